What follows belongs to an exercise in optimizing a design on an open flow for small area, a short achievable clock period and few clock cycles; a production flow would make more cautious choices. RTL that was checked went through simulation tests only; none was proved equivalent to the original. The runs stand in the order in which they began. Some may have run side by side, so a run need not build on the results above it, and the first need not be the original design. Not every run is shown, and edits may drop behaviour that the tests do not exercise. Function not checked in runs 2 to 6, 13, 14, 18 and 25: the RTL went through the layout flow alone. Power figures rest on the tool's default switching activity, not on a simulated workload.

==> run.sh <==
#!/bin/bash
# synth_recipe.tcl (not shown) runs the flow's synth.tcl, then flattens the netlist and writes it again
# the make line also repeats each setting of config.mk as NAME=value (left out here)
make -C /OpenROAD-flow-scripts/flow DESIGN_CONFIG=/design/flow/config.mk WORK_HOME=/design/flow/orfs CLKGATE_MAP_FILE= SYNTH_SCRIPT=/design/flow/synth_recipe.tcl finish
==> config.mk <==
export PLATFORM = sky130hd
export DESIGN_NAME = bmp24_stream_writer
export DESIGN_NICKNAME = bmp24_stream_writer
export VERILOG_FILES = /design/flow/design.v
export SDC_FILE = /design/flow/constraint.sdc
export NUM_CORES = 4
export LEC_CHECK = 0
export CAP_MARGIN = 20
export CORE_MARGIN = 2
export CORE_UTILIZATION = 40
export SLEW_MARGIN = 20
==> constraint.sdc <==
create_clock -name core_clock -period 7.5 [get_ports {clk}]
set_input_delay 1.5000 -clock core_clock [delete_from_list [all_inputs] [get_ports {clk}]]
set_output_delay 1.5000 -clock core_clock [all_outputs]
set_load 0.01 [all_outputs]
==> design.v <==
`default_nettype none
package bsw_pkg;
  localparam int CFG_W     = 15;   
  localparam int CFG_IDX_W = 1;    
  localparam int COLOUR_W  = 17;   
  localparam int BYTE_W    = 8;
  localparam int PIXEL_W     = 3 * COLOUR_W;
  localparam int FILE_WORD_W = BYTE_W + 2;
  localparam int MAX_DIMENSION_DEFAULT = 16384;
endpackage
`default_nettype wire
`default_nettype none
module bmp24_stream_writer #(
  parameter int MAX_DIMENSION = bsw_pkg::MAX_DIMENSION_DEFAULT
) (
  input  wire logic                          clk,
  input  wire logic                          rst,
  input  wire logic                          cfg_write,
  input  wire logic [bsw_pkg::CFG_IDX_W-1:0] cfg_index,
  input  wire logic [bsw_pkg::CFG_W-1:0]     cfg_data,
  input  wire logic                          pixel_valid,
  output logic                               pixel_stall,
  input  wire logic [bsw_pkg::PIXEL_W-1:0]   pixel,
  output logic                               file_valid,
  input  wire logic                          file_stall,
  output logic [bsw_pkg::FILE_WORD_W-1:0]    file_word
);
  function automatic logic [14:0] clamp_dim(input logic [14:0] v);
    if (v[14] && (v[13:0] != '0)) clamp_dim = 15'h4000;
    else if (v == '0)             clamp_dim = 15'd1;
    else                          clamp_dim = v;
  endfunction
  function automatic logic [7:0] to_byte(input logic [16:0] v);
    logic [7:0] a;
    logic [7:0] b;
    logic       dec;
    a   = v[15:8];
    b   = v[7:0];
    dec = (a >= b) && (a != 8'd0);
    to_byte = v[16] ? 8'hFF : a - {7'd0, dec};
  endfunction
  logic [14:0] w_q;
  logic [14:0] h_q;
  logic [14:0] cfg_clamped;
  assign cfg_clamped = clamp_dim(cfg_data);
  always_ff @(posedge clk) begin
    if (rst) begin
      w_q <= 15'd1;
      h_q <= 15'd1;
    end else if (cfg_write) begin
      if (cfg_index) h_q <= cfg_clamped;
      else           w_q <= cfg_clamped;
    end
  end
  logic [14:0] ma;
  logic [14:0] mb;
  logic [3:0]  mcnt;
  logic [13:0] row_words;
  logic [15:0] msum;
  logic        mdone;
  assign row_words = {w_q[14:2], 1'b0} + {1'b0, w_q[14:2]} + {12'd0, w_q[1:0]};
  assign msum      = {1'b0, ma} + (mb[0] ? {2'b0, row_words} : 16'd0);
  assign mdone     = (mcnt == 4'd0);
  always_ff @(posedge clk) begin
    if (rst) begin
      ma   <= 15'd0;
      mb   <= 15'd14;
      mcnt <= 4'd0;
    end else if (cfg_write) begin
      ma   <= 15'd13;
      mb   <= cfg_index ? cfg_clamped : h_q;
      mcnt <= 4'd15;
    end else if (!mdone) begin
      ma   <= msum[15:1];
      mb   <= {msum[0], mb[14:1]};
      mcnt <= mcnt - 4'd1;
    end
  end
  logic [13:0] col;
  logic [13:0] row;
  logic        hdr;        
  logic [14:0] col_inc;
  logic [14:0] row_inc;
  logic        col_last;
  logic        row_last;
  logic        hv;         
  logic        accept;
  assign col_inc  = {1'b0, col} + 15'd1;
  assign row_inc  = {1'b0, row} + 15'd1;
  assign col_last = (col_inc == w_q);
  assign row_last = (row_inc == h_q);
  assign accept   = pixel_valid && !hv;
  always_ff @(posedge clk) begin
    if (rst) begin
      col <= '0;
      row <= '0;
      hdr <= 1'b1;
    end else if (accept) begin
      col <= col_last ? 14'd0 : col_inc[13:0];
      if (col_last) row <= row_last ? 14'd0 : row_inc[13:0];
      hdr <= col_last && row_last;
    end
  end
  logic [5:0] pos;
  logic [7:0] hb;
  logic [7:0] hg;
  logic [7:0] hr;
  logic [1:0] hpad;
  logic       heoi;        
  logic [7:0] cb;
  logic       adv;
  logic       emit;
  logic       is_last;
  logic [7:0] nbyte;
  logic       ov;
  logic [7:0] od;
  logic       ol;
  logic       oe;
  assign cb      = to_byte(pixel[16:0]);
  assign adv     = !ov || !file_stall;
  assign emit    = hv && adv && (mdone || pos != 6'd2);
  assign is_last = (pos[5:2] == 4'b1110) && (pos[1:0] == hpad);
  always_comb begin
    unique case (pos)
      6'd0:  nbyte = 8'h42;
      6'd1:  nbyte = 8'h4D;
      6'd2:  nbyte = heoi ? 8'h3A : {mb[5:0], 2'b10};
      6'd3:  nbyte = heoi ? 8'h00 : mb[13:6];
      6'd4:  nbyte = heoi ? 8'h00 : {ma[6:0], mb[14]};
      6'd5:  nbyte = heoi ? 8'h00 : ma[14:7];
      6'd10: nbyte = 8'd54;
      6'd14: nbyte = 8'd40;
      6'd18: nbyte = heoi ? 8'h01 : w_q[7:0];
      6'd19: nbyte = heoi ? 8'h00 : {1'b0, w_q[14:8]};
      6'd22: nbyte = heoi ? 8'h01 : h_q[7:0];
      6'd23: nbyte = heoi ? 8'h00 : {1'b0, h_q[14:8]};
      6'd26: nbyte = 8'd1;
      6'd28: nbyte = 8'd24;
      6'd54: nbyte = hb;
      6'd55: nbyte = hg;
      6'd56: nbyte = hr;
      default: nbyte = 8'h00;
    endcase
  end
  always_ff @(posedge clk) begin
    if (rst) begin
      hv <= 1'b0;
      ov <= 1'b0;
    end else if (accept) begin
      hv <= 1'b1;
      if (adv) ov <= 1'b1;
    end else if (emit) begin
      ov <= 1'b1;
      if (is_last) hv <= 1'b0;
    end else if (adv) begin
      ov <= 1'b0;
    end
  end
  always_ff @(posedge clk) begin
    if (accept) begin
      hb   <= cb;
      hg   <= to_byte(pixel[33:17]);
      hr   <= to_byte(pixel[50:34]);
      hpad <= col_last ? w_q[1:0] : 2'd0;
      heoi <= col_last && row_last;
      pos  <= hdr ? {5'd0, adv} : (adv ? 6'd55 : 6'd54);
    end else if (emit) begin
      pos  <= pos + 6'd1;
    end
  end
  always_ff @(posedge clk) begin
    if (accept) begin
      if (adv) begin
        od <= hdr ? 8'h42 : cb;
        ol <= 1'b0;
        oe <= 1'b0;
      end
    end else if (emit) begin
      od <= nbyte;
      ol <= is_last;
      oe <= is_last && heoi;
    end
  end
  assign pixel_stall = hv;
  assign file_valid  = ov;
  assign file_word   = {od, ol, oe};
endmodule
`default_nettype wire
==> results of run 1 <==
[layer usage]
layer	up-vias	global-route usage, %	part of all wire, %	routed length, um
li1	4612	-	-	-
met2	367	37.8	46	14100
met4	0	8.05	2.9	881
met1	4490	31.6	45	13600
met3	48	3.23	6.2	1900
met5	-	0	0	0
[Yosys cell counts, drive strengths merged, types with 36 or more instances]
master	number	area, um^2
edfxtp	43	1290
xnor2	41	359
a21oi	98	490
ha	76	951
dfxtp	95	1900
nand2	141	529
nand3	53	280
inv	57	214
clkbuf	51	193
nor2	73	274
and3	36	230
o21ai	44	220
[area by class of cell]
cell class,count,area share [%]
multi-input cells,964,54.5
flip-flops and latches,138,27.4
repair buffers,93,7.75
clock buffers,19,3.89
well taps,330,3.54
inverters,59,1.90
clock inverters,13,1.11
[registers in the layout, indices dropped and copies added, names as in the netlist, 2 cells and up]
name,count
col,14
h_q,15
hb,8
hg,8
hpad,2
hr,8
ma,15
mb,15
mcnt,4
od,8
pos,6
row,14
w_q,15
[power groups by stage]
| stage | combinational (mW) | clock, mW | sequential (mW) |
|---|---|---|---|
| after floorplan | 0.269 | 0 | 0.860 |
| after global placement | 0.394 | 0 | 0.888 |
| after detailed placement | 0.396 | 0 | 0.889 |
| after CTS | 0.399 | 0.863 | 0.872 |
| after global routing | 0.444 | 0.894 | 0.879 |
| final | 0.401 | 0.857 | 0.874 |
[worst max-delay path: stages, from the launching register on]
cell       delay [ns]
dfxtp_1          0.51
fa_1             0.49
ha_1             0.23
a21o_1           0.16
a21o_1           0.20
a2111oi_0        0.39
nor3_1           0.16
a21oi_1          0.19
xnor2_1          0.07
and2_1           0.16
ha_1             0.33
a21o_1           0.19
o41ai_1          0.42
o21ai_0          0.22
nor4_1           0.26
nor3_1           0.10
nand3b_1         0.17
[cells by family after synthesis]
logic type | after synthesis
AND/OR/NAND/NOR | 500
flip-flops | 138
buffers and inverters | 130
AO/OA/AOI/OAI | 306
multiplexers | 14
XOR/XNOR | 65
adder cells (fa/ha/maj) | 79
[final timing paths]
| path | start | to | slack, ns |
|---|---|---|---|
| hold / removal | ma[6] | ma[6] | 0.51 |
| setup / recovery | w_q[2] | ma[13] | 3.12 |
| setup reg to reg | w_q[2] | ma[13] | 3.12 |
| hold reg to reg | ma[6] | ma[6] | 0.51 |
==> impl_results.md, run 1 <==
* Post-synthesis compound-gate area fraction at 20.1%
* Number of placed I/O pins at 84
* Row cnt at 58
* Post-synthesis mux area share at 1.39%
* Die Span Y at 163 um
* Signed area change from the synthesized netlist to the final layout at 15.7%
* Worst rel slew slack at 29.9%
* Element type at the critical path start: flip-flop
* Initial antenna violation count at 0
* Number of enable-type register cells in the synthesized netlist at 43
* Worst Hold Depth at 2
* Detailed router's first-iteration violation count at 977
* Die X-Extent at 163 um
* Leakage at 4.48 nW
* Post-DR vias/cell at 5.89
* Congestion Overflow GR at 0
* Routed vias at 9,517
* CTS tree: done
* Starting density of the core at 40.4%
* Combined area of the multi-input logic cells at 6360 um^2
* Skew final at 0.0128 ns
* CTS H-tree depth at 4
* Combined flip-flop and latch cell area at 3190 um^2
* Register share of total power at 41.0%
* Highest clock rate at 228 MHz
* Number of clock buffers inserted by TritonCTS at 17
* Combinational Power Share at 18.8%
* Sequential area share after synthesis at 31.6%
* Diode insertion count for antenna repair at 0
* Worst-skew pair later-pin latency at 0.44 ns
* Period minus WS final at 4.38 ns
* Ratio of cells with drive above 1 in the final layout at 4.51%
* Hold WS at 0.508 ns
* CTS clk-pin slew, worst paths at 0.07 ns
* Setup WS pre-CTS at 2.93 ns
* Areal power density over the cells at 183 nW/um^2
* Unrepaired setup endpoints after global routing: false
* VDD IR max at 0.000174 V
* Leading cell type in the layout, fill and taps excluded: nand2_1
* Number of endpoints with negative hold slack in the final report at 0
* Maximum number of pins on one net before global-route repair at 44
* Syn Area/Cell at 8.19 um^2
* Post-synthesis simple-gate area fraction at 25.8%
* Total Routing Usage GR at 23.2%
* Post-detailed-routing wire length at 30,400 um
* Category of the critical setup timing path: flip-flop to flip-flop
* Postcts setup bufs at 0
* Total setup violations reported at the end of the flow at 0
* Wirelength per Cell at 18.8 um
* Fin crit share at 58.4%
* Critical-path maximum fanout at 7
* Number of max-cap violations at 0
* Number of register bits inferred by synthesis at 138
* Worst-case setup margin in the final layout at 3.12 ns
* Net switching power figure at 666 uW
* WP data arrival at 4.70 ns
* Total die area at 26,500 um^2
* Number of warnings reported in the yosys synthesis log at 1
* Number of antenna-violating nets in the routed design at 0
* Wire length of the first global-routing pass at 48,300 um
* Maximum clock path buffer count at 2
* Total power of the final layout at 2.13 mW
* Worst Hold Class: flip-flop to flip-flop
* Slew Viols, Final at 0
* Part of the total power dissipated in the clock network at 40.2%
* Post-synthesis instance area at 10,100 um^2
* Final core utilization at 46.8%
* Post-route cell area at 11,700 um^2
* Final instance count without filler cells at 1,616
* Adder-cell share of the synthesized area at 10.0%
* Vias in the first global route at 8,749
* Worst Path Required at 7.82 ns
* Core ar. at 25,000 um^2
* Clock Sinks at 138
* Transition time of the tightest slew-check pin at 1.05 ns
* Sum of negative setup slack at 0 ns
* Distinct cell type count of the synthesized netlist at 73
* Weighted congestion reported at the end of routability-driven placement at 0.904
* Post-Place Cells at 1,584
* Share of synthesized flip-flops with an asynchronous set or reset at 0%
* Most used flip-flop cell after synthesis: dfxtp_1
* Net Count, Synth at 1,383
* Sw Share at 31.2%
* Total iterations of the first detailed-routing run at 6
* Crit end category: flip-flop
* Filler cells at 2,481
* Combinational family with the most area after synthesis: simple AND/OR/NAND/NOR gates
* Share of the synthesized netlist area taken by xor and xnor gates at 5.64%
* Clock root buffer master: clkbuf_16
* Port buffer count at 83
* Internal Power at 1.47 mW
* Placement-stage cell area at 11,100 um^2
* Resize count post-CTS at 0
* Worst-case reg-to-reg path depth at 16
* Synthesized instance count at 1,232
* Post-detailed-route DRC marker count at 0
* Final #Nets at 1,424
* Hpwl dp at 22,500 um
* Leading cell types in the layout, fill and taps excluded: nand2_1, a21oi_1, dfxtp_1
* Run status: finished clean
* Number of hold buffers added after CTS at 0
Testbench counts, summed over its fixed seeds: cycles 195,641.
==> run 2: changes to the inputs <==
--- a/design.v
+++ b/design.v
@@ -32,2 +32,36 @@
   endfunction
+  function automatic logic [14:0] inc14(input logic [13:0] x);
+    logic c;
+    c = 1'b1;
+    for (int i = 0; i < 14; i++) begin
+      inc14[i] = x[i] ^ c;
+      c        = c & x[i];
+    end
+    inc14[14] = c;
+  endfunction
+  function automatic logic [5:0] inc6(input logic [5:0] x);
+    logic c;
+    c = 1'b1;
+    for (int i = 0; i < 6; i++) begin
+      inc6[i] = x[i] ^ c;
+      c       = c & x[i];
+    end
+  endfunction
+  function automatic logic [3:0] dec4(input logic [3:0] x);
+    logic b;
+    b = 1'b1;
+    for (int i = 0; i < 4; i++) begin
+      dec4[i] = x[i] ^ b;
+      b       = b & ~x[i];
+    end
+  endfunction
+  function automatic logic [15:0] add16(input logic [15:0] x, input logic [15:0] y,
+                                        input logic ci);
+    logic c;
+    c = ci;
+    for (int i = 0; i < 16; i++) begin
+      add16[i] = x[i] ^ y[i] ^ c;
+      c        = (x[i] & y[i]) | (c & (x[i] ^ y[i]));
+    end
+  endfunction
   function automatic logic [7:0] to_byte(input logic [16:0] v);
@@ -36,6 +70,16 @@
     logic       dec;
+    logic       ge;
+    logic [7:0] am1;
+    logic       bw;
     a   = v[15:8];
     b   = v[7:0];
-    dec = (a >= b) && (a != 8'd0);
-    to_byte = v[16] ? 8'hFF : a - {7'd0, dec};
+    ge  = 1'b1;
+    for (int i = 0; i < 8; i++) ge = (a[i] & ~b[i]) | (~(a[i] ^ b[i]) & ge);
+    bw  = 1'b1;
+    for (int i = 0; i < 8; i++) begin
+      am1[i] = a[i] ^ bw;
+      bw     = bw & ~a[i];
+    end
+    dec = ge && (a != 8'd0);
+    to_byte = v[16] ? 8'hFF : (dec ? am1 : a);
   endfunction
@@ -55,23 +99,29 @@
   logic [14:0] ma;
-  logic [14:0] mb;
+  logic [15:0] mb;
+  logic        mborrow;
   logic [3:0]  mcnt;
-  logic [13:0] row_words;
+  logic        rbit;
+  logic        rborrow;
   logic [15:0] msum;
   logic        mdone;
-  assign row_words = {w_q[14:2], 1'b0} + {1'b0, w_q[14:2]} + {12'd0, w_q[1:0]};
-  assign msum      = {1'b0, ma} + (mb[0] ? {2'b0, row_words} : 16'd0);
-  assign mdone     = (mcnt == 4'd0);
-  always_ff @(posedge clk) begin
-    if (rst) begin
-      ma   <= 15'd0;
-      mb   <= 15'd14;
-      mcnt <= 4'd0;
+  assign rbit    = mb[0] ^ mb[2] ^ mborrow;
+  assign rborrow = (~mb[0] & mb[2]) | (~(mb[0] ^ mb[2]) & mborrow);
+  assign msum    = add16({1'b0, ma}, rbit ? {1'b0, h_q} : 16'd0, 1'b0);
+  assign mdone   = (mcnt == 4'd0);
+  always_ff @(posedge clk) begin
+    if (rst) begin
+      ma      <= 15'd0;
+      mb      <= {14'd14, 2'b00};
+      mborrow <= 1'b0;
+      mcnt    <= 4'd0;
     end else if (cfg_write) begin
-      ma   <= 15'd13;
-      mb   <= cfg_index ? cfg_clamped : h_q;
-      mcnt <= 4'd15;
+      ma      <= 15'd13;
+      mb      <= {1'b0, cfg_index ? w_q : cfg_clamped};
+      mborrow <= 1'b0;
+      mcnt    <= 4'd14;
     end else if (!mdone) begin
-      ma   <= msum[15:1];
-      mb   <= {msum[0], mb[14:1]};
-      mcnt <= mcnt - 4'd1;
+      ma      <= msum[15:1];
+      mb      <= {msum[0], mb[15:1]};
+      mborrow <= rborrow;
+      mcnt    <= dec4(mcnt);
     end
@@ -87,4 +137,4 @@
   logic        accept;
-  assign col_inc  = {1'b0, col} + 15'd1;
-  assign row_inc  = {1'b0, row} + 15'd1;
+  assign col_inc  = inc14(col);
+  assign row_inc  = inc14(row);
   assign col_last = (col_inc == w_q);
@@ -126,6 +176,6 @@
       6'd1:  nbyte = 8'h4D;
-      6'd2:  nbyte = heoi ? 8'h3A : {mb[5:0], 2'b10};
-      6'd3:  nbyte = heoi ? 8'h00 : mb[13:6];
-      6'd4:  nbyte = heoi ? 8'h00 : {ma[6:0], mb[14]};
-      6'd5:  nbyte = heoi ? 8'h00 : ma[14:7];
+      6'd2:  nbyte = heoi ? 8'h3A : {mb[7:2], 2'b10};
+      6'd3:  nbyte = heoi ? 8'h00 : mb[15:8];
+      6'd4:  nbyte = heoi ? 8'h00 : ma[7:0];
+      6'd5:  nbyte = heoi ? 8'h00 : {1'b0, ma[14:8]};
       6'd10: nbyte = 8'd54;
@@ -167,3 +217,3 @@
     end else if (emit) begin
-      pos  <= pos + 6'd1;
+      pos  <= inc6(pos);
     end
==> run 2 against run 1 <==
  * Global-route usage down 2.3 points
  * Final cell count down 17%
  * First-iteration DRC count down 40%
  * Routed wire length down 22%
  * Clock power down 0.5%
  * Critical path depth up 8
  * Critical endpoint unchanged
  * Largest cell class unchanged
  * Sequential power up 2.5%
==> impl_results.md, run 2 <==
* Skew final at 0.00752 ns
* CTS clk-pin slew, worst paths at 0.06 ns
* Crit path largest cell delay at 0.64 ns
* Number of placed I/O pins at 84
* Final #Nets at 1,214
* Starting density of the core at 40.5%
* Largest area contributor in the netlist: dfxtp_1
* Stages on worst setup path at 24
* Total setup violations reported at the end of the flow at 0
* Distinct cell type count of the synthesized netlist at 68
* Post-synthesis mux area share at 1.75%
* Highest clock rate at 150 MHz
* Most used standard cells in the synthesized netlist: nand2_1, dfxtp_1, nor2_1
* Crit path buffers/inverters at 6
* Most flops, register: mb
* Hpwl dp at 17,300 um
* Worst-skew pair later-pin latency at 0.43 ns
* Ratio of cells with drive above 1 in the final layout at 6.19%
* Most frequent CP cell: fa_1
* VDD IR max at 0.000145 V
* Net Count, Synth at 1,166
* Post-detailed-route DRC marker count at 0
* Congestion Overflow GR at 0
* Number of max-cap violations at 0
* Number of register bits inferred by synthesis at 140
* Worst-case setup margin in the final layout at 0.818 ns
* Die Span Y at 152 um
* Areal power density over the cells at 206 nW/um^2
* Post-DR vias/cell at 5.57
* Postcts setup bufs at 0
* Number of enable-type register cells in the synthesized netlist at 43
* Diode insertion count for antenna repair at 0
* Cell family with most CP delay: adder cells
* Routed vias at 7,501
* Number of clock buffers inserted by TritonCTS at 17
* Post-detailed-routing wire length at 23,800 um
* Total die area at 23,200 um^2
* Post-synthesis instance area at 8790 um^2
* WP data arrival at 7.02 ns
* Wire length of the first global-routing pass at 38,500 um
* Sequential area share after synthesis at 36.8%
* Most used flip-flop cell after synthesis: dfxtp_1
* Slew Viols, Final at 0
* Port buffer count at 83
* Synthesized instance count at 1,005
* Hold path endpoint: col[2]
* Share of synthesized flip-flops with an asynchronous set or reset at 0%
* Fin crit share at 89.1%
* Most common cell in the netlist: nand2_1
* Final core utilization at 47.7%
* Detailed router's first-iteration violation count at 589
* Leading cell type in the layout, fill and taps excluded: nand2_1
* Clock root buffer master: clkbuf_16
* Worst min-delay path startpoint: col[2]
* Fraction of synthesized cell area taken by the top area cell type at 22.1%
* Max reg flops at 16
* Combinational family with the most area after synthesis: simple AND/OR/NAND/NOR gates
* Die X-Extent at 152 um
* Element type at the critical path start: flip-flop
* Maximum number of pins on one net before global-route repair at 68
* Critical-path maximum fanout at 15
* Crit end category: flip-flop
* Total iterations of the first detailed-routing run at 6
* Worst-case reg-to-reg path depth at 24
* Leading cell types in the layout, fill and taps excluded: nand2_1, dfxtp_1, nor2_1
* Worst Hold Depth at 2
* Syn Area/Cell at 8.74 um^2
* Worst-path cell with the longest stage delay: fa_1
* Post-synthesis simple-gate area fraction at 19.7%
* Resize count post-CTS at 0
* Number of endpoints with negative hold slack in the final report at 0
* Core ar. at 21,700 um^2
* Cells along the critical path: inv_1, fa_1, and2_1, ha_1, fa_1, inv_1, fa_1, fa_1, fa_1, inv_1, fa_1, fa_1, fa_1, fa_1, fa_1, fa_1, fa_1, inv_1, fa_1, inv_1, fa_1, inv_1, fa_1, a211oi_1
* Leakage at 4.31 nW
* Initial antenna violation count at 0
* Total power of the final layout at 2.13 mW
* Most area-consuming cells after synthesis: dfxtp_1, edfxtp_1, ha_1
* Signed area change from the synthesized netlist to the final layout at 17.7%
* End of the worst register-to-register path: ma[13]
* Wirelength per Cell at 17.7 um
* Category of the critical setup timing path: flip-flop to flip-flop
* Setup WS pre-CTS at 0.795 ns
* Number of warnings reported in the yosys synthesis log at 1
* Worst Hold Class: flip-flop to flip-flop
* Source of the worst register-to-register timing path: mb[2]
* Weighted congestion reported at the end of routability-driven placement at 0.905
* Share of the synthesized netlist area taken by xor and xnor gates at 3.49%
* Clock Sinks at 140
* Maximum clock path buffer count at 2
* Adder-cell share of the synthesized area at 14.0%
* Transition time of the tightest slew-check pin at 0.883 ns
* CTS tree: done
* CTS H-tree depth at 4
* Hold WS at 0.461 ns
* Period minus WS final at 6.68 ns
* Total Routing Usage GR at 20.9%
* Row cnt at 54
* Number of antenna-violating nets in the routed design at 0
* Vias in the first global route at 7,126
* Unrepaired setup endpoints after global routing: false
* Run status: finished clean
* Worst rel slew slack at 41.1%
* Post-synthesis compound-gate area fraction at 18.4%
* Sum of negative setup slack at 0 ns
* Worst Path Required at 7.84 ns
* Number of hold buffers added after CTS at 0
* Worst-case register-to-register setup slack at 0.82 ns
-- run 2: final cells by class --
class / instances / area, um^2
repair buffers: 90 / 878
clock inverters: 9 / 110
flip-flops and latches: 140 / 3230
clock buffers: 23 / 489
multi-input cells: 738 / 5030
inverters: 66 / 248
fillers: 2102 / 11300
well taps: 280 / 350
-- run 2: worst max path at each step --
stage                from     end  slack, ns
finish              mb[2]  ma[13]       0.82
global route        mb[2]  ma[13]       0.40
CTS                 mb[2]  ma[13]       0.81
detailed placement  mb[2]  ma[13]       0.79
global placement    mb[2]  ma[13]       0.94
floorplan           mb[2]  ma[13]       1.11
-- run 2: kinds of logic (layout without fill, tap and decap cells) --
kind of cell	Yosys count	in the layout
DFF	140	140
buffers and inverters	127	188
AOI/OAI and AO/OA	243	243
xor gates and xnor gates	35	35
adders and majority gates	89	89
muxes	15	15
and+or+nand+nor	356	356
-- run 2: per-stage QoR --
step / std cells / area, um^2
detailed placement: 1314 / 9740
CTS: 1346 / 10300
global route: 1346 / 10300
floorplan: 1005 / 8790
finish: 1346 / 10300
global placement: 1313 / 9740
-- run 2: metal layers --
| layer | vias up | part of all wire, % | global-route usage, % |
|---|---|---|---|
| li1 | 3684 | - | - |
| met4 | 0 | 3.2 | 8.72 |
| met5 | - | 0 | 0 |
| met3 | 49 | 5.2 | 4.15 |
| met2 | 213 | 45 | 32.1 |
| met1 | 3555 | 47 | 28.9 |
-- run 2: report_power, final --
part	switching [mW]	internal (mW)	total, mW	leakage (nW)
Combinational	0.224	0.160	0.384	2.82
Sequential	0.0605	0.835	0.896	1.20
Clock	0.326	0.527	0.853	0.293
Total	0.611	1.52	2.13	4.31
-- run 2: worst reg2reg max path, stage by stage, from the launching register on --
cell and delay [ns]:
dfxtp_1 0.37, inv_1 0.09, fa_1 0.64, and2_1 0.24, ha_1 0.19, fa_1 0.38
inv_1 0.08, fa_1 0.20, fa_1 0.19, fa_1 0.17, inv_1 0.05, fa_1 0.38
fa_1 0.39, fa_1 0.39, fa_1 0.39, fa_1 0.38, fa_1 0.39, fa_1 0.36
inv_1 0.08, fa_1 0.17, inv_1 0.05, fa_1 0.34, inv_1 0.07, fa_1 0.40
a211oi_1 0.20
==> run 3: changes to the inputs <==
--- a/design.v
+++ b/design.v
@@ -66,9 +66,6 @@
   endfunction
-  function automatic logic [7:0] to_byte(input logic [16:0] v);
+  function automatic logic [8:0] to_ad(input logic [16:0] v);
     logic [7:0] a;
     logic [7:0] b;
-    logic       dec;
     logic       ge;
-    logic [7:0] am1;
-    logic       bw;
     a   = v[15:8];
@@ -77,9 +74,11 @@
     for (int i = 0; i < 8; i++) ge = (a[i] & ~b[i]) | (~(a[i] ^ b[i]) & ge);
-    bw  = 1'b1;
+    to_ad = {a | {8{v[16]}}, ge && (a != 8'd0) && !v[16]};
+  endfunction
+  function automatic logic [7:0] ad_byte(input logic [8:0] ad);
+    logic bw;
+    bw = ad[0];
     for (int i = 0; i < 8; i++) begin
-      am1[i] = a[i] ^ bw;
-      bw     = bw & ~a[i];
-    end
-    dec = ge && (a != 8'd0);
-    to_byte = v[16] ? 8'hFF : (dec ? am1 : a);
+      ad_byte[i] = ad[i+1] ^ bw;
+      bw         = bw & ~ad[i+1];
+    end
   endfunction
@@ -98,4 +97,4 @@
   end
-  logic [14:0] ma;
-  logic [15:0] mb;
+  logic [14:0] x;
+  logic [15:0] y;
   logic        mborrow;
@@ -106,26 +105,3 @@
   logic        mdone;
-  assign rbit    = mb[0] ^ mb[2] ^ mborrow;
-  assign rborrow = (~mb[0] & mb[2]) | (~(mb[0] ^ mb[2]) & mborrow);
-  assign msum    = add16({1'b0, ma}, rbit ? {1'b0, h_q} : 16'd0, 1'b0);
-  assign mdone   = (mcnt == 4'd0);
-  always_ff @(posedge clk) begin
-    if (rst) begin
-      ma      <= 15'd0;
-      mb      <= {14'd14, 2'b00};
-      mborrow <= 1'b0;
-      mcnt    <= 4'd0;
-    end else if (cfg_write) begin
-      ma      <= 15'd13;
-      mb      <= {1'b0, cfg_index ? w_q : cfg_clamped};
-      mborrow <= 1'b0;
-      mcnt    <= 4'd14;
-    end else if (!mdone) begin
-      ma      <= msum[15:1];
-      mb      <= {msum[0], mb[15:1]};
-      mborrow <= rborrow;
-      mcnt    <= dec4(mcnt);
-    end
-  end
-  logic [13:0] col;
-  logic [13:0] row;
+  logic        mstart;
   logic        hdr;        
@@ -133,2 +109,3 @@
   logic [14:0] row_inc;
+  logic        w_one;
   logic        col_last;
@@ -137,15 +114,46 @@
   logic        accept;
-  assign col_inc  = inc14(col);
-  assign row_inc  = inc14(row);
-  assign col_last = (col_inc == w_q);
-  assign row_last = (row_inc == h_q);
+  logic        size_out;   
+  logic [5:0] pos;
+  logic       heoi;        
+  logic       emit;
+  assign rbit    = y[0] ^ y[2] ^ mborrow;
+  assign rborrow = (~y[0] & y[2]) | (~(y[0] ^ y[2]) & mborrow);
+  assign msum    = {1'b0, x} + (rbit ? {1'b0, h_q} : 16'd0);
+  assign mdone   = (mcnt == 4'd0);
+  assign col_inc  = inc14(x[13:0]);
+  assign row_inc  = inc14(y[13:0]);
+  assign w_one    = (w_q == 15'd1);
+  assign col_last = hdr ? w_one : (col_inc == w_q);
+  assign row_last = hdr ? (h_q == 15'd1) : (row_inc == h_q);
   assign accept   = pixel_valid && !hv;
-  always_ff @(posedge clk) begin
-    if (rst) begin
-      col <= '0;
-      row <= '0;
+  assign mstart   = cfg_write || (accept && col_last && row_last);
+  assign size_out = emit && (pos == 6'd5) && !heoi;
+  always_ff @(posedge clk) begin
+    if (rst) begin
+      x       <= 15'd0;
+      y       <= {14'd14, 2'b00};
+      mborrow <= 1'b0;
+      mcnt    <= 4'd0;
+    end else if (mstart) begin
+      x       <= 15'd13;
+      y       <= {1'b0, (cfg_write && !cfg_index) ? cfg_clamped : w_q};
+      mborrow <= 1'b0;
+      mcnt    <= 4'd14;
+    end else if (!mdone) begin
+      x       <= msum[15:1];
+      y       <= {msum[0], y[15:1]};
+      mborrow <= rborrow;
+      mcnt    <= dec4(mcnt);
+    end else if (size_out) begin
+      x       <= {14'd0, !w_one};
+      y       <= {15'd0, w_one};
+    end else if (accept && !hdr) begin
+      x       <= col_last ? 15'd0 : col_inc;
+      if (col_last) y <= {1'b0, row_inc};
+    end
+  end
+  always_ff @(posedge clk) begin
+    if (rst) begin
       hdr <= 1'b1;
     end else if (accept) begin
-      col <= col_last ? 14'd0 : col_inc[13:0];
-      if (col_last) row <= row_last ? 14'd0 : row_inc[13:0];
       hdr <= col_last && row_last;
@@ -153,11 +161,10 @@
   end
-  logic [5:0] pos;
-  logic [7:0] hb;
-  logic [7:0] hg;
-  logic [7:0] hr;
+  logic [8:0] hb;
+  logic [8:0] hg;
+  logic [8:0] hr;
   logic [1:0] hpad;
-  logic       heoi;        
-  logic [7:0] cb;
+  logic [8:0] cb;
+  logic [8:0] psel;
+  logic [7:0] pbyte;
   logic       adv;
-  logic       emit;
   logic       is_last;
@@ -168,3 +175,5 @@
   logic       oe;
-  assign cb      = to_byte(pixel[16:0]);
+  assign cb      = to_ad(pixel[16:0]);
+  assign psel    = accept ? cb : (pos[1] ? (pos[0] ? hg : hb) : hr);
+  assign pbyte   = ad_byte(psel);
   assign adv     = !ov || !file_stall;
@@ -176,6 +185,6 @@
       6'd1:  nbyte = 8'h4D;
-      6'd2:  nbyte = heoi ? 8'h3A : {mb[7:2], 2'b10};
-      6'd3:  nbyte = heoi ? 8'h00 : mb[15:8];
-      6'd4:  nbyte = heoi ? 8'h00 : ma[7:0];
-      6'd5:  nbyte = heoi ? 8'h00 : {1'b0, ma[14:8]};
+      6'd2:  nbyte = heoi ? 8'h3A : {y[7:2], 2'b10};
+      6'd3:  nbyte = heoi ? 8'h00 : y[15:8];
+      6'd4:  nbyte = heoi ? 8'h00 : x[7:0];
+      6'd5:  nbyte = heoi ? 8'h00 : {1'b0, x[14:8]};
       6'd10: nbyte = 8'd54;
@@ -188,5 +197,5 @@
       6'd28: nbyte = 8'd24;
-      6'd54: nbyte = hb;
-      6'd55: nbyte = hg;
-      6'd56: nbyte = hr;
+      6'd54: nbyte = pbyte;
+      6'd55: nbyte = pbyte;
+      6'd56: nbyte = pbyte;
       default: nbyte = 8'h00;
@@ -211,4 +220,4 @@
       hb   <= cb;
-      hg   <= to_byte(pixel[33:17]);
-      hr   <= to_byte(pixel[50:34]);
+      hg   <= to_ad(pixel[33:17]);
+      hr   <= to_ad(pixel[50:34]);
       hpad <= col_last ? w_q[1:0] : 2'd0;
@@ -223,3 +232,3 @@
       if (adv) begin
-        od <= hdr ? 8'h42 : cb;
+        od <= hdr ? 8'h42 : pbyte;
         ol <= 1'b0;
--- a/config.mk
+++ b/config.mk
@@ -10,2 +10,3 @@
 export CORE_UTILIZATION = 40
+export SETUP_SLACK_MARGIN = 4.5
 export SLEW_MARGIN = 20
==> run 3 against run 2 <==
  * Still clean on timing, DRC and antenna
  * Critical path depth fell by 2
  * Sequential cell count down 25
  * Synthesized area down 6.5%
  * Largest cell class unchanged
  * Highest routed layer unchanged
==> impl_results.md, run 3 <==
* Most flops, register: y
* Post-DR vias/cell at 5.70
* Worst Path Required at 7.81 ns
* Gr busiest metal: met2
* Net Count, Synth at 1,085
* Placement-stage cell area at 9750 um^2
* Total power of the final layout at 2.17 mW
* Cells along the critical path: ha_4, ha_4, ha_4, ha_4, ha_4, ha_4, ha_4, ha_4, ha_4, ha_4, ha_4, ha_4, ha_4, nor4bb_2, a31oi_1, o32ai_1, nand4_1, nor4b_4, buf_4, nor2_4, buf_12, mux2_4
* Number of clock buffers inserted by TritonCTS at 17
* Number of enable-type register cells in the synthesized netlist at 46
* Diode insertion count for antenna repair at 0
* Register share of total power at 35.5%
* Hpwl dp at 19,000 um
* Crit path buffers/inverters at 2
* Routed vias at 7,524
* Most common cell in the netlist: nand2_1
* Congestion Overflow GR at 0
* Weighted congestion reported at the end of routability-driven placement at 0.973
* Run status: finished clean
* Internal Power at 1.52 mW
* Slew Viols, Final at 0
* Unrepaired setup endpoints after global routing: true
* Critical-path maximum fanout at 6
* Port buffer count at 83
* Sequential area share after synthesis at 33.6%
* Clock Sinks at 115
* Period minus WS final at 4.17 ns
* End of the worst register-to-register path: y[8]
* Worst-skew pair later-pin latency at 0.42 ns
* Met2 Use GR at 36.4%
* Worst-path cell with the longest stage delay: dfxtp_4
* Net switching power figure at 648 uW
* Skew final at 0.00922 ns
* CTS H-tree depth at 4
* Fin crit share at 55.6%
* Areal power density over the cells at 196 nW/um^2
* Crit path largest cell delay at 0.35 ns
* Total Routing Usage GR at 24.1%
* Syn Area/Cell at 8.80 um^2
* Ratio of cells with drive above 1 in the final layout at 22.6%
* Crit path capture: y[8]
* CTS tree: done
* Number of antenna-violating nets in the routed design at 0
* Maximum number of pins on one net before global-route repair at 34
* Post-detailed-route DRC marker count at 0
* Worst-case reg-to-reg path depth at 22
* Part of the total power dissipated in the clock network at 39.2%
* Number of hold buffers added after CTS at 0
* Initial antenna violation count at 0
* Fraction of synthesized cell area taken by the top area cell type at 16.8%
* Crit end category: flip-flop
* Synthesized instance count at 934
* Crit. Startpoint: y[0]
* Maximum clock path buffer count at 2
* Number of endpoints with negative hold slack in the final report at 0
* Leakage at 4.28 nW
* Signed area change from the synthesized netlist to the final layout at 34.5%
* Post-route cell area at 11,100 um^2
* WP data arrival at 4.48 ns
* Element type at the critical path start: flip-flop
* Wirelength per Cell at 19.6 um
* Worst Hold Depth at 2
* Total setup violations reported at the end of the flow at 0
* Worst min-delay path startpoint: mborrow
* Cell family with most CP delay: adder cells
* Worst Hold Class: flip-flop to flip-flop
* Post-detailed-routing wire length at 25,900 um
* Die X-Extent at 147 um
* Total die area at 21,700 um^2
* Combined flip-flop and latch cell area at 2780 um^2
* Core ar. at 20,200 um^2
* Stages on worst setup path at 22
* Row cnt at 52
* Leading cell type in the layout, fill and taps excluded: nand2_1
* CTS clk-pin slew, worst paths at 0.05 ns
* Transition time of the tightest slew-check pin at 0.916 ns
* Most area-consuming cells after synthesis: dfxtp_1, edfxtp_1, ha_1
* Sw Share at 29.9%
* Number of register bits inferred by synthesis at 115
* Combined area of the multi-input logic cells at 5920 um^2
* Met3 capacity usage during global routing at 5.28%
* Share of synthesized flip-flops with an asynchronous set or reset at 0%
* Most used flip-flop cell after synthesis: dfxtp_1
* Worst-case register-to-register setup slack at 3.33 ns
* Final #Nets at 1,188
* Highest clock rate at 240 MHz
* Max reg flops at 16
* Category of the critical setup timing path: flip-flop to flip-flop
* Vias in the first global route at 7,188
* Number of max-cap violations at 0
* Die Span Y at 147 um
* Post-synthesis instance area at 8220 um^2
* Largest area contributor in the netlist: dfxtp_1
* Source of the worst register-to-register timing path: y[0]
* Most frequent CP cell: ha_4
* Most used standard cells in the synthesized netlist: nand2_1, nor2_1, ha_1
* Total iterations of the first detailed-routing run at 5
* Combinational Power Share at 25.3%
* Worst rel slew slack at 38.9%
* Number of placed I/O pins at 84
* VDD IR max at 0.000164 V
* Sum of negative setup slack at 0 ns
* Number of warnings reported in the yosys synthesis log at 1
* Distinct cell type count of the synthesized netlist at 72
* Clock root buffer master: clkbuf_16
* Leading cell types in the layout, fill and taps excluded: nand2_1, nor2_1, dfxtp_1
* Detailed router's first-iteration violation count at 610
* Wire length of the first global-routing pass at 40,600 um
* Filler cells at 1,803
* Starting density of the core at 40.7%
* Met1 Usage GRT at 34.3%
-- run 3: cell types whose count changed in the layout (fill, tap and decap cells not counted), sizes merged, moves of 12 or more --
cell           change
buf               +43
inv               -34
dfxtp             -28
clkdlybuf4s50     -24
nand2             -24
or2               +22
and3              -17
o21ai             +15
a21oi             -13
fa                -13
a31oi             -12
nor4              +12
-- run 3: per-layer routing --
metal	vias to the layer above	share of wire, %
met2	296	44
met4	0	2.2
li1	3661	-
met3	42	6.8
met1	3525	47
met5	-	0
-- run 3: how the worst min path moves through the flow --
stage	slack [ns]	end
finish	0.53	mborrow
detailed placement	0.53	mborrow
CTS	0.52	mborrow
floorplan	0.47	h_q[0]
global route	0.56	mborrow
global placement	0.52	mborrow
-- run 3: power groups by stage --
| stage | Sequential (mW) | Clock (mW) | Combinational (mW) |
|---|---|---|---|
| detailed placement | 0.791 | 0 | 0.459 |
| CTS | 0.775 | 0.860 | 0.507 |
| global placement | 0.791 | 0 | 0.457 |
| global route | 0.775 | 0.888 | 0.598 |
| floorplan | 0.751 | 0 | 0.340 |
| finish | 0.770 | 0.849 | 0.547 |
-- run 3: tightest hold or removal path: cells and delay by family (launching register included) --
| kind | cells | cell delay [ns] |
|---|---|---|
| flops | 1 | 0.30 |
| simple gates | 1 | 0.13 |
| compound gates | 1 | 0.05 |
-- run 3: cell families (layout without fill, tap and decap cells) --
group	after synthesis	in the layout	share of synthesized area (%)
mux	36	36	4.92
fa+ha+maj	79	79	12.2
flops	115	115	33.6
buf+inv	81	196	4.51
simple gates	352	353	22.3
xor+xnor	37	37	3.94
compound gates	234	234	18.5
-- run 3: stage by stage --
| stage | cells | hold WS [ns] | utilization, % | setup WS, ns |
|---|---|---|---|---|
| 3_3_place_gp | 1246 | 0.517 | 48.3 | 2.54 |
| 6_report | 1320 | 0.532 | 54.8 | 3.33 |
| 3_5_place_dp | 1246 | 0.525 | 48.3 | 2.52 |
| 2_1_floorplan | 934 | 0.465 | - | 3.23 |
| 4_1_cts | 1312 | 0.524 | 53.6 | 3.34 |
| 5_1_grt | 1320 | 0.563 | 54.8 | 3.12 |
-- run 3: repair_timing --
item	in CTS	in global routing
setup endpoints to repair	95	79
gates cloned	2	0
setup buffers	32	8
resized for setup	67	49
pin swaps	49	38
-- run 3: area by class of cell --
type                    count  share of cell area [%]
inverters                  35                    1.27
repair buffers            129                    11.5
clock buffers              22                    4.11
clock inverters            10                    1.41
multi-input cells         739                    53.5
well taps                 270                    3.06
flip-flops and latches    115                    25.1
==> run 4: changes to the inputs <==
--- a/design.v
+++ b/design.v
@@ -120,3 +120,3 @@
   assign rborrow = (~y[0] & y[2]) | (~(y[0] ^ y[2]) & mborrow);
-  assign msum    = {1'b0, x} + (rbit ? {1'b0, h_q} : 16'd0);
+  assign msum    = add16({1'b0, x}, rbit ? {1'b0, h_q} : 16'd0, 1'b0);
   assign mdone   = (mcnt == 4'd0);
==> run 4 against run 3 <==
  * Still clean
  * Via count is 1.8% lower
  * Clock power hardly changed
  * Sequential power is 2% higher
  * Final cell count is 3.3% lower
  * Register-to-register slack worse by 1.8 ns
  * Synthesized area is 3.3% lower
  * Die area is 3.2% lower
  * Highest routed layer unchanged
==> impl_results.md, run 4 <==
* Final instance count without filler cells at 1,277
* Most used standard cells in the synthesized netlist: nand2_1, nor2_1, dfxtp_1
* Element type at the critical path start: flip-flop
* Fin crit share at 79.2%
* Worst-skew pair later-pin latency at 0.43 ns
* Post-Place Cells at 1,195
* Share of synthesized flip-flops with an asynchronous set or reset at 0%
* Routed vias at 7,385
* Weighted congestion reported at the end of routability-driven placement at 0.958
* Ratio of cells with drive above 1 in the final layout at 26.8%
* Period minus WS final at 5.94 ns
* Final core utilization at 56.2%
* Wire length of the first global-routing pass at 40,200 um
* Post-detailed-route DRC marker count at 0
* Total iterations of the first detailed-routing run at 6
* Max reg flops at 16
* Areal power density over the cells at 204 nW/um^2
* Worst Hold Class: flip-flop to flip-flop
* Maximum number of pins on one net before global-route repair at 57
* Number of clock buffers inserted by TritonCTS at 17
* CTS tree: done
* Worst-case reg-to-reg path depth at 28
* WP data arrival at 6.29 ns
* Worst rel slew slack at 49.6%
* Final #Nets at 1,149
* Most used flip-flop cell after synthesis: dfxtp_1
* Skew final at 0.0111 ns
* Worst-case register-to-register setup slack at 1.56 ns
* Number of enable-type register cells in the synthesized netlist at 46
* Crit. Startpoint: y[2]
* Unrepaired setup endpoints after global routing: true
* Filler cells at 1,750
* Most area-consuming cells after synthesis: dfxtp_1, edfxtp_1, ha_1
* Largest area contributor in the netlist: dfxtp_1
* Slew Viols, Final at 0
* Post-detailed-routing wire length at 26,100 um
* Row cnt at 51
* Highest clock rate at 168 MHz
* Congestion Overflow GR at 0
* Number of placed I/O pins at 84
* Starting density of the core at 40.8%
* Category of the critical setup timing path: flip-flop to flip-flop
* Distinct cell type count of the synthesized netlist at 77
* Source of the worst register-to-register timing path: y[2]
* Crit path largest cell delay at 0.45 ns
* Initial antenna violation count at 0
* Port buffer count at 83
* Core ar. at 19,500 um^2
* Clock root buffer master: clkbuf_16
* Most common cell in the netlist: nand2_1
* Post-synthesis instance area at 7950 um^2
* Number of hold buffers added after CTS at 0
* Signed area change from the synthesized netlist to the final layout at 37.6%
* Transition time of the tightest slew-check pin at 0.756 ns
* Worst-path cell with the longest stage delay: fa_2
* Leading cell type in the layout, fill and taps excluded: nand2_1
* CTS clk-pin slew, worst paths at 0.06 ns
* Sum of negative setup slack at 0 ns
* Crit end category: flip-flop
* Total Routing Usage GR at 24.4%
* Detailed router's first-iteration violation count at 741
* Worst Path Required at 7.85 ns
* VDD IR max at 0.000183 V
* End of the worst register-to-register path: x[13]
* Run status: finished clean
* CTS H-tree depth at 4
* Most flops, register: y
* Number of endpoints with negative hold slack in the final report at 0
* Crit path capture: x[13]
* Fraction of synthesized cell area taken by the top area cell type at 17.4%
* Post-DR vias/cell at 5.78
* Number of max-cap violations at 0
* Die Span Y at 145 um
* Maximum clock path buffer count at 2
* Die X-Extent at 145 um
* Sequential area share after synthesis at 34.8%
* Vias in the first global route at 7,010
* Most frequent CP cell: fa_2
* Leading cell types in the layout, fill and taps excluded: nand2_1, nor2_1, dfxtp_1
* Total die area at 21,000 um^2
* Number of warnings reported in the yosys synthesis log at 1
* Syn Area/Cell at 8.93 um^2
* Synthesized instance count at 890
* Net Count, Synth at 1,040
* Clock Sinks at 115
* Critical-path maximum fanout at 2
* Wirelength per Cell at 20.4 um
* Leakage at 4.07 nW
* Diode insertion count for antenna repair at 0
* Number of antenna-violating nets in the routed design at 0
* Number of register bits inferred by synthesis at 115
* Total setup violations reported at the end of the flow at 0
* Hpwl dp at 18,200 um
run 4: changes by cell type after synthesis, moves of 9 or more:
cell      change
clkbuf_1     +11
a22oi_1      +15
a21oi_1      -18
nor2b_1       +9
fa_1         +13
nor2_1       -10
a21o_1       -11
nor4_1        -9
inv_1        +16
ha_1         -14
run 4: final cells by class:
class,instances,area [um^2],share of cell area [%]
clock buffers,22,497,4.54
clock inverters,10,116,1.06
inverters,52,216,1.98
multi-input cells,677,5710,52.2
flip-flops and latches,115,2770,25.4
well taps,265,332,3.03
repair buffers,136,1290,11.8
run 4: timing repair:
item	CTS	global route
gates resized for setup	119	42
setup endpoints to repair	112	69
gates cloned	5	1
setup buffers	22	22
pin swaps	48	19
run 4: report_power, final:
| part | switching, mW | internal (mW) |
|---|---|---|
| combinational | 0.322 | 0.282 |
| sequential | 0.0765 | 0.706 |
| clock | 0.309 | 0.539 |
run 4: kinds of logic after synthesis:
group / share of synthesized area (%)
muxes: 2.19
xor gates and xnor gates: 3.09
AOI/OAI and AO/OA: 20.1
DFF: 34.8
buffers and inverters: 5.40
adders and majority gates: 13.7
and+or+nand+nor: 20.7
run 4: worst min-delay path by stage:
stage                   end  cells past startpoint    start
floorplan           mcnt[0]                      1  mcnt[0]
global placement    mcnt[0]                      1  mcnt[0]
detailed placement  mcnt[0]                      1  mcnt[0]
CTS                 mcnt[0]                      1  mcnt[0]
global route        mcnt[0]                      1  mcnt[0]
finish              mcnt[0]                      1  mcnt[0]
run 4: through the flow:
step	hold WS [ns]	power [mW]	worst slack [ns]	instance area (um^2)
after floorplan	0.469	1.12	1.55	8420
after global placement	0.518	1.28	1.38	9380
after detailed placement	0.527	1.29	1.34	9380
after CTS	0.531	2.19	1.58	10600
after global routing	0.554	2.33	1.30	10900
final	0.524	2.23	1.56	10900
run 4: metal layers:
metal / vias up / track usage, % / wire [um]
met5: - / 0 / 0
met4: 0 / 8.27 / 770
met3: 65 / 6.64 / 2370
met2: 341 / 36.8 / 11400
met1: 3501 / 33.7 / 11500
li1: 3478 / - / -
run 4: worst max-delay path: cells and delay by family (launching register included):
kind	cells	cell delay (ns)
simple gates	3	0.43
flops	1	0.34
compound gates	1	0.05
fa+ha+maj	16	4.61
buf+inv	8	0.40
==> run 5: changes to the inputs <==
--- a/design.v
+++ b/design.v
@@ -32,35 +32,14 @@
   endfunction
-  function automatic logic [14:0] inc14(input logic [13:0] x);
-    logic c;
-    c = 1'b1;
-    for (int i = 0; i < 14; i++) begin
-      inc14[i] = x[i] ^ c;
-      c        = c & x[i];
-    end
-    inc14[14] = c;
+  function automatic logic inc_eq(input logic [14:0] x, input logic [14:0] k);
+    logic [15:0] d;
+    d = {1'b0, x ^ k};
+    inc_eq = d[0];
+    for (int i = 0; i < 15; i++) begin
+      if (d[i+1] && !d[i])         inc_eq = 1'b0;
+      if (d[i] && d[i+1] && !x[i]) inc_eq = 1'b0;
+      if (d[i] && !d[i+1] && x[i]) inc_eq = 1'b0;
+    end
   endfunction
   function automatic logic [5:0] inc6(input logic [5:0] x);
-    logic c;
-    c = 1'b1;
-    for (int i = 0; i < 6; i++) begin
-      inc6[i] = x[i] ^ c;
-      c       = c & x[i];
-    end
-  endfunction
-  function automatic logic [3:0] dec4(input logic [3:0] x);
-    logic b;
-    b = 1'b1;
-    for (int i = 0; i < 4; i++) begin
-      dec4[i] = x[i] ^ b;
-      b       = b & ~x[i];
-    end
-  endfunction
-  function automatic logic [15:0] add16(input logic [15:0] x, input logic [15:0] y,
-                                        input logic ci);
-    logic c;
-    c = ci;
-    for (int i = 0; i < 16; i++) begin
-      add16[i] = x[i] ^ y[i] ^ c;
-      c        = (x[i] & y[i]) | (c & (x[i] ^ y[i]));
-    end
+    for (int i = 0; i < 6; i++) inc6[i] = x[i] ^ (&(x | ~((6'd1 << i) - 6'd1)));
   endfunction
@@ -72,4 +51,3 @@
     b   = v[7:0];
-    ge  = 1'b1;
-    for (int i = 0; i < 8; i++) ge = (a[i] & ~b[i]) | (~(a[i] ^ b[i]) & ge);
+    ge  = (a >= b);
     to_ad = {a | {8{v[16]}}, ge && (a != 8'd0) && !v[16]};
@@ -77,8 +55,4 @@
   function automatic logic [7:0] ad_byte(input logic [8:0] ad);
-    logic bw;
-    bw = ad[0];
-    for (int i = 0; i < 8; i++) begin
-      ad_byte[i] = ad[i+1] ^ bw;
-      bw         = bw & ~ad[i+1];
-    end
+    for (int i = 0; i < 8; i++)
+      ad_byte[i] = ad[i+1] ^ (ad[0] && ((ad[8:1] & ((8'd1 << i) - 8'd1)) == 8'd0));
   endfunction
@@ -107,4 +81,3 @@
   logic        hdr;        
-  logic [14:0] col_inc;
-  logic [14:0] row_inc;
+  logic [15:0] add_a;
   logic        w_one;
@@ -120,9 +93,8 @@
   assign rborrow = (~y[0] & y[2]) | (~(y[0] ^ y[2]) & mborrow);
-  assign msum    = add16({1'b0, x}, rbit ? {1'b0, h_q} : 16'd0, 1'b0);
+  assign add_a   = (mdone && col_last) ? y : {1'b0, x};
+  assign msum    = add_a + ((!mdone && rbit) ? {1'b0, h_q} : 16'd0) + {15'd0, mdone};
   assign mdone   = (mcnt == 4'd0);
-  assign col_inc  = inc14(x[13:0]);
-  assign row_inc  = inc14(y[13:0]);
   assign w_one    = (w_q == 15'd1);
-  assign col_last = hdr ? w_one : (col_inc == w_q);
-  assign row_last = hdr ? (h_q == 15'd1) : (row_inc == h_q);
+  assign col_last = hdr ? w_one : inc_eq(x, w_q);
+  assign row_last = hdr ? (h_q == 15'd1) : inc_eq(y[14:0], h_q);
   assign accept   = pixel_valid && !hv;
@@ -145,3 +117,3 @@
       mborrow <= rborrow;
-      mcnt    <= dec4(mcnt);
+      mcnt    <= mcnt - 4'd1;
     end else if (size_out) begin
@@ -150,4 +122,4 @@
     end else if (accept && !hdr) begin
-      x       <= col_last ? 15'd0 : col_inc;
-      if (col_last) y <= {1'b0, row_inc};
+      x       <= col_last ? 15'd0 : msum[14:0];
+      if (col_last) y <= msum;
     end
--- a/config.mk
+++ b/config.mk
@@ -10,3 +10,3 @@
 export CORE_UTILIZATION = 40
-export SETUP_SLACK_MARGIN = 4.5
+export SETUP_SLACK_MARGIN = 5
 export SLEW_MARGIN = 20
==> run 5 against run 4 <==
  * Utilization rose by 1.2 points
  * Final cell count rose by 14%
  * First-iteration DRC count rose by 35%
  * Sequential share of layout area fell by 2.0 points
  * Synthesized area rose by 7.4%
  * Fmax rose by 38%
  * Largest power group unchanged
==> impl_results.md, run 5 <==
* Post-detailed-route DRC marker count at 0
* Number of antenna-violating nets in the routed design at 0
* Number of endpoints with negative hold slack in the final report at 0
* Number of register bits inferred by synthesis at 115
* Net Count, Synth at 1,159
* Final core utilization at 57.4%
* End of the worst register-to-register path: x[13]
* Fraction of synthesized cell area taken by the top area cell type at 16.2%
* Signed area change from the synthesized netlist to the final layout at 40.9%
* Number of enable-type register cells in the synthesized netlist at 46
* Die X-Extent at 150 um
* Internal Power at 1.55 mW
* Most frequent CP cell: fa_2
* Post-DR vias/cell at 6.05
* Weighted congestion reported at the end of routability-driven placement at 0.991
* Highest clock rate at 232 MHz
* Most used standard cells in the synthesized netlist: nand2_1, a21oi_1, nor2_1
* Worst-skew pair later-pin latency at 0.43 ns
* Number of placed I/O pins at 84
* Total die area at 22,500 um^2
* Share of synthesized flip-flops with an asynchronous set or reset at 0%
* Final #Nets at 1,294
* Critical-path maximum fanout at 5
* Maximum number of pins on one net before global-route repair at 51
* Starting density of the core at 40.7%
* Clock Sinks at 115
* Clock root buffer master: clkbuf_16
* Vias in the first global route at 8,308
* Synthesized instance count at 1,037
* Largest area contributor in the netlist: dfxtp_1
* Most flops, register: y
* Congestion Overflow GR at 0
* Stages on worst setup path at 17
* CTS clk-pin slew, worst paths at 0.06 ns
* Combined area of the multi-input logic cells at 6580 um^2
* Fin crit share at 57.4%
* Routed vias at 8,832
* Die Span Y at 150 um
* Initial antenna violation count at 1
* Detailed router's first-iteration violation count at 1,003
* Hold path endpoint: mborrow
* Total setup violations reported at the end of the flow at 0
* Sw Share at 33.9%
* VDD IR max at 0.000175 V
* Transition time of the tightest slew-check pin at 0.924 ns
* Max reg flops at 16
* Syn Area/Cell at 8.23 um^2
* Most area-consuming cells after synthesis: dfxtp_1, edfxtp_1, ha_1
* Post-detailed-routing wire length at 32,700 um
* Net switching power figure at 797 uW
* WP data arrival at 4.62 ns
* Run status: finished clean
* Leading cell types in the layout, fill and taps excluded: nand2_1, nor2_1, buf_4
* Cells along the critical path: xor2_4, mux2i_1, nand2_1, or4_4, nor2_4, o21ai_4, mux2_4, fa_2, fa_2, a211oi_2, o211ai_1, a21o_1, a31o_2, a21oi_2, xnor2_2, a22oi_1, a21oi_1
* Number of max-cap violations at 0
* Most common cell in the netlist: nand2_1
* Leakage at 4.88 nW
* Element type at the critical path start: flip-flop
* Filler cells at 1,930
* Source of the worst register-to-register timing path: x[2]
* Hpwl dp at 21,800 um
* Ratio of cells with drive above 1 in the final layout at 33.1%
* Worst Hold Class: flip-flop to flip-flop
* Number of clock buffers inserted by TritonCTS at 17
* Worst Path Required at 7.81 ns
* Port buffer count at 83
* Areal power density over the cells at 196 nW/um^2
* Sequential area share after synthesis at 32.4%
* Part of the total power dissipated in the clock network at 35.6%
* Worst-path cell with the longest stage delay: or4_4
* Core ar. at 21,000 um^2
* Total Routing Usage GR at 29.1%
* Diode insertion count for antenna repair at 0
* Crit path largest cell delay at 0.52 ns
* Register share of total power at 33.4%
* Combinational Power Share at 31.0%
* Unrepaired setup endpoints after global routing: true
* Worst rel slew slack at 37.8%
* Crit end category: flip-flop
* Wirelength per Cell at 22.4 um
* Worst-case register-to-register setup slack at 3.19 ns
* Slew Viols, Final at 0
* Worst min-delay path startpoint: mborrow
* Maximum clock path buffer count at 2
* Row cnt at 53
* Wire length of the first global-routing pass at 49,200 um
* Total iterations of the first detailed-routing run at 8
* Worst Hold Depth at 2
* CTS H-tree depth at 4
* Post-synthesis instance area at 8540 um^2
* CTS tree: done
* Number of hold buffers added after CTS at 0
* Hold WS at 0.500 ns
* Number of warnings reported in the yosys synthesis log at 1
* Skew final at 0.0107 ns
* Sum of negative setup slack at 0 ns
* Category of the critical setup timing path: flip-flop to flip-flop
* Distinct cell type count of the synthesized netlist at 75
* Worst-case reg-to-reg path depth at 17
* Crit path buffers/inverters at 0
* Cell family with most CP delay: compound AO/OA/AOI/OAI gates
* Period minus WS final at 4.31 ns
* Combined flip-flop and latch cell area at 2810 um^2
* Most used flip-flop cell after synthesis: dfxtp_1
* Leading cell type in the layout, fill and taps excluded: nand2_1
-- run 5: cell types whose count changed after synthesis, moves of 16 or more --
cell and delta:
ha_1 -16, nand2_1 +18, and3_1 +21, nor2b_1 +26, a21oi_1 +33, nor3_1 +16, mux2_2 +20
-- run 5: what timing repair did --
item	CTS	global route
pin swaps	101	75
endpoints found under the setup margin	112	77
hold endpoints to repair	0	0
gates resized for setup	274	87
gates cloned	2	1
setup buffers	59	17
-- run 5: worst max-delay path by stage --
stage	startpoint	endpoint	slack (ns)
CTS	x[8]	x[13]	3.22
floorplan	w_q[2]	x[13]	3.40
global route	w_q[2]	x[13]	3.10
finish	x[2]	x[13]	3.19
global placement	w_q[8]	x[13]	2.90
detailed placement	w_q[2]	x[13]	2.87
-- run 5: cells by family after synthesis --
group | count (synthesis) | share of synthesized area, %
AO/OA/AOI/OAI | 268 | 20.3
XOR/XNOR | 43 | 4.41
adder cells (fa/ha/maj) | 51 | 7.71
buffers and inverters | 96 | 4.46
flip-flops | 115 | 32.4
multiplexers | 43 | 5.39
AND/OR/NAND/NOR | 421 | 25.4
-- run 5: through the flow --
stage               instance area [um^2]  total power, mW  std cells  worst slack, ns
floorplan                           9030             1.16       1037             3.40
detailed placement                  9970             1.36       1349             2.87
global route                       12000             2.44       1460             3.10
global placement                    9970             1.37       1349             2.90
CTS                                11600             2.30       1442             3.22
finish                             12000             2.35       1460             3.19
-- run 5: worst min-delay path, cell delays in order, from the launching register on --
cell,delay (ns)
dfxtp_1,0.31
nor2_1,0.10
a211oi_1,0.05
-- run 5: power groups by stage --
stage	sequential (mW)	clock [mW]	combinational (mW)
finish	0.785	0.837	0.730
global route	0.787	0.867	0.782
CTS	0.778	0.843	0.681
detailed placement	0.800	0	0.565
global placement	0.800	0	0.570
floorplan	0.752	0	0.410
-- run 5: cell type report --
| class | count | share of cell area [%] |
|---|---|---|
| clock buffer | 24 | 4.10 |
| clock inverter | 8 | 0.811 |
| inverter | 41 | 1.85 |
| multi-input combinational | 828 | 54.7 |
| sequential | 115 | 23.3 |
| tap | 275 | 2.86 |
| timing repair buffer | 168 | 12.2 |
| timing repair inverter | 1 | 0.135 |
-- run 5: per-layer routing --
metal / up-vias / global-route usage, % / wire length, um
li1: 4063 / - / -
met1: 4209 / 41.0 / 14200
met2: 466 / 43.2 / 14100
met3: 92 / 7.71 / 3330
met4: 2 / 9.25 / 1050
met5: - / 0 / 10
==> run 6: changes to the inputs <==
--- a/config.mk
+++ b/config.mk
@@ -10,3 +10,3 @@
 export CORE_UTILIZATION = 40
-export SETUP_SLACK_MARGIN = 5
+export SETUP_SLACK_MARGIN = 4.5
 export SLEW_MARGIN = 20
==> run 6 against run 5 <==
  * Critical endpoint unchanged
  * Count of clock-buffer cells in the layout is 6 lower
  * Clock skew shrank 0.0019 ns
  * Via count down 0.15%
  * Critical path type unchanged
  * Synthesized cell count did not move
  * Still clean
  * Utilization is 1.3 points lower
  * Final cell count fell by 0.55%
  * First-iteration DRC count grew 14%
  * Worst setup slack worse by 0.059 ns
==> impl_results.md, run 6 <==
* Register share of total power at 34.2%
* Signed area change from the synthesized netlist to the final layout at 37.8%
* Placement-stage cell area at 9790 um^2
* Maximum clock path buffer count at 2
* Sum of negative setup slack at 0 ns
* Post-route cell area at 11,800 um^2
* Fraction of synthesized cell area taken by the top area cell type at 16.2%
* Filler cells at 1,922
* CTS clk-pin slew, worst paths at 0.06 ns
* Congestion Overflow GR at 0
* Most used standard cells in the synthesized netlist: nand2_1, a21oi_1, nor2_1
* Vias in the first global route at 8,205
* Most area-consuming cells after synthesis: dfxtp_1, edfxtp_1, ha_1
* Starting density of the core at 40.7%
* Skew final at 0.00882 ns
* Die X-Extent at 150 um
* Maximum number of pins on one net before global-route repair at 51
* Number of endpoints with negative hold slack in the final report at 0
* Share of synthesized flip-flops with an asynchronous set or reset at 0%
* WP data arrival at 4.71 ns
* Post-DR vias/cell at 6.07
* Synthesized instance count at 1,037
* Row cnt at 53
* Setup WS pre-CTS at 2.28 ns
* Highest clock rate at 229 MHz
* Most common cell in the netlist: nand2_1
* Total Routing Usage GR at 27.9%
* Wirelength per Cell at 21.7 um
* Total setup violations reported at the end of the flow at 0
* Largest area contributor in the netlist: dfxtp_1
* CTS H-tree depth at 4
* Wire length of the first global-routing pass at 47,200 um
* Total power of the final layout at 2.31 mW
* Post-detailed-route DRC marker count at 0
* Worst-path cell with the longest stage delay: or4_4
* Distinct cell type count of the synthesized netlist at 75
* Clock root buffer master: clkbuf_16
* Weighted congestion reported at the end of routability-driven placement at 0.973
* Net Count, Synth at 1,159
* Final #Nets at 1,286
* Crit end category: flip-flop
* Ratio of cells with drive above 1 in the final layout at 27.4%
* Core ar. at 21,000 um^2
* Number of enable-type register cells in the synthesized netlist at 46
* Sequential area share after synthesis at 32.4%
* Initial antenna violation count at 1
* Die Span Y at 150 um
* Element type at the critical path start: flip-flop
* Leakage at 4.66 nW
* Number of register bits inferred by synthesis at 115
* Combinational Power Share at 29.8%
* Total iterations of the first detailed-routing run at 9
* Cells along the critical path: xor2_4, mux2i_2, nand2_1, or4_4, nor2_4, o21ai_4, mux2_4, fa_2, fa_2, a211oi_2, o211ai_1, a21o_1, a31o_2, a21oi_2, xnor2_2, a22oi_1, a21oi_1
* VDD IR max at 0.000154 V
* Syn Area/Cell at 8.23 um^2
* Worst rel slew slack at 39.7%
* Most used flip-flop cell after synthesis: dfxtp_1
* Crit path largest cell delay at 0.54 ns
* Number of antenna-violating nets in the routed design at 0
* CTS tree: done
* Internal Power at 1.52 mW
* Worst Hold Class: flip-flop to flip-flop
* Number of placed I/O pins at 84
* Diode insertion count for antenna repair at 0
* Critical-path maximum fanout at 5
* Unrepaired setup endpoints after global routing: true
* Total die area at 22,500 um^2
* Max reg flops at 16
* Detailed router's first-iteration violation count at 1,139
* Slew Viols, Final at 0
* Number of max-cap violations at 0
* Most frequent CP cell: fa_2
* Most flops, register: y
* Clock Sinks at 115
* Hpwl dp at 20,900 um
* Post-synthesis instance area at 8540 um^2
* Port buffer count at 83
* Hold WS at 0.504 ns
* Areal power density over the cells at 197 nW/um^2
* Run status: finished clean
* Period minus WS final at 4.36 ns
* Worst-skew pair later-pin latency at 0.43 ns
* Routed vias at 8,819
* Number of warnings reported in the yosys synthesis log at 1
* Number of clock buffers inserted by TritonCTS at 17
* Worst-case setup margin in the final layout at 3.14 ns
* Fin crit share at 58.2%
* Worst Path Required at 7.85 ns
* Transition time of the tightest slew-check pin at 0.901 ns
* Category of the critical setup timing path: flip-flop to flip-flop
* Post-detailed-routing wire length at 31,600 um
* Sw Share at 34.2%
* Net switching power figure at 790 uW
* Worst-case register-to-register setup slack at 3.14 ns
* Leading cell type in the layout, fill and taps excluded: nand2_1
* Part of the total power dissipated in the clock network at 36.0%
* Leading cell types in the layout, fill and taps excluded: nand2_1, nor2_1, a21oi_1
run 6: cell count changes in the layout (fill, tap and decap cells not counted), moves of 6 or more:
cell,previous run,this run
a21oi_1,66,72
buf_2,17,4
buf_4,72,64
buf_6,17,10
clkdlybuf4s50_1,21,56
dfxtp_2,16,10
dlymetal6s2s_1,16,6
inv_1,25,31
nand2_1,94,105
run 6: cell type report:
type	instances	area, um^2	area share, %
Tap cell	275	344	2.93
Timing Repair inverter	1	16.3	0.138
Clock buffer	18	429	3.65
Multi-Input combinational cell	828	6310	53.6
Inverter	41	194	1.65
Sequential cell	115	2810	23.9
Clock inverter	14	168	1.43
Timing Repair Buffer	160	1490	12.7
run 6: logic make-up after synthesis:
family / Yosys count / share of synthesized area, %
xor+xnor: 43 / 4.41
simple gates: 421 / 25.4
fa+ha+maj: 51 / 7.71
compound gates: 268 / 20.3
buf+inv: 96 / 4.46
flops: 115 / 32.4
mux: 43 / 5.39
run 6: timing repair:
item                                    in CTS  in global routing
gates resized for setup                    151                 83
cloned                                       4                  0
endpoints found under the setup margin      92                 49
hold buffers                                 0                  0
pin swaps                                   67                 63
setup buffers                               53                 17
run 6: critical path: cells and delay by family, from the launching register on:
family,cells,cell delay [ns]
AO/OA/AOI/OAI,8,1.43
XOR/XNOR,2,0.34
adder cells (fa/ha/maj),2,0.77
flip-flops,1,0.41
multiplexers,2,0.59
AND/OR/NAND/NOR,3,0.74
run 6: routing by layer:
metal | share of wire (%) | GRT usage (%) | wire [um] | vias up
li1 | - | - | - | 4048
met1 | 42 | 38.9 | 13400 | 4178
met2 | 44 | 41.5 | 13800 | 508
met3 | 11 | 7.71 | 3480 | 85
met4 | 2.8 | 9.06 | 896 | 0
met5 | 0 | 0 | 0 | -
run 6: final timing paths:
kind / startpoint / endpoint / cells past startpoint
max: w_q[2] / x[13] / 17
min: mcnt[3] / mcnt[3] / 2
max reg2reg: w_q[2] / x[13] / 17
min reg2reg: mcnt[3] / mcnt[3] / 2
run 6: power groups by stage:
stage          registers (mW)  logic [mW]  clock network (mW)
2_1_floorplan           0.752       0.393                   0
3_3_place_gp            0.807       0.526                   0
3_5_place_dp            0.806       0.528                   0
4_1_cts                 0.783       0.629               0.835
5_1_grt                 0.792       0.742               0.864
6_report                0.791       0.689               0.832
run 6: through the flow:
stage	cells	util, %
after global placement	1345	46.7
after detailed placement	1345	46.7
after CTS	1434	53.9
after global routing	1452	56.1
final	1452	56.1
after floorplan	1037	-
==> run 7: changes to the inputs <==
--- a/design.v
+++ b/design.v
@@ -79,2 +79,4 @@
   logic        mdone;
+  logic        madd;
+  logic [14:0] wsel;
   logic        mstart;
@@ -87,2 +89,4 @@
   logic        accept;
+  logic        pend;       
+  logic        clq;        
   logic        size_out;   
@@ -91,7 +95,6 @@
   logic       emit;
-  assign rbit    = y[0] ^ y[2] ^ mborrow;
   assign rborrow = (~y[0] & y[2]) | (~(y[0] ^ y[2]) & mborrow);
-  assign add_a   = (mdone && col_last) ? y : {1'b0, x};
-  assign msum    = add_a + ((!mdone && rbit) ? {1'b0, h_q} : 16'd0) + {15'd0, mdone};
-  assign mdone   = (mcnt == 4'd0);
+  assign rbit    = y[1] ^ y[3] ^ rborrow;
+  assign add_a   = (mdone && clq) ? y : {1'b0, x};
+  assign msum    = add_a + ({1'b0, h_q & {15{madd}}} | {15'd0, mdone});
   assign w_one    = (w_q == 15'd1);
@@ -100,3 +103,4 @@
   assign accept   = pixel_valid && !hv;
-  assign mstart   = cfg_write || (accept && col_last && row_last);
+  assign mstart   = cfg_write || (pend && heoi);
+  assign wsel     = (cfg_write && !cfg_index) ? cfg_clamped : w_q;
   assign size_out = emit && (pos == 6'd5) && !heoi;
@@ -108,7 +112,11 @@
       mcnt    <= 4'd0;
+      mdone   <= 1'b1;
+      madd    <= 1'b0;
     end else if (mstart) begin
       x       <= 15'd13;
-      y       <= {1'b0, (cfg_write && !cfg_index) ? cfg_clamped : w_q};
+      y       <= {1'b0, wsel};
       mborrow <= 1'b0;
       mcnt    <= 4'd14;
+      mdone   <= 1'b0;
+      madd    <= wsel[0] ^ wsel[2];
     end else if (!mdone) begin
@@ -118,2 +126,4 @@
       mcnt    <= mcnt - 4'd1;
+      mdone   <= (mcnt == 4'd1);
+      madd    <= rbit && (mcnt != 4'd1);
     end else if (size_out) begin
@@ -121,13 +131,16 @@
       y       <= {15'd0, w_one};
-    end else if (accept && !hdr) begin
-      x       <= col_last ? 15'd0 : msum[14:0];
-      if (col_last) y <= msum;
-    end
-  end
-  always_ff @(posedge clk) begin
-    if (rst) begin
-      hdr <= 1'b1;
-    end else if (accept) begin
-      hdr <= col_last && row_last;
-    end
+    end else if (pend && pos[5]) begin
+      x       <= clq ? 15'd0 : msum[14:0];
+      if (clq) y <= msum;
+    end
+  end
+  always_ff @(posedge clk) begin
+    if (rst) begin
+      hdr  <= 1'b1;
+      pend <= 1'b0;
+    end else begin
+      pend <= accept;
+      if (accept) hdr <= col_last && row_last;
+    end
+    if (accept) clq <= col_last;
   end
--- a/config.mk
+++ b/config.mk
@@ -10,3 +10,2 @@
 export CORE_UTILIZATION = 40
-export SETUP_SLACK_MARGIN = 4.5
 export SLEW_MARGIN = 20
==> run 7 against run 6 <==
  * Hold slack got worse by 0.018 ns
  * Power fell by 11%
  * Count of clock-buffer cells in the layout rose by 2
  * Via count fell by 5.5%
  * Still clean on timing, DRC and antenna
  * Critical path type is now input port to flip-flop
  * Utilization fell by 8.4 points
  * Critical path depth fell by 8
  * Register-to-register slack improved by 0.23 ns
==> impl_results.md, run 7 <==
* Transition time of the tightest slew-check pin at 1.05 ns
* Fraction of synthesized cell area taken by the top area cell type at 16.5%
* Number of hold buffers added after CTS at 0
* Adder-cell share of the synthesized area at 7.52%
* Number of register bits inferred by synthesis at 119
* Total power of the final layout at 2.06 mW
* Cells along the critical path: clkdlybuf4s50_1, nand2b_1, clkinv_1, buf_4, a21oi_1, and4_1, nand3_1, xnor2_1, o22ai_1
* Post-synthesis compound-gate area fraction at 23.1%
* Number of endpoints with negative hold slack in the final report at 0
* Category of the critical setup timing path: input port to flip-flop
* Post-DR vias/cell at 5.98
* Leading cell type in the layout, fill and taps excluded: nand2_1
* Period minus WS final at 4.25 ns
* Diode insertion count for antenna repair at 0
* Unrepaired setup endpoints after global routing: false
* Number of antenna-violating nets in the routed design at 0
* Post-detailed-routing wire length at 28,300 um
* Met2 wirelength from detailed routing at 11,900 um
* Routed vias at 8,336
* Total setup violations reported at the end of the flow at 0
* Detailed router's first-iteration violation count at 878
* Signed area change from the synthesized netlist to the final layout at 17.8%
* Net Count, Synth at 1,175
* Met3 WL at 2300 um
* Largest area contributor in the netlist: dfxtp_1
* Source of the worst register-to-register timing path: mdone
* CTS H-tree depth at 4
* Number of max-cap violations at 0
* CTS tree: done
* Worst-path cell with the longest stage delay: nand2b_1
* Slew Viols, Final at 0
* CTS clk-pin slew, worst paths at 0.06 ns
* Syn Area/Cell at 8.33 um^2
* Highest metal layer used by the detailed router: met4
* Maximum clock path buffer count at 2
* Sum of negative setup slack at 0 ns
* Wire length of the first global-routing pass at 44,000 um
* Most used flip-flop cell after synthesis: dfxtp_1
* Number of placed I/O pins at 84
* Post-synthesis simple-gate area fraction at 22.7%
* Maximum number of pins on one net before global-route repair at 49
* Most area-consuming cells after synthesis: dfxtp_1, edfxtp_1, ha_1
* Critical-path maximum fanout at 47
* Total Routing Usage GR at 24.2%
* Number of clock buffers inserted by TritonCTS at 17
* Post-route cell area at 10,300 um^2
* Run status: finished clean
* Total iterations of the first detailed-routing run at 6
* Congestion Overflow GR at 0
* Worst Hold Class: flip-flop to flip-flop
* Number of warnings reported in the yosys synthesis log at 1
* Combined flip-flop and latch cell area at 2850 um^2
* Combinational family with the most area after synthesis: compound AO/OA/AOI/OAI gates
* Row cnt at 54
* Total die area at 23,100 um^2
* Worst Path Required at 7.65 ns
* Initial antenna violation count at 0
* Filler cells at 2,166
* Routed length on met1 at 13,300 um
* Leading cell types in the layout, fill and taps excluded: nand2_1, a21oi_1, nor2_1
* Port buffer count at 83
* Core ar. at 21,600 um^2
* Worst-case setup margin in the final layout at 3.25 ns
* Vias in the first global route at 7,776
* Share of the synthesized netlist area taken by xor and xnor gates at 4.79%
* Post-synthesis instance area at 8760 um^2
* Crit. Startpoint: pixel_valid
* Final instance count without filler cells at 1,395
* Post-Place Cells at 1,363
* Element type at the critical path start: input port
* Post-synthesis mux area share at 4.32%
* Setup WS pre-CTS at 2.82 ns
* Distinct cell type count of the synthesized netlist at 80
* Most common cell in the netlist: nand2_1
* Crit end category: flip-flop
* Highest clock rate at 235 MHz
* Weighted congestion reported at the end of routability-driven placement at 0.986
* Areal power density over the cells at 199 nW/um^2
* Die X-Extent at 152 um
* Placement-stage cell area at 9740 um^2
* Final core utilization at 47.7%
* Fin crit share at 56.7%
* Hpwl dp at 21,100 um
* Sequential area share after synthesis at 32.6%
* Skew final at 0.0129 ns
* WP data arrival at 4.40 ns
* Die Span Y at 152 um
* Leakage at 3.91 nW
* Wirelength per Cell at 20.3 um
* VDD IR max at 0.000163 V
* Worst-skew pair later-pin latency at 0.42 ns
* Clock Sinks at 119
* Most used standard cells in the synthesized netlist: nand2_1, a21oi_1, nor2_1
* Final #Nets at 1,226
* Worst rel slew slack at 29.9%
* Combined area of the multi-input logic cells at 5470 um^2
* Resize count post-CTS at 0
* Hold WS at 0.486 ns
* Crit path largest cell delay at 0.60 ns
* Worst min-delay path startpoint: mborrow
* Postcts setup bufs at 0
* Number of enable-type register cells in the synthesized netlist at 47
* Clock root buffer master: clkbuf_16
* Post-detailed-route DRC marker count at 0
* Most flops, register: y
* Share of synthesized flip-flops with an asynchronous set or reset at 0%
* Max reg flops at 16
* Ratio of cells with drive above 1 in the final layout at 8.25%
* Synthesized instance count at 1,051
* Starting density of the core at 40.5%
[run 7: changes by cell type after synthesis, moves of 5 or more]
cell       previous run  this run
nor2b_1              49        28
and3_1               26         6
inv_1                40        52
nor3_1               33        21
a31oi_1              21        11
and2_1                9        18
mux2_2               23        14
nand2_1             110       102
xor2_1               14        22
nor2_1               76        83
o2111ai_1             0         6
nand2b_1             19        24
xnor2_1              29        24
[run 7: report_power, final]
part	internal, mW	total (mW)	switching (mW)
clock network	0.465	0.784	0.319
registers	0.724	0.814	0.0900
logic	0.202	0.459	0.257
[run 7: final cells by class]
cell class / instances / share of cell area (%)
Inverter: 53 / 1.93
Timing Repair Buffer: 90 / 8.51
Multi-Input combinational cell: 821 / 53.0
Clock inverter: 12 / 0.861
Sequential cell: 119 / 27.7
Tap cell: 280 / 3.40
Clock buffer: 20 / 4.65
[run 7: kinds of logic after synthesis]
group / Yosys count
xor+xnor: 47
compound gates: 299
fa+ha+maj: 52
buf+inv: 111
simple gates: 387
flops: 119
mux: 36
[run 7: final timing paths]
check	endpoint	slack (ns)	depth (start not counted)
setup / recovery	od[6]	3.25	9
hold / removal	mborrow	0.49	2
setup reg to reg	x[13]	3.37	13
hold reg to reg	mborrow	0.49	2
[run 7: routing by layer]
metal  vias to the layer above  GRT usage, %
met3                        61          4.22
met1                      3933          35.1
met2                       370          35.9
li1                       3972             -
met5                         -             0
met4                         0          8.72
[run 7: worst max-delay path, delay by kind of cell]
| kind | cells | cell delay, ns |
|---|---|---|
| XOR/XNOR | 1 | 0.23 |
| AND/OR/NAND/NOR | 3 | 0.96 |
| buffers and inverters | 3 | 1.22 |
| AO/OA/AOI/OAI | 2 | 0.48 |
Testbench counts for the RTL of run 7, summed over its fixed seeds: cycles 195,569.
==> run 8: changes to the inputs <==
--- a/config.mk
+++ b/config.mk
@@ -10,2 +10,3 @@
 export CORE_UTILIZATION = 40
+export SETUP_SLACK_MARGIN = 4.5
 export SLEW_MARGIN = 20
==> run 8 against run 7 <==
  * Routed wire length up 9.2%
  * Non-clock buffer count up 51
  * Clock skew up 0.0055 ns
  * Utilization up 6.6 points
  * Final cell count up 3.9%
  * Hold slack worse by 0.010 ns
  * Synthesized area unchanged
  * Fmax up 41%
  * Largest cell class unchanged
==> impl_results.md, run 8 <==
* Wirelength per Cell at 21.4 um
* Hpwl dp at 21,300 um
* Worst rel slew slack at 43.6%
* Share of synthesized flip-flops with an asynchronous set or reset at 0%
* Fraction of synthesized cell area taken by the top area cell type at 16.5%
* Worst min-delay path startpoint: mborrow
* Worst-skew pair later-pin latency at 0.43 ns
* Number of register bits inferred by synthesis at 119
* Met3 WL at 3010 um
* Total power of the final layout at 2.32 mW
* Unrepaired setup endpoints after global routing: true
* Final core utilization at 54.3%
* Clock Sinks at 119
* Syn Area/Cell at 8.33 um^2
* Worst Hold Depth at 2
* Port buffer count at 83
* Vias in the first global route at 8,214
* Crit path largest cell delay at 0.57 ns
* Final #Nets at 1,280
* Transition time of the tightest slew-check pin at 0.839 ns
* Slew Viols, Final at 0
* Number of clock buffers inserted by TritonCTS at 17
* Sum of negative setup slack at 0 ns
* Die Span Y at 152 um
* Total die area at 23,100 um^2
* Number of antenna-violating nets in the routed design at 0
* Largest area contributor in the netlist: dfxtp_1
* Max reg flops at 16
* Cells along the critical path: buf_6, nand2_4, buf_4, mux2_2, ha_4, or3_1, o221ai_4, nor3b_1, o31ai_1, a21oi_1, nor2_1
* Maximum clock path buffer count at 2
* Leading cell types in the layout, fill and taps excluded: nand2_1, nor2_1, a21oi_1
* Worst Path Required at 7.79 ns
* Starting density of the core at 40.5%
* Run status: finished clean
* Core ar. at 21,600 um^2
* Net Count, Synth at 1,175
* Crit path buffers/inverters at 2
* Worst-case register-to-register setup slack at 4.47 ns
* Wire length of the first global-routing pass at 46,600 um
* Worst-case reg-to-reg path depth at 11
* Total iterations of the first detailed-routing run at 6
* Crit end category: flip-flop
* Skew final at 0.0184 ns
* Filler cells at 1,985
* Row cnt at 54
* End of the worst register-to-register path: y[8]
* Most used standard cells in the synthesized netlist: nand2_1, a21oi_1, nor2_1
* Number of enable-type register cells in the synthesized netlist at 47
* Post-synthesis instance area at 8760 um^2
* Combined area of the multi-input logic cells at 6180 um^2
* Sequential area share after synthesis at 32.6%
* Diode insertion count for antenna repair at 0
* CTS tree: done
* WP data arrival at 3.31 ns
* CTS clk-pin slew, worst paths at 0.06 ns
* Routed vias at 8,822
* Worst-path cell with the longest stage delay: nor3b_1
* VDD IR max at 0.000152 V
* Most flops, register: y
* Category of the critical setup timing path: flip-flop to flip-flop
* Post-detailed-route DRC marker count at 0
* Maximum number of pins on one net before global-route repair at 49
* Leakage at 4.54 nW
* Clock root buffer master: clkbuf_16
* Number of warnings reported in the yosys synthesis log at 1
* Combined flip-flop and latch cell area at 2860 um^2
* Die X-Extent at 152 um
* Highest clock rate at 330 MHz
* Post-route cell area at 11,700 um^2
* Most used flip-flop cell after synthesis: dfxtp_1
* Highest metal layer used by the detailed router: met4
* Number of endpoints with negative hold slack in the final report at 0
* Synthesized instance count at 1,051
* Met2 wirelength from detailed routing at 13,100 um
* Period minus WS final at 3.03 ns
* Worst Hold Class: flip-flop to flip-flop
* Source of the worst register-to-register timing path: clq
* Element type at the critical path start: flip-flop
* Signed area change from the synthesized netlist to the final layout at 34.2%
* Congestion Overflow GR at 0
* Number of hold buffers added after CTS at 0
* Ratio of cells with drive above 1 in the final layout at 22.3%
* Most area-consuming cells after synthesis: dfxtp_1, edfxtp_1, ha_1
* Hold path endpoint: mborrow
* Total Routing Usage GR at 25.6%
* Distinct cell type count of the synthesized netlist at 80
* CTS H-tree depth at 4
* Areal power density over the cells at 197 nW/um^2
* Placement-stage cell area at 9810 um^2
* Fin crit share at 40.4%
* Weighted congestion reported at the end of routability-driven placement at 0.979
* Cell family with most CP delay: simple AND/OR/NAND/NOR gates
* Post-DR vias/cell at 6.09
* Routed length on met1 at 13,700 um
* Leading cell type in the layout, fill and taps excluded: nand2_1
* Total setup violations reported at the end of the flow at 0
* Detailed router's first-iteration violation count at 997
* Number of max-cap violations at 0
* Critical-path maximum fanout at 7
* Initial antenna violation count at 1
* Post-detailed-routing wire length at 30,900 um
* Most common cell in the netlist: nand2_1
* Number of placed I/O pins at 84
## run 8: worst min-delay path, delay by kind of cell, from the launching register on
| kind | cells | cell delay [ns] |
|---|---|---|
| AOI/OAI and AO/OA | 2 | 0.13 |
| DFF | 1 | 0.31 |
## run 8: kinds of logic (layout without fill, tap and decap cells)
logic type               Yosys count  after routing  share of synthesized area [%]
flip-flops                       119            119                           32.6
multiplexers                      36             36                           4.32
AO/OA/AOI/OAI                    299            299                           23.1
AND/OR/NAND/NOR                  387            389                           22.7
buffers and inverters            111            227                           5.02
adder cells (fa/ha/maj)           52             52                           7.52
XOR/XNOR                          47             47                           4.79
## run 8: worst max-delay path by stage
stage                     start  slack (ns)  depth (start not counted)    end
floorplan              pixel[2]        4.26                         10  od[1]
global placement    pixel_valid        2.84                         10  od[7]
detailed placement  pixel_valid        2.76                         10  od[6]
CTS                      pos[0]        4.46                          9  od[6]
global route                clq        4.41                         12  x[13]
finish                      clq        4.47                         11   y[8]
## run 8: what timing repair did
| item | 4_1_cts | 5_1_grt |
|---|---|---|
| cloned | 5 | 3 |
| resized for setup | 154 | 99 |
| pin swaps | 32 | 49 |
| endpoints found under the setup margin | 84 | 34 |
| setup buffers | 24 | 21 |
## run 8: area by class of cell
| type | instances | share of cell area (%) |
|---|---|---|
| Sequential cell | 119 | 24.3 |
| Multi-Input combinational cell | 823 | 52.6 |
| Clock buffer | 21 | 4.20 |
| Inverter | 53 | 2.03 |
| Tap cell | 280 | 2.98 |
| Timing Repair Buffer | 141 | 12.4 |
| Timing Repair inverter | 1 | 0.0958 |
| Clock inverter | 11 | 1.33 |
## run 8: stage by stage
step	instances	setup slack, ns	hold slack, ns
after floorplan	1051	4.26	0.450
after global routing	1449	4.41	0.509
final	1449	4.47	0.476
after global placement	1364	2.84	0.460
after detailed placement	1364	2.76	0.472
after CTS	1425	4.46	0.481
## run 8: where the power goes
part | switching [mW] | leakage [nW] | internal [mW]
Clock | 0.322 | 0.315 | 0.576
Combinational | 0.326 | 3.19 | 0.286
Sequential | 0.0834 | 1.03 | 0.724
Total | 0.731 | 4.54 | 1.59
## run 8: routing by layer
metal | vias to the layer above | track usage, %
met2 | 485 | 37.8
met4 | 0 | 9.92
met3 | 92 | 5.05
li1 | 4095 | -
met1 | 4150 | 36.9
met5 | - | 0
==> run 9: changes to the inputs <==
==> flow/run.sh (new file) <==
#!/bin/bash
# The standard layout, with plain buffers (instead of the default delay
# buffers) on the ports. Each tool's output goes to a log in this folder.
set -euo pipefail
export BUFFER_PORTS_ARGS="-buffer_cell sky130_fd_sc_hd__buf_2"
bash standard.sh finish > make_finish.log 2>&1
==> standard.sh (new file) <==
#!/bin/bash
# synth_recipe.tcl (not shown) runs the flow's synth.tcl, then flattens the netlist and writes it again
# the make line also repeats each setting of config.mk as NAME=value (left out here)
make -C /OpenROAD-flow-scripts/flow DESIGN_CONFIG=/design/flow/config.mk WORK_HOME=/design/flow/orfs CLKGATE_MAP_FILE= SYNTH_SCRIPT=/design/flow/synth_recipe.tcl "${@:-finish}"
removed: run.sh
==> run 9 against run 8 <==
  * First-iteration DRC count increased by 12%
  * Critical endpoint is now x[13]
  * Via count is 2.8% lower
  * Sequential power is essentially flat
  * Non-clock buffer count is 24 lower
  * Highest routed layer unchanged
==> impl_results.md, run 9 <==
* Synthesized instance count at 1,051
* Initial antenna violation count at 0
* Congestion Overflow GR at 0
* Routed length on met1 at 13,500 um
* Leading cell type in the layout, fill and taps excluded: nand2_1
* Number of hold buffers added after CTS at 0
* Worst Path Required at 7.84 ns
* WP data arrival at 3.33 ns
* Areal power density over the cells at 196 nW/um^2
* Vias in the first global route at 7,853
* Number of placed I/O pins at 84
* Filler cells at 2,063
* Distinct cell type count of the synthesized netlist at 80
* Signed area change from the synthesized netlist to the final layout at 23.7%
* Post-synthesis instance area at 8760 um^2
* Fraction of synthesized cell area taken by the top area cell type at 16.5%
* Post-detailed-route DRC marker count at 0
* Total iterations of the first detailed-routing run at 6
* Number of endpoints with negative hold slack in the final report at 0
* Transition time of the tightest slew-check pin at 0.868 ns
* Most common cell in the netlist: nand2_1
* Starting density of the core at 40.5%
* Element type at the critical path start: flip-flop
* Worst rel slew slack at 41.7%
* Leakage at 4.22 nW
* Post-synthesis compound-gate area fraction at 23.1%
* CTS H-tree depth at 4
* Detailed router's first-iteration violation count at 1,112
* Port buffer count at 83
* Weighted congestion reported at the end of routability-driven placement at 0.950
* Adder-cell share of the synthesized area at 7.52%
* Diode insertion count for antenna repair at 0
* Most area-consuming cells after synthesis: dfxtp_1, edfxtp_1, ha_1
* Most used standard cells in the synthesized netlist: nand2_1, a21oi_1, nor2_1
* Die X-Extent at 152 um
* Slew Viols, Final at 0
* Maximum clock path buffer count at 2
* Clock Sinks at 119
* Worst-path cell with the longest stage delay: edfxtp_1
* Highest clock rate at 335 MHz
* Leading cell types in the layout, fill and taps excluded: nand2_1, nor2_1, buf_2
* Fin crit share at 39.8%
* Crit end category: flip-flop
* Number of enable-type register cells in the synthesized netlist at 47
* Post-synthesis mux area share at 4.32%
* Number of register bits inferred by synthesis at 119
* CTS clk-pin slew, worst paths at 0.06 ns
* Maximum number of pins on one net before global-route repair at 49
* Wirelength per Cell at 20.9 um
* Most used flip-flop cell after synthesis: dfxtp_1
* Wire length of the first global-routing pass at 44,900 um
* Sum of negative setup slack at 0 ns
* Post-detailed-routing wire length at 29,800 um
* Post-DR vias/cell at 6.02
* Skew final at 0.00765 ns
* Clock root buffer master: clkbuf_16
* Routed vias at 8,571
* Sequential area share after synthesis at 32.6%
* Largest area contributor in the netlist: dfxtp_1
* Worst-skew pair later-pin latency at 0.42 ns
* Combinational family with the most area after synthesis: compound AO/OA/AOI/OAI gates
* Number of antenna-violating nets in the routed design at 0
* Hpwl dp at 21,200 um
* Ratio of cells with drive above 1 in the final layout at 24.8%
* Met3 WL at 2710 um
* Number of warnings reported in the yosys synthesis log at 1
* VDD IR max at 0.000161 V
* Share of synthesized flip-flops with an asynchronous set or reset at 0%
* Core ar. at 21,600 um^2
* Unrepaired setup endpoints after global routing: true
* Most flops, register: y
* Category of the critical setup timing path: flip-flop to flip-flop
* Highest metal layer used by the detailed router: met4
* Final #Nets at 1,255
* Crit path largest cell delay at 0.37 ns
* Total power of the final layout at 2.12 mW
* Met2 wirelength from detailed routing at 12,500 um
* Row cnt at 54
* Share of the synthesized netlist area taken by xor and xnor gates at 4.79%
* Net Count, Synth at 1,175
* Number of clock buffers inserted by TritonCTS at 17
* Die Span Y at 152 um
* Critical-path maximum fanout at 6
* Total die area at 23,100 um^2
* Max reg flops at 16
* Syn Area/Cell at 8.33 um^2
* CTS tree: done
* Total Routing Usage GR at 24.8%
* Worst Hold Class: flip-flop to flip-flop
* Run status: finished clean
* Post-synthesis simple-gate area fraction at 22.7%
* Total setup violations reported at the end of the flow at 0
* Period minus WS final at 2.99 ns
* Cells along the critical path: buf_6, buf_12, nand2_8, mux2_2, ha_2, a21o_1, a21oi_1, nor2_1, a311oi_4, xor2_2, or3_1, a31oi_1
* Number of max-cap violations at 0
[run 9: cell counts after synthesis]
No cell type changed its count.
[run 9: final timing paths]
kind,endpoint,cells after the start,start,slack [ns]
setup / recovery,x[13],12,clq,4.51
hold / removal,mborrow,2,mborrow,0.49
setup reg to reg,x[13],12,clq,4.51
hold reg to reg,mborrow,2,mborrow,0.49
[run 9: critical path, delay by kind of cell, from the launching register on]
family | cells | cell delay, ns
buf+inv | 2 | 0.30
xor+xnor | 1 | 0.15
fa+ha+maj | 1 | 0.34
mux | 1 | 0.34
compound gates | 4 | 0.91
simple gates | 3 | 0.48
flops | 1 | 0.37
[run 9: where the power goes]
part	leakage [nW]	switching [mW]	internal [mW]	total [mW]
registers	1.03	0.0849	0.724	0.809
logic	2.91	0.302	0.225	0.527
clock network	0.274	0.295	0.488	0.784
total	4.22	0.682	1.44	2.12
[run 9: metal layers]
layer	GRT usage [%]	vias to the layer above
met2	35.7	425
met1	36.3	4035
met4	9.88	0
met5	0	-
met3	4.93	78
li1	-	4033
[run 9: timing repair]
item / CTS / global route
setup buffers: 8 / 17
pin swaps: 15 / 35
gates resized for setup: 62 / 71
gates cloned: 2 / 1
setup endpoints to repair: 38 / 33
hold endpoints to repair: 0 / 0
[run 9: kinds of logic (layout without fill, tap and decap cells)]
| logic type | count (synthesis) | count (layout) |
|---|---|---|
| XOR/XNOR | 47 | 47 |
| AND/OR/NAND/NOR | 387 | 389 |
| buffers and inverters | 111 | 201 |
| adder cells (fa/ha/maj) | 52 | 52 |
| AO/OA/AOI/OAI | 299 | 299 |
| flip-flops | 119 | 119 |
| multiplexers | 36 | 36 |
[run 9: final cells by class]
class | instances | area, um^2 | share of cell area [%]
Inverter | 53 | 221 | 2.04
Clock buffer | 23 | 489 | 4.52
Clock inverter | 8 | 73.8 | 0.681
Timing Repair Buffer | 117 | 796 | 7.35
Tap cell | 280 | 350 | 3.23
Sequential cell | 119 | 2860 | 26.4
Multi-Input combinational cell | 823 | 6040 | 55.8
[run 9: stage by stage]
step	util, %	worst slack (ns)	hold slack, ns	instances	cell area, um^2
finish	50.1	4.51	0.493	1423	10800
global route	50.1	4.39	0.542	1423	10800
CTS	47.8	4.47	0.489	1405	10300
detailed placement	43.5	3.14	0.477	1364	9400
global placement	43.5	3.24	0.461	1364	9400
floorplan	-	4.26	0.450	1051	8840
==> run 10: changes to the inputs <==
--- a/config.mk
+++ b/config.mk
@@ -10,2 +10,5 @@
 export CORE_UTILIZATION = 40
+export CTS_BUF_LIST = sky130_fd_sc_hd__clkbuf_4 sky130_fd_sc_hd__clkbuf_8
+export CTS_CLUSTER_DIAMETER = 100
+export CTS_CLUSTER_SIZE = 40
 export SETUP_SLACK_MARGIN = 4.5
==> run 10 against run 9 <==
  * Combinational power decreased by 3%
  * Final cell count decreased by 0.28%
  * Worst setup slack got worse by 0.049 ns
  * Power decreased by 10%
  * Critical path depth decreased by 1
  * Die area unchanged
  * Clock power decreased by 25%
  * Utilization decreased by 1.7 points
  * Routed wire length decreased by 1.0%
  * Largest power group unchanged
==> impl_results.md, run 10 <==
* Most flops, register: y
* VDD IR max at 0.000109 V
* Leakage at 4.08 nW
* Worst Hold Depth at 2
* Unrepaired setup endpoints after global routing: true
* CTS tree: done
* Final #Nets at 1,251
* Worst min-delay path startpoint: mborrow
* Most common cell in the netlist: nand2_1
* Maximum number of pins on one net before global-route repair at 49
* Period minus WS final at 3.03 ns
* Post-DR vias/cell at 6.06
* Number of max-cap violations at 0
* Sum of negative setup slack at 0 ns
* Crit path largest cell delay at 0.40 ns
* Die Span Y at 152 um
* Number of register bits inferred by synthesis at 119
* Most area-consuming cells after synthesis: dfxtp_1, edfxtp_1, ha_1
* Fraction of synthesized cell area taken by the top area cell type at 16.5%
* Category of the critical setup timing path: flip-flop to flip-flop
* Number of clock buffers inserted by TritonCTS at 17
* Port buffer count at 83
* Starting density of the core at 40.5%
* Sw Share at 34.0%
* Number of antenna-violating nets in the routed design at 0
* Leading cell type in the layout, fill and taps excluded: nand2_1
* Distinct cell type count of the synthesized netlist at 80
* Congestion Overflow GR at 0
* Worst rel slew slack at 37.4%
* Row cnt at 54
* Clock Sinks at 119
* Internal Power at 1.26 mW
* Worst-case reg-to-reg path depth at 11
* Post-detailed-route DRC marker count at 0
* Ratio of cells with drive above 1 in the final layout at 23.1%
* Leading cell types in the layout, fill and taps excluded: nand2_1, nor2_1, a21oi_1, buf_2, dfxtp_1
* Largest area contributor in the netlist: dfxtp_1
* Diode insertion count for antenna repair at 0
* CTS clk-pin slew, worst paths at 0.08 ns
* Skew final at 0.0117 ns
* Final instance count without filler cells at 1,419
* Worst-path cell with the longest stage delay: ha_1
* CTS H-tree depth at 4
* Crit. Startpoint: clq
* Share of synthesized flip-flops with an asynchronous set or reset at 0%
* Crit end category: flip-flop
* Detailed router's first-iteration violation count at 914
* Setup WS pre-CTS at 3.14 ns
* Worst Hold Class: flip-flop to flip-flop
* Hpwl dp at 21,200 um
* Transition time of the tightest slew-check pin at 0.931 ns
* Run status: finished clean
* Most used flip-flop cell after synthesis: dfxtp_1
* Source of the worst register-to-register timing path: clq
* Areal power density over the cells at 182 nW/um^2
* Syn Area/Cell at 8.33 um^2
* WP data arrival at 3.38 ns
* Net switching power figure at 647 uW
* Total power of the final layout at 1.91 mW
* Total die area at 23,100 um^2
* Crit path buffers/inverters at 1
* Synthesized instance count at 1,051
* Post-route cell area at 10,500 um^2
* Initial antenna violation count at 0
* Total setup violations reported at the end of the flow at 0
* Number of enable-type register cells in the synthesized netlist at 47
* Number of endpoints with negative hold slack in the final report at 0
* Register share of total power at 42.4%
* Post-detailed-routing wire length at 29,500 um
* Critical-path maximum fanout at 10
* Die X-Extent at 152 um
* Post-synthesis instance area at 8760 um^2
* Wire length of the first global-routing pass at 44,600 um
* Highest clock rate at 330 MHz
* Most used standard cells in the synthesized netlist: nand2_1, a21oi_1, nor2_1
* Number of warnings reported in the yosys synthesis log at 1
* Net Count, Synth at 1,175
* Part of the total power dissipated in the clock network at 30.9%
* Cells along the critical path: buf_6, nand2_4, mux2_2, ha_1, a21o_1, a21oi_1, nor2_1, a311oi_4, o21a_1, a21oi_1, a211o_1
* Most frequent CP cell: a21oi_1
* Max reg flops at 16
* Worst Path Required at 7.85 ns
* Post-Place Cells at 1,364
* Signed area change from the synthesized netlist to the final layout at 19.6%
* Element type at the critical path start: flip-flop
* Wirelength per Cell at 20.8 um
* Vias in the first global route at 7,804
* Core ar. at 21,600 um^2
* Placement-stage cell area at 9400 um^2
* Routed vias at 8,604
* Weighted congestion reported at the end of routability-driven placement at 0.950
* Stages on worst setup path at 11
* Cell family with most CP delay: compound AO/OA/AOI/OAI gates
* Combinational Power Share at 26.8%
* Total iterations of the first detailed-routing run at 7
* Clock root buffer master: clkbuf_8
* Slew Viols, Final at 0
* Fin crit share at 40.5%
* Total Routing Usage GR at 24.6%
* Number of placed I/O pins at 84
* Maximum clock path buffer count at 2
* Sequential area share after synthesis at 32.6%
* Worst-case setup margin in the final layout at 4.47 ns
* Worst-skew pair later-pin latency at 0.45 ns
## run 10: cell counts after synthesis
Identical to the previous run, type by type.
## run 10: final timing paths
| kind | end | slack, ns |
|---|---|---|
| min reg2reg | mborrow | 0.50 |
| max | y[15] | 4.47 |
| max reg2reg | y[15] | 4.47 |
| min | mborrow | 0.50 |
## run 10: what timing repair did
action	CTS	global route
setup buffers	6	15
setup endpoints to repair	36	36
endpoints found under the hold margin	0	0
resized for setup	40	67
gates cloned	2	1
pin swaps	11	20
hold buffers	0	0
## run 10: power by group through the flow
stage | Combinational (mW) | Clock (mW) | Sequential [mW]
final | 0.510 | 0.588 | 0.807
after global routing | 0.557 | 0.623 | 0.811
after CTS | 0.457 | 0.594 | 0.807
after detailed placement | 0.431 | 0 | 0.823
after global placement | 0.428 | 0 | 0.824
after floorplan | 0.341 | 0 | 0.768
## run 10: per-stage QoR
step	hold slack (ns)	utilization, %
finish	0.497	48.4
global route	0.545	48.4
CTS	0.491	46.4
detailed placement	0.477	43.5
global placement	0.461	43.5
floorplan	0.450	-
## run 10: worst register-to-register path, cell delays in order, from the launching register on
cell and delay [ns]:
edfxtp_1 0.38, buf_6 0.17, nand2_4 0.16, mux2_2 0.36, ha_1 0.40, a21o_1 0.23
a21oi_1 0.17, nor2_1 0.09, a311oi_4 0.33, o21a_1 0.31, a21oi_1 0.07, a211o_1 0.26
## run 10: cells by family (layout without fill, tap and decap cells)
kind of cell	Yosys count	in the layout	synth area share [%]
and+or+nand+nor	387	389	22.7
AOI/OAI and AO/OA	299	299	23.1
DFF	119	119	32.6
buffers and inverters	111	197	5.02
adders and majority gates	52	52	7.52
xor gates and xnor gates	47	47	4.79
muxes	36	36	4.32
## run 10: cell type report
cell class	count	area, um^2
Tap cell	280	350
Clock buffer	22	284
Fill cell	2112	11100
Multi-Input combinational cell	823	5910
Inverter	53	219
Clock inverter	9	104
Sequential cell	119	2860
Timing Repair Buffer	113	744
## run 10: layer usage
metal / part of all wire, % / global-route usage (%)
met1: 45 / 36.2
met2: 41 / 34.9
met3: 9.6 / 5.25
met4: 3.9 / 9.57
met5: 0 / 0
==> run 11: changes to the inputs <==
--- a/design.v
+++ b/design.v
@@ -32,12 +32,2 @@
   endfunction
-  function automatic logic inc_eq(input logic [14:0] x, input logic [14:0] k);
-    logic [15:0] d;
-    d = {1'b0, x ^ k};
-    inc_eq = d[0];
-    for (int i = 0; i < 15; i++) begin
-      if (d[i+1] && !d[i])         inc_eq = 1'b0;
-      if (d[i] && d[i+1] && !x[i]) inc_eq = 1'b0;
-      if (d[i] && !d[i+1] && x[i]) inc_eq = 1'b0;
-    end
-  endfunction
   function automatic logic [5:0] inc6(input logic [5:0] x);
@@ -84,3 +74,9 @@
   logic [15:0] add_a;
+  logic [15:0] add_b;
   logic        w_one;
+  logic        h_one;
+  logic        c_initx;
+  logic        c_inity;
+  logic        c_col;
+  logic        c_row;
   logic        col_last;
@@ -97,7 +93,14 @@
   assign rbit    = y[1] ^ y[3] ^ rborrow;
-  assign add_a   = (mdone && clq) ? y : {1'b0, x};
-  assign msum    = add_a + ({1'b0, h_q & {15{madd}}} | {15'd0, mdone});
+  always_comb begin
+    if (c_initx || (c_col && clq)) add_a = {1'b0, w_q};
+    else if (c_inity)              add_a = {1'b0, h_q};
+    else if (c_row)                add_a = y;
+    else                           add_a = {1'b0, x};
+  end
+  assign add_b   = mdone ? 16'hFFFF : {1'b0, h_q & {15{madd}}};
+  assign msum    = add_a + add_b;
   assign w_one    = (w_q == 15'd1);
-  assign col_last = hdr ? w_one : inc_eq(x, w_q);
-  assign row_last = hdr ? (h_q == 15'd1) : inc_eq(y[14:0], h_q);
+  assign h_one    = (h_q == 15'd1);
+  assign col_last = hdr ? w_one : (x == 15'd0);
+  assign row_last = hdr ? h_one : (y == 16'd0);
   assign accept   = pixel_valid && !hv;
@@ -128,8 +131,19 @@
       madd    <= rbit && (mcnt != 4'd1);
-    end else if (size_out) begin
-      x       <= {14'd0, !w_one};
-      y       <= {15'd0, w_one};
-    end else if (pend && pos[5]) begin
-      x       <= clq ? 15'd0 : msum[14:0];
-      if (clq) y <= msum;
+    end else if (c_initx || c_col) begin
+      x       <= msum[14:0];
+    end else if (c_inity || c_row) begin
+      y       <= msum;
+    end
+  end
+  always_ff @(posedge clk) begin
+    if (rst) begin
+      c_initx <= 1'b0;
+      c_inity <= 1'b0;
+      c_col   <= 1'b0;
+      c_row   <= 1'b0;
+    end else begin
+      c_initx <= size_out;
+      c_inity <= c_initx;
+      c_col   <= c_inity || (pend && pos[5] && !heoi);
+      c_row   <= c_col && clq;
     end
--- a/config.mk
+++ b/config.mk
@@ -10,5 +10,2 @@
 export CORE_UTILIZATION = 40
-export CTS_BUF_LIST = sky130_fd_sc_hd__clkbuf_4 sky130_fd_sc_hd__clkbuf_8
-export CTS_CLUSTER_DIAMETER = 100
-export CTS_CLUSTER_SIZE = 40
 export SETUP_SLACK_MARGIN = 4.5
==> run 11 against run 10 <==
  * Global-route usage up 0.53 points
  * Sequential share of layout area rose by 1.1 points
  * Utilization increased by 1.3 points
  * Combinational power is 9.2% higher
  * Highest routed layer unchanged
  * Worst setup slack got worse by 0.016 ns
  * Hold slack improved by 0.0089 ns
  * First-iteration DRC count grew 5.3%
  * Fmax is 0.54% lower
  * Critical path depth unchanged
  * Clock skew fell by 0.0025 ns
  * Clock power increased by 36%
  * Register-to-register slack worse by 0.02 ns
==> impl_results.md, run 11 <==
* Post-detailed-route DRC marker count at 0
* CTS H-tree depth at 4
* Leading cell types in the layout, fill and taps excluded: nand2_1, nor2_1, a21oi_1
* Number of antenna-violating nets in the routed design at 0
* Number of placed I/O pins at 84
* Starting density of the core at 40.5%
* Port buffer count at 83
* Worst rel slew slack at 29.8%
* Cell family with most CP delay: compound AO/OA/AOI/OAI gates
* Crit path largest cell delay at 0.23 ns
* Core ar. at 20,800 um^2
* Crit path buffers/inverters at 2
* Filler cells at 2,033
* Distinct cell type count of the synthesized netlist at 73
* Most area-consuming cells after synthesis: dfxtp_1, edfxtp_1, ha_1
* Diode insertion count for antenna repair at 0
* Number of warnings reported in the yosys synthesis log at 1
* Number of enable-type register cells in the synthesized netlist at 47
* Largest area contributor in the netlist: dfxtp_1
* Row cnt at 53
* Total power of the final layout at 2.17 mW
* Fin crit share at 40.7%
* Highest clock rate at 328 MHz
* Sum of negative setup slack at 0 ns
* Clock Sinks at 123
* Congestion Overflow GR at 0
* Number of endpoints with negative hold slack in the final report at 0
* Areal power density over the cells at 210 nW/um^2
* Number of clock buffers inserted by TritonCTS at 17
* Most used flip-flop cell after synthesis: dfxtp_1
* Period minus WS final at 3.05 ns
* Die Span Y at 149 um
* Ratio of cells with drive above 1 in the final layout at 23.3%
* Detailed router's first-iteration violation count at 962
* Syn Area/Cell at 8.24 um^2
* Crit end category: flip-flop
* Worst-skew pair later-pin latency at 0.43 ns
* Final instance count without filler cells at 1,388
* Max reg flops at 16
* Total setup violations reported at the end of the flow at 0
* Fraction of synthesized cell area taken by the top area cell type at 18.1%
* Vias in the first global route at 7,471
* Final core utilization at 49.7%
* Signed area change from the synthesized netlist to the final layout at 22.9%
* Most flops, register: y
* Sequential area share after synthesis at 34.8%
* Post-detailed-routing wire length at 27,800 um
* Element type at the critical path start: input port
* Source of the worst register-to-register timing path: c_row
* Worst-case register-to-register setup slack at 4.45 ns
* Transition time of the tightest slew-check pin at 1.05 ns
* Crit path capture: od[1]
* Final #Nets at 1,222
* Maximum clock path buffer count at 2
* CTS clk-pin slew, worst paths at 0.06 ns
* Run status: finished clean
* WP data arrival at 3.23 ns
* Slew Viols, Final at 0
* Number of register bits inferred by synthesis at 123
* Routed vias at 8,148
* Most frequent CP cell: ha_4
* Number of hold buffers added after CTS at 0
* Leading cell type in the layout, fill and taps excluded: nand2_1
* Cells along the critical path: buf_8, ha_4, a21o_1, a31oi_4, o31a_1, o211a_4, inv_4, ha_4, xor2_2, o22ai_1, nand2_1
* Initial antenna violation count at 0
* Most used standard cells in the synthesized netlist: nand2_1, nor2_1, a21oi_1
* Total die area at 22,200 um^2
* Unrepaired setup endpoints after global routing: true
* Crit. Startpoint: pixel[10]
* Share of synthesized flip-flops with an asynchronous set or reset at 0%
* Critical-path maximum fanout at 5
* Clock root buffer master: clkbuf_16
* Total Routing Usage GR at 25.1%
* Maximum number of pins on one net before global-route repair at 60
* Post-Place Cells at 1,332
* Die X-Extent at 149 um
* Worst-path cell with the longest stage delay: ha_4
* VDD IR max at 0.000153 V
* Leakage at 4.00 nW
* Number of max-cap violations at 0
* CTS tree: done
* Skew final at 0.00919 ns
* Hpwl dp at 19,700 um
* Post-synthesis instance area at 8420 um^2
* Worst-case reg-to-reg path depth at 15
* End of the worst register-to-register path: x[14]
* Wire length of the first global-routing pass at 42,800 um
* Stages on worst setup path at 11
* Most common cell in the netlist: nand2_1
* Synthesized instance count at 1,022
* Worst Hold Class: flip-flop to flip-flop
* Weighted congestion reported at the end of routability-driven placement at 0.992
* Worst Path Required at 7.68 ns
* Net Count, Synth at 1,144
* Total iterations of the first detailed-routing run at 7
* Category of the critical setup timing path: input port to flip-flop
* Wirelength per Cell at 20.0 um
* Post-DR vias/cell at 5.87
-- run 11: routing by layer --
metal	global-route usage, %	routed length [um]	vias to the layer above
li1	-	-	3889
met4	8.48	587	0
met5	0	0	-
met3	3.94	2050	48
met1	36.7	12600	3875
met2	37.7	12600	336
-- run 11: cells by family (layout without fill, tap and decap cells) --
family	Yosys count	in the layout	share of synthesized area, %
adder cells (fa/ha/maj)	50	50	7.52
AO/OA/AOI/OAI	281	281	21.4
multiplexers	40	40	5.42
buffers and inverters	97	188	4.57
AND/OR/NAND/NOR	402	402	23.2
flip-flops	123	123	34.8
XOR/XNOR	29	29	3.02
-- run 11: how the worst min path moves through the flow --
| stage | slack (ns) | end | cells past startpoint | from |
|---|---|---|---|---|
| 5_1_grt | 0.55 | c_inity | 1 | c_initx |
| 3_5_place_dp | 0.49 | c_row | 2 | c_col |
| 3_3_place_gp | 0.47 | c_row | 2 | c_col |
| 2_1_floorplan | 0.45 | c_row | 2 | c_col |
| 4_1_cts | 0.49 | c_row | 2 | c_col |
| 6_report | 0.51 | c_inity | 1 | c_initx |
-- run 11: worst reg2reg max path, stage by stage, from the launching register on --
cell and delay, ns:
dfxtp_2 0.34, buf_12 0.14, mux2i_1 0.18, nor2_1 0.05, a21oi_1 0.13, o21ai_1 0.08, ha_2 0.21, fa_2 0.42
a211oi_4 0.33, o21ai_4 0.13, nand3_2 0.11, a31o_4 0.17, mux2i_4 0.24, buf_4 0.13, o2111ai_1 0.10, o211a_1 0.18
-- run 11: timing repair --
item                                    4_1_cts  5_1_grt
pin swaps                                    12       29
gates resized for setup                      44       54
endpoints found under the setup margin       45       28
gates cloned                                  0        1
setup buffers                                13       10
-- run 11: cell type report --
cell class / instances / area, um^2 / share of cell area [%]
Clock inverter: 13 / 133 / 1.28
Inverter: 37 / 176 / 1.70
Timing Repair Buffer: 119 / 800 / 7.73
Multi-Input combinational cell: 802 / 5530 / 53.4
Sequential cell: 123 / 2940 / 28.4
Tap cell: 275 / 344 / 3.32
Clock buffer: 19 / 433 / 4.18
-- run 11: power by group --
group          internal [mW]  switching [mW]
combinational          0.235           0.322
clock                  0.465           0.338
sequential             0.746          0.0683
total                   1.44           0.728
-- run 11: metrics by stage --
stage	cell area, um^2	worst slack [ns]	hold WS, ns
finish	10300	4.45	0.505
global route	10300	4.32	0.545
CTS	9970	4.49	0.488
detailed placement	9140	3.48	0.489
global placement	9140	3.55	0.475
floorplan	8560	4.32	0.449
Testbench counts for the RTL of run 11, summed over its fixed seeds: cycles 195,569.
==> run 12: changes to the inputs <==
--- a/config.mk
+++ b/config.mk
@@ -10,3 +10,6 @@
 export CORE_UTILIZATION = 40
-export SETUP_SLACK_MARGIN = 4.5
+export CTS_BUF_LIST = sky130_fd_sc_hd__clkbuf_4 sky130_fd_sc_hd__clkbuf_8
+export CTS_CLUSTER_DIAMETER = 100
+export CTS_CLUSTER_SIZE = 40
+export SETUP_SLACK_MARGIN = 5.0
 export SLEW_MARGIN = 20
==> run 12 against run 11 <==
  * Critical path type unchanged
  * First-iteration DRC count fell by 19%
  * Highest routed layer unchanged
  * Critical path depth rose by 1
  * Utilization rose by 3.4 points
  * Hold slack improved by 0.038 ns
  * Clock skew rose by 0.0054 ns
  * Cell area rose by 6.9%
  * Count of clock-buffer cells in the layout did not move
  * Via count rose by 3.7%
  * Combinational power rose by about 20%
  * Sequential power barely moved
  * Routed wire length rose by 6.4%
  * Die area did not move
==> impl_results.md, run 12 <==
* Worst Path Required at 7.68 ns
* Number of max-cap violations at 0
* Crit end category: flip-flop
* Initial antenna violation count at 0
* Clock Sinks at 123
* Distinct cell type count of the synthesized netlist at 73
* Post-synthesis mux area share at 5.42%
* Port buffer count at 83
* Max reg flops at 16
* Largest area contributor in the netlist: dfxtp_1
* Most used flip-flop cell after synthesis: dfxtp_1
* Total die area at 22,200 um^2
* Vias in the first global route at 7,800
* Crit path largest cell delay at 0.29 ns
* Total iterations of the first detailed-routing run at 8
* Number of clock buffers inserted by TritonCTS at 17
* Critical-path maximum fanout at 5
* Share of synthesized flip-flops with an asynchronous set or reset at 0%
* Total setup violations reported at the end of the flow at 0
* Worst-skew pair later-pin latency at 0.46 ns
* Element type at the critical path start: input port
* Detailed router's first-iteration violation count at 775
* Post-route cell area at 11,100 um^2
* Worst-path cell with the longest stage delay: o31a_1
* Placement-stage cell area at 9230 um^2
* Most used standard cells in the synthesized netlist: nand2_1, nor2_1, a21oi_1
* Congestion Overflow GR at 0
* Synthesized instance count at 1,022
* Maximum number of pins on one net before global-route repair at 61
* Most common cell in the netlist: nand2_1
* Combined flip-flop and latch cell area at 2950 um^2
* Areal power density over the cells at 195 nW/um^2
* Die Span Y at 149 um
* Wirelength per Cell at 20.9 um
* Worst Hold Class: flip-flop to flip-flop
* Syn Area/Cell at 8.24 um^2
* Combinational family with the most area after synthesis: simple AND/OR/NAND/NOR gates
* Number of antenna-violating nets in the routed design at 0
* Signed area change from the synthesized netlist to the final layout at 31.4%
* Highest clock rate at 328 MHz
* Wire length of the first global-routing pass at 45,000 um
* Most area-consuming cells after synthesis: dfxtp_1, edfxtp_1, ha_1
* Sequential area share after synthesis at 34.8%
* Number of register bits inferred by synthesis at 123
* CTS tree: done
* Number of warnings reported in the yosys synthesis log at 1
* Filler cells at 1,906
* VDD IR max at 0.0000914 V
* Net Count, Synth at 1,144
* Post-synthesis instance area at 8420 um^2
* Combined area of the multi-input logic cells at 6050 um^2
* Most frequent CP cell: buf_4
* Fraction of synthesized cell area taken by the top area cell type at 18.1%
* Post-synthesis compound-gate area fraction at 21.4%
* Number of hold buffers added after CTS at 0
* Number of placed I/O pins at 84
* Post-synthesis simple-gate area fraction at 23.2%
* Core ar. at 20,800 um^2
* Post-DR vias/cell at 5.96
* Number of endpoints with negative hold slack in the final report at 0
* Worst-case setup margin in the final layout at 4.45 ns
* Adder-cell share of the synthesized area at 7.52%
* Worst rel slew slack at 44.5%
* Unrepaired setup endpoints after global routing: true
* Sum of negative setup slack at 0 ns
* Final core utilization at 53.1%
* Post-detailed-routing wire length at 29,600 um
* Period minus WS final at 3.05 ns
* WP data arrival at 3.23 ns
* Routed vias at 8,452
* Starting density of the core at 40.5%
* Share of the synthesized netlist area taken by xor and xnor gates at 3.02%
* Leakage at 4.27 nW
* CTS clk-pin slew, worst paths at 0.08 ns
* Diode insertion count for antenna repair at 0
* Cells along the critical path: buf_8, inv_4, ha_4, nand2b_4, a31oi_4, o31a_1, o211a_4, buf_4, buf_4, buf_6, nor3_4, o221ai_2
* Slew Viols, Final at 0
* Fin crit share at 40.6%
* CTS H-tree depth at 4
* Number of enable-type register cells in the synthesized netlist at 47
* Clock root buffer master: clkbuf_8
* Maximum clock path buffer count at 2
* Skew final at 0.0146 ns
* Post-detailed-route DRC marker count at 0
* Ratio of cells with drive above 1 in the final layout at 32.1%
* Leading cell types in the layout, fill and taps excluded: nand2_1, nor2_1, a21oi_1
* Leading cell type in the layout, fill and taps excluded: nand2_1
* Transition time of the tightest slew-check pin at 0.826 ns
* Total Routing Usage GR at 26.4%
* Most flops, register: y
* Final #Nets at 1,252
* Run status: finished clean
* Weighted congestion reported at the end of routability-driven placement at 0.955
* Row cnt at 53
* Die X-Extent at 149 um
* Hpwl dp at 19,800 um
* Setup WS pre-CTS at 3.51 ns
* Category of the critical setup timing path: input port to flip-flop
==> run 12: changes by cell type in the layout (fill, tap and decap cells not counted), moves of 13 or more <==
| cell | previous run | this run |
|---|---|---|
| clkbuf_8 | 0 | 18 |
| clkbuf_16 | 18 | 0 |
| a21oi_2 | 3 | 16 |
| buf_6 | 5 | 19 |
| a21oi_1 | 95 | 80 |
| buf_4 | 29 | 48 |
==> run 12: power breakdown <==
| group | switching (mW) | leakage (nW) | internal [mW] |
|---|---|---|---|
| clock network | 0.300 | 0.221 | 0.378 |
| registers | 0.0733 | 1.07 | 0.744 |
| logic | 0.371 | 2.98 | 0.296 |
| total | 0.744 | 4.27 | 1.42 |
==> run 12: per-layer routing <==
metal / vias to the layer above / track usage, % / share of wire, %
met3: 76 / 5.69 / 8.9
li1: 3954 / - / -
met2: 396 / 39.4 / 44
met5: - / 0 / 0
met1: 4026 / 37.0 / 43
met4: 0 / 11.0 / 3.7
==> run 12: cells by family after synthesis <==
| family | Yosys count |
|---|---|
| AOI/OAI and AO/OA | 281 |
| muxes | 40 |
| and+or+nand+nor | 402 |
| buffers and inverters | 97 |
| xor gates and xnor gates | 29 |
| adders and majority gates | 50 |
| DFF | 123 |
==> run 12: metrics by stage <==
step	power (mW)	hold slack, ns	std cells
global placement	1.31	0.477	1326
global route	2.25	0.560	1418
finish	2.16	0.544	1418
floorplan	1.16	0.449	1022
CTS	2.07	0.539	1402
detailed placement	1.31	0.479	1326
==> run 12: final timing paths <==
path	from	endpoint	slack, ns	cells after the start
min reg2reg	c_initx	c_inity	0.54	1
min	c_initx	c_inity	0.54	1
max	pixel[8]	od[3]	4.45	12
max reg2reg	c_row	y[4]	4.57	15
==> run 12: final cells by class <==
class                      instances  area share, %
multi-input combinational        804           54.7
sequential                       123           26.7
timing repair buffer             146           9.78
tap                              275           3.11
clock buffer                      19           2.31
clock inverter                    13           1.72
inverter                          37           1.68
timing repair inverter             1         0.0792
==> run 12: repair_timing <==
action / in CTS / in global routing
gates resized for setup: 108 / 91
hold endpoints to repair: 0 / 0
setup buffers: 39 / 16
pin swaps: 82 / 64
setup endpoints to repair: 109 / 83
cloned: 5 / 0
==> run 12: critical path: cells and delay by family <==
| family | cells | cell delay, ns |
|---|---|---|
| compound gates | 4 | 0.75 |
| buf+inv | 5 | 0.50 |
| fa+ha+maj | 1 | 0.24 |
| simple gates | 2 | 0.24 |
==> run 13: changes to the inputs <==
--- a/design.v
+++ b/design.v
@@ -43,2 +43,10 @@
     to_ad = {a | {8{v[16]}}, ge && (a != 8'd0) && !v[16]};
+  endfunction
+  function automatic logic [7:0] to_byte(input logic [16:0] v);
+    logic [8:0] ad;
+    logic [7:0] am1;
+    ad = to_ad(v);
+    for (int i = 0; i < 8; i++)
+      am1[i] = v[8+i] ^ ((v[15:8] & ((8'd1 << i) - 8'd1)) == 8'd0);
+    to_byte = ad[0] ? am1 : ad[8:1];
   endfunction
@@ -175,3 +183,3 @@
   assign cb      = to_ad(pixel[16:0]);
-  assign psel    = accept ? cb : (pos[1] ? (pos[0] ? hg : hb) : hr);
+  assign psel    = pos[1] ? (pos[0] ? hg : hb) : hr;
   assign pbyte   = ad_byte(psel);
@@ -231,3 +239,3 @@
       if (adv) begin
-        od <= hdr ? 8'h42 : pbyte;
+        od <= hdr ? 8'h42 : to_byte(pixel[16:0]);
         ol <= 1'b0;
--- a/config.mk
+++ b/config.mk
@@ -13,3 +13,3 @@
 export CTS_CLUSTER_SIZE = 40
-export SETUP_SLACK_MARGIN = 5.0
+export SETUP_SLACK_MARGIN = 4.5
 export SLEW_MARGIN = 20
==> run 13 against run 12 <==
  * Hold slack lost 0.056 ns
  * Register-to-register slack is essentially flat
  * Worst setup slack lost 0.070 ns
  * Final cell count grew 1.1%
  * Clock skew shrank 0.0042 ns
  * Power shrank 9.5%
  * Non-clock buffer count shrank 14
  * Die area grew 1.4%
  * Synthesized area grew 1.4%
==> impl_results.md, run 13 <==
* Run status: finished clean
* Post-detailed-routing wire length at 29,400 um
* Highest clock rate at 321 MHz
* Post-DR vias/cell at 5.92
* Wire length of the first global-routing pass at 44,600 um
* Post-synthesis mux area share at 4.18%
* Number of enable-type register cells in the synthesized netlist at 47
* Placement-stage cell area at 9210 um^2
* Routed vias at 8,494
* Final core utilization at 49.3%
* Row cnt at 53
* Leading cell type in the layout, fill and taps excluded: nand2_1
* Sequential area share after synthesis at 34.3%
* Worst-path cell with the longest stage delay: a2111oi_4
* Filler cells at 2,027
* Hpwl dp at 20,800 um
* Post-route cell area at 10,400 um^2
* Signed area change from the synthesized netlist to the final layout at 21.4%
* Number of max-cap violations at 0
* Crit end category: flip-flop
* Weighted congestion reported at the end of routability-driven placement at 0.950
* Sw Share at 35.8%
* Fin crit share at 41.5%
* Share of synthesized flip-flops with an asynchronous set or reset at 0%
* Hold WS at 0.488 ns
* Diode insertion count for antenna repair at 0
* Slew Viols, Final at 0
* WP data arrival at 3.29 ns
* Core ar. at 21,000 um^2
* Setup WS pre-CTS at 3.75 ns
* Most flops, register: y
* Maximum clock path buffer count at 2
* Sum of negative setup slack at 0 ns
* Critical-path maximum fanout at 4
* Adder-cell share of the synthesized area at 7.85%
* Worst Hold Class: flip-flop to flip-flop
* CTS tree: done
* Internal Power at 1.25 mW
* Post-detailed-route DRC marker count at 0
* Category of the critical setup timing path: input port to flip-flop
* Period minus WS final at 3.12 ns
* Post-synthesis simple-gate area fraction at 24.7%
* Synthesized instance count at 1,059
* Cells along the critical path: buf_12, clkinv_8, ha_4, nand2b_4, a2111oi_4, o31ai_2, o31ai_1, buf_2, buf_6, nor2_2, a211oi_2, o22ai_1
* Post-synthesis instance area at 8540 um^2
* Port buffer count at 83
* Crit path largest cell delay at 0.39 ns
* Register share of total power at 41.8%
* Syn Area/Cell at 8.06 um^2
* Post-synthesis compound-gate area fraction at 20.3%
* Wirelength per Cell at 20.5 um
* Share of the synthesized netlist area taken by xor and xnor gates at 3.08%
* Number of antenna-violating nets in the routed design at 0
* Most used flip-flop cell after synthesis: dfxtp_1
* Post-Place Cells at 1,360
* Number of register bits inferred by synthesis at 123
* Detailed router's first-iteration violation count at 989
* CTS H-tree depth at 4
* Areal power density over the cells at 189 nW/um^2
* Worst-case setup margin in the final layout at 4.38 ns
* Fraction of synthesized cell area taken by the top area cell type at 17.8%
* Total setup violations reported at the end of the flow at 0
* Combinational family with the most area after synthesis: simple AND/OR/NAND/NOR gates
* Total Routing Usage GR at 25.9%
* Number of clock buffers inserted by TritonCTS at 17
* Skew final at 0.0104 ns
* Combined flip-flop and latch cell area at 2950 um^2
* Max reg flops at 16
* Total power of the final layout at 1.96 mW
* Congestion Overflow GR at 0
* Number of endpoints with negative hold slack in the final report at 0
* Most common cell in the netlist: nand2_1
* Total iterations of the first detailed-routing run at 7
* Unrepaired setup endpoints after global routing: true
* Largest area contributor in the netlist: dfxtp_1
* Number of warnings reported in the yosys synthesis log at 1
* Starting density of the core at 40.6%
* Combined area of the multi-input logic cells at 5510 um^2
* Distinct cell type count of the synthesized netlist at 74
* Most area-consuming cells after synthesis: dfxtp_1, edfxtp_1, ha_1
* Ratio of cells with drive above 1 in the final layout at 23.7%
* Element type at the critical path start: input port
* VDD IR max at 0.000103 V
* Final instance count without filler cells at 1,434
* Total die area at 22,500 um^2
* Most used standard cells in the synthesized netlist: nand2_1, a21oi_1, nor2_1
* Worst-skew pair later-pin latency at 0.45 ns
* Initial antenna violation count at 0
* Die X-Extent at 150 um
* Number of placed I/O pins at 84
* Vias in the first global route at 7,730
* Leading cell types in the layout, fill and taps excluded: nand2_1, a21oi_1, nor2_1
* Worst Path Required at 7.68 ns
* Worst rel slew slack at 31.2%
* Final #Nets at 1,271
* Transition time of the tightest slew-check pin at 1.03 ns
* Net Count, Synth at 1,184
* Part of the total power dissipated in the clock network at 29.5%
* Leakage at 4.04 nW
* Clock root buffer master: clkbuf_8
* Maximum number of pins on one net before global-route repair at 62
* Net switching power figure at 701 uW
* CTS clk-pin slew, worst paths at 0.08 ns
* Combinational Power Share at 28.8%
* Die Span Y at 150 um
* Clock Sinks at 123
==> run 13: timing repair <==
action / in CTS / in global routing
setup buffers: 17 / 21
gates cloned: 3 / 1
pin swaps: 12 / 30
gates resized for setup: 48 / 72
hold buffers: 0 / 0
setup endpoints to repair: 50 / 31
==> run 13: kinds of logic after synthesis <==
| family | count (synthesis) |
|---|---|
| adder cells (fa/ha/maj) | 53 |
| AND/OR/NAND/NOR | 425 |
| buffers and inverters | 118 |
| AO/OA/AOI/OAI | 277 |
| multiplexers | 33 |
| flip-flops | 123 |
| XOR/XNOR | 30 |
==> run 13: layer usage <==
metal	global-route usage, %	wire, um
met5	0	0
met2	38.4	12900
met3	6.36	2830
met1	37.3	12800
met4	7.50	768
==> run 13: area by class of cell <==
| type | count | share of cell area [%] |
|---|---|---|
| sequential | 123 | 28.5 |
| clock buffer | 18 | 2.33 |
| clock inverter | 14 | 1.29 |
| inverter | 53 | 2.21 |
| timing repair buffer | 132 | 9.21 |
| tap | 275 | 3.32 |
| multi-input combinational | 819 | 53.2 |
==> run 13: power by group through the flow <==
stage | Sequential (mW) | Combinational, mW | Clock, mW
floorplan | 0.788 | 0.360 | 0
global placement | 0.836 | 0.463 | 0
detailed placement | 0.835 | 0.466 | 0
CTS | 0.813 | 0.508 | 0.583
global route | 0.820 | 0.618 | 0.613
finish | 0.818 | 0.562 | 0.576
==> run 13: critical path: cells and delay by family <==
| kind | cells | cell delay, ns |
|---|---|---|
| compound gates | 5 | 0.98 |
| buf+inv | 4 | 0.45 |
| fa+ha+maj | 1 | 0.19 |
| simple gates | 2 | 0.17 |
==> run 13: worst paths after layout <==
kind	cells past startpoint	endpoint	slack, ns	start
min	2	mborrow	0.49	mborrow
min reg2reg	2	mborrow	0.49	mborrow
max	12	od[4]	4.38	pixel[8]
max reg2reg	8	od[7]	4.56	pos[1]
==> run 14: changes to the inputs <==
--- a/config.mk
+++ b/config.mk
@@ -13,3 +13,3 @@
 export CTS_CLUSTER_SIZE = 40
-export SETUP_SLACK_MARGIN = 4.5
+export SETUP_SLACK_MARGIN = 4.8
 export SLEW_MARGIN = 20
==> run 14 against run 13 <==
  * Routed wire length increased by 2.2%
  * Non-clock buffer count increased by 28
  * Largest cell class unchanged
  * Critical path type unchanged
  * Hold slack got worse by 0.0056 ns
  * Power increased by 6.2%
  * Cell area increased by 7.0%
  * Final cell count increased by 2.0%
  * First-iteration DRC count increased by 1.7%
  * Clock power increased by 6.6%
  * Synthesized cell count unchanged
  * Worst setup slack improved by 0.016 ns
==> impl_results.md, run 14 <==
* Run status: finished clean
* End of the worst register-to-register path: x[14]
* Vias in the first global route at 8,060
* Wirelength per Cell at 20.5 um
* Post-synthesis mux area share at 4.18%
* Synthesized instance count at 1,059
* Clock root buffer master: clkbuf_8
* Hpwl dp at 20,600 um
* Initial antenna violation count at 0
* Diode insertion count for antenna repair at 0
* Adder-cell share of the synthesized area at 7.85%
* Worst Hold Class: flip-flop to flip-flop
* Total Routing Usage GR at 26.9%
* Post-detailed-routing wire length at 30,000 um
* Congestion Overflow GR at 0
* Number of enable-type register cells in the synthesized netlist at 47
* Number of max-cap violations at 0
* Final instance count without filler cells at 1,462
* Worst Hold Depth at 2
* Worst-skew pair later-pin latency at 0.46 ns
* Most area-consuming cells after synthesis: dfxtp_1, edfxtp_1, ha_1
* VDD IR max at 0.000116 V
* Most used flip-flop cell after synthesis: dfxtp_1
* Period minus WS final at 3.10 ns
* Total setup violations reported at the end of the flow at 0
* Core ar. at 21,000 um^2
* Post-synthesis simple-gate area fraction at 24.7%
* CTS tree: done
* Internal Power at 1.34 mW
* Total iterations of the first detailed-routing run at 6
* Unrepaired setup endpoints after global routing: true
* Combinational Power Share at 31.1%
* Combinational family with the most area after synthesis: simple AND/OR/NAND/NOR gates
* Areal power density over the cells at 187 nW/um^2
* Weighted congestion reported at the end of routability-driven placement at 0.954
* Net Count, Synth at 1,184
* Category of the critical setup timing path: input port to flip-flop
* Distinct cell type count of the synthesized netlist at 74
* Most flops, register: y
* Leakage at 4.32 nW
* Die Span Y at 150 um
* Number of register bits inferred by synthesis at 123
* Port buffer count at 83
* Crit path capture: od[0]
* Final #Nets at 1,299
* CTS clk-pin slew, worst paths at 0.08 ns
* Number of hold buffers added after CTS at 0
* Sum of negative setup slack at 0 ns
* Largest area contributor in the netlist: dfxtp_1
* Post-synthesis instance area at 8540 um^2
* Post-detailed-route DRC marker count at 0
* Most used standard cells in the synthesized netlist: nand2_1, a21oi_1, nor2_1
* Ratio of cells with drive above 1 in the final layout at 30.1%
* Clock Sinks at 123
* Transition time of the tightest slew-check pin at 1.11 ns
* Element type at the critical path start: input port
* Number of antenna-violating nets in the routed design at 0
* Starting density of the core at 40.6%
* Share of synthesized flip-flops with an asynchronous set or reset at 0%
* Leading cell type in the layout, fill and taps excluded: nand2_1
* Post-Place Cells at 1,358
* Total die area at 22,500 um^2
* Register share of total power at 39.4%
* Sequential area share after synthesis at 34.3%
* Number of warnings reported in the yosys synthesis log at 1
* Crit. Startpoint: pixel[8]
* Post-synthesis compound-gate area fraction at 20.3%
* Most common cell in the netlist: nand2_1
* WP data arrival at 3.27 ns
* Worst Path Required at 7.67 ns
* Number of clock buffers inserted by TritonCTS at 17
* Number of placed I/O pins at 84
* Part of the total power dissipated in the clock network at 29.5%
* Number of endpoints with negative hold slack in the final report at 0
* Skew final at 0.0179 ns
* Sw Share at 35.5%
* CTS H-tree depth at 4
* Wire length of the first global-routing pass at 46,200 um
* Share of the synthesized netlist area taken by xor and xnor gates at 3.08%
* Maximum number of pins on one net before global-route repair at 62
* Net switching power figure at 737 uW
* Fin crit share at 41.3%
* Source of the worst register-to-register timing path: c_row
* Critical-path maximum fanout at 4
* Worst-case reg-to-reg path depth at 13
* Max reg flops at 16
* Crit end category: flip-flop
* Worst rel slew slack at 25.7%
* Slew Viols, Final at 0
* Post-DR vias/cell at 5.92
* Highest clock rate at 323 MHz
* Detailed router's first-iteration violation count at 1,006
* Fraction of synthesized cell area taken by the top area cell type at 17.8%
* Worst-case register-to-register setup slack at 4.61 ns
* Leading cell types in the layout, fill and taps excluded: nand2_1, a21oi_1, nor2_1
* Routed vias at 8,649
* Syn Area/Cell at 8.06 um^2
* Maximum clock path buffer count at 2
* Row cnt at 53
* Signed area change from the synthesized netlist to the final layout at 30.0%
* Die X-Extent at 150 um
run 14: cell count changes in the layout (fill, tap and decap cells not counted), moves of 6 or more:
cell     before  now
buf_4        40   59
buf_6         9   21
o21ai_0      34   25
o21ai_1      14   22
xnor2_1      17   11
run 14: worst max-delay path, cell delays in order:
cell and delay, ns:
buf_12 0.11, inv_12 0.05, ha_4 0.18, nand2b_4 0.14, a2111oi_4 0.37, o31ai_2 0.10
buf_4 0.15, o31ai_4 0.06, buf_6 0.15, buf_6 0.10, buf_6 0.10, xnor2_2 0.06
o21ai_1 0.11, o21ai_1 0.10
run 14: layout make-up:
cell class | instances | area [um^2]
clock inverter | 14 | 160
timing repair buffer | 160 | 1220
multi-input combinational | 819 | 5910
clock buffer | 18 | 241
tap | 275 | 344
inverter | 53 | 269
sequential | 123 | 2950
fill | 1952 | 9920
run 14: stage by stage:
step | power (mW) | area, um^2 | setup WS (ns) | utilization, % | hold WS [ns]
4_1_cts | 2.01 | 10600 | 4.45 | 50.4 | 0.481
5_1_grt | 2.16 | 11100 | 4.34 | 52.8 | 0.521
2_1_floorplan | 1.16 | 8840 | 4.29 | - | 0.450
6_report | 2.08 | 11100 | 4.40 | 52.8 | 0.482
3_3_place_gp | 1.31 | 9320 | 3.88 | 44.3 | 0.461
3_5_place_dp | 1.31 | 9320 | 3.79 | 44.3 | 0.468
run 14: worst min-delay path by stage:
stage                  from  endpoint  slack [ns]
floorplan             c_col     c_row        0.45
global placement    mborrow   mborrow        0.46
detailed placement  mborrow   mborrow        0.47
CTS                 mborrow   mborrow        0.48
global route           y[0]      y[0]        0.52
finish              mborrow   mborrow        0.48
run 14: logic make-up (layout without fill, tap and decap cells):
| kind of cell | after synthesis | in the layout |
|---|---|---|
| DFF | 123 | 123 |
| AOI/OAI and AO/OA | 277 | 277 |
| adders and majority gates | 53 | 53 |
| and+or+nand+nor | 425 | 426 |
| xor gates and xnor gates | 30 | 30 |
| buffers and inverters | 118 | 245 |
| muxes | 33 | 33 |
run 14: per-layer routing:
layer	vias up	track usage, %	share of wire [%]
met4	0	9.53	3.3
met2	444	40.8	44
met1	4067	37.7	43
met3	76	5.76	9.5
li1	4062	-	-
met5	-	0	0
run 14: what timing repair did:
action,4_1_cts,5_1_grt
gates resized for setup,118,71
setup buffers,46,22
cloned,4,0
setup endpoints to repair,59,35
pin swaps,48,48
run 14: power groups by stage:
stage / Clock (mW) / Combinational [mW] / Sequential, mW
CTS: 0.620 / 0.577 / 0.814
global route: 0.639 / 0.701 / 0.823
floorplan: 0 / 0.369 / 0.788
detailed placement: 0 / 0.474 / 0.837
finish: 0.614 / 0.645 / 0.819
global placement: 0 / 0.470 / 0.837
==> run 15: changes to the inputs <==
--- a/design.v
+++ b/design.v
@@ -43,10 +43,2 @@
     to_ad = {a | {8{v[16]}}, ge && (a != 8'd0) && !v[16]};
-  endfunction
-  function automatic logic [7:0] to_byte(input logic [16:0] v);
-    logic [8:0] ad;
-    logic [7:0] am1;
-    ad = to_ad(v);
-    for (int i = 0; i < 8; i++)
-      am1[i] = v[8+i] ^ ((v[15:8] & ((8'd1 << i) - 8'd1)) == 8'd0);
-    to_byte = ad[0] ? am1 : ad[8:1];
   endfunction
@@ -183,3 +175,3 @@
   assign cb      = to_ad(pixel[16:0]);
-  assign psel    = pos[1] ? (pos[0] ? hg : hb) : hr;
+  assign psel    = accept ? cb : (pos[1] ? (pos[0] ? hg : hb) : hr);
   assign pbyte   = ad_byte(psel);
@@ -239,3 +231,3 @@
       if (adv) begin
-        od <= hdr ? 8'h42 : to_byte(pixel[16:0]);
+        od <= hdr ? 8'h42 : pbyte;
         ol <= 1'b0;
--- a/config.mk
+++ b/config.mk
@@ -13,3 +13,3 @@
 export CTS_CLUSTER_SIZE = 40
-export SETUP_SLACK_MARGIN = 4.8
+export SETUP_SLACK_MARGIN = 4.5
 export SLEW_MARGIN = 20
==> run 15 against run 14 <==
  * Still clean on timing, DRC and antenna
  * First-iteration DRC count down 11%
  * Count of clock-buffer cells in the layout up 1
  * Global-route usage down 1.8 points
  * Power down 5.5%
  * Clock skew up 0.0012 ns
  * Non-clock buffer count down 40
  * Clock power down 4.2%
  * Critical path depth down 3
  * Register-to-register slack worse by 0.14 ns
  * Cell area down 8.5%
  * Largest cell class unchanged
  * Largest power group unchanged
==> impl_results.md, run 15 <==
* Run status: finished clean
* CTS tree: done
* Maximum number of pins on one net before global-route repair at 60
* Transition time of the tightest slew-check pin at 1.02 ns
* Largest area contributor in the netlist: dfxtp_1
* Weighted congestion reported at the end of routability-driven placement at 0.992
* Number of antenna-violating nets in the routed design at 0
* Setup WS pre-CTS at 3.48 ns
* Maximum clock path buffer count at 2
* Diode insertion count for antenna repair at 0
* Worst Path Required at 7.68 ns
* Ratio of cells with drive above 1 in the final layout at 23.4%
* Starting density of the core at 40.5%
* Fraction of synthesized cell area taken by the top area cell type at 18.1%
* Final #Nets at 1,223
* Initial antenna violation count at 0
* Fin crit share at 41.2%
* Post-detailed-routing wire length at 27,700 um
* Max reg flops at 16
* Cells along the critical path: buf_6, inv_4, ha_4, nand2b_4, a31oi_2, o31a_1, o211a_4, buf_4, a211oi_2, xor2_1, o22ai_1
* Number of register bits inferred by synthesis at 123
* Routed vias at 8,153
* Critical-path maximum fanout at 3
* Combined flip-flop and latch cell area at 2940 um^2
* Total die area at 22,200 um^2
* Sum of negative setup slack at 0 ns
* Synthesized instance count at 1,022
* Leakage at 3.94 nW
* Leading cell types in the layout, fill and taps excluded: nand2_1, nor2_1, a21oi_1
* Number of max-cap violations at 0
* Detailed router's first-iteration violation count at 891
* Port buffer count at 83
* Worst Hold Class: flip-flop to flip-flop
* WP data arrival at 3.27 ns
* Total Routing Usage GR at 25.0%
* Number of endpoints with negative hold slack in the final report at 0
* Total setup violations reported at the end of the flow at 0
* Number of hold buffers added after CTS at 0
* Clock root buffer master: clkbuf_8
* Number of clock buffers inserted by TritonCTS at 17
* VDD IR max at 0.000106 V
* Total iterations of the first detailed-routing run at 5
* Die Span Y at 149 um
* Distinct cell type count of the synthesized netlist at 73
* Crit path buffers/inverters at 3
* Syn Area/Cell at 8.24 um^2
* Number of placed I/O pins at 84
* Filler cells at 2,037
* Crit end category: flip-flop
* Period minus WS final at 3.09 ns
* Number of warnings reported in the yosys synthesis log at 1
* Die X-Extent at 149 um
* Post-DR vias/cell at 5.87
* Combined area of the multi-input logic cells at 5540 um^2
* Net Count, Synth at 1,144
* Category of the critical setup timing path: input port to flip-flop
* Total power of the final layout at 1.96 mW
* Leading cell type in the layout, fill and taps excluded: nand2_1
* Post-synthesis instance area at 8420 um^2
* Skew final at 0.0191 ns
* Number of enable-type register cells in the synthesized netlist at 47
* CTS clk-pin slew, worst paths at 0.07 ns
* Worst-case setup margin in the final layout at 4.41 ns
* Most flops, register: y
* Most area-consuming cells after synthesis: dfxtp_1, edfxtp_1, ha_1
* Wire length of the first global-routing pass at 42,700 um
* Core ar. at 20,800 um^2
* Most common cell in the netlist: nand2_1
* Slew Viols, Final at 0
* Areal power density over the cells at 193 nW/um^2
* Most used standard cells in the synthesized netlist: nand2_1, nor2_1, a21oi_1
* Congestion Overflow GR at 0
* CTS H-tree depth at 4
* Post-detailed-route DRC marker count at 0
* Highest clock rate at 324 MHz
* Unrepaired setup endpoints after global routing: true
* Cell family with most CP delay: compound AO/OA/AOI/OAI gates
* Sequential area share after synthesis at 34.8%
* Share of synthesized flip-flops with an asynchronous set or reset at 0%
* Worst-path cell with the longest stage delay: o31a_1
* Final core utilization at 48.8%
* Most used flip-flop cell after synthesis: dfxtp_1
* Vias in the first global route at 7,470
* Worst rel slew slack at 31.7%
* Clock Sinks at 123
* Worst-skew pair later-pin latency at 0.47 ns
* Hpwl dp at 19,700 um
* Wirelength per Cell at 20.0 um
* Signed area change from the synthesized netlist to the final layout at 20.6%
* Element type at the critical path start: input port
* Row cnt at 53
* Crit path largest cell delay at 0.29 ns
* Hold WS at 0.510 ns
-- run 15: cell count changes after synthesis, moves of 8 or more --
cell	previous run	this run
nand2_1	139	129
nor3b_1	13	21
o21ai_1	4	13
inv_1	49	33
nand3b_1	12	2
a22oi_1	19	7
o21ai_0	52	39
-- run 15: final timing paths --
path | startpoint | to | slack (ns) | depth (start not counted)
max | pixel[8] | od[5] | 4.41 | 11
min | c_initx | c_inity | 0.51 | 1
max reg2reg | c_row | y[15] | 4.47 | 13
min reg2reg | c_initx | c_inity | 0.51 | 1
-- run 15: routing by layer --
layer / vias to the layer above / track usage (%) / wire (um)
met5: - / 0 / 0
met4: 0 / 7.86 / 766
met1: 3870 / 36.7 / 12700
met3: 57 / 4.50 / 2140
met2: 345 / 37.4 / 12200
li1: 3881 / - / -
-- run 15: report_power, final --
group	total (mW)	switching [mW]	internal (mW)
logic	0.563	0.326	0.237
clock network	0.588	0.310	0.278
registers	0.812	0.0677	0.745
-- run 15: what timing repair did --
action,4_1_cts,5_1_grt
endpoints found under the setup margin,44,28
gates resized for setup,43,52
setup buffers,13,11
cloned,0,1
pin swaps,17,25
-- run 15: layout make-up --
type	instances	area share (%)
inverters	37	1.66
repair buffers	120	7.74
clock buffers	19	2.45
well taps	275	3.39
clock inverters	13	1.31
multi-input cells	802	54.5
flip-flops and latches	123	28.9
-- run 15: kinds of logic after synthesis --
logic type | after synthesis | share of synthesized area (%)
AOI/OAI and AO/OA | 281 | 21.4
xor gates and xnor gates | 29 | 3.02
adders and majority gates | 50 | 7.52
buffers and inverters | 97 | 4.57
DFF | 123 | 34.8
muxes | 40 | 5.42
and+or+nand+nor | 402 | 23.2
-- run 15: stage by stage --
step / instance area, um^2 / std cells
floorplan: 8560 / 1022
global placement: 9140 / 1332
detailed placement: 9140 / 1332
CTS: 9800 / 1377
global route: 10200 / 1389
finish: 10200 / 1389
Testbench counts for the RTL of run 15, summed over its fixed seeds: cycles 195,569.
==> run 16: changes to the inputs <==
--- a/flow/run.sh
+++ b/flow/run.sh
@@ -4,3 +4,3 @@
 set -euo pipefail
-export BUFFER_PORTS_ARGS="-buffer_cell sky130_fd_sc_hd__buf_2"
+export BUFFER_PORTS_ARGS="-buffer_cell sky130_fd_sc_hd__buf_1"
 bash standard.sh finish > make_finish.log 2>&1
--- a/config.mk
+++ b/config.mk
@@ -13,3 +13,3 @@
 export CTS_CLUSTER_SIZE = 40
-export SETUP_SLACK_MARGIN = 4.5
+export SETUP_SLACK_MARGIN = 4.0
 export SLEW_MARGIN = 20
==> run 16 against run 15 <==
  * Still clean
  * Utilization decreased by 3.9 points
  * First-iteration DRC count decreased by 25%
  * Non-clock buffer count decreased by 22
  * Critical path depth increased by 3
  * Count of clock-buffer cells in the layout decreased by 1
  * Cell area decreased by 7.9%
  * Sequential share of layout area increased by 2.5 points
  * Synthesized area unchanged
  * Clock power decreased by 4.1%
  * Clock skew decreased by 0.0013 ns
  * Synthesized cell count unchanged
  * Largest cell class unchanged
==> impl_results.md, run 16 <==
* Slew Viols, Final at 0
* Hold path endpoint: c_inity
* Detailed router's first-iteration violation count at 668
* WP data arrival at 3.64 ns
* Crit path buffers/inverters at 1
* Largest area contributor in the netlist: dfxtp_1
* Number of enable-type register cells in the synthesized netlist at 47
* Number of antenna-violating nets in the routed design at 0
* Congestion Overflow GR at 0
* Worst-case register-to-register setup slack at 4.15 ns
* Final #Nets at 1,201
* Sum of negative setup slack at 0 ns
* Die X-Extent at 149 um
* Row cnt at 53
* Initial antenna violation count at 0
* Worst-path cell with the longest stage delay: fa_1
* Run status: finished clean
* Worst Path Required at 7.79 ns
* Most used standard cells in the synthesized netlist: nand2_1, nor2_1, a21oi_1
* Clock Sinks at 123
* Total setup violations reported at the end of the flow at 0
* Worst-case reg-to-reg path depth at 14
* Synthesized instance count at 1,022
* Placement-stage cell area at 8920 um^2
* Crit end category: flip-flop
* CTS H-tree depth at 4
* Highest clock rate at 299 MHz
* Transition time of the tightest slew-check pin at 1.07 ns
* Most frequent CP cell: mux2i_1
* Stages on worst setup path at 14
* Ratio of cells with drive above 1 in the final layout at 8.70%
* Worst Hold Depth at 1
* Hpwl dp at 19,200 um
* Total iterations of the first detailed-routing run at 6
* Syn Area/Cell at 8.24 um^2
* Number of placed I/O pins at 84
* Most used flip-flop cell after synthesis: dfxtp_1
* Cells along the critical path: buf_6, mux2i_1, nor2_1, a21oi_1, o21ai_0, ha_1, fa_1, a211oi_2, o21ai_1, nand3_1, a31o_2, mux2i_1, a21boi_1, a41oi_1
* Number of clock buffers inserted by TritonCTS at 17
* Clock root buffer master: clkbuf_8
* Post-DR vias/cell at 5.78
* CTS tree: done
* Total Routing Usage GR at 24.2%
* Weighted congestion reported at the end of routability-driven placement at 0.975
* Maximum number of pins on one net before global-route repair at 60
* Post-detailed-route DRC marker count at 0
* Distinct cell type count of the synthesized netlist at 73
* Sequential area share after synthesis at 34.8%
* Period minus WS final at 3.35 ns
* Most common cell in the netlist: nand2_1
* Number of register bits inferred by synthesis at 123
* Wirelength per Cell at 19.4 um
* Die Span Y at 149 um
* Wire length of the first global-routing pass at 41,400 um
* Crit path largest cell delay at 0.49 ns
* Vias in the first global route at 7,131
* Maximum clock path buffer count at 2
* Leakage at 3.48 nW
* Element type at the critical path start: flip-flop
* Port buffer count at 83
* Number of endpoints with negative hold slack in the final report at 0
* Leading cell types in the layout, fill and taps excluded: nand2_1, nor2_1, a21oi_1
* Post-detailed-routing wire length at 26,600 um
* Fraction of synthesized cell area taken by the top area cell type at 18.1%
* VDD IR max at 0.000106 V
* Signed area change from the synthesized netlist to the final layout at 11.0%
* Most flops, register: y
* Source of the worst register-to-register timing path: c_row
* Most area-consuming cells after synthesis: dfxtp_1, edfxtp_1, ha_1
* Routed vias at 7,902
* Cell family with most CP delay: compound AO/OA/AOI/OAI gates
* Skew final at 0.0178 ns
* Starting density of the core at 40.5%
* Total die area at 22,200 um^2
* Share of synthesized flip-flops with an asynchronous set or reset at 0%
* Areal power density over the cells at 198 nW/um^2
* Core ar. at 20,800 um^2
* Net Count, Synth at 1,144
* Worst rel slew slack at 28.3%
* End of the worst register-to-register path: y[14]
* Post-synthesis instance area at 8420 um^2
* Critical-path maximum fanout at 18
* Leading cell type in the layout, fill and taps excluded: nand2_1
* Fin crit share at 44.6%
* Diode insertion count for antenna repair at 0
* Worst min-delay path startpoint: c_initx
* Total power of the final layout at 1.85 mW
* Number of max-cap violations at 0
* Unrepaired setup endpoints after global routing: true
* Category of the critical setup timing path: flip-flop to flip-flop
* Max reg flops at 16
* Number of warnings reported in the yosys synthesis log at 1
* CTS clk-pin slew, worst paths at 0.08 ns
* Post-route cell area at 9350 um^2
* Worst-skew pair later-pin latency at 0.45 ns
* Worst Hold Class: flip-flop to flip-flop
==> run 16: cell count changes in the layout (fill, tap and decap cells not counted), moves of 5 or more <==
cell,previous run,this run
buf_1,0,82
buf_2,80,0
buf_4,30,14
ha_1,41,49
ha_4,6,0
inv_1,27,33
o21ai_0,33,39
nor3_1,14,19
==> run 16: cells by family (layout without fill, tap and decap cells) <==
family,after synthesis,count (layout),share of synthesized area [%]
buffers and inverters,97,167,4.57
and+or+nand+nor,402,402,23.2
adders and majority gates,50,50,7.52
AOI/OAI and AO/OA,281,281,21.4
xor gates and xnor gates,29,29,3.02
muxes,40,40,5.42
DFF,123,123,34.8
==> run 16: report_power, final <==
part           internal, mW  switching (mW)  total (mW)  leakage [nW]
Clock                 0.271           0.293       0.564         0.192
Combinational         0.182           0.286       0.468          2.22
Sequential            0.745          0.0723       0.817          1.07
==> run 16: how the worst max path moves through the flow <==
stage	startpoint	end	slack, ns
after floorplan	pixel_valid	od[1]	4.11
after global placement	pixel_valid	od[7]	3.55
after detailed placement	pixel_valid	od[7]	3.52
after CTS	c_row	y[14]	4.00
after global routing	c_row	y[14]	3.89
final	c_row	y[14]	4.15
==> run 16: per-stage QoR <==
step / hold WS (ns) / utilization [%] / std cells / worst slack (ns)
final: 0.503 / 44.9 / 1367 / 4.15
after global routing: 0.518 / 44.9 / 1367 / 3.89
after global placement: 0.473 / 42.8 / 1331 / 3.55
after CTS: 0.495 / 44.7 / 1364 / 4.00
after floorplan: 0.449 / - / 1022 / 4.11
after detailed placement: 0.471 / 42.8 / 1331 / 3.52
==> run 16: final cells by class <==
type / instances / area (um^2)
Multi-Input combinational cell: 802 / 5120
Timing Repair Buffer: 98 / 429
Clock inverter: 14 / 135
Tap cell: 275 / 344
Sequential cell: 123 / 2930
Fill cell: 2102 / 11500
Clock buffer: 18 / 241
Inverter: 37 / 146
==> run 16: worst reg2reg max path, cell delays in order, from the launching register on <==
cell,delay [ns]
dfxtp_1,0.33
buf_6,0.25
mux2i_1,0.22
nor2_1,0.06
a21oi_1,0.12
o21ai_0,0.09
ha_1,0.25
fa_1,0.49
a211oi_2,0.28
o21ai_1,0.16
nand3_1,0.14
a31o_2,0.21
mux2i_1,0.22
a21boi_1,0.24
a41oi_1,0.13
==> run 16: timing repair <==
| action | in CTS | in global routing |
|---|---|---|
| setup buffers | 1 | 3 |
| gates cloned | 0 | 0 |
| hold buffers | 0 | 0 |
| gates resized for setup | 2 | 6 |
| setup endpoints to repair | 22 | 22 |
==> run 16: per-layer routing <==
| metal | vias up | share of wire (%) | global-route usage, % | wire length [um] |
|---|---|---|---|---|
| met1 | 3688 | 46 | 34.9 | 12200 |
| met5 | - | 0 | 0 | 0 |
| met2 | 339 | 43 | 36.0 | 11500 |
| met4 | 0 | 1.5 | 5.62 | 386 |
| met3 | 35 | 9.4 | 6.57 | 2500 |
| li1 | 3840 | - | - | - |
==> run 17: changes to the inputs <==
--- a/config.mk
+++ b/config.mk
@@ -9,3 +9,3 @@
 export CORE_MARGIN = 2
-export CORE_UTILIZATION = 40
+export CORE_UTILIZATION = 60
 export CTS_BUF_LIST = sky130_fd_sc_hd__clkbuf_4 sky130_fd_sc_hd__clkbuf_8
@@ -13,3 +13,3 @@
 export CTS_CLUSTER_SIZE = 40
-export SETUP_SLACK_MARGIN = 4.0
+export SETUP_SLACK_MARGIN = 4.5
 export SLEW_MARGIN = 20
==> run 17 against run 16 <==
  * Still clean on timing, DRC and antenna
  * Combinational power is 13% higher
  * Critical path depth down 4
  * Sequential power up 0.5%
  * Clock skew fell by 0.0042 ns
  * Sequential cell count did not move
  * Register-to-register slack better by 0.39 ns
  * Critical path type is now input port to flip-flop
  * Critical endpoint is now od[5]
  * Largest cell class unchanged
  * Highest routed layer unchanged
==> impl_results.md, run 17 <==
* Synthesized instance count at 1,022
* Sum of negative setup slack at 0 ns
* Vias in the first global route at 7,334
* Adder-cell share of the synthesized area at 7.52%
* Ratio of cells with drive above 1 in the final layout at 15.9%
* Category of the critical setup timing path: input port to flip-flop
* Number of enable-type register cells in the synthesized netlist at 47
* Total Routing Usage GR at 35.4%
* Sequential area share after synthesis at 34.8%
* Element type at the critical path start: input port
* Fin crit share at 41.3%
* Final core utilization at 71.7%
* Post-detailed-route DRC marker count at 0
* Critical-path maximum fanout at 4
* CTS clk-pin slew, worst paths at 0.07 ns
* Largest area contributor in the netlist: dfxtp_1
* Share of the synthesized netlist area taken by xor and xnor gates at 3.02%
* Total iterations of the first detailed-routing run at 10
* Number of placed I/O pins at 84
* Maximum clock path buffer count at 2
* Post-synthesis instance area at 8420 um^2
* Number of max-cap violations at 0
* Run status: finished clean
* Period minus WS final at 3.10 ns
* Most common cell in the netlist: nand2_1
* Number of antenna-violating nets in the routed design at 0
* Syn Area/Cell at 8.24 um^2
* Worst-skew pair later-pin latency at 0.46 ns
* Post-synthesis compound-gate area fraction at 21.4%
* Weighted congestion reported at the end of routability-driven placement at 1.10
* Distinct cell type count of the synthesized netlist at 73
* Post-synthesis mux area share at 5.42%
* Worst Path Required at 7.68 ns
* Skew final at 0.0135 ns
* Number of clock buffers inserted by TritonCTS at 17
* Worst Hold Class: flip-flop to flip-flop
* Signed area change from the synthesized netlist to the final layout at 17.3%
* Wirelength per Cell at 20.9 um
* Crit end category: flip-flop
* CTS tree: done
* CTS H-tree depth at 4
* Leading cell type in the layout, fill and taps excluded: nand2_1
* Most flops, register: y
* Most used standard cells in the synthesized netlist: nand2_1, nor2_1, a21oi_1
* Slew Viols, Final at 0
* Diode insertion count for antenna repair at 0
* Most used flip-flop cell after synthesis: dfxtp_1
* Post-synthesis simple-gate area fraction at 23.2%
* Total die area at 15,000 um^2
* Number of hold buffers added after CTS at 0
* Filler cells at 1,126
* WP data arrival at 3.28 ns
* Total setup violations reported at the end of the flow at 0
* Share of synthesized flip-flops with an asynchronous set or reset at 0%
* Hpwl dp at 19,000 um
* Net Count, Synth at 1,144
* Final #Nets at 1,213
* Number of register bits inferred by synthesis at 123
* Clock root buffer master: clkbuf_8
* Most area-consuming cells after synthesis: dfxtp_1, edfxtp_1, ha_1
* Row cnt at 43
* Fraction of synthesized cell area taken by the top area cell type at 18.1%
* Post-detailed-routing wire length at 26,900 um
* Core ar. at 13,800 um^2
* Combined flip-flop and latch cell area at 2940 um^2
* Routed vias at 8,361
* Max reg flops at 16
* Detailed router's first-iteration violation count at 1,246
* Clock Sinks at 123
* Congestion Overflow GR at 0
* Worst rel slew slack at 31.9%
* Die X-Extent at 122 um
* Combined area of the multi-input logic cells at 5490 um^2
* Post-DR vias/cell at 6.51
* Areal power density over the cells at 198 nW/um^2
* Highest clock rate at 323 MHz
* VDD IR max at 0.000198 V
* Maximum number of pins on one net before global-route repair at 60
* Port buffer count at 83
* Starting density of the core at 61.2%
* Number of warnings reported in the yosys synthesis log at 1
* Die Span Y at 122 um
* Number of endpoints with negative hold slack in the final report at 0
* Leakage at 3.70 nW
* Wire length of the first global-routing pass at 40,300 um
* Leading cell types in the layout, fill and taps excluded: nand2_1, nor2_1, a21oi_1
* Initial antenna violation count at 0
* Combinational family with the most area after synthesis: simple AND/OR/NAND/NOR gates
* Transition time of the tightest slew-check pin at 1.02 ns
* Unrepaired setup endpoints after global routing: true
[run 17: logic make-up after synthesis]
| logic type | Yosys count |
|---|---|
| and+or+nand+nor | 402 |
| AOI/OAI and AO/OA | 281 |
| DFF | 123 |
| buffers and inverters | 97 |
| adders and majority gates | 50 |
| muxes | 40 |
| xor gates and xnor gates | 29 |
[run 17: per-layer routing]
metal / global-route usage [%] / wire length (um) / vias to the layer above
li1: - / - / 3858
met3: 9.80 / 2890 / 89
met2: 50.7 / 11700 / 492
met4: 11.1 / 735 / 0
met5: 0 / 0 / -
met1: 51.6 / 11500 / 3922
[run 17: path summary, 6_finish.rpt]
kind	start	endpoint	slack, ns	depth (start not counted)
max	pixel[10]	od[5]	4.40	10
min	c_col	c_row	0.56	2
max reg2reg	c_inity	y[14]	4.54	13
min reg2reg	c_col	c_row	0.56	2
[run 17: cell type report]
| type | count | share of cell area (%) |
|---|---|---|
| Inverter | 37 | 1.80 |
| Tap cell | 180 | 2.28 |
| Clock inverter | 13 | 1.46 |
| Sequential cell | 123 | 29.8 |
| Clock buffer | 19 | 2.58 |
| Timing Repair Buffer | 109 | 6.55 |
| Multi-Input combinational cell | 803 | 55.6 |
[run 17: worst max-delay path, cell delays in order]
cell      delay, ns
buf_8          0.11
ha_4           0.27
a21o_1         0.15
a31oi_4        0.04
o31a_1         0.31
o211a_4        0.28
buf_4          0.14
a211oi_2       0.22
xor2_1         0.17
o22ai_1        0.09
[run 17: repair_timing]
action / 4_1_cts / 5_1_grt
cloned: 1 / 1
endpoints found under the setup margin: 47 / 31
pin swaps: 12 / 31
setup buffers: 5 / 12
gates resized for setup: 51 / 56
[run 17: stage by stage]
step	area (um^2)	power, mW	cells	hold WS [ns]	worst slack [ns]
floorplan	8560	1.15	1022	0.449	4.32
global placement	8880	1.28	1233	0.472	3.57
detailed placement	8880	1.28	1233	0.485	3.52
CTS	9520	1.90	1271	0.539	4.40
global route	9880	2.03	1284	0.567	4.38
finish	9880	1.95	1284	0.560	4.40
[run 17: power breakdown]
group | switching [mW] | internal [mW] | leakage, nW | total, mW
registers | 0.0763 | 0.744 | 1.07 | 0.821
logic | 0.311 | 0.219 | 2.42 | 0.530
clock network | 0.292 | 0.310 | 0.204 | 0.602
==> run 18: changes to the inputs <==
--- a/design.v
+++ b/design.v
@@ -106,14 +106,7 @@
   assign accept   = pixel_valid && !hv;
-  assign mstart   = cfg_write || (pend && heoi);
-  assign wsel     = (cfg_write && !cfg_index) ? cfg_clamped : w_q;
+  assign mstart   = rst || cfg_write || (pend && heoi);
+  assign wsel     = rst ? 15'd1 : (cfg_write && !cfg_index) ? cfg_clamped : w_q;
   assign size_out = emit && (pos == 6'd5) && !heoi;
   always_ff @(posedge clk) begin
-    if (rst) begin
-      x       <= 15'd0;
-      y       <= {14'd14, 2'b00};
-      mborrow <= 1'b0;
-      mcnt    <= 4'd0;
-      mdone   <= 1'b1;
-      madd    <= 1'b0;
-    end else if (mstart) begin
+    if (mstart) begin
       x       <= 15'd13;
@@ -130,3 +123,3 @@
       mdone   <= (mcnt == 4'd1);
-      madd    <= rbit && (mcnt != 4'd1);
+      madd    <= rbit;
     end else if (c_initx || c_col) begin
--- a/config.mk
+++ b/config.mk
@@ -9,3 +9,3 @@
 export CORE_MARGIN = 2
-export CORE_UTILIZATION = 60
+export CORE_UTILIZATION = 40
 export CTS_BUF_LIST = sky130_fd_sc_hd__clkbuf_4 sky130_fd_sc_hd__clkbuf_8
==> run 18 against run 17 <==
  * Sequential cell count is the same
  * Clock power grew 2%
  * Global-route usage shrank 11 points
  * Cell area grew 2.6%
  * Count of clock-buffer cells in the layout grew 1
  * Fmax shrank 5.1%
  * Clock skew grew 0.0029 ns
  * Combinational power shrank 27%
  * Critical path type is now flip-flop to flip-flop
  * Critical endpoint is now x[14]
  * Largest power group unchanged
==> impl_results.md, run 18 <==
* Sum of negative setup slack at 0 ns
* Met3 WL at 2670 um
* Most area-consuming cells after synthesis: edfxtp_1, dfxtp_1, ha_1
* Areal power density over the cells at 179 nW/um^2
* Routed length on met1 at 12,400 um
* Worst Path Required at 7.89 ns
* Crit end category: flip-flop
* Starting density of the core at 40.9%
* Maximum number of pins on one net before global-route repair at 58
* Number of antenna-violating nets in the routed design at 0
* Period minus WS final at 3.27 ns
* Congestion Overflow GR at 0
* Weighted congestion reported at the end of routability-driven placement at 0.986
* Signed area change from the synthesized netlist to the final layout at 21.7%
* CTS clk-pin slew, worst paths at 0.08 ns
* Highest metal layer used by the detailed router: met4
* Maximum clock path buffer count at 2
* Clock Sinks at 123
* Routed vias at 7,951
* Share of synthesized flip-flops with an asynchronous set or reset at 0%
* Most flops, register: y
* Post-synthesis instance area at 8330 um^2
* Post-detailed-routing wire length at 26,800 um
* Leading cell types in the layout, fill and taps excluded: nand2_1, a21oi_1, buf_1
* Port buffer count at 83
* Total iterations of the first detailed-routing run at 10
* Fraction of synthesized cell area taken by the top area cell type at 22.7%
* Final #Nets at 1,209
* WP data arrival at 3.66 ns
* Post-DR vias/cell at 5.80
* Unrepaired setup endpoints after global routing: true
* Leading cell type in the layout, fill and taps excluded: nand2_1
* Number of placed I/O pins at 84
* Vias in the first global route at 7,479
* Wirelength per Cell at 19.5 um
* Sequential area share after synthesis at 37.1%
* Highest clock rate at 306 MHz
* Initial antenna violation count at 0
* Max reg flops at 16
* Total power of the final layout at 1.81 mW
* Worst Hold Class: flip-flop to flip-flop
* Largest area contributor in the netlist: edfxtp_1
* Most used flip-flop cell after synthesis: edfxtp_1
* Die Span Y at 148 um
* Number of clock buffers inserted by TritonCTS at 17
* Worst rel slew slack at 31.7%
* Ratio of cells with drive above 1 in the final layout at 18.1%
* Run status: finished clean
* Met2 wirelength from detailed routing at 11,200 um
* CTS H-tree depth at 4
* Hpwl dp at 18,400 um
* Number of enable-type register cells in the synthesized netlist at 63
* Core ar. at 20,400 um^2
* VDD IR max at 0.000119 V
* Post-detailed-route DRC marker count at 0
* Category of the critical setup timing path: flip-flop to flip-flop
* Element type at the critical path start: flip-flop
* Total setup violations reported at the end of the flow at 0
* Number of hold buffers added after CTS at 0
* Number of register bits inferred by synthesis at 123
* Die X-Extent at 148 um
* Syn Area/Cell at 8.42 um^2
* Number of max-cap violations at 0
* Detailed router's first-iteration violation count at 804
* Skew final at 0.0164 ns
* Number of endpoints with negative hold slack in the final report at 0
* Synthesized instance count at 989
* Number of warnings reported in the yosys synthesis log at 1
* Leakage at 3.97 nW
* Slew Viols, Final at 0
* Net Count, Synth at 1,111
* Worst-skew pair later-pin latency at 0.46 ns
* Distinct cell type count of the synthesized netlist at 71
* Placement-stage cell area at 8850 um^2
* Wire length of the first global-routing pass at 41,400 um
* CTS tree: done
* Most used standard cells in the synthesized netlist: nand2_1, a21oi_1, nor2_1
* Total die area at 22,000 um^2
* Critical-path maximum fanout at 7
* Post-route cell area at 10,100 um^2
* Diode insertion count for antenna repair at 0
* Row cnt at 52
* Transition time of the tightest slew-check pin at 1.01 ns
* Fin crit share at 43.6%
* Most common cell in the netlist: nand2_1
* Clock root buffer master: clkbuf_8
* Total Routing Usage GR at 24.2%
==> run 18: routing by layer <==
layer / vias up / global-route usage (%)
li1: 3784 / -
met1: 3703 / 36.1
met2: 411 / 33.8
met3: 53 / 6.44
met4: 0 / 7.48
met5: - / 0
==> run 18: worst paths after layout <==
path	cells after the start	from	slack [ns]	to
min	2	mborrow	0.49	mborrow
max	14	clq	4.23	x[14]
min reg2reg	2	mborrow	0.49	mborrow
max reg2reg	14	clq	4.23	x[14]
==> run 18: through the flow <==
stage | setup slack [ns] | cells | utilization [%] | hold WS [ns]
4_1_cts | 4.31 | 1360 | 48.4 | 0.484
2_1_floorplan | 4.18 | 989 | - | 0.449
3_3_place_gp | 2.71 | 1290 | 43.5 | 0.465
6_report | 4.23 | 1370 | 49.8 | 0.490
3_5_place_dp | 2.66 | 1290 | 43.5 | 0.472
5_1_grt | 4.06 | 1370 | 49.8 | 0.529
==> run 18: cell type report <==
class	count	area [um^2]
Clock buffer	20	256
Multi-Input combinational cell	766	5260
Timing Repair Buffer	137	846
Clock inverter	12	149
Sequential cell	123	3100
Fill cell	1931	10200
Inverter	42	191
Tap cell	270	338
==> run 18: power breakdown <==
| group | internal (mW) | switching [mW] |
|---|---|---|
| combinational | 0.162 | 0.223 |
| sequential | 0.752 | 0.0593 |
| clock | 0.338 | 0.280 |
==> run 18: repair_timing <==
item,in CTS,in global routing
setup buffers,37,10
cloned,1,0
endpoints found under the setup margin,92,46
resized for setup,64,56
pin swaps,20,37
==> run 18: logic make-up (layout without fill, tap and decap cells) <==
family                     count (synthesis)  in the layout  share of synthesized area (%)
buffers and inverters                    100            211                           5.08
DFF                                      123            123                           37.1
muxes                                     39             39                           4.73
and+or+nand+nor                          388            388                           22.8
AOI/OAI and AO/OA                        262            262                           19.8
adders and majority gates                 50             50                           7.60
xor gates and xnor gates                  27             27                           2.84
==> run 18: critical path, cell delays in order (launching register included) <==
cell      delay [ns]
edfxtp_1        0.44
nand2_2         0.12
nand2b_4        0.07
buf_12          0.14
nand2_4         0.06
o21ai_2         0.05
ha_2            0.20
fa_2            0.38
a211o_1         0.36
a21o_1          0.18
a21o_1          0.16
a311o_1         0.31
or4b_1          0.51
nand4_1         0.09
nor3b_2         0.15
==> run 19: changes to the inputs <==
--- a/design.v
+++ b/design.v
@@ -72,2 +72,3 @@
   logic        mstart;
+  logic        mpend;      
   logic        hdr;        
@@ -77,4 +78,3 @@
   logic        h_one;
-  logic        c_initx;
-  logic        c_inity;
+  logic        c_init;
   logic        c_col;
@@ -83,8 +83,7 @@
   logic        row_last;
-  logic        hv;         
+  logic        clq;        
   logic        accept;
-  logic        pend;       
-  logic        clq;        
   logic        size_out;   
   logic [5:0] pos;
+  logic       hv;          
   logic       heoi;        
@@ -93,8 +92,3 @@
   assign rbit    = y[1] ^ y[3] ^ rborrow;
-  always_comb begin
-    if (c_initx || (c_col && clq)) add_a = {1'b0, w_q};
-    else if (c_inity)              add_a = {1'b0, h_q};
-    else if (c_row)                add_a = y;
-    else                           add_a = {1'b0, x};
-  end
+  assign add_a   = c_row ? y : {1'b0, x};
   assign add_b   = mdone ? 16'hFFFF : {1'b0, h_q & {15{madd}}};
@@ -103,10 +97,16 @@
   assign h_one    = (h_q == 15'd1);
-  assign col_last = hdr ? w_one : (x == 15'd0);
-  assign row_last = hdr ? h_one : (y == 16'd0);
-  assign accept   = pixel_valid && !hv;
-  assign mstart   = rst || cfg_write || (pend && heoi);
-  assign wsel     = rst ? 15'd1 : (cfg_write && !cfg_index) ? cfg_clamped : w_q;
+  assign col_last = hdr ? w_one : (x == 15'd1);
+  assign row_last = hdr ? h_one : (y == 16'd1);
+  assign mstart   = cfg_write || mpend;
+  assign wsel     = (cfg_write && !cfg_index) ? cfg_clamped : w_q;
   assign size_out = emit && (pos == 6'd5) && !heoi;
   always_ff @(posedge clk) begin
-    if (mstart) begin
+    if (rst) begin
+      x       <= 15'd0;
+      y       <= {14'd14, 2'b00};
+      mborrow <= 1'b0;
+      mcnt    <= 4'd0;
+      mdone   <= 1'b1;
+      madd    <= 1'b0;
+    end else if (mstart) begin
       x       <= 15'd13;
@@ -124,5 +124,8 @@
       madd    <= rbit;
-    end else if (c_initx || c_col) begin
-      x       <= msum[14:0];
-    end else if (c_inity || c_row) begin
+    end else if (c_init) begin
+      x       <= w_q;
+      y       <= {1'b0, h_q};
+    end else if (c_col) begin
+      x       <= clq ? w_q : msum[14:0];
+    end else if (c_row) begin
       y       <= msum;
@@ -132,19 +135,12 @@
     if (rst) begin
-      c_initx <= 1'b0;
-      c_inity <= 1'b0;
-      c_col   <= 1'b0;
-      c_row   <= 1'b0;
+      c_init <= 1'b0;
+      c_col  <= 1'b0;
+      c_row  <= 1'b0;
+      mpend  <= 1'b0;
+      hdr    <= 1'b1;
     end else begin
-      c_initx <= size_out;
-      c_inity <= c_initx;
-      c_col   <= c_inity || (pend && pos[5] && !heoi);
-      c_row   <= c_col && clq;
-    end
-  end
-  always_ff @(posedge clk) begin
-    if (rst) begin
-      hdr  <= 1'b1;
-      pend <= 1'b0;
-    end else begin
-      pend <= accept;
+      c_init <= size_out;
+      c_col  <= c_init || (accept && !hdr && !(col_last && row_last));
+      c_row  <= c_col && clq;
+      mpend  <= accept && col_last && row_last;
       if (accept) hdr <= col_last && row_last;
@@ -155,5 +151,21 @@
   logic [8:0] hg;
-  logic [8:0] hr;
+  logic [8:0] hr0;
+  logic [8:0] hr1;
+  logic       rsel;        
   logic [1:0] hpad;
-  logic [8:0] cb;
+  logic       nv;          
+  logic [1:0] npad;
+  logic       neoi;
+  logic       nhdr;
+  logic       pstall;
+  logic       ending;
+  logic       free;
+  logic       take_cur;
+  logic       take_next;
+  logic       switch_next;
+  logic [1:0] tpad;
+  logic       teoi;
+  logic       hv_n;
+  logic       nv_n;
+  logic [5:0] pos_n;
   logic [8:0] psel;
@@ -167,8 +179,15 @@
   logic       oe;
-  assign cb      = to_ad(pixel[16:0]);
-  assign psel    = accept ? cb : (pos[1] ? (pos[0] ? hg : hb) : hr);
+  assign accept      = pixel_valid && !pstall;
+  assign adv         = !ov || !file_stall;
+  assign emit        = hv && adv && (mdone || pos != 6'd2);
+  assign is_last     = (pos[5:2] == 4'b1110) && (pos[1:0] == hpad);
+  assign ending      = emit && is_last;
+  assign free        = !hv || ending;
+  assign take_cur    = accept && free;
+  assign take_next   = accept && !free;
+  assign switch_next = ending && nv;
+  assign tpad        = col_last ? w_q[1:0] : 2'd0;
+  assign teoi        = col_last && row_last;
+  assign psel    = pos[1] ? (pos[0] ? hg : hb) : (rsel ? hr1 : hr0);
   assign pbyte   = ad_byte(psel);
-  assign adv     = !ov || !file_stall;
-  assign emit    = hv && adv && (mdone || pos != 6'd2);
-  assign is_last = (pos[5:2] == 4'b1110) && (pos[1:0] == hpad);
   always_comb begin
@@ -195,36 +214,56 @@
   end
-  always_ff @(posedge clk) begin
-    if (rst) begin
-      hv <= 1'b0;
-      ov <= 1'b0;
-    end else if (accept) begin
-      hv <= 1'b1;
-      if (adv) ov <= 1'b1;
-    end else if (emit) begin
-      ov <= 1'b1;
-      if (is_last) hv <= 1'b0;
-    end else if (adv) begin
-      ov <= 1'b0;
-    end
-  end
-  always_ff @(posedge clk) begin
+  always_comb begin
+    hv_n  = hv;
+    nv_n  = nv;
+    pos_n = pos;
+    if (emit) pos_n = inc6(pos);
+    if (ending) hv_n = 1'b0;
+    if (take_cur) begin
+      hv_n  = 1'b1;
+      pos_n = hdr ? 6'd0 : 6'd54;
+    end else if (switch_next) begin
+      hv_n  = 1'b1;
+      nv_n  = 1'b0;
+      pos_n = nhdr ? 6'd0 : 6'd54;
+    end
+    if (take_next) nv_n = 1'b1;
+  end
+  always_ff @(posedge clk) begin
+    if (rst) begin
+      hv     <= 1'b0;
+      nv     <= 1'b0;
+      ov     <= 1'b0;
+      pstall <= 1'b0;
+    end else begin
+      hv     <= hv_n;
+      nv     <= nv_n;
+      pstall <= nv_n || (hv_n && (pos_n[5:3] != 3'b111));
+      if (emit)     ov <= 1'b1;
+      else if (adv) ov <= 1'b0;
+    end
+  end
+  always_ff @(posedge clk) begin
+    pos <= pos_n;
     if (accept) begin
-      hb   <= cb;
-      hg   <= to_ad(pixel[33:17]);
-      hr   <= to_ad(pixel[50:34]);
-      hpad <= col_last ? w_q[1:0] : 2'd0;
-      heoi <= col_last && row_last;
-      pos  <= hdr ? {5'd0, adv} : (adv ? 6'd55 : 6'd54);
-    end else if (emit) begin
-      pos  <= inc6(pos);
-    end
-  end
-  always_ff @(posedge clk) begin
-    if (accept) begin
-      if (adv) begin
-        od <= hdr ? 8'h42 : pbyte;
-        ol <= 1'b0;
-        oe <= 1'b0;
-      end
-    end else if (emit) begin
+      hb <= to_ad(pixel[16:0]);
+      hg <= to_ad(pixel[33:17]);
+    end
+    if (accept && rsel)  hr0 <= to_ad(pixel[50:34]);
+    if (accept && !rsel) hr1 <= to_ad(pixel[50:34]);
+    if (take_cur || switch_next) rsel <= !rsel;
+    if (take_cur) begin
+      hpad <= tpad;
+      heoi <= teoi;
+    end else if (switch_next) begin
+      hpad <= npad;
+      heoi <= neoi;
+    end
+    if (take_next) begin
+      npad <= tpad;
+      neoi <= teoi;
+      nhdr <= hdr;
+    end
+  end
+  always_ff @(posedge clk) begin
+    if (emit) begin
       od <= nbyte;
@@ -234,3 +273,3 @@
   end
-  assign pixel_stall = hv;
+  assign pixel_stall = pstall;
   assign file_valid  = ov;
--- a/flow/run.sh
+++ b/flow/run.sh
@@ -4,3 +4,3 @@
 set -euo pipefail
-export BUFFER_PORTS_ARGS="-buffer_cell sky130_fd_sc_hd__buf_1"
+export BUFFER_PORTS_ARGS="-buffer_cell sky130_fd_sc_hd__buf_2"
 bash standard.sh finish > make_finish.log 2>&1
--- a/config.mk
+++ b/config.mk
@@ -13,3 +13,3 @@
 export CTS_CLUSTER_SIZE = 40
-export SETUP_SLACK_MARGIN = 4.5
+export SETUP_SLACK_MARGIN = 5.0
 export SLEW_MARGIN = 20
==> run 19 against run 18 <==
  * Still clean on timing, DRC and antenna
  * Critical path depth decreased by 4
  * Power increased by 32%
  * Clock skew decreased by 0.0037 ns
  * Sequential share of layout area decreased by 2.2 points
  * Global-route usage increased by 2.2 points
  * First-iteration DRC count increased by 48%
  * Via count increased by 13%
  * Clock power increased by 5.8%
  * Combinational power increased by 110%
  * Final cell count increased by 7.5%
  * Die area increased by 7.8%
  * Hold slack improved by 0.011 ns
  * Largest power group unchanged
==> impl_results.md, run 19 <==
* Cells along the critical path: mux2_4, ha_4, inv_2, fa_2, nor2b_4, o31ai_4, a21oi_2, or3_4, and2_4, o221a_2
* Part of the total power dissipated in the clock network at 27.2%
* Clock root buffer master: clkbuf_8
* Cell family with most CP delay: compound AO/OA/AOI/OAI gates
* Final #Nets at 1,302
* Highest clock rate at 375 MHz
* Areal power density over the cells at 202 nW/um^2
* Post-DR vias/cell at 6.10
* Routed vias at 8,983
* Net Count, Synth at 1,177
* Final core utilization at 54.1%
* Hpwl dp at 22,000 um
* Worst-skew pair later-pin latency at 0.45 ns
* Most area-consuming cells after synthesis: edfxtp_1, dfxtp_1, ha_1
* Hold WS at 0.501 ns
* Clock Sinks at 138
* WP data arrival at 3.00 ns
* Post-synthesis instance area at 9000 um^2
* Worst-path cell with the longest stage delay: dfxtp_4
* Filler cells at 2,013
* Diode insertion count for antenna repair at 0
* Number of endpoints with negative hold slack in the final report at 0
* Placement-stage cell area at 10,000 um^2
* Sum of negative setup slack at 0 ns
* Critical-path maximum fanout at 6
* Congestion Overflow GR at 0
* Element type at the critical path start: flip-flop
* Crit path buffers/inverters at 1
* Crit path largest cell delay at 0.43 ns
* Total die area at 23,700 um^2
* Number of placed I/O pins at 84
* Internal Power at 1.54 mW
* Unrepaired setup endpoints after global routing: true
* Transition time of the tightest slew-check pin at 1.01 ns
* Register share of total power at 38.9%
* Signed area change from the synthesized netlist to the final layout at 31.9%
* Worst Path Required at 7.84 ns
* Number of hold buffers added after CTS at 0
* Leakage at 4.64 nW
* Wirelength per Cell at 22.0 um
* Distinct cell type count of the synthesized netlist at 72
* Total setup violations reported at the end of the flow at 0
* Maximum number of pins on one net before global-route repair at 58
* Fin crit share at 35.5%
* Period minus WS final at 2.66 ns
* CTS H-tree depth at 4
* Largest area contributor in the netlist: edfxtp_1
* Worst Hold Class: flip-flop to flip-flop
* Detailed router's first-iteration violation count at 1,188
* Most flops, register: y
* Post-detailed-route DRC marker count at 0
* Port buffer count at 83
* Worst rel slew slack at 32.1%
* Total iterations of the first detailed-routing run at 5
* Most common cell in the netlist: nand2_1
* Most used standard cells in the synthesized netlist: nand2_1, a21oi_1, dfxtp_1
* Number of max-cap violations at 0
* Syn Area/Cell at 8.53 um^2
* Number of enable-type register cells in the synthesized netlist at 58
* Wire length of the first global-routing pass at 47,900 um
* CTS tree: done
* Post-route cell area at 11,900 um^2
* Initial antenna violation count at 0
* Core ar. at 22,000 um^2
* Synthesized instance count at 1,055
* Maximum clock path buffer count at 2
* Die X-Extent at 154 um
* Run status: finished clean
* Category of the critical setup timing path: flip-flop to flip-flop
* Slew Viols, Final at 0
* Sequential area share after synthesis at 37.2%
* Number of warnings reported in the yosys synthesis log at 1
* Sw Share at 35.8%
* Post-detailed-routing wire length at 32,400 um
* Number of register bits inferred by synthesis at 138
* Fraction of synthesized cell area taken by the top area cell type at 19.4%
* Weighted congestion reported at the end of routability-driven placement at 1.01
* Leading cell type in the layout, fill and taps excluded: nand2_1
* Starting density of the core at 41.0%
* Leading cell types in the layout, fill and taps excluded: nand2_1, a21oi_1, buf_2
* Row cnt at 54
* Net switching power figure at 858 uW
* Max reg flops at 16
* Skew final at 0.0127 ns
* Crit end category: flip-flop
* Most used flip-flop cell after synthesis: dfxtp_1
* Share of synthesized flip-flops with an asynchronous set or reset at 0%
* Number of antenna-violating nets in the routed design at 0
* Combinational Power Share at 33.9%
* Number of clock buffers inserted by TritonCTS at 17
* Total Routing Usage GR at 26.4%
* Die Span Y at 154 um
* Ratio of cells with drive above 1 in the final layout at 33.8%
* VDD IR max at 0.000124 V
* Vias in the first global route at 8,232
* CTS clk-pin slew, worst paths at 0.09 ns
==> run 19: metrics by stage <==
| step | cells | total power, mW | worst slack, ns |
|---|---|---|---|
| 5_1_grt | 1473 | 2.50 | 4.79 |
| 2_1_floorplan | 1055 | 1.36 | 4.34 |
| 4_1_cts | 1452 | 2.30 | 4.90 |
| 3_3_place_gp | 1366 | 1.55 | 4.08 |
| 6_report | 1473 | 2.40 | 4.84 |
| 3_5_place_dp | 1366 | 1.54 | 4.04 |
==> run 19: cells by family after synthesis <==
group                    Yosys count  share of synthesized area (%)
XOR/XNOR                          20                           1.95
adder cells (fa/ha/maj)           50                           7.04
flip-flops                       138                           37.2
multiplexers                      45                           5.37
AO/OA/AOI/OAI                    299                           21.8
buffers and inverters            109                           4.74
AND/OR/NAND/NOR                  394                           22.0
==> run 19: final cells by class <==
cell class / instances / area (um^2) / area share, %
Inverter: 50 / 243 / 2.04
Tap cell: 280 / 350 / 2.95
Clock inverter: 13 / 158 / 1.33
Timing Repair inverter: 1 / 5.00 / 0.0422
Sequential cell: 138 / 3370 / 28.4
Timing Repair Buffer: 164 / 1240 / 10.4
Multi-Input combinational cell: 808 / 6250 / 52.6
Clock buffer: 19 / 262 / 2.20
==> run 19: routing by layer <==
| metal | GRT usage [%] | up-vias | wire [um] | part of all wire [%] |
|---|---|---|---|---|
| li1 | - | 4156 | - | - |
| met1 | 38.9 | 4335 | 15100 | 47 |
| met2 | 38.2 | 426 | 13500 | 42 |
| met3 | 5.78 | 66 | 2880 | 8.9 |
| met4 | 8.46 | 0 | 905 | 2.8 |
| met5 | 0 | - | 0 | 0 |
==> run 19: worst paths after layout <==
kind / slack [ns] / from / end / depth (start not counted)
worst max-delay path: 4.84 / c_row / x[7] / 10
worst min-delay path: 0.50 / mborrow / mborrow / 2
worst max register to register: 4.84 / c_row / x[7] / 10
worst min register to register: 0.50 / mborrow / mborrow / 2
==> run 19: worst min-delay path: cells and delay by family (launching register included) <==
kind,cells,cell delay (ns)
AO/OA/AOI/OAI,2,0.13
flip-flops,1,0.32
==> run 19: power by group through the flow <==
stage	Sequential [mW]	Combinational, mW	Clock, mW
2_1_floorplan	0.896	0.463	0
3_3_place_gp	0.955	0.590	0
3_5_place_dp	0.953	0.591	0
4_1_cts	0.927	0.717	0.660
5_1_grt	0.934	0.872	0.694
6_report	0.932	0.811	0.653
==> run 19: repair_timing <==
action | CTS | global route
pin swaps | 47 | 48
gates cloned | 5 | 0
resized for setup | 89 | 87
setup buffers | 49 | 21
setup endpoints to repair | 90 | 61
hold endpoints to repair | 0 | 0
Testbench counts for the RTL of run 19, summed over its fixed seeds: cycles 195,483.
==> run 20: changes to the inputs <==
--- a/config.mk
+++ b/config.mk
@@ -13,3 +13,3 @@
 export CTS_CLUSTER_SIZE = 40
-export SETUP_SLACK_MARGIN = 5.0
+export SETUP_SLACK_MARGIN = 4.5
 export SLEW_MARGIN = 20
==> run 20 against run 19 <==
  * Still clean on timing, DRC and antenna
  * Synthesized area is the same
  * Cell area down 13%
  * Clock skew rose by 0.0038 ns
  * Combinational power is 25% lower
  * Sequential power about the same
  * Die area unchanged
  * Utilization shrank 7.1 points
  * Final cell count down 4.5%
  * Clock power decreased by 4.3%
  * Critical path type is now input port to flip-flop
  * Highest routed layer unchanged
==> impl_results.md, run 20 <==
* Run status: finished clean
* Worst rel slew slack at 29.6%
* Synthesized instance count at 1,055
* Crit end category: flip-flop
* Core ar. at 22,000 um^2
* Wire length of the first global-routing pass at 45,300 um
* Number of placed I/O pins at 84
* Maximum clock path buffer count at 2
* Part of the total power dissipated in the clock network at 28.8%
* Element type at the critical path start: input port
* Total setup violations reported at the end of the flow at 0
* Worst min-delay path startpoint: mborrow
* Most used standard cells in the synthesized netlist: nand2_1, a21oi_1, dfxtp_1
* Vias in the first global route at 7,859
* Number of enable-type register cells in the synthesized netlist at 58
* Number of endpoints with negative hold slack in the final report at 0
* Starting density of the core at 41.0%
* Source of the worst register-to-register timing path: mdone
* Port buffer count at 83
* Largest area contributor in the netlist: edfxtp_1
* Skew final at 0.0165 ns
* Sequential area share after synthesis at 37.2%
* CTS H-tree depth at 4
* Clock Sinks at 138
* Die X-Extent at 154 um
* Sum of negative setup slack at 0 ns
* Worst-case register-to-register setup slack at 4.59 ns
* Distinct cell type count of the synthesized netlist at 72
* Areal power density over the cells at 210 nW/um^2
* Highest clock rate at 342 MHz
* Period minus WS final at 2.92 ns
* Routed vias at 8,519
* Share of synthesized flip-flops with an asynchronous set or reset at 0%
* Critical-path maximum fanout at 13
* VDD IR max at 0.0000842 V
* Total Routing Usage GR at 24.7%
* Initial antenna violation count at 0
* CTS clk-pin slew, worst paths at 0.08 ns
* Most flops, register: y
* Signed area change from the synthesized netlist to the final layout at 14.6%
* Hpwl dp at 21,200 um
* CTS tree: done
* Final #Nets at 1,236
* Die Span Y at 154 um
* Fin crit share at 39.0%
* Final core utilization at 47.0%
* Number of antenna-violating nets in the routed design at 0
* Clock root buffer master: clkbuf_8
* Post-Place Cells at 1,364
* Post-DR vias/cell at 6.05
* Syn Area/Cell at 8.53 um^2
* Total iterations of the first detailed-routing run at 5
* Fraction of synthesized cell area taken by the top area cell type at 19.4%
* Most used flip-flop cell after synthesis: dfxtp_1
* Number of register bits inferred by synthesis at 138
* Post-synthesis instance area at 9000 um^2
* Combinational Power Share at 28.0%
* Sw Share at 34.5%
* Net Count, Synth at 1,177
* Category of the critical setup timing path: input port to flip-flop
* Most area-consuming cells after synthesis: edfxtp_1, dfxtp_1, ha_1
* Congestion Overflow GR at 0
* Worst-case reg-to-reg path depth at 13
* Final instance count without filler cells at 1,407
* Unrepaired setup endpoints after global routing: true
* Row cnt at 54
* Post-detailed-route DRC marker count at 0
* Transition time of the tightest slew-check pin at 1.05 ns
* Detailed router's first-iteration violation count at 1,077
* Worst Hold Depth at 2
* Leading cell type in the layout, fill and taps excluded: nand2_1
* Hold path endpoint: mborrow
* Total die area at 23,700 um^2
* WP data arrival at 3.24 ns
* Internal Power at 1.42 mW
* Maximum number of pins on one net before global-route repair at 58
* Wirelength per Cell at 21.0 um
* Number of warnings reported in the yosys synthesis log at 1
* Ratio of cells with drive above 1 in the final layout at 20.1%
* Post-detailed-routing wire length at 29,600 um
* Slew Viols, Final at 0
* Number of clock buffers inserted by TritonCTS at 17
* Worst Hold Class: flip-flop to flip-flop
* Worst Path Required at 7.82 ns
* Weighted congestion reported at the end of routability-driven placement at 0.980
* Worst-skew pair later-pin latency at 0.45 ns
* Diode insertion count for antenna repair at 0
* Number of hold buffers added after CTS at 0
* Number of max-cap violations at 0
* Leading cell types in the layout, fill and taps excluded: nand2_1, a21oi_1, buf_2
* Net switching power figure at 748 uW
* Max reg flops at 16
* Most common cell in the netlist: nand2_1
* Register share of total power at 43.2%
* End of the worst register-to-register path: y[6]
* Leakage at 4.06 nW
## run 20: worst max-delay path, stage by stage
cell	delay (ns)
buf_2	0.15
nor2_1	0.60
buf_4	0.35
nand2_1	0.13
nor2_1	0.36
a311oi_1	0.14
## run 20: power by group through the flow
stage	combinational, mW	clock [mW]	sequential, mW
4_1_cts	0.569	0.632	0.931
2_1_floorplan	0.417	0	0.896
5_1_grt	0.666	0.666	0.939
3_3_place_gp	0.539	0	0.953
6_report	0.607	0.625	0.935
3_5_place_dp	0.541	0	0.952
## run 20: area by class of cell
cell class	instances	area [um^2]
repair inverters	1	5.00
multi-input cells	808	5410
flip-flops and latches	138	3350
inverters	50	195
repair buffers	98	596
clock inverters	9	114
fillers	2148	11600
clock buffers	23	292
well taps	280	350
## run 20: logic make-up (layout without fill, tap and decap cells)
logic type / after synthesis / in the layout / share of synthesized area [%]
mux: 45 / 45 / 5.37
flops: 138 / 138 / 37.2
buf+inv: 109 / 181 / 4.74
xor+xnor: 20 / 20 / 1.95
compound gates: 299 / 299 / 21.8
simple gates: 394 / 394 / 22.0
fa+ha+maj: 50 / 50 / 7.04
## run 20: how the worst max path moves through the flow
stage	from	endpoint	slack (ns)
detailed placement	cfg_data[1]	y[13]	3.52
floorplan	pixel_valid	pstall	4.34
CTS	mdone	x[12]	4.48
global placement	cfg_data[1]	y[8]	3.69
global route	mdone	y[6]	4.44
finish	cfg_write	y[8]	4.58
## run 20: repair_timing
action | 4_1_cts | 5_1_grt
gates cloned | 2 | 1
pin swaps | 3 | 4
resized for setup | 23 | 18
setup endpoints to repair | 44 | 25
setup buffers | 2 | 6
## run 20: routing by layer
layer  share of wire (%)  global-route usage (%)  vias to the layer above  wire [um]
met1                  47                    37.9                     3962      14000
met2                  39                    33.4                      468      11600
met3                 9.9                    5.41                       68       2940
met4                 3.5                    9.21                        0       1030
li1                    -                       -                     4021          -
met5                   0                       0                        -          0
## run 20: stage by stage
step	total power [mW]	worst slack (ns)	hold WS [ns]	cell area, um^2
6_report	2.17	4.58	0.493	10300
5_1_grt	2.27	4.44	0.519	10300
4_1_cts	2.13	4.48	0.492	10200
3_5_place_dp	1.49	3.52	0.480	9620
3_3_place_gp	1.49	3.69	0.463	9610
2_1_floorplan	1.31	4.34	0.450	9070
==> run 21: changes to the inputs <==
--- a/config.mk
+++ b/config.mk
@@ -13,3 +13,4 @@
 export CTS_CLUSTER_SIZE = 40
-export SETUP_SLACK_MARGIN = 4.5
+export SETUP_SLACK_MARGIN = 5.0
 export SLEW_MARGIN = 20
+export TNS_END_PERCENT = 10
==> run 21 against run 20 <==
  * Sequential power about the same
  * Register-to-register slack improved by 0.25 ns
  * Via count increased by 2.3%
  * Fmax increased by 9.7%
  * Critical path type is now flip-flop to flip-flop
  * Critical endpoint is now x[10]
==> impl_results.md, run 21 <==
* Ratio of cells with drive above 1 in the final layout at 28.0%
* Category of the critical setup timing path: flip-flop to flip-flop
* Hold WS at 0.476 ns
* Wire length of the first global-routing pass at 47,500 um
* Die Span Y at 154 um
* Final instance count without filler cells at 1,450
* Signed area change from the synthesized netlist to the final layout at 24.6%
* Crit end category: flip-flop
* Most area-consuming cells after synthesis: edfxtp_1, dfxtp_1, ha_1
* Largest area contributor in the netlist: edfxtp_1
* VDD IR max at 0.000106 V
* Worst Path Required at 7.85 ns
* Skew final at 0.0156 ns
* Max reg flops at 16
* Leading cell type in the layout, fill and taps excluded: nand2_1
* Worst Hold Class: flip-flop to flip-flop
* Total setup violations reported at the end of the flow at 0
* Net Count, Synth at 1,177
* Most flops, register: y
* Post-synthesis instance area at 9000 um^2
* Total die area at 23,700 um^2
* Areal power density over the cells at 204 nW/um^2
* Port buffer count at 83
* Fin crit share at 35.5%
* Hpwl dp at 21,500 um
* Post-detailed-route DRC marker count at 0
* Most used flip-flop cell after synthesis: dfxtp_1
* Wirelength per Cell at 21.4 um
* Total Routing Usage GR at 26.1%
* Worst-skew pair later-pin latency at 0.47 ns
* Unrepaired setup endpoints after global routing: true
* Sequential area share after synthesis at 37.2%
* Post-DR vias/cell at 6.01
* Synthesized instance count at 1,055
* Number of endpoints with negative hold slack in the final report at 0
* Post-Place Cells at 1,364
* Transition time of the tightest slew-check pin at 0.973 ns
* Congestion Overflow GR at 0
* Number of clock buffers inserted by TritonCTS at 17
* Clock Sinks at 138
* Combinational Power Share at 32.2%
* Fraction of synthesized cell area taken by the top area cell type at 19.4%
* Most used standard cells in the synthesized netlist: nand2_1, a21oi_1, dfxtp_1
* Crit path largest cell delay at 0.44 ns
* Final #Nets at 1,279
* Period minus WS final at 2.66 ns
* Highest clock rate at 375 MHz
* Leading cell types in the layout, fill and taps excluded: nand2_1, a21oi_1, buf_2
* Worst-path cell with the longest stage delay: dfxtp_4
* Sum of negative setup slack at 0 ns
* Row cnt at 54
* Detailed router's first-iteration violation count at 1,131
* Filler cells at 2,116
* Number of max-cap violations at 0
* Initial antenna violation count at 0
* CTS tree: done
* Part of the total power dissipated in the clock network at 26.9%
* Distinct cell type count of the synthesized netlist at 72
* Net switching power figure at 808 uW
* Worst rel slew slack at 34.9%
* Maximum number of pins on one net before global-route repair at 58
* Share of synthesized flip-flops with an asynchronous set or reset at 0%
* Routed vias at 8,712
* Total power of the final layout at 2.28 mW
* Internal Power at 1.47 mW
* Sw Share at 35.4%
* Most common cell in the netlist: nand2_1
* Cells along the critical path: buf_6, mux2_2, ha_4, nand4_1, buf_4, nor2_1, a211oi_2, xnor2_2, a222oi_1, a21oi_1
* Number of register bits inferred by synthesis at 138
* Element type at the critical path start: flip-flop
* Register share of total power at 40.9%
* Weighted congestion reported at the end of routability-driven placement at 0.991
* Slew Viols, Final at 0
* Total iterations of the first detailed-routing run at 6
* Number of enable-type register cells in the synthesized netlist at 58
* Clock root buffer master: clkbuf_8
* Number of antenna-violating nets in the routed design at 0
* Cell family with most CP delay: compound AO/OA/AOI/OAI gates
* Post-detailed-routing wire length at 31,000 um
* Vias in the first global route at 8,223
* Leakage at 4.36 nW
* Placement-stage cell area at 9830 um^2
* Crit path buffers/inverters at 2
* Run status: finished clean
* Maximum clock path buffer count at 2
* Number of placed I/O pins at 84
* Post-route cell area at 11,200 um^2
* Starting density of the core at 41.0%
* Syn Area/Cell at 8.53 um^2
* CTS H-tree depth at 4
* Diode insertion count for antenna repair at 0
* Critical-path maximum fanout at 8
* Number of warnings reported in the yosys synthesis log at 1
* Die X-Extent at 154 um
* CTS clk-pin slew, worst paths at 0.08 ns
* Core ar. at 22,000 um^2
* WP data arrival at 3.02 ns
run 21: cell counts after synthesis:
No cell type changed its count.
run 21: worst reg2reg max path: stages, from the launching register on:
cell	delay [ns]
dfxtp_4	0.44
buf_6	0.15
mux2_2	0.36
ha_4	0.27
nand4_1	0.16
buf_4	0.16
nor2_1	0.06
a211oi_2	0.34
xnor2_2	0.17
a222oi_1	0.32
a21oi_1	0.11
run 21: per-layer routing:
| metal | GRT usage (%) | routed length, um | up-vias |
|---|---|---|---|
| met1 | 39.6 | 14400 | 4092 |
| li1 | - | - | 4106 |
| met5 | 0 | 0 | - |
| met3 | 5.89 | 3200 | 69 |
| met4 | 9.39 | 973 | 0 |
| met2 | 35.8 | 12500 | 445 |
run 21: cell families (layout without fill, tap and decap cells):
kind of cell	count (synthesis)	after routing	synth area share [%]
muxes	45	45	5.37
DFF	138	138	37.2
buffers and inverters	109	224	4.74
xor gates and xnor gates	20	20	1.95
adders and majority gates	50	50	7.04
AOI/OAI and AO/OA	299	299	21.8
and+or+nand+nor	394	394	22.0
run 21: stage by stage:
step | setup WS (ns) | util, %
6_report | 4.84 | 51.0
3_5_place_dp | 3.67 | 44.8
3_3_place_gp | 3.73 | 44.8
4_1_cts | 4.83 | 49.7
2_1_floorplan | 4.34 | -
5_1_grt | 4.79 | 51.0
run 21: layout make-up:
class,count,area (um^2),share of cell area (%)
inverter,50,204,1.82
clock inverter,14,145,1.29
clock buffer,18,241,2.15
multi-input combinational,808,5890,52.6
timing repair inverter,1,5.00,0.0447
sequential,138,3360,30.0
tap,280,350,3.13
timing repair buffer,141,1010,9.00
run 21: what timing repair did:
action,CTS,global route
setup buffers,37,13
pin swaps,23,19
resized for setup,69,41
hold buffers,0,0
setup endpoints to repair,89,74
cloned,4,0
run 21: power groups by stage:
stage                     clock network (mW)  logic, mW  registers (mW)
final                                  0.614      0.736           0.932
after CTS                              0.621      0.668           0.928
after floorplan                            0      0.451           0.896
after global routing                   0.653      0.801           0.934
after global placement                     0      0.572           0.953
after detailed placement                   0      0.572           0.952
run 21: final timing paths:
check	startpoint	to	slack, ns	cells after the start
setup / recovery	c_row	x[10]	4.84	10
hold / removal	mborrow	mborrow	0.48	2
setup reg to reg	c_row	x[10]	4.84	10
hold reg to reg	mborrow	mborrow	0.48	2
==> run 22: changes to the inputs <==
--- a/flow/run.sh
+++ b/flow/run.sh
@@ -4,3 +4,3 @@
 set -euo pipefail
-export BUFFER_PORTS_ARGS="-buffer_cell sky130_fd_sc_hd__buf_2"
+export BUFFER_PORTS_ARGS="-buffer_cell sky130_fd_sc_hd__buf_1"
 bash standard.sh finish > make_finish.log 2>&1
--- a/config.mk
+++ b/config.mk
@@ -9,3 +9,3 @@
 export CORE_MARGIN = 2
-export CORE_UTILIZATION = 40
+export CORE_UTILIZATION = 55
 export CTS_BUF_LIST = sky130_fd_sc_hd__clkbuf_4 sky130_fd_sc_hd__clkbuf_8
@@ -13,3 +13,3 @@
 export CTS_CLUSTER_SIZE = 40
-export SETUP_SLACK_MARGIN = 5.0
+export SETUP_SLACK_MARGIN = 4.75
 export SLEW_MARGIN = 20
==> run 22 against run 21 <==
  * Critical path type is now input port to flip-flop
  * Synthesized cell count did not move
  * Cell area fell by 6.5%
  * Register-to-register slack got worse by 0.12 ns
  * Count of clock-buffer cells in the layout did not move
==> impl_results.md, run 22 <==
* Die X-Extent at 132 um
* Net Count, Synth at 1,177
* Category of the critical setup timing path: input port to flip-flop
* Unrepaired setup endpoints after global routing: true
* VDD IR max at 0.000134 V
* Most flops, register: y
* Routed vias at 8,715
* Wirelength per Cell at 21.4 um
* Critical-path maximum fanout at 57
* Final #Nets at 1,256
* Number of hold buffers added after CTS at 0
* Row cnt at 46
* Most area-consuming cells after synthesis: edfxtp_1, dfxtp_1, ha_1
* CTS tree: done
* Sum of negative setup slack at 0 ns
* Fraction of synthesized cell area taken by the top area cell type at 19.4%
* Transition time of the tightest slew-check pin at 0.988 ns
* Combined flip-flop and latch cell area at 3360 um^2
* Vias in the first global route at 7,812
* Starting density of the core at 56.4%
* Synthesized instance count at 1,055
* Core ar. at 15,900 um^2
* Filler cells at 1,394
* Number of antenna-violating nets in the routed design at 0
* Worst Hold Depth at 2
* Congestion Overflow GR at 0
* Most used flip-flop cell after synthesis: dfxtp_1
* Share of synthesized flip-flops with an asynchronous set or reset at 0%
* Highest clock rate at 350 MHz
* Number of placed I/O pins at 84
* Areal power density over the cells at 212 nW/um^2
* Sequential area share after synthesis at 37.2%
* Post-route cell area at 10,500 um^2
* Worst Hold Class: flip-flop to flip-flop
* Number of enable-type register cells in the synthesized netlist at 58
* Signed area change from the synthesized netlist to the final layout at 16.5%
* Leading cell type in the layout, fill and taps excluded: nand2_1
* Port buffer count at 83
* Combined area of the multi-input logic cells at 5590 um^2
* Wire length of the first global-routing pass at 43,900 um
* Post-detailed-routing wire length at 29,200 um
* Clock root buffer master: clkbuf_8
* Leakage at 3.96 nW
* Clock Sinks at 138
* Setup WS pre-CTS at 3.82 ns
* Most used standard cells in the synthesized netlist: nand2_1, a21oi_1, dfxtp_1
* Total Routing Usage GR at 32.4%
* Die Span Y at 132 um
* Number of clock buffers inserted by TritonCTS at 17
* WP data arrival at 3.26 ns
* Worst min-delay path startpoint: mborrow
* Worst-case setup margin in the final layout at 4.64 ns
* CTS H-tree depth at 4
* Leading cell types in the layout, fill and taps excluded: nand2_1, a21oi_1, buf_1
* Total iterations of the first detailed-routing run at 8
* Post-DR vias/cell at 6.39
* Crit. Startpoint: rst
* Source of the worst register-to-register timing path: c_row
* Run status: finished clean
* Distinct cell type count of the synthesized netlist at 72
* Largest area contributor in the netlist: edfxtp_1
* Most common cell in the netlist: nand2_1
* Element type at the critical path start: input port
* Worst-case register-to-register setup slack at 4.72 ns
* Detailed router's first-iteration violation count at 1,124
* Number of max-cap violations at 0
* CTS clk-pin slew, worst paths at 0.08 ns
* Final core utilization at 65.7%
* Total setup violations reported at the end of the flow at 0
* Weighted congestion reported at the end of routability-driven placement at 1.02
* Worst-skew pair later-pin latency at 0.46 ns
* Worst Path Required at 7.91 ns
* End of the worst register-to-register path: x[14]
* Crit path capture: x[13]
* Ratio of cells with drive above 1 in the final layout at 16.2%
* Number of endpoints with negative hold slack in the final report at 0
* Skew final at 0.0108 ns
* Maximum number of pins on one net before global-route repair at 58
* Worst-case reg-to-reg path depth at 9
* Fin crit share at 38.1%
* Worst rel slew slack at 33.9%
* Crit end category: flip-flop
* Total die area at 17,400 um^2
* Post-synthesis instance area at 9000 um^2
* Number of register bits inferred by synthesis at 138
* Slew Viols, Final at 0
* Period minus WS final at 2.86 ns
* Placement-stage cell area at 9470 um^2
* Max reg flops at 16
* Hpwl dp at 20,400 um
* Initial antenna violation count at 1
* Maximum clock path buffer count at 2
* Diode insertion count for antenna repair at 0
* Post-detailed-route DRC marker count at 0
* Syn Area/Cell at 8.53 um^2
* Number of warnings reported in the yosys synthesis log at 1
-- run 22: stage by stage --
step	hold slack (ns)	std cells	power [mW]
2_1_floorplan	0.450	1055	1.32
3_3_place_gp	0.464	1299	1.48
3_5_place_dp	0.471	1299	1.48
4_1_cts	0.484	1344	2.15
5_1_grt	0.535	1363	2.31
6_report	0.488	1363	2.22
-- run 22: worst max-delay path, stage by stage --
cell and delay, ns:
clkbuf_2 0.08, buf_4 0.31, or3_1 0.66, or4_1 0.61
nand3_1 0.10
-- run 22: cell type report --
type	instances	share of cell area (%)
Tap cell	216	2.58
Timing Repair inverter	1	0.0477
Clock inverter	14	1.61
Clock buffer	18	2.30
Timing Repair Buffer	118	6.12
Sequential cell	138	32.0
Inverter	50	2.02
Multi-Input combinational cell	808	53.3
-- run 22: power by group --
group / leakage [nW] / internal, mW / switching [mW] / total [mW]
combinational: 2.56 / 0.263 / 0.381 / 0.644
clock: 0.207 / 0.335 / 0.311 / 0.646
sequential: 1.19 / 0.845 / 0.0864 / 0.931
total: 3.96 / 1.44 / 0.778 / 2.22
-- run 22: cell families after synthesis --
| logic type | synth area share [%] |
|---|---|
| compound gates | 21.8 |
| xor+xnor | 1.95 |
| mux | 5.37 |
| flops | 37.2 |
| fa+ha+maj | 7.04 |
| simple gates | 22.0 |
| buf+inv | 4.74 |
-- run 22: metal layers --
layer | vias to the layer above | track usage (%) | routed length, um
li1 | 4062 | - | -
met1 | 3963 | 49.4 | 13100
met2 | 598 | 41.8 | 11200
met3 | 92 | 9.46 | 3700
met4 | 0 | 14.1 | 1180
met5 | - | 0 | 0
-- run 22: how the worst min path moves through the flow --
stage                         end
after CTS                 mborrow
final                     mborrow
after detailed placement  mborrow
after global routing      mborrow
after global placement    mborrow
after floorplan           mborrow
-- run 22: what timing repair did --
action,4_1_cts,5_1_grt
resized for setup,28,46
setup endpoints to repair,62,52
setup buffers,10,19
pin swaps,1,12
cloned,3,0
==> run 23: changes to the inputs <==
--- a/config.mk
+++ b/config.mk
@@ -13,3 +13,3 @@
 export CTS_CLUSTER_SIZE = 40
-export SETUP_SLACK_MARGIN = 4.75
+export SETUP_SLACK_MARGIN = 5.0
 export SLEW_MARGIN = 20
==> run 23 against run 22 <==
  * Critical endpoint is now y[9]
  * Via count increased by 2.7%
  * Fmax rose by 6.1%
  * Synthesized area did not move
  * Still clean
  * Critical path depth increased by 3
  * Final cell count up 2.6%
  * Synthesized cell count is the same
  * Power is 5.3% higher
  * Sequential share of layout area decreased by 1.9 points
  * Utilization increased by 4.2 points
==> impl_results.md, run 23 <==
* Run status: finished clean
* Vias in the first global route at 8,175
* Post-detailed-routing wire length at 30,600 um
* Row cnt at 46
* Worst-case register-to-register setup slack at 4.81 ns
* Share of synthesized flip-flops with an asynchronous set or reset at 0%
* Crit path buffers/inverters at 0
* Placement-stage cell area at 9650 um^2
* Syn Area/Cell at 8.53 um^2
* Skew final at 0.0122 ns
* Number of max-cap violations at 0
* Most used standard cells in the synthesized netlist: nand2_1, a21oi_1, dfxtp_1
* Clock root buffer master: clkbuf_8
* Most used flip-flop cell after synthesis: dfxtp_1
* Worst Hold Class: flip-flop to flip-flop
* Highest clock rate at 371 MHz
* Number of placed I/O pins at 84
* Largest area contributor in the netlist: edfxtp_1
* CTS clk-pin slew, worst paths at 0.08 ns
* Total iterations of the first detailed-routing run at 9
* Total die area at 17,400 um^2
* Number of endpoints with negative hold slack in the final report at 0
* Ratio of cells with drive above 1 in the final layout at 22.2%
* Net switching power figure at 825 uW
* Areal power density over the cells at 210 nW/um^2
* Number of enable-type register cells in the synthesized netlist at 58
* Post-detailed-route DRC marker count at 0
* Source of the worst register-to-register timing path: y[2]
* Sw Share at 35.3%
* Clock Sinks at 138
* Starting density of the core at 56.4%
* Worst rel slew slack at 37.2%
* Most flops, register: y
* Transition time of the tightest slew-check pin at 0.938 ns
* Worst-skew pair later-pin latency at 0.45 ns
* Synthesized instance count at 1,055
* Signed area change from the synthesized netlist to the final layout at 23.9%
* Worst min-delay path startpoint: mborrow
* Hpwl dp at 20,700 um
* Max reg flops at 16
* Crit path largest cell delay at 0.57 ns
* Die X-Extent at 132 um
* Register share of total power at 39.8%
* Internal Power at 1.51 mW
* Congestion Overflow GR at 0
* Leading cell type in the layout, fill and taps excluded: nand2_1
* Leading cell types in the layout, fill and taps excluded: nand2_1, a21oi_1, buf_1
* Element type at the critical path start: flip-flop
* Distinct cell type count of the synthesized netlist at 72
* Number of register bits inferred by synthesis at 138
* Worst Hold Depth at 2
* Slew Viols, Final at 0
* Fin crit share at 35.9%
* Post-synthesis instance area at 9000 um^2
* CTS tree: done
* Post-route cell area at 11,100 um^2
* Critical-path maximum fanout at 6
* Port buffer count at 83
* Crit end category: flip-flop
* Worst Path Required at 7.84 ns
* Filler cells at 1,332
* Wire length of the first global-routing pass at 46,600 um
* Most area-consuming cells after synthesis: edfxtp_1, dfxtp_1, ha_1
* Total Routing Usage GR at 34.4%
* Unrepaired setup endpoints after global routing: true
* Cells along the critical path: mux2_4, ha_4, o211ai_1, o21ai_4, a2111oi_4, nor3_2, or2_4, o311a_1
* Maximum clock path buffer count at 2
* Number of warnings reported in the yosys synthesis log at 1
* Sum of negative setup slack at 0 ns
* Most common cell in the netlist: nand2_1
* End of the worst register-to-register path: y[9]
* Net Count, Synth at 1,177
* Worst-case reg-to-reg path depth at 8
* Part of the total power dissipated in the clock network at 28.7%
* Cell family with most CP delay: compound AO/OA/AOI/OAI gates
* Weighted congestion reported at the end of routability-driven placement at 1.00
* Category of the critical setup timing path: flip-flop to flip-flop
* Core ar. at 15,900 um^2
* Routed vias at 8,947
* Leakage at 4.24 nW
* Total setup violations reported at the end of the flow at 0
* Hold path endpoint: mborrow
* VDD IR max at 0.000155 V
* Combinational Power Share at 31.5%
* Number of antenna-violating nets in the routed design at 0
* Post-DR vias/cell at 6.40
* Worst-path cell with the longest stage delay: dfxtp_1
* Fraction of synthesized cell area taken by the top area cell type at 19.4%
* WP data arrival at 3.03 ns
* Detailed router's first-iteration violation count at 1,189
* Wirelength per Cell at 21.9 um
* Number of clock buffers inserted by TritonCTS at 17
* Initial antenna violation count at 0
* Die Span Y at 132 um
* Final #Nets at 1,292
* Period minus WS final at 2.69 ns
* Sequential area share after synthesis at 37.2%
* Maximum number of pins on one net before global-route repair at 58
* Diode insertion count for antenna repair at 0
* CTS H-tree depth at 4
[run 23: layout make-up]
type | instances | area, um^2 | area share [%]
repair buffers | 153 | 996 | 8.93
well taps | 216 | 270 | 2.42
repair inverters | 2 | 13.8 | 0.123
flip-flops and latches | 138 | 3360 | 30.1
clock inverters | 14 | 181 | 1.63
inverters | 50 | 214 | 1.92
multi-input cells | 808 | 5870 | 52.6
clock buffers | 18 | 248 | 2.22
[run 23: how the worst max path moves through the flow]
stage | startpoint | endpoint | slack [ns] | depth (start not counted)
6_report | y[2] | y[9] | 4.81 | 8
2_1_floorplan | pixel_valid | pstall | 4.34 | 8
4_1_cts | pos[2] | pstall | 4.88 | 7
3_5_place_dp | cfg_data[1] | y[13] | 3.88 | 7
5_1_grt | c_row | y[9] | 4.79 | 8
3_3_place_gp | cfg_data[1] | y[13] | 3.94 | 7
[run 23: metal layers]
| layer | global-route usage (%) | wire [um] | vias up | part of all wire [%] |
|---|---|---|---|---|
| li1 | - | - | 4127 | - |
| met1 | 52.1 | 13300 | 4137 | 43 |
| met5 | 0 | 0 | - | 0 |
| met3 | 9.00 | 3980 | 102 | 13 |
| met4 | 13.5 | 1200 | 0 | 3.9 |
| met2 | 46.3 | 12200 | 581 | 40 |
[run 23: power groups by stage]
| stage | logic, mW | registers, mW | clock network [mW] |
|---|---|---|---|
| 6_report | 0.737 | 0.930 | 0.672 |
| 5_1_grt | 0.794 | 0.931 | 0.708 |
| 4_1_cts | 0.663 | 0.924 | 0.677 |
| 3_5_place_dp | 0.565 | 0.947 | 0 |
| 3_3_place_gp | 0.564 | 0.948 | 0 |
| 2_1_floorplan | 0.451 | 0.896 | 0 |
[run 23: cell families after synthesis]
group,share of synthesized area (%)
simple gates,22.0
compound gates,21.8
flops,37.2
buf+inv,4.74
fa+ha+maj,7.04
mux,5.37
xor+xnor,1.95
[run 23: timing repair]
action / CTS / global route
gates resized for setup: 71 / 39
hold buffers: 0 / 0
setup buffers: 36 / 27
pin swaps: 35 / 24
cloned: 4 / 0
endpoints found under the setup margin: 88 / 65
[run 23: per-stage QoR]
step	power, mW	utilization [%]	hold slack, ns	worst slack [ns]	std cells
6_report	2.34	69.9	0.486	4.81	1399
5_1_grt	2.43	69.9	0.502	4.79	1399
4_1_cts	2.26	67.5	0.483	4.88	1372
3_5_place_dp	1.51	60.5	0.473	3.88	1300
3_3_place_gp	1.51	60.5	0.463	3.94	1300
2_1_floorplan	1.35	-	0.450	4.34	1055
[run 23: worst min-delay path, delay by kind of cell (launching register included)]
family / cells / cell delay, ns
AOI/OAI and AO/OA: 2 / 0.13
DFF: 1 / 0.32
==> run 24: changes to the inputs <==
--- a/config.mk
+++ b/config.mk
@@ -13,4 +13,3 @@
 export CTS_CLUSTER_SIZE = 40
-export SETUP_SLACK_MARGIN = 5.0
+export SETUP_SLACK_MARGIN = 4.75
 export SLEW_MARGIN = 20
-export TNS_END_PERCENT = 10
==> run 24 against run 23 <==
  * Still clean on timing, DRC and antenna
  * First-iteration DRC count decreased by 0.25%
  * Fmax down 1.9%
  * Sequential cell count stayed put
  * Via count is 2.9% lower
  * Die area unchanged
  * Sequential power about the same
  * Synthesized area stayed put
  * Largest cell class unchanged
  * Highest routed layer unchanged
==> impl_results.md, run 24 <==
* Routed vias at 8,689
* Most area-consuming cells after synthesis: edfxtp_1, dfxtp_1, ha_1
* Die Span Y at 132 um
* Wire length of the first global-routing pass at 44,100 um
* Port buffer count at 83
* Most used standard cells in the synthesized netlist: nand2_1, a21oi_1, dfxtp_1
* Number of max-cap violations at 0
* Fin crit share at 36.6%
* Max reg flops at 16
* Maximum number of pins on one net before global-route repair at 58
* Post-detailed-route DRC marker count at 0
* Worst Hold Class: flip-flop to flip-flop
* Fraction of synthesized cell area taken by the top area cell type at 19.4%
* Vias in the first global route at 7,781
* Element type at the critical path start: flip-flop
* Leakage at 3.92 nW
* Leading cell type in the layout, fill and taps excluded: nand2_1
* Worst min-delay path startpoint: mborrow
* Most common cell in the netlist: nand2_1
* Worst-case setup margin in the final layout at 4.76 ns
* Number of register bits inferred by synthesis at 138
* Maximum clock path buffer count at 2
* Hpwl dp at 20,200 um
* Final #Nets at 1,253
* Post-detailed-routing wire length at 28,900 um
* Row cnt at 46
* Number of clock buffers inserted by TritonCTS at 17
* Clock Sinks at 138
* Worst Path Required at 7.83 ns
* Final instance count without filler cells at 1,360
* Core ar. at 15,900 um^2
* Post-Place Cells at 1,300
* VDD IR max at 0.000120 V
* Total iterations of the first detailed-routing run at 7
* Signed area change from the synthesized netlist to the final layout at 15.9%
* WP data arrival at 3.08 ns
* Highest clock rate at 364 MHz
* Share of synthesized flip-flops with an asynchronous set or reset at 0%
* Synthesized instance count at 1,055
* Worst-skew pair later-pin latency at 0.46 ns
* Total setup violations reported at the end of the flow at 0
* Most flops, register: y
* Total die area at 17,400 um^2
* Number of enable-type register cells in the synthesized netlist at 58
* Transition time of the tightest slew-check pin at 0.966 ns
* Setup WS pre-CTS at 4.06 ns
* Areal power density over the cells at 210 nW/um^2
* Number of warnings reported in the yosys synthesis log at 1
* Net Count, Synth at 1,177
* Distinct cell type count of the synthesized netlist at 72
* Die X-Extent at 132 um
* Number of endpoints with negative hold slack in the final report at 0
* Clock root buffer master: clkbuf_8
* Worst rel slew slack at 35.4%
* Sum of negative setup slack at 0 ns
* Slew Viols, Final at 0
* Initial antenna violation count at 0
* Total Routing Usage GR at 32.6%
* Period minus WS final at 2.74 ns
* Starting density of the core at 56.4%
* Source of the worst register-to-register timing path: c_row
* CTS clk-pin slew, worst paths at 0.08 ns
* Weighted congestion reported at the end of routability-driven placement at 1.03
* Leading cell types in the layout, fill and taps excluded: nand2_1, a21oi_1, buf_1
* Category of the critical setup timing path: flip-flop to flip-flop
* Most used flip-flop cell after synthesis: dfxtp_1
* Critical-path maximum fanout at 7
* Diode insertion count for antenna repair at 0
* CTS tree: done
* Post-DR vias/cell at 6.39
* Number of antenna-violating nets in the routed design at 0
* Sequential area share after synthesis at 37.2%
* Unrepaired setup endpoints after global routing: true
* Wirelength per Cell at 21.2 um
* Largest area contributor in the netlist: edfxtp_1
* Post-synthesis instance area at 9000 um^2
* Crit. Startpoint: c_row
* Number of placed I/O pins at 84
* Congestion Overflow GR at 0
* Syn Area/Cell at 8.53 um^2
* Detailed router's first-iteration violation count at 1,186
* Ratio of cells with drive above 1 in the final layout at 15.9%
* CTS H-tree depth at 4
* Run status: finished clean
* Skew final at 0.0130 ns
* Crit end category: flip-flop
run 24: cell counts after synthesis:
Identical to the previous run, type by type.
run 24: metal layers:
layer | share of wire [%] | vias up | GRT usage (%)
met5 | 0 | - | 0
met3 | 12 | 92 | 7.34
li1 | - | 4058 | -
met2 | 38 | 534 | 43.3
met4 | 4.0 | 0 | 10.6
met1 | 46 | 4005 | 51.4
run 24: logic make-up after synthesis:
group	count (synthesis)	share of synthesized area, %
multiplexers	45	5.37
flip-flops	138	37.2
AND/OR/NAND/NOR	394	22.0
buffers and inverters	109	4.74
adder cells (fa/ha/maj)	50	7.04
XOR/XNOR	20	1.95
AO/OA/AOI/OAI	299	21.8
run 24: report_power, final:
part           internal, mW  switching (mW)  total (mW)
Clock                 0.316           0.307       0.622
Sequential            0.845          0.0874       0.932
Combinational         0.262           0.371       0.633
run 24: worst paths after layout:
| path | slack (ns) | to | depth (start not counted) |
|---|---|---|---|
| max reg2reg | 4.76 | y[14] | 9 |
| min reg2reg | 0.49 | mborrow | 2 |
| max | 4.76 | y[14] | 9 |
| min | 0.49 | mborrow | 2 |
run 24: timing repair:
| item | 4_1_cts | 5_1_grt |
|---|---|---|
| cloned | 3 | 0 |
| setup buffers | 13 | 12 |
| endpoints found under the setup margin | 49 | 33 |
| pin swaps | 3 | 15 |
| gates resized for setup | 22 | 45 |
| hold endpoints to repair | 0 | 0 |
| hold buffers | 0 | 0 |
run 24: area by class of cell:
type	count	area (um^2)
clock buffer	20	263
clock inverter	12	140
fill	1429	5510
inverter	50	221
multi-input combinational	808	5560
sequential	138	3350
tap	216	270
timing repair buffer	115	619
timing repair inverter	1	5.00
run 24: worst max-delay path, stage by stage (launching register included):
cell	delay [ns]
dfxtp_4	0.41
buf_4	0.16
mux2_2	0.36
ha_2	0.41
nand3_1	0.20
nor3_1	0.31
o21ai_2	0.17
and3_1	0.22
nor2_1	0.23
a31oi_1	0.13
run 24: through the flow:
stage | utilization (%) | total power [mW] | hold slack [ns] | area, um^2
after global placement | 59.6 | 1.49 | 0.468 | 9500
after CTS | 63.7 | 2.13 | 0.489 | 10200
after global routing | 65.4 | 2.28 | 0.513 | 10400
final | 65.4 | 2.19 | 0.486 | 10400
after floorplan | - | 1.33 | 0.450 | 9180
after detailed placement | 59.6 | 1.48 | 0.476 | 9500
==> run 25: changes to the inputs <==
--- a/design.v
+++ b/design.v
@@ -99,4 +99,4 @@
   assign row_last = hdr ? h_one : (y == 16'd1);
-  assign mstart   = cfg_write || mpend;
-  assign wsel     = (cfg_write && !cfg_index) ? cfg_clamped : w_q;
+  assign mstart   = mpend;
+  assign wsel     = w_q;
   assign size_out = emit && (pos == 6'd5) && !heoi;
@@ -144,3 +144,3 @@
       c_row  <= c_col && clq;
-      mpend  <= accept && col_last && row_last;
+      mpend  <= cfg_write || (accept && col_last && row_last);
       if (accept) hdr <= col_last && row_last;
==> run 25 against run 24 <==
  * Sequential cell count did not move
  * Clock skew rose by 0.0037 ns
  * Still clean
  * Via count rose by 0.89%
  * Non-clock buffer count rose by 6
  * Global-route usage rose by 0.055 points
  * Power rose by 9.2%
  * Fmax fell by 1.1%
  * Largest cell class unchanged
  * Sequential power rose by 2.3%
  * Count of clock-buffer cells in the layout fell by 2
==> impl_results.md, run 25 <==
* Final core utilization at 66.9%
* Fraction of synthesized cell area taken by the top area cell type at 19.2%
* Wire length of the first global-routing pass at 44,200 um
* Maximum number of pins on one net before global-route repair at 45
* Unrepaired setup endpoints after global routing: true
* Total iterations of the first detailed-routing run at 5
* CTS H-tree depth at 4
* Worst-path cell with the longest stage delay: dfxtp_4
* Leading cell types in the layout, fill and taps excluded: nand2_1, a21oi_1, buf_1
* Post-detailed-routing wire length at 29,000 um
* Die X-Extent at 132 um
* Highest clock rate at 360 MHz
* Most used flip-flop cell after synthesis: dfxtp_1
* Sequential area share after synthesis at 36.9%
* Starting density of the core at 56.7%
* Period minus WS final at 2.77 ns
* Synthesized instance count at 1,080
* Crit path buffers/inverters at 2
* Worst-skew pair later-pin latency at 0.47 ns
* Clock Sinks at 138
* Sum of negative setup slack at 0 ns
* Cells along the critical path: mux2_4, ha_4, inv_2, fa_2, nor2b_4, o2111ai_2, nand3b_1, buf_6, a41o_1, a2111oi_4, o221ai_1, nor2b_1
* Number of clock buffers inserted by TritonCTS at 17
* Syn Area/Cell at 8.40 um^2
* Net Count, Synth at 1,202
* Core ar. at 16,000 um^2
* Row cnt at 46
* Most common cell in the netlist: nand2_1
* Number of antenna-violating nets in the routed design at 0
* Distinct cell type count of the synthesized netlist at 76
* Signed area change from the synthesized netlist to the final layout at 18.0%
* Crit end category: flip-flop
* Diode insertion count for antenna repair at 0
* Run status: finished clean
* Worst min-delay path startpoint: mborrow
* Leading cell type in the layout, fill and taps excluded: nand2_1
* Leakage at 3.96 nW
* Max reg flops at 16
* Worst-case register-to-register setup slack at 4.73 ns
* Number of enable-type register cells in the synthesized netlist at 58
* Worst Path Required at 7.91 ns
* Met2 wirelength from detailed routing at 11,600 um
* Die Span Y at 132 um
* Ratio of cells with drive above 1 in the final layout at 18.3%
* Total Routing Usage GR at 32.6%
* Wirelength per Cell at 21.0 um
* Transition time of the tightest slew-check pin at 0.931 ns
* Initial antenna violation count at 0
* Post-synthesis instance area at 9070 um^2
* Total power of the final layout at 2.39 mW
* Number of max-cap violations at 0
* Cell family with most CP delay: compound AO/OA/AOI/OAI gates
* Hold path endpoint: mborrow
* VDD IR max at 0.000283 V
* Fin crit share at 37.0%
* Worst Hold Class: flip-flop to flip-flop
* Routed length on met1 at 12,800 um
* Vias in the first global route at 7,975
* Most area-consuming cells after synthesis: edfxtp_1, dfxtp_1, ha_1
* Crit path largest cell delay at 0.45 ns
* Areal power density over the cells at 223 nW/um^2
* Category of the critical setup timing path: flip-flop to flip-flop
* Skew final at 0.0167 ns
* Largest area contributor in the netlist: edfxtp_1
* Number of endpoints with negative hold slack in the final report at 0
* Most used standard cells in the synthesized netlist: nand2_1, a21oi_1, dfxtp_1
* Number of register bits inferred by synthesis at 138
* Clock root buffer master: clkbuf_8
* End of the worst register-to-register path: x[13]
* Post-detailed-route DRC marker count at 0
* Weighted congestion reported at the end of routability-driven placement at 1.03
* Maximum clock path buffer count at 2
* Worst Hold Depth at 2
* Congestion Overflow GR at 0
* Hold WS at 0.494 ns
* Element type at the critical path start: flip-flop
* Routed vias at 8,766
* Detailed router's first-iteration violation count at 1,121
* Highest metal layer used by the detailed router: met4
* Total die area at 17,500 um^2
* Slew Viols, Final at 0
* Port buffer count at 83
* Post-route cell area at 10,700 um^2
* Critical-path maximum fanout at 5
* Number of placed I/O pins at 84
* CTS tree: done
* Worst-case reg-to-reg path depth at 12
* Worst rel slew slack at 37.6%
* Hpwl dp at 19,300 um
* Post-DR vias/cell at 6.35
* Source of the worst register-to-register timing path: c_row
* Most flops, register: y
* Placement-stage cell area at 9540 um^2
* Met3 WL at 3590 um
* Final #Nets at 1,274
* Total setup violations reported at the end of the flow at 0
* Number of warnings reported in the yosys synthesis log at 1
* WP data arrival at 3.18 ns
* Filler cells at 1,413
* CTS clk-pin slew, worst paths at 0.09 ns
* Share of synthesized flip-flops with an asynchronous set or reset at 0%
## run 25: cell count changes after synthesis, sizes merged, moves of 9 or more
| cell | before | now |
|---|---|---|
| nand2 | 144 | 163 |
| nor2 | 57 | 78 |
| nor2b | 18 | 27 |
| and3 | 19 | 9 |
| nand3 | 33 | 16 |
## run 25: cell type report
cell class	instances	area, um^2	share of cell area (%)
multi-input combinational	826	5720	53.4
timing repair buffer	121	703	6.57
timing repair inverter	1	11.3	0.105
sequential	138	3360	31.4
clock buffer	18	241	2.26
inverter	47	248	2.32
clock inverter	14	153	1.43
tap	216	270	2.53
## run 25: stage by stage
| stage | instances | setup WS [ns] |
|---|---|---|
| after floorplan | 1080 | 4.66 |
| after global placement | 1315 | 3.68 |
| after detailed placement | 1315 | 3.59 |
| after CTS | 1367 | 4.74 |
| after global routing | 1381 | 4.62 |
| final | 1381 | 4.73 |
## run 25: repair_timing
item	4_1_cts	5_1_grt
hold buffers	0	0
pin swaps	8	28
gates cloned	2	1
gates resized for setup	42	52
setup buffers	18	13
setup endpoints to repair	74	38
## run 25: report_power, final
| part | internal (mW) | switching (mW) | total, mW | leakage, nW |
|---|---|---|---|---|
| sequential | 0.852 | 0.102 | 0.953 | 1.19 |
| combinational | 0.351 | 0.460 | 0.811 | 2.57 |
| clock | 0.281 | 0.344 | 0.625 | 0.202 |
| total | 1.48 | 0.906 | 2.39 | 3.96 |
## run 25: worst max path at each step
stage          start     to  slack, ns  cells after the start
5_1_grt        c_row  y[12]       4.62                     13
3_3_place_gp   mdone  x[13]       3.68                     13
6_report       c_row  x[13]       4.73                     12
3_5_place_dp   mdone  x[13]       3.59                     13
4_1_cts        mdone  y[12]       4.74                     15
2_1_floorplan  mdone  x[14]       4.66                     13
## run 25: worst reg2reg max path, stage by stage (launching register included)
cell	delay, ns
dfxtp_4	0.45
mux2_4	0.34
ha_4	0.17
inv_2	0.05
fa_2	0.25
nor2b_4	0.06
o2111ai_2	0.20
nand3b_1	0.13
buf_6	0.16
a41o_1	0.23
a2111oi_4	0.39
o221ai_1	0.16
nor2b_1	0.15
## run 25: cell families (layout without fill, tap and decap cells)
family	after synthesis	after routing	synth area share, %
AO/OA/AOI/OAI	285	285	20.7
AND/OR/NAND/NOR	427	427	23.4
flip-flops	138	138	36.9
adder cells (fa/ha/maj)	50	50	6.98
buffers and inverters	116	201	5.08
XOR/XNOR	25	25	2.41
multiplexers	39	39	4.61
## run 25: routing by layer
layer | track usage [%] | vias up
met1 | 48.5 | 4074
met4 | 9.74 | 0
met5 | 0 | -
li1 | - | 4066
met2 | 44.6 | 536
met3 | 10.9 | 90
==> run 26: changes to the inputs <==
--- a/design.v
+++ b/design.v
@@ -99,4 +99,4 @@
   assign row_last = hdr ? h_one : (y == 16'd1);
-  assign mstart   = mpend;
-  assign wsel     = w_q;
+  assign mstart   = cfg_write || mpend;
+  assign wsel     = (cfg_write && !cfg_index) ? cfg_clamped : w_q;
   assign size_out = emit && (pos == 6'd5) && !heoi;
@@ -144,3 +144,3 @@
       c_row  <= c_col && clq;
-      mpend  <= cfg_write || (accept && col_last && row_last);
+      mpend  <= accept && col_last && row_last;
       if (accept) hdr <= col_last && row_last;
--- a/config.mk
+++ b/config.mk
@@ -9,3 +9,3 @@
 export CORE_MARGIN = 2
-export CORE_UTILIZATION = 55
+export CORE_UTILIZATION = 65
 export CTS_BUF_LIST = sky130_fd_sc_hd__clkbuf_4 sky130_fd_sc_hd__clkbuf_8
==> run 26 against run 25 <==
  * Cell area down 3.2%
  * Combinational power fell by about 20%
  * Clock power shrank 3%
  * Global-route usage rose by 6.5 points
  * Highest routed layer unchanged
  * Fmax decreased by 2.5%
  * Largest cell class unchanged
  * Count of clock-buffer cells in the layout shrank 1
  * Critical path type unchanged
  * Final cell count decreased by 4.5%
  * Register-to-register slack got worse by 0.07 ns
==> impl_results.md, run 26 <==
* Run status: finished clean
* Post-detailed-routing wire length at 29,200 um
* Sequential area share after synthesis at 37.2%
* Congestion Overflow GR at 0
* Ratio of cells with drive above 1 in the final layout at 16.1%
* Total iterations of the first detailed-routing run at 8
* Post-DR vias/cell at 6.76
* Die Span Y at 122 um
* CTS tree: done
* Maximum number of pins on one net before global-route repair at 58
* Most used standard cells in the synthesized netlist: nand2_1, a21oi_1, dfxtp_1
* Number of clock buffers inserted by TritonCTS at 17
* Transition time of the tightest slew-check pin at 1.01 ns
* Worst Path Required at 7.92 ns
* CTS H-tree depth at 4
* Element type at the critical path start: flip-flop
* Post-synthesis instance area at 9000 um^2
* Combinational Power Share at 29.5%
* Slew Viols, Final at 0
* Cells along the critical path: buf_6, mux2_2, ha_4, o211ai_1, o21ai_4, buf_4, buf_4, a211o_1, nand3_1, or4_1, nand3_1
* Distinct cell type count of the synthesized netlist at 72
* Net Count, Synth at 1,177
* Period minus WS final at 2.85 ns
* Die X-Extent at 122 um
* Clock Sinks at 138
* Fin crit share at 38.0%
* Routed vias at 8,918
* Sw Share at 35.7%
* Number of enable-type register cells in the synthesized netlist at 58
* Category of the critical setup timing path: flip-flop to flip-flop
* WP data arrival at 3.26 ns
* Total power of the final layout at 2.19 mW
* Net switching power figure at 781 uW
* Total setup violations reported at the end of the flow at 0
* Leakage at 3.93 nW
* Number of warnings reported in the yosys synthesis log at 1
* Filler cells at 966
* Number of max-cap violations at 0
* Synthesized instance count at 1,055
* Internal Power at 1.41 mW
* Wire length of the first global-routing pass at 43,800 um
* Post-route cell area at 10,400 um^2
* Most flops, register: y
* Post-detailed-route DRC marker count at 0
* Crit path largest cell delay at 0.45 ns
* Share of synthesized flip-flops with an asynchronous set or reset at 0%
* Total Routing Usage GR at 39.1%
* Skew final at 0.0133 ns
* Worst-skew pair later-pin latency at 0.47 ns
* Wirelength per Cell at 22.1 um
* Met2 Use GR at 51.3%
* Hpwl dp at 20,100 um
* Max reg flops at 16
* Vias in the first global route at 8,119
* Fraction of synthesized cell area taken by the top area cell type at 19.4%
* Initial antenna violation count at 1
* Worst rel slew slack at 32.3%
* Row cnt at 42
* Maximum clock path buffer count at 2
* Signed area change from the synthesized netlist to the final layout at 15.1%
* Unrepaired setup endpoints after global routing: true
* Leading cell types in the layout, fill and taps excluded: nand2_1, a21oi_1, buf_1
* Part of the total power dissipated in the clock network at 27.8%
* CTS clk-pin slew, worst paths at 0.09 ns
* Clock root buffer master: clkbuf_8
* Crit. Startpoint: c_row
* Critical-path maximum fanout at 7
* Core ar. at 13,400 um^2
* VDD IR max at 0.000208 V
* Final #Nets at 1,252
* Final core utilization at 77.3%
* Total die area at 14,800 um^2
* Crit path capture: x[13]
* End of the worst register-to-register path: x[13]
* Diode insertion count for antenna repair at 0
* Most used flip-flop cell after synthesis: dfxtp_1
* Weighted congestion reported at the end of routability-driven placement at 1.14
* Worst-path cell with the longest stage delay: or4_1
* Number of endpoints with negative hold slack in the final report at 0
* Number of antenna-violating nets in the routed design at 0
* Syn Area/Cell at 8.53 um^2
* Met1 Usage GRT at 55.2%
* Gr busiest metal: met1
* Crit end category: flip-flop
* Areal power density over the cells at 211 nW/um^2
* Highest clock rate at 351 MHz
* Port buffer count at 83
* Placement-stage cell area at 9440 um^2
* Worst-case register-to-register setup slack at 4.65 ns
* Sum of negative setup slack at 0 ns
* Most common cell in the netlist: nand2_1
* Most area-consuming cells after synthesis: edfxtp_1, dfxtp_1, ha_1
* Worst-case reg-to-reg path depth at 11
* Worst Hold Class: flip-flop to flip-flop
* Met3 capacity usage during global routing at 16.2%
* Number of placed I/O pins at 84
* Number of register bits inferred by synthesis at 138
* Detailed router's first-iteration violation count at 1,187
* Source of the worst register-to-register timing path: c_row
* Starting density of the core at 67.2%
* Largest area contributor in the netlist: edfxtp_1
* Leading cell type in the layout, fill and taps excluded: nand2_1
* Register share of total power at 42.7%
run 26: cell types whose count changed after synthesis, sizes merged, moves of 5 or more:
cell	change
a311oi	+6
nand2	-19
nor2	-21
nor2b	-9
clkbuf	-7
and3	+10
o31ai	+7
a211oi	-5
a31oi	+6
nand3	+17
nand3b	-5
run 26: what timing repair did:
| action | CTS | global route |
|---|---|---|
| resized for setup | 21 | 50 |
| setup buffers | 7 | 18 |
| pin swaps | 1 | 17 |
| hold buffers | 0 | 0 |
| setup endpoints to repair | 51 | 38 |
| gates cloned | 2 | 1 |
run 26: per-layer routing:
metal / routed length, um / vias to the layer above
met5: 0 / -
met4: 1460 / 0
met3: 4330 / 122
met2: 11300 / 636
met1: 12100 / 4110
li1: - / 4050
run 26: worst max-delay path: cells and delay by family, from the launching register on:
family / cells / cell delay, ns
simple gates: 3 / 0.71
compound gates: 3 / 0.51
buf+inv: 3 / 0.44
flops: 1 / 0.42
mux: 1 / 0.38
fa+ha+maj: 1 / 0.31
run 26: worst min path at each step:
stage	startpoint	to	depth (start not counted)
floorplan	mborrow	mborrow	2
global placement	mborrow	mborrow	2
detailed placement	mborrow	mborrow	2
CTS	mborrow	mborrow	2
global route	mborrow	mborrow	2
finish	mborrow	mborrow	2
run 26: logic make-up (layout without fill, tap and decap cells):
logic type	after synthesis	after routing	synth area share, %
adder cells (fa/ha/maj)	50	50	7.04
AND/OR/NAND/NOR	394	394	22.0
buffers and inverters	109	197	4.74
multiplexers	45	45	5.37
XOR/XNOR	20	20	1.95
AO/OA/AOI/OAI	299	299	21.8
flip-flops	138	138	37.2
run 26: cell type report:
type	count	area, um^2	share of cell area (%)
Sequential cell	138	3360	32.4
Timing Repair inverter	1	5.00	0.0483
Timing Repair Buffer	114	604	5.83
Multi-Input combinational cell	808	5570	53.8
Inverter	50	218	2.10
Tap cell	176	220	2.13
Clock inverter	15	146	1.41
Clock buffer	17	234	2.26
run 26: per-stage QoR:
step	hold WS (ns)	std cells	setup WS, ns
2_1_floorplan	0.450	1055	4.34
6_report	0.490	1319	4.65
3_3_place_gp	0.459	1259	3.97
3_5_place_dp	0.473	1259	4.05
4_1_cts	0.485	1300	4.71
5_1_grt	0.489	1319	4.61
run 26: power groups by stage:
stage          clock network, mW  logic [mW]  registers [mW]
2_1_floorplan                  0       0.429           0.896
3_3_place_gp                   0       0.528           0.949
3_5_place_dp                   0       0.534           0.949
4_1_cts                    0.605       0.561           0.927
5_1_grt                    0.630       0.695           0.937
6_report                   0.608       0.645           0.934
Testbench counts for the RTL of run 26, summed over its fixed seeds: cycles 195,483.

-- afterwards: timing with drivers on the ports --
The flow's constraints put no driver on any port. The routed layouts listed below were extracted and timed again, unchanged, in two steps. Step 1 assumes that a clkbuf_16 drives the clock port and a buf_2 every other input. Step 2 times the ports against the registers' clock, not the clock port: input delays grow and output delays shrink by t, the midpoint of the rising clock arrivals with the driver on. Three values: ideal, step 1, step 2; two values: the first two.
run | shift t [ns] | setup slack, ns | worst setup path after step 2 | worst slew at a driven data input, ns
run 1 | 0.480 | 3.119 / 3.119 / 2.949 | input to register | 0.04
run 2 | 0.476 | 0.818 / 0.818 / 0.818 | register to register | 0.03
run 3 | 0.462 | 3.327 / 3.327 / 2.939 | input to register | 0.06
run 4 | 0.464 | 1.561 / 1.561 / 1.561 | register to register | 0.04
run 5 | 0.474 | 3.195 / 3.195 / 3.195 | register to register | 0.07
run 6 | 0.465 | 3.136 / 3.136 / 3.136 | register to register | 0.05
run 7 | 0.460 | 3.246 / 3.256 / 2.797 | input to register | 0.04
run 8 | 0.466 | 4.474 / 4.474 / 4.069 | input to register | 0.05
run 9 | 0.462 | 4.515 / 4.515 / 4.059 | input to register | 0.05
run 10 | 0.485 | 4.465 / 4.465 / 4.061 | input to register | 0.05
run 11 | 0.470 | 4.449 / 4.453 / 3.985 | input to register | 0.05
run 12 | 0.489 | 4.455 / 4.442 / 3.952 | input to register | 0.06
run 13 | 0.489 | 4.385 / 4.364 / 3.874 | input to register | 0.06
run 14 | 0.486 | 4.401 / 4.393 / 3.907 | input to register | 0.06
run 15 | 0.504 | 4.410 / 4.412 / 3.908 | input to register | 0.04
run 16 | 0.485 | 4.152 / 4.152 / 3.813 | input to register | 0.04
run 17 | 0.496 | 4.400 / 4.392 / 3.896 | input to register | 0.05
run 18 | 0.491 | 4.233 / 4.233 / 3.886 | input to register | 0.05
run 19 | 0.489 | 4.836 / 4.836 / 4.456 | input to register | 0.05
run 20 | 0.485 | 4.577 / 4.590 / 4.111 | input to register | 0.03
run 21 | 0.501 | 4.835 / 4.835 / 4.421 | input to register | 0.04
run 22 | 0.495 | 4.643 / 4.663 / 4.167 | input to register | 0.03
run 23 | 0.492 | 4.807 / 4.807 / 4.430 | input to register | 0.04
run 24 | 0.494 | 4.755 / 4.755 / 4.352 | input to register | 0.04
run 25 | 0.504 | 4.725 / 4.725 / 4.346 | input to register | 0.03
run 26 | 0.508 | 4.654 / 4.654 / 4.244 | input to register | 0.04
After both steps setup and hold are still met in every run listed. For run 13, which loses most, drivers alone change the setup slack by -0.021 ns; drivers and shift together by -0.511 ns.
